This design comes from an exercise in tuning for small area and a short achievable clock period on the open sky130 flow, not from production work.
At most, simulation tests tie the RTL to the original design; equivalence was not proved.
Order is by start time. A run may have started before the one above it ended, and the first run may already hold edits.
The series may have gaps, and a smaller design here may also do less where the tests do not look.
The RTL of runs 13 and 20 was laid out without a check of its function.

[flow/config.mk]
export PLATFORM = sky130hd
export DESIGN_NAME = md_unit
export DESIGN_NICKNAME = md_unit
export VERILOG_FILES = /design/flow/design.v
export SDC_FILE = /design/flow/constraint.sdc
export NUM_CORES = 4
export LEC_CHECK = 0
export CAP_MARGIN = 20
export CORE_MARGIN = 2
export CORE_UTILIZATION = 40
export SLEW_MARGIN = 20
[flow/constraint.sdc]
create_clock -name core_clock -period 110.0 [get_ports {clk}]
set_input_delay 22.0000 -clock core_clock [delete_from_list [all_inputs] [get_ports {clk}]]
set_output_delay 22.0000 -clock core_clock [all_outputs]
set_load 0.01 [all_outputs]
[flow/design.v]
module md_unit #(
    parameter int MUL_LAT = 5,
    parameter int DIV_LAT = 10
) (
    input  logic        clk,
    input  logic        resetn,
    input  logic        start,
    input  logic        valid,
    input  logic [2:0]  op,
    input  logic [31:0] A,
    input  logic [31:0] B,
    output logic        busy,
    output logic [31:0] HI,
    output logic [31:0] LO
);
    logic        busy_q;
    logic [3:0]  cnt_q;
    logic        isdiv_q;    
    logic        sgn_q;      
    logic        first_q;    
    logic        ybit_q;     
    logic        negq_q;     
    logic        negr_q;     
    logic [31:0] hi_q, lo_q;
    logic [31:0] m_q;        
    logic [31:0] sh_q;       
    logic [34:0] acc_q;      
    logic fire, last;
    assign fire = start & valid & ~busy_q;
    assign last = busy_q & (cnt_q == 4'd0);
    function automatic logic [35:0] rca35(input logic [34:0] a, input logic [34:0] b,
                                          input logic ci);
        logic c;
        logic [35:0] o;
        c = ci;
        for (int j = 0; j < 35; j++) begin
            o[j] = a[j] ^ b[j] ^ c;
            c    = (a[j] & b[j]) | (c & (a[j] ^ b[j]));
        end
        o[35] = c;
        rca35 = o;
    endfunction
    logic [34:0] mx, mx2;
    assign mx  = {{3{sgn_q & m_q[31]}}, m_q};
    assign mx2 = {mx[33:0], 1'b0};
    function automatic logic [35:0] brow(input logic [34:0] acc, input logic [2:0] dig,
                                         input logic [34:0] x1, input logic [34:0] x2);
        logic one, two, neg;
        logic [34:0] pp;
        one = dig[0] ^ dig[1];
        two = (dig == 3'b011) | (dig == 3'b100);
        neg = dig[2] & ~(dig[1] & dig[0]);
        pp  = ((x1 & {35{one}}) | (x2 & {35{two}})) ^ {35{neg}};
        brow = rca35(acc, pp, neg);
    endfunction
    logic [34:0] macc [0:4];
    logic [31:0] msh  [0:4];
    logic        myb  [0:4];
    always_comb begin
        macc[0] = acc_q;
        msh[0]  = sh_q;
        myb[0]  = ybit_q;
        for (int k = 0; k < 4; k++) begin
            logic [35:0] s;
            s         = brow(macc[k], {msh[k][1:0], myb[k]}, mx, mx2);
            macc[k+1] = {{2{s[34]}}, s[34:2]};
            msh[k+1]  = {s[1:0], msh[k][31:2]};
            myb[k+1]  = msh[k][1];
        end
    end
    logic [35:0] mfix;
    assign mfix = rca35(acc_q, {3'd0, m_q & {32{~sgn_q & ybit_q}}}, 1'b0);
    logic        sa, sb;
    logic [31:0] absa;
    logic [32:0] dneg;       
    logic        dcin;
    assign sa   = sgn_q & sh_q[31];
    assign sb   = sgn_q & m_q[31];
    assign absa = (sh_q ^ {32{sa}}) + {31'd0, sa};
    assign dneg = {1'b1, m_q ^ {32{~sb}}};
    assign dcin = ~sb;
    logic bhi0, bhi1, dz, d1, d2, d3;
    assign bhi0 = (m_q[31:2] == 30'd0);
    assign bhi1 = sb & (m_q[31:2] == 30'h3FFF_FFFF);
    assign dz = bhi0 & (m_q[1:0] == 2'd0);
    assign d1 = (bhi0 & (m_q[1:0] == 2'd1)) | (bhi1 & (m_q[1:0] == 2'd3));
    assign d2 = (bhi0 & (m_q[1:0] == 2'd2)) | (bhi1 & (m_q[1:0] == 2'd2));
    assign d3 = (bhi0 & (m_q[1:0] == 2'd3)) | (bhi1 & (m_q[1:0] == 2'd1));
    logic       q31, q30;
    logic       r1;
    logic [1:0] rr2, r2;
    always_comb begin
        q31 = dz | (d1 & absa[31]);
        r1  = absa[31] & ~d1;
        rr2 = {r1, absa[30]};
        q30 = dz | (d1 & (rr2 >= 2'd1)) | (d2 & (rr2 >= 2'd2)) | (d3 & (rr2 == 2'd3));
        r2  = dz ? rr2 : d1 ? (rr2 - 2'd1) & {2{q30}} | rr2 & {2{~q30}} :
              d2 ? (q30 ? rr2 - 2'd2 : rr2) : d3 ? (q30 ? 2'd0 : rr2) : rr2;
    end
    logic [31:0] drem [0:3];
    logic [2:0]  dq;
    logic [2:0]  dbit;
    assign drem[0] = first_q ? {30'd0, r2} : acc_q[31:0];
    assign dbit    = first_q ? absa[29:27] : sh_q[31:29];
    always_comb begin
        for (int k = 0; k < 3; k++) begin
            logic [32:0] rr;
            logic [33:0] t;
            rr        = {drem[k], dbit[2-k]};
            t         = {1'b0, rr} + {1'b0, dneg} + {33'd0, dcin};
            dq[2-k]   = t[33];
            drem[k+1] = t[33] ? t[31:0] : rr[31:0];
        end
    end
    logic [31:0] quo;
    assign quo = {sh_q[28:0], dq};
    logic [31:0] res_hi, res_lo;
    always_comb begin
        if (isdiv_q) begin
            res_hi = (drem[3] ^ {32{negr_q}}) + {31'd0, negr_q};
            res_lo = (quo ^ {32{negq_q}}) + {31'd0, negq_q};
        end else begin
            res_hi = mfix[31:0];
            res_lo = sh_q;
        end
    end
    always_ff @(posedge clk or negedge resetn) begin
        if (!resetn) begin
            busy_q <= 1'b0;
            hi_q   <= '0;
            lo_q   <= '0;
        end else begin
            if (fire & ~op[2])
                busy_q <= 1'b1;
            else if (last)
                busy_q <= 1'b0;
            if (last) begin
                hi_q <= res_hi;
                lo_q <= res_lo;
            end else if (fire & (op == 3'd4)) begin
                hi_q <= A;
            end else if (fire & (op == 3'd5)) begin
                lo_q <= A;
            end
        end
    end
    always_ff @(posedge clk) begin
        if (!busy_q) begin
            cnt_q   <= op[1] ? 4'd9 : 4'd4;
            isdiv_q <= op[1];
            sgn_q   <= ~op[0];
            first_q <= 1'b1;
            m_q     <= B;
            sh_q    <= A;
            acc_q   <= '0;
            ybit_q  <= 1'b0;
        end else begin
            cnt_q   <= cnt_q - 4'd1;
            first_q <= 1'b0;
            if (first_q) begin
                negq_q <= (sa ^ sb) & ~dz;
                negr_q <= sa;
            end
            if (!isdiv_q) begin
                acc_q  <= macc[4];
                sh_q   <= msh[4];
                ybit_q <= myb[4];
            end else begin
                acc_q <= {3'd0, drem[3]};
                sh_q  <= first_q ? {absa[26:0], q31, q30, dq} : {sh_q[28:0], dq};
            end
        end
    end
    assign busy = busy_q;
    assign HI   = hi_q;
    assign LO   = lo_q;
endmodule
[flow/run.sh]
#!/bin/bash
# synth_recipe.tcl (not shown) runs the flow's synth.tcl, then flattens the netlist and writes it again
# the make line also repeats each setting of config.mk as NAME=value (left out here)
make -C /OpenROAD-flow-scripts/flow DESIGN_CONFIG=/design/flow/config.mk WORK_HOME=/design/flow/orfs CLKGATE_MAP_FILE= SYNTH_SCRIPT=/design/flow/synth_recipe.tcl finish
==> metrics.csv, run 1 <==
stage,metric,value,unit
outcome,status,no timing/DRC/antenna violations,
synthesis,synth_edf_count,36,
global_route,grt_pass1_vias,23200,
timing,drv_slew,0,
critical_path,critPathLaunchType,input port,
timing,fmax,42.0,MHz
synthesis,ys_warn_count,5,
synthesis,synth_cell_type_count,117,
timing,slew_headroom,28.3,%
synthesis,synth_area_leaders,"fa_1 13%, xnor2_1 10%, dfrtp_1 6.4%",
die,num_rows,92,
critical_path,path_max_fanout,39,
timing,final-setup-viol-count,0,
cts,cts_tree,done,
cts,ctsHoldBuffers,0,
global_route,grt-ovfl-total,0,
cts,numClockSinks,172,
detailed_routing,dr.pass1.iters,6,
worst_hold_path,hold_class,flop to flop,
timing,worst_slew_pin_slew,1.07,ns
timing,skew,0.0180,ns
cts,cts.clk_slew.worst_paths,0.07,ns
global_route,grt_pass1_wl,146000,um
timing,rsz0062_at_grt,no,
detailed_routing,vias,23800,
synthesis,ys_top_cells_by_count,"300 x xnor2_1, 268 x nor2_1, 232 x a21oi_1, 199 x nand2_1, 173 x clkbuf_1",
synthesis,avgSynthCellArea,8.23,sq um
timing,period_share,21.6,%
critical_path,cp_data_arrival_time,24.10,ns
placement,dp_hpwl,75800,um
cts,h-tree-depth,4,
synthesis,yosysTopAreaCell,fa_1,
cts,cts_resized,0,
layout,syn_to_final_growth,9.28,%
layout,drive_above_1_share,6.48,%
synthesis,post-synth-top-count-cell,xnor2_1,
detailed_routing,wl,97400,um
cts,post-cts-setup-buffers,0,
die,die_area,0.0652,sq mm
global_route,grt_util_all_layers,29.3,%
die,die_w,255,um
cts,cts_root_buf,clkbuf_16,
detailed_routing,avgRoutedWirePerCell,25.1,um
cts,cts_buffer_depth,2,
synthesis,yosysSeqAreaShare,16.3,%
die,start_util,40.3,%
global_route,grt_max_degree,170,
synthesis,synth_flop_cell,dfxtp_1,
detailed_routing,drc,0,
job,maxCapViolCount,0,
detailed_routing,postRouteAntennaNets,0,
placement,dp.cells,3854,
cts,insertion_delay,0.48,ns
critical_path,required,110.31,ns
timing,fin_crit,23.79,ns
critical_path,critPathKind,input port to flop,
synthesis,ys_ff_latch,172,
detailed_routing,avgViaCountPerCell,6.13,
die,io_pins,136,
synthesis,netlist.area_leader.share,12.7,%
layout,fin_cells,3887,
timing,hold_viol_final,0,
critical_path,critPathCaptureType,flop,
timing,setup_tns,0,ns
layout,post-route-util,44.0,%
synthesis,async_flop_share,37.8,%
placement,io_buffers,135,
synthesis,syn_nets,3422,
global_route,grt_antenna_before_repair,3,
synthesis,syn_area,0.0253,sq mm
layout,nets,3376,
die,die_y,255,um
synthesis,syn-instance-count,3073,
placement,gp_congestion,0.962,
cts,cts_buffers,17,
die,core_region_area,0.0627,sq mm
detailed_routing,drtIter0Drc,2272,
-- final timing paths --
kind                       slack (ns)  cells after the start       end  startpoint
setup / recovery                86.21                      9  hi_q[27]       op[1]
hold / removal                   0.48                      2  lo_q[16]    lo_q[16]
setup reg to reg                90.10                     58  hi_q[22]       sgn_q
hold reg to reg                  0.48                      2  lo_q[16]    lo_q[16]
max in group asynchronous       87.69                      2    busy_q      resetn
min in group asynchronous       21.68                      2  lo_q[15]      resetn
-- per-stage QoR --
| stage | cell area, sq um | worst slack [ns] | hold slack, ns |
|---|---|---|---|
| floorplan | 25300 | 86.45 | 0.436 |
| global placement | 27000 | 85.75 | 0.461 |
| detailed placement | 27000 | 85.73 | 0.463 |
| CTS | 27600 | 86.22 | 0.482 |
| global route | 27600 | 86.05 | 0.514 |
| finish | 27600 | 86.21 | 0.478 |
-- flip-flops by register name, indices dropped and copies added, names as in the netlist --
register	flops
isdiv_q	1
busy_q	1
first_q	1
m_q	32
sgn_q	1
negq_q	1
hi_q	32
cnt_q	4
negr_q	1
ybit_q	1
lo_q	32
sh_q	32
acc_q	33
-- cell families after synthesis --
family / Yosys count / synth area share [%]
compound gates: 917 / 24.4
simple gates: 839 / 16.2
mux: 139 / 6.04
flops: 172 / 16.3
fa+ha+maj: 278 / 18.5
xor+xnor: 365 / 12.7
buf+inv: 363 / 5.76
-- placed cells by master, fill, tap and decap left out, types with 24 or more instances in the layout --
cell type and instances:
o21a_1 24, a31oi_1 33, and2_1 54, nand3_1 47, xor2_1 64, edfxtp_1 36, o21ai_0 141, a21o_1 53
a211oi_1 61, o31ai_1 30, dfxtp_1 70, mux2_2 49, nand2_1 198, a21oi_1 231, nor2b_1 28, buf_4 39
dfrtp_1 64, o211ai_1 24, ha_1 117, nor2_1 268, inv_1 120, fa_1 161, xnor2_1 300, clkdlybuf4s50_1 134
a22oi_1 131, nand4_1 27, mux2i_1 82, nor3_1 67
-- per-layer routing --
layer  global-route usage, %  vias to the layer above  routed length [um]
li1                        -                    10900                   -
met1                    36.3                    11700               38700
met2                    49.4                     1019               46500
met3                    3.89                      225                6210
met4                    16.1                        0                5990
met5                       0                        -                   0
-- critical path, stage by stage --
cell	delay, ns
clkdlybuf4s50_1	0.45
nor2_1	0.19
nand4_1	0.12
inv_1	0.12
nand2_2	0.57
mux2i_1	0.38
nand2_1	0.09
o31ai_1	0.10
a21oi_1	0.07
-- final cells by class --
| class | count | area [sq um] |
|---|---|---|
| diodes | 1 | 2.50 |
| clock buffers | 17 | 425 |
| flip-flops and latches | 172 | 4130 |
| well taps | 846 | 1060 |
| clock inverters | 15 | 149 |
| fillers | 6203 | 35100 |
| repair buffers | 175 | 1660 |
| inverters | 123 | 463 |
| multi-input cells | 2538 | 19700 |
Power of run 1 is left out: the tool's default activity adds up to more than one toggle a clock period on the data nets, which glitch-free logic cannot reach.
==> run 2, diff against run 1 <==
--- a/flow/design.v
+++ b/flow/design.v
@@ -42,2 +42,13 @@
     endfunction
+    function automatic logic [31:0] cneg(input logic [31:0] x, input logic n);
+        logic c, v;
+        logic [31:0] o;
+        c = n;
+        for (int j = 0; j < 32; j++) begin
+            v    = x[j] ^ n;
+            o[j] = v ^ c;
+            c    = c & v;
+        end
+        cneg = o;
+    endfunction
     logic [34:0] mx, mx2;
@@ -58,2 +69,3 @@
     logic        myb  [0:4];
+    logic [35:0] mfix;
     always_comb begin
@@ -62,5 +74,12 @@
         myb[0]  = ybit_q;
+        mfix    = '0;
         for (int k = 0; k < 4; k++) begin
             logic [35:0] s;
-            s         = brow(macc[k], {msh[k][1:0], myb[k]}, mx, mx2);
+            logic [2:0]  dig;
+            dig = {msh[k][1:0], myb[k]};
+            if (k == 0 && cnt_q == 4'd0)
+                dig = {2'b00, ~sgn_q & ybit_q};
+            s         = brow(macc[k], dig, mx, mx2);
+            if (k == 0)
+                mfix = s;
             macc[k+1] = {{2{s[34]}}, s[34:2]};
@@ -70,4 +89,2 @@
     end
-    logic [35:0] mfix;
-    assign mfix = rca35(acc_q, {3'd0, m_q & {32{~sgn_q & ybit_q}}}, 1'b0);
     logic        sa, sb;
@@ -78,3 +95,3 @@
     assign sb   = sgn_q & m_q[31];
-    assign absa = (sh_q ^ {32{sa}}) + {31'd0, sa};
+    assign absa = cneg(sh_q, sa);
     assign dneg = {1'b1, m_q ^ {32{~sb}}};
@@ -119,4 +136,4 @@
         if (isdiv_q) begin
-            res_hi = (drem[3] ^ {32{negr_q}}) + {31'd0, negr_q};
-            res_lo = (quo ^ {32{negq_q}}) + {31'd0, negq_q};
+            res_hi = cneg(drem[3], negr_q);
+            res_lo = cneg(quo, negq_q);
         end else begin
==> run 2 against run 1 <==
Effect of this change: utilization is 0.87 points higher; sequential cell count stayed put; hold slack worse by 0.0095 ns; wire length is 22% lower; first-iteration DRC count is 20% lower; synthesized cell count is 17% lower; critical path depth is 105 higher; highest routed layer unchanged; clock skew is 0.0044 ns lower; final area is 12% lower; setup slack worse by 0.23 ns; non-clock buffer count is 9 lower; die area is 13% lower.
==> metrics.csv, run 2 <==
stage,metric,value,unit,change
layout,layout_commonest_cell,xnor2_1,,
detailed_routing,dr.pass1.iters,5,,-1
cts,cts_root_buf,clkbuf_16,,
timing,slew_headroom,29.1,%,+0.83 points
cts,cts_resized,0,,unchanged
critical_path,cp_data_arrival_time,24.33,ns,+0.23 ns
timing,skew,0.0136,ns,-0.00445 ns
outcome,status,no timing/DRC/antenna violations,,
synthesis,synth_edf_count,36,,unchanged
synthesis,synth_flop_cell,dfxtp_1,,
global_route,grt_pass1_vias,19300,,-17%
critical_path,required,110.30,ns,about the same
cts,ctsHoldBuffers,0,,unchanged
timing,worst_slew_pin_slew,1.06,ns,-0.0113 ns
critical_path,max_stage_delay,0.65,ns,+0.08 ns
placement,gp_congestion,0.989,,+2.8%
critical_path,critPathKind,flop to flop,,
global_route,grt_max_degree,105,,-38%
placement,io_buffers,135,,unchanged
detailed_routing,wl,76300,um,-22%
cts,cts_buffers,17,,unchanged
global_route,grt_use_met3,4.41,%,+0.52 points
timing,final-setup-viol-count,0,,unchanged
global_route,busiest_layer,met2,,
die,core_region_area,0.0539,sq mm,-14%
timing,period_share,21.8,%,+0.21 points
die,io_pins,136,,unchanged
timing,fmax,41.6,MHz,-0.97%
global_route,gr-usage-met2,43.1,%,-6.3 points
global_route,use_met1,34.3,%,-1.9 points
synthesis,syn_nets,2957,,-14%
layout,nFillCells,5284,,-15%
die,die_w,238,um,-6.9%
detailed_routing,postRouteAntennaNets,0,,unchanged
synthesis,synth_cell_type_count,73,,-38%
layout,nets,2954,,-13%
critical_path,r2r-start,sgn_q,,
job,maxCapViolCount,0,,unchanged
synthesis,yosysTopAreaCell,fa_1,,
synthesis,synth_area_leaders,"fa_1 12%, ha_1 11%, xnor2_1 10%",,
layout,top_register,acc_q,,
synthesis,syn_area,0.0218,sq mm,-14%
critical_path,critPathCaptureType,flop,,
detailed_routing,vias,19400,,-19%
cts,h-tree-depth,4,,unchanged
critical_path,cpMaxStageDelayCell,nand2_1,,
detailed_routing,drtIter0Drc,1824,,-20%
layout,diodes,0,,-1
synthesis,ys_ff_latch,172,,unchanged
worst_hold_path,hold_class,flop to flop,,
layout,syn_to_final_growth,10.8,%,
die,start_util,40.5,%,+0.22 points
die,die_y,238,um,-6.9%
cts,insertion_delay,0.47,ns,about the same
critical_path,cpMostUsedCell,ha_1,,
layout,largest_reg_flops,33,,unchanged
worst_hold_path,worstHoldStart,cnt_q[0],,
critical_path,path_max_fanout,41,,+5.1%
global_route,grt-ovfl-total,0,,unchanged
synthesis,post-synth-top-count-cell,xnor2_1,,
synthesis,avgSynthCellArea,8.56,sq um,+4.1%
detailed_routing,avgViaCountPerCell,5.95,,-2.9%
placement,dp_hpwl,59200,um,-22%
layout,drive_above_1_share,4.88,%,-1.6 points
critical_path,worstSetupStartpoint,sgn_q,,
synthesis,async_flop_share,37.8,%,unchanged
die,num_rows,85,,-7.6%
synthesis,ys_warn_count,5,,unchanged
synthesis,syn-instance-count,2552,,-17%
detailed_routing,drc,0,,unchanged
synthesis,yosysSeqAreaShare,18.9,%,+2.6 points
cts,cts.clk_slew.worst_paths,0.07,ns,about the same
timing,drv_slew,0,,unchanged
cts,post-cts-setup-buffers,0,,unchanged
die,die_area,0.0565,sq mm,-13%
cts,numClockSinks,172,,unchanged
synthesis,ys_top_cells_by_count,"253 x xnor2_1, 221 x nor2_1, 206 x nand2_1, 199 x ha_1, 147 x clkbuf_1",,
global_route,grt_pass1_wl,116000,um,-21%
timing,rsz0062_at_grt,no,,
layout,mostFrequentLayoutCells,"253 x xnor2_1, 218 x nor2_1, 204 x nand2_1",,
critical_path,critPathLaunchType,flop,,
synthesis,netlist.area_leader.share,12.4,%,-0.38 points
cts,cts_tree,done,,
cts,cts_buffer_depth,2,,unchanged
timing,hold_viol_final,0,,unchanged
timing,setup_tns,0,ns,unchanged
detailed_routing,avgRoutedWirePerCell,23.4,um,-6.6%
global_route,grt_antenna_before_repair,0,,-3
global_route,grt_util_all_layers,26.8,%,-2.6 points
timing,fin_crit,24.03,ns,+0.233 ns
run 2: cell types whose count changed in the layout (fill, tap and decap cells not counted), moves of 33 or more:
cell / change
and2_1: -40
ha_1: +81
xor2_1: +33
nor3_1: -45
a21oi_1: -85
xnor2_1: -47
nor2_1: -50
run 2: per-stage QoR:
stage	util, %	std cells	hold slack (ns)	setup slack [ns]	area (sq um)
global placement	43.8	3225	0.462	85.51	23600
finish	44.9	3258	0.469	85.97	24200
floorplan	-	2552	0.436	86.75	21800
detailed placement	43.8	3226	0.463	85.47	23600
global route	44.9	3258	0.507	84.61	24200
CTS	44.9	3258	0.473	85.96	24200
run 2: metal layers:
metal,vias to the layer above,part of all wire [%]
li1,8930,-
met1,9462,42
met2,805,45
met3,178,7.0
met4,0,5.9
met5,-,0
run 2: cells by family (layout without fill, tap and decap cells):
| group | Yosys count | after routing | synth area share (%) |
|---|---|---|---|
| AOI/OAI and AO/OA | 691 | 691 | 20.9 |
| and+or+nand+nor | 571 | 571 | 11.3 |
| xor gates and xnor gates | 350 | 350 | 14.0 |
| adders and majority gates | 334 | 334 | 23.8 |
| buffers and inverters | 319 | 329 | 5.64 |
| DFF | 172 | 172 | 18.9 |
| muxes | 115 | 115 | 5.46 |
run 2: area by class of cell:
class                           instances  area [sq um]  area share [%]
Tap cell                              696           871            3.60
Inverter                              131           494            2.04
Sequential cell                       172          4130            17.1
Multi-Input combinational cell       2061         16500            68.3
Timing Repair Buffer                  166          1590            6.57
Clock inverter                         12           124           0.512
Clock buffer                           20           458            1.89
run 2: worst paths after layout:
check                      endpoint  cells past startpoint  slack, ns
max                        hi_q[31]                    114      85.97
min                        cnt_q[0]                      1       0.47
max reg2reg                hi_q[31]                    114      85.97
min reg2reg                cnt_q[0]                      1       0.47
max in group asynchronous  hi_q[29]                      2      87.73
min in group asynchronous  hi_q[13]                      2      21.72
run 2: worst max-delay path: cells and delay by family, from the launching register on:
kind / cells / cell delay [ns]
and+or+nand+nor: 11 / 1.84
AOI/OAI and AO/OA: 21 / 4.90
xor gates and xnor gates: 5 / 0.91
buffers and inverters: 8 / 1.87
muxes: 3 / 0.97
adders and majority gates: 66 / 12.95
DFF: 1 / 0.36
Power of run 2 is left out for the same reason.
==> run 3, diff against run 2 <==
--- a/flow/design.v
+++ b/flow/design.v
@@ -20,2 +20,3 @@
     logic        first_q;    
+    logic        last_q;     
     logic        ybit_q;     
@@ -29,3 +30,3 @@
     assign fire = start & valid & ~busy_q;
-    assign last = busy_q & (cnt_q == 4'd0);
+    assign last = busy_q & last_q;
     function automatic logic [35:0] rca35(input logic [34:0] a, input logic [34:0] b,
@@ -42,10 +43,31 @@
     endfunction
+    function automatic logic [36:0] bk_carry(input logic [35:0] g_in, input logic [35:0] p_in,
+                                             input logic ci);
+        logic [35:0] g, p;
+        logic [36:0] c;
+        g = g_in; p = p_in;
+        g[0] = g[0] | (p[0] & ci);
+        for (int l = 0; l < 6; l++)
+            for (int j = 0; j < 36; j++)
+                if ((j % (2 << l)) == (2 << l) - 1) begin
+                    g[j] = g[j] | (p[j] & g[j - (1 << l)]);
+                    p[j] = p[j] & p[j - (1 << l)];
+                end
+        for (int l = 4; l >= 0; l--)
+            for (int j = 0; j < 36; j++)
+                if (j >= (3 << l) - 1 && ((j + 1) % (2 << l)) == (1 << l)) begin
+                    g[j] = g[j] | (p[j] & g[j - (1 << l)]);
+                    p[j] = p[j] & p[j - (1 << l)];
+                end
+        c[0] = ci;
+        for (int j = 0; j < 36; j++) c[j+1] = g[j];
+        bk_carry = c;
+    endfunction
     function automatic logic [31:0] cneg(input logic [31:0] x, input logic n);
-        logic c, v;
+        logic m;
         logic [31:0] o;
-        c = n;
+        m = 1'b0;
         for (int j = 0; j < 32; j++) begin
-            v    = x[j] ^ n;
-            o[j] = v ^ c;
-            c    = c & v;
+            o[j] = x[j] ^ m;
+            m    = m | (n & x[j]);
         end
@@ -79,3 +101,3 @@
             dig = {msh[k][1:0], myb[k]};
-            if (k == 0 && cnt_q == 4'd0)
+            if (k == 0 && last_q)
                 dig = {2'b00, ~sgn_q & ybit_q};
@@ -125,4 +147,6 @@
             logic [33:0] t;
+            logic [36:0] cy;
             rr        = {drem[k], dbit[2-k]};
-            t         = {1'b0, rr} + {1'b0, dneg} + {33'd0, dcin};
+            cy        = bk_carry({3'd0, rr & dneg}, {3'd0, rr ^ dneg}, dcin);
+            t         = {cy[33], rr ^ dneg ^ cy[32:0]};
             dq[2-k]   = t[33];
@@ -169,2 +193,3 @@
             first_q <= 1'b1;
+            last_q  <= 1'b0;
             m_q     <= B;
@@ -176,2 +201,3 @@
             first_q <= 1'b0;
+            last_q  <= (cnt_q == 4'd1);
             if (first_q) begin
==> run 3 against run 2 <==
Effect of this change: still clean; sequential share of layout area shrank 0.082 points; synthesized area grew 0.71%; critical path depth shrank 106; global-route usage grew 1.7 points; via count grew 3.1%; sequential cell count grew 1; final area grew 1.0%; cell count grew 0.61%; fmax is essentially flat; die area grew 0.70%; largest cell class unchanged; highest routed layer is now met5.
==> metrics.csv, run 3 <==
stage,metric,value,unit,change
cts,cts_buffer_depth,2,,unchanged
synthesis,ys_warn_count,5,,unchanged
layout,syn_to_final_growth,11.2,%,
layout,drive_above_1_share,6.40,%,+1.5 points
job,maxCapViolCount,0,,unchanged
die,start_util,40.6,%,+0.13 points
die,die_w,239,um,+0.35%
placement,io_buffers,135,,unchanged
critical_path,r2r-start,sgn_q,,
critical_path,cp_data_arrival_time,24.41,ns,+0.08 ns
critical_path,path_max_fanout,22,,-46%
cts,cts_tree,done,,
critical_path,required,110.36,ns,+0.06 ns
outcome,status,no timing/DRC/antenna violations,,
synthesis,synth_edf_count,36,,unchanged
placement,dp_hpwl,63100,um,+6.5%
timing,slew_headroom,31.3,%,+2.2 points
detailed_routing,postRouteAntennaNets,0,,unchanged
cts,cts_root_buf,clkbuf_16,,
worst_hold_path,hold_depth,1,,unchanged
critical_path,critPathKind,input port to flop,,
global_route,grt_util_all_layers,28.5,%,+1.7 points
detailed_routing,dr.pass1.iters,6,,+1
timing,fmax,41.6,MHz,about the same
timing,period_share,21.9,%,about the same
critical_path,critPathCaptureType,flop,,
synthesis,yosysSeqAreaShare,18.9,%,-0.042 points
worst_hold_path,worstHoldStart,cnt_q[3],,
die,die_y,239,um,+0.35%
global_route,grt-ovfl-total,0,,unchanged
detailed_routing,avgViaCountPerCell,6.09,,+2.4%
timing,hold_viol_final,0,,unchanged
layout,fin_cells,3278,,+0.61%
layout,nets,2922,,-1.1%
placement,gp_congestion,0.940,,-5.0%
layout,largest_reg_flops,33,,unchanged
critical_path,r2r_cells,53,,-54%
detailed_routing,avgRoutedWirePerCell,24.8,um,+6.0%
detailed_routing,drtIter0Drc,2159,,+18%
synthesis,syn_nets,2927,,-1.0%
detailed_routing,drc,0,,unchanged
die,num_rows,85,,unchanged
cts,h-tree-depth,4,,unchanged
synthesis,synth_area_leaders,"fa_1 16%, xnor2_1 7.9%, dfrtp_1 7.4%",,
synthesis,netlist.area_leader.share,16.4,%,+4.0 points
timing,skew,0.0120,ns,-0.00153 ns
timing,worst_slew_pin_slew,1.00,ns,-0.0620 ns
timing,final-setup-viol-count,0,,unchanged
synthesis,async_flop_share,37.6,%,-0.22 points
global_route,grt_pass1_wl,122000,um,+5.6%
cts,post-cts-setup-buffers,0,,unchanged
critical_path,timing.rr.end,acc_q[31],,
cts,cts_resized,0,,unchanged
synthesis,syn-instance-count,2572,,+0.78%
detailed_routing,vias,20000,,+3.1%
critical_path,path_cells,clkdlybuf4s50_1 > nor2_1 > nand4_1 > inv_1 > nand2_1 > a211oi_1 > a31oi_1 > and3_1,,
worst_hold_path,whs_endpoint,last_q,,
timing,setup_tns,0,ns,unchanged
timing,drv_slew,0,,unchanged
placement,dp.cells,3243,,+0.53%
global_route,grt_pass1_vias,19600,,+1.5%
worst_hold_path,hold_class,flop to flop,,
critical_path,crit_family,simple AND/OR/NAND/NOR gates,,
synthesis,syn_area,0.0220,sq mm,+0.71%
critical_path,cpMaxStageDelayCell,nand2_1,,
timing,rsz0062_at_grt,no,,
critical_path,reg2reg_slack,88.29,ns,+2.32 ns
synthesis,synth_flop_cell,dfxtp_1,,
global_route,grt_max_degree,72,,-31%
critical_path,max_stage_delay,0.50,ns,-0.15 ns
synthesis,synth_cell_type_count,93,,+27%
layout,top_register,acc_q,,
timing,fin_crit,24.04,ns,+0.0172 ns
synthesis,ys_top_cells_by_count,"203 x nor2_1, 199 x xnor2_1, 189 x a21oi_1, 186 x nand2_1, 180 x fa_1",,
critical_path,critPathLaunchType,input port,,
synthesis,ys_ff_latch,173,,+0.58%
synthesis,avgSynthCellArea,8.55,sq um,about the same
die,core_region_area,0.0541,sq mm,+0.39%
synthesis,post-synth-top-count-cell,nor2_1,,
global_route,grt_antenna_before_repair,4,,+4
cts,cts.clk_slew.worst_paths,0.08,ns,about the same
layout,fin_area,0.0245,sq mm,+1.0%
placement,placed_area,0.0238,sq mm,+0.71%
critical_path,cp_num_buf_inv,2,,-6
detailed_routing,wl,81300,um,+6.6%
cts,insertion_delay,0.47,ns,about the same
cts,numClockSinks,173,,+0.58%
synthesis,yosysTopAreaCell,fa_1,,
die,io_pins,136,,unchanged
layout,layout_commonest_cell,nor2_1,,
cts,cts_buffers,17,,unchanged
cts,ctsHoldBuffers,0,,unchanged
layout,mostFrequentLayoutCells,"201 x nor2_1, 199 x xnor2_1, 188 x a21oi_1",,
die,die_area,0.0569,sq mm,+0.70%
-- run 3: changes by cell type after synthesis, moves of 17 or more --
cell | previous run | this run
ha_1 | 199 | 104
xnor2_1 | 253 | 199
fa_1 | 135 | 180
a21oi_1 | 146 | 189
inv_1 | 130 | 170
a31oi_1 | 48 | 9
a21o_1 | 59 | 27
a211oi_1 | 76 | 47
nand2_1 | 206 | 186
nor2_1 | 221 | 203
clkbuf_1 | 147 | 164
mux2i_1 | 84 | 101
-- run 3: metrics by stage --
step,setup WS [ns],util (%),hold slack (ns)
global placement,85.64,43.9,0.433
global route,85.82,45.2,0.481
floorplan,86.34,-,0.420
finish,85.96,45.2,0.456
detailed placement,85.55,43.9,0.443
CTS,86.04,45.1,0.454
-- run 3: how the worst max path moves through the flow --
stage | start | end | cells past startpoint
3_3_place_gp | op[1] | hi_q[26] | 8
3_5_place_dp | op[1] | hi_q[27] | 8
6_report | op[1] | hi_q[27] | 8
2_1_floorplan | op[1] | hi_q[8] | 6
4_1_cts | op[1] | hi_q[27] | 8
5_1_grt | op[1] | hi_q[27] | 9
-- run 3: logic make-up after synthesis --
logic type | count (synthesis) | synth area share (%)
xor gates and xnor gates | 300 | 11.9
AOI/OAI and AO/OA | 674 | 20.5
muxes | 129 | 6.06
adders and majority gates | 284 | 22.3
and+or+nand+nor | 635 | 13.8
DFF | 173 | 18.9
buffers and inverters | 377 | 6.59
-- run 3: worst register-to-register path: cells and delay by family (launching register included) --
kind | cells | cell delay (ns)
AO/OA/AOI/OAI | 1 | 0.14
multiplexers | 2 | 0.43
flip-flops | 1 | 0.40
buffers and inverters | 3 | 0.66
AND/OR/NAND/NOR | 5 | 0.53
adder cells (fa/ha/maj) | 42 | 19.51
-- run 3: per-layer routing --
metal / track usage [%] / vias to the layer above / share of wire [%] / wire length, um
li1: - / 8986 / - / -
met1: 36.8 / 9795 / 40 / 32400
met2: 46.8 / 945 / 47 / 38200
met3: 4.46 / 241 / 8.0 / 6540
met4: 13.2 / 4 / 5.1 / 4130
met5: 0 / - / 0.028 / 23
-- run 3: cell type report --
type	count	area (sq um)
fill	5167	29700
multi-input combinational	2022	16500
sequential	173	4150
timing repair buffer	179	1680
tap	696	871
inverter	174	653
clock buffer	17	425
clock inverter	15	208
antenna	2	5.00
Power of run 3 is left out for the same reason.
==> run 4, diff against run 3 <==
==> flow/flow/run.sh (new file) <==
#!/bin/bash
set -euo pipefail
echo 'export BUFFER_PORTS_ARGS = -buffer_cell sky130_fd_sc_hd__buf_2' >> config.mk
bash standard.sh > standard.log 2>&1
==> flow/standard.sh (new file) <==
#!/bin/bash
# synth_recipe.tcl (not shown) runs the flow's synth.tcl, then flattens the netlist and writes it again
# the make line also repeats each setting of config.mk as NAME=value (left out here)
make -C /OpenROAD-flow-scripts/flow DESIGN_CONFIG=/design/flow/config.mk WORK_HOME=/design/flow/orfs CLKGATE_MAP_FILE= SYNTH_SCRIPT=/design/flow/synth_recipe.tcl "${@:-finish}"
--- a/flow/config.mk
+++ b/flow/config.mk
@@ -11 +11,2 @@
 export SLEW_MARGIN = 20
+export BUFFER_PORTS_ARGS = -buffer_cell sky130_fd_sc_hd__buf_2
removed: flow/run.sh
==> run 4 against run 3 <==
Effect of this change: clock-buffer cell count grew 4; wire length shrank 0.89%; register-to-register slack gained 0.18 ns; first-iteration DRC count shrank 1.7%; die area is the same; global-route usage shrank 0.26 points; hold slack lost 0.0033 ns; utilization shrank 1.3 points; largest cell class unchanged; synthesized cell count is the same; clock skew grew 0.0029 ns; still clean on timing, DRC and antenna; setup slack gained 0.33 ns; synthesized area is the same.
==> metrics.csv, run 4 <==
stage,metric,value,unit,change
layout,layout_commonest_cell,nor2_1,,
synthesis,avgSynthCellArea,8.55,sq um,unchanged
timing,period_share,21.6,%,-0.30 points
timing,drv_slew,0,,unchanged
global_route,grt_max_degree,142,,+97%
synthesis,synth_cell_type_count,93,,unchanged
cts,cts_root_buf,clkbuf_16,,
die,core_region_area,0.0541,sq mm,unchanged
layout,largest_reg_flops,33,,unchanged
layout,syn_to_final_growth,7.95,%,
synthesis,async_flop_share,37.6,%,unchanged
synthesis,post-synth-top-count-cell,nor2_1,,
timing,final-setup-viol-count,0,,unchanged
detailed_routing,avgViaCountPerCell,6.09,,about the same
job,maxCapViolCount,0,,unchanged
timing,hold_viol_final,0,,unchanged
timing,worst_slew_pin_slew,1.16,ns,+0.160 ns
timing,fmax,42.2,MHz,+1.4%
global_route,grt_pass1_wl,121000,um,-1.2%
cts,post-cts-setup-buffers,0,,unchanged
detailed_routing,vias,19900,,-0.12%
layout,top_register,acc_q,,
timing,setup_tns,0,ns,unchanged
critical_path,critPathLaunchType,input port,,
critical_path,worstSetupStartpoint,op[1],,
timing,slew_headroom,22.5,%,-8.8 points
worst_hold_path,worstHoldStart,cnt_q[3],,
detailed_routing,postRouteAntennaNets,0,,unchanged
synthesis,syn_nets,2927,,unchanged
die,num_rows,85,,unchanged
placement,gp_congestion,0.937,,-0.30%
cts,cts_tree,done,,
critical_path,path_max_fanout,22,,unchanged
cts,numClockSinks,173,,unchanged
cts,cts_buffers,17,,unchanged
synthesis,synth_edf_count,36,,unchanged
synthesis,syn_area,0.0220,sq mm,unchanged
timing,skew,0.0150,ns,+0.00291 ns
layout,drive_above_1_share,11.4,%,+5.1 points
critical_path,critPathKind,input port to flop,,
timing,fin_crit,23.71,ns,-0.332 ns
detailed_routing,drtIter0Drc,2123,,-1.7%
cts,insertion_delay,0.48,ns,about the same
die,io_pins,136,,unchanged
global_route,grt_antenna_before_repair,2,,-2
synthesis,syn-instance-count,2572,,unchanged
cts,cts_buffer_depth,2,,unchanged
placement,io_buffers,135,,unchanged
detailed_routing,dr.pass1.iters,6,,unchanged
die,start_util,40.6,%,unchanged
synthesis,synth_area_leaders,"fa_1 16%, xnor2_1 7.9%, dfrtp_1 7.4%",,
cts,ctsHoldBuffers,0,,unchanged
die,die_area,0.0569,sq mm,unchanged
synthesis,ys_warn_count,5,,unchanged
synthesis,yosysTopAreaCell,fa_1,,
critical_path,cp_data_arrival_time,24.08,ns,-0.33 ns
cts,h-tree-depth,4,,unchanged
critical_path,reg2reg_slack,88.47,ns,+0.18 ns
detailed_routing,drc,0,,unchanged
detailed_routing,avgRoutedWirePerCell,24.6,um,-0.77%
synthesis,netlist.area_leader.share,16.4,%,unchanged
synthesis,ys_ff_latch,173,,unchanged
layout,nets,2919,,-0.10%
critical_path,r2r-start,sgn_q,,
synthesis,yosysSeqAreaShare,18.9,%,unchanged
synthesis,ys_top_cells_by_count,"203 x nor2_1, 199 x xnor2_1, 189 x a21oi_1, 186 x nand2_1, 180 x fa_1",,
global_route,grt_pass1_vias,19300,,-1.4%
timing,rsz0062_at_grt,no,,
die,die_y,239,um,unchanged
die,die_w,239,um,unchanged
cts,cts.clk_slew.worst_paths,0.07,ns,about the same
critical_path,critPathCaptureType,flop,,
cts,cts_resized,0,,unchanged
detailed_routing,wl,80600,um,-0.89%
worst_hold_path,hold_class,flop to flop,,
synthesis,synth_flop_cell,dfxtp_1,,
critical_path,required,110.37,ns,about the same
global_route,grt-ovfl-total,0,,unchanged
placement,dp_hpwl,62500,um,-0.92%
global_route,grt_util_all_layers,28.2,%,-0.26 points
layout,mostFrequentLayoutCells,"201 x nor2_1, 199 x xnor2_1, 188 x a21oi_1",,
outcome,status,no timing/DRC/antenna violations,,
run 4: cell counts after synthesis:
No cell type changed its count.
run 4: final cells by class:
type	count	area, sq um
Tap cell	696	871
Antenna cell	1	2.50
Clock inverter	11	128
Inverter	174	653
Sequential cell	173	4150
Multi-Input combinational cell	2022	16500
Clock buffer	21	470
Timing Repair Buffer	176	1020
Fill cell	5353	30400
run 4: stage by stage:
stage               utilization [%]  std cells  instance area [sq um]  hold slack, ns  setup slack [ns]
finish                         43.9       3274                  23700           0.453             86.29
global route                   43.9       3273                  23700           0.470             86.21
CTS                            43.8       3273                  23700           0.451             86.36
detailed placement             42.7       3241                  23100           0.438             85.86
global placement               42.7       3240                  23100           0.430             85.95
floorplan                         -       2572                  22000           0.420             86.34
run 4: worst max-delay path, cell delays in order:
cell,delay (ns)
buf_2,0.11
nor2_1,0.19
nand4_1,0.35
inv_1,0.26
nand2_1,0.49
a211oi_1,0.44
a31oi_1,0.06
and3_1,0.17
run 4: metal layers:
metal | routed length (um) | global-route usage, %
met1 | 32500 | 36.7
met4 | 3830 | 12.0
met3 | 6070 | 4.56
met2 | 38200 | 46.5
met5 | 0 | 0
run 4: final timing paths:
path	end	cells past startpoint
max in group asynchronous	busy_q	2
min in group asynchronous	lo_q[21]	2
worst min register to register	last_q	1
worst min-delay path	last_q	1
worst max-delay path	hi_q[26]	8
worst max register to register	acc_q[31]	53
run 4: logic make-up after synthesis:
family          count (synthesis)  synth area share, %
flops                         173                 18.9
mux                           129                 6.06
compound gates                674                 20.5
fa+ha+maj                     284                 22.3
buf+inv                       377                 6.59
simple gates                  635                 13.8
xor+xnor                      300                 11.9
Power of run 4 is left out for the same reason.
==> run 5, diff against run 4 <==
--- a/flow/config.mk
+++ b/flow/config.mk
@@ -7,2 +7,3 @@
 export LEC_CHECK = 0
+export ABC_AREA = 1
 export CAP_MARGIN = 20
==> run 5 against run 4 <==
Effect of this change: wire length is 6.5% lower; clock-buffer cell count shrank 2; hold slack worse by 0.0048 ns; fmax is 2.0% lower; synthesized cell count grew 4.9%; die area is 5.5% lower; sequential share of layout area up 0.86 points; final area decreased by 4.7%; clock skew increased by 0.0042 ns; utilization grew 0.25 points; critical path type unchanged.
==> metrics.csv, run 5 <==
stage,metric,value,unit,change
synthesis,ys_top_cells_by_count,"452 x nand2_1, 297 x inv_1, 225 x xor2_1, 191 x nor2_1",,
detailed_routing,vias,19600,,-1.5%
layout,diodes,0,,-1
cts,cts.clk_slew.worst_paths,0.07,ns,about the same
synthesis,yosysSeqAreaShare,20.0,%,+1.1 points
critical_path,path_max_fanout,39,,+77%
detailed_routing,drc,0,,unchanged
die,die_y,232,um,-2.8%
critical_path,critPathLaunchType,input port,,
synthesis,synth_edf_count,36,,unchanged
synthesis,async_flop_share,37.6,%,unchanged
cts,cts_resized,0,,unchanged
synthesis,syn_area,0.0208,sq mm,-5.6%
critical_path,path_cells,buf_2 > nand3_1 > nor3b_1 > nand2_1 > o21ai_1 > buf_4 > clkinv_1 > nor2_1 > a31oi_1,,
critical_path,worst-path-stages,9,,+1
synthesis,synth_cell_type_count,62,,-33%
cts,cts_root_buf,clkbuf_16,,
critical_path,critPathKind,input port to flop,,
synthesis,post-synth-top-count-cell,nand2_1,,
layout,fin_cells,3434,,+4.9%
critical_path,r2r_cells,53,,unchanged
worst_hold_path,hold_depth,1,,unchanged
timing,fmax,41.3,MHz,-2.0%
layout,seq_area,0.00415,sq mm,unchanged
critical_path,cpMaxStageDelayCell,clkinv_1,,
detailed_routing,avgViaCountPerCell,5.72,,-6.1%
placement,dp.cells,3402,,+5.0%
synthesis,avgSynthCellArea,7.70,sq um,-10%
detailed_routing,wl,75400,um,-6.5%
global_route,grt_pass1_vias,19300,,+0.052%
critical_path,cp_num_buf_inv,3,,+1
placement,io_buffers,135,,unchanged
die,core_region_area,0.0513,sq mm,-5.2%
die,io_pins,136,,unchanged
synthesis,syn_nets,3052,,+4.3%
timing,rsz0062_at_grt,no,,
synthesis,synth_area_leaders,"fa_1 17%, xor2_1 9.5%, nand2_1 8.2%",,
layout,fin_area,0.0226,sq mm,-4.7%
synthesis,ys_ff_latch,173,,unchanged
cts,cts_buffer_depth,2,,unchanged
layout,mostFrequentLayoutCells,"450 x nand2_1, 296 x inv_1, 225 x xor2_1",,
global_route,grt_max_degree,94,,-34%
synthesis,yosysTopAreaCell,fa_1,,
critical_path,cp_data_arrival_time,24.56,ns,+0.48 ns
layout,syn_to_final_growth,9.00,%,
placement,dp_hpwl,57600,um,-7.9%
layout,drive_above_1_share,11.9,%,+0.43 points
timing,hold_viol_final,0,,unchanged
global_route,grt-ovfl-total,0,,unchanged
global_route,grt_pass1_wl,116000,um,-3.8%
critical_path,required,110.37,ns,about the same
timing,period_share,22.0,%,+0.44 points
worst_hold_path,hold_class,flop to flop,,
job,maxCapViolCount,0,,unchanged
cts,insertion_delay,0.51,ns,+0.03 ns
detailed_routing,drtIter0Drc,1832,,-14%
timing,drv_slew,0,,unchanged
die,die_w,232,um,-2.8%
global_route,grt_antenna_before_repair,0,,-2
timing,setup_tns,0,ns,unchanged
global_route,grt_util_all_layers,28.5,%,+0.35 points
critical_path,crit_family,buffers and inverters,,
timing,slew_headroom,26.0,%,+3.4 points
layout,post-route-util,44.1,%,+0.25 points
placement,placed_area,0.0220,sq mm,-4.8%
die,start_util,40.5,%,-0.16 points
cts,ctsHoldBuffers,0,,unchanged
critical_path,critPathCaptureType,flop,,
layout,top_register,acc_q,,
timing,final-setup-viol-count,0,,unchanged
placement,gp_congestion,0.963,,+2.8%
synthesis,netlist.area_leader.share,17.4,%,+0.97 points
synthesis,synth_flop_cell,dfxtp_1,,
layout,largest_reg_flops,33,,unchanged
timing,skew,0.0192,ns,+0.00420 ns
detailed_routing,dr.pass1.iters,6,,unchanged
cts,post-cts-setup-buffers,0,,unchanged
synthesis,syn-instance-count,2697,,+4.9%
synthesis,ys_warn_count,5,,unchanged
cts,cts_tree,done,,
critical_path,max_stage_delay,0.84,ns,+0.35 ns
cts,h-tree-depth,4,,unchanged
layout,layout_commonest_cell,nand2_1,,
layout,nFillCells,5198,,-2.9%
detailed_routing,avgRoutedWirePerCell,22.0,um,-11%
detailed_routing,postRouteAntennaNets,0,,unchanged
die,die_area,0.0538,sq mm,-5.5%
layout,nets,3096,,+6.1%
timing,fin_crit,24.20,ns,+0.487 ns
cts,cts_buffers,17,,unchanged
die,num_rows,83,,-2.4%
outcome,status,no timing/DRC/antenna violations,,
timing,worst_slew_pin_slew,1.10,ns,-0.0613 ns
layout,multiInputGateArea,0.0148,sq mm,-10%
cts,numClockSinks,173,,unchanged
run 5: cell count changes after synthesis, sizes merged, moves of 28 or more:
| cell | change |
|---|---|
| a211oi | -46 |
| a22oi | -117 |
| a31oi | +37 |
| clkbuf | -45 |
| clkinv | +28 |
| inv | +137 |
| mux2i | -98 |
| nand2 | +270 |
| nand3 | +47 |
| o21ai | +70 |
| o22ai | +132 |
| xnor2 | -186 |
| xor2 | +124 |
run 5: worst reg2reg max path, delay by kind of cell, from the launching register on:
kind	cells	cell delay, ns
fa+ha+maj	42	19.39
mux	1	0.14
buf+inv	3	0.57
compound gates	4	0.65
xor+xnor	1	0.18
flops	1	0.62
simple gates	2	0.43
run 5: area by class of cell:
type | instances | share of cell area [%]
well taps | 680 | 3.76
clock buffers | 19 | 2.01
flip-flops and latches | 173 | 18.3
multi-input cells | 2037 | 65.4
repair buffers | 173 | 4.25
clock inverters | 13 | 0.641
inverters | 339 | 5.65
run 5: routing by layer:
metal	vias up	track usage, %	routed length [um]
met1	9573	37.7	31600
met3	153	5.45	6260
li1	9059	-	-
met2	862	45.3	34400
met5	-	0	0
met4	0	12.8	3200
run 5: kinds of logic (layout without fill, tap and decap cells):
logic type / Yosys count / count (layout) / synth area share, %
AOI/OAI and AO/OA: 656 / 656 / 18.5
xor gates and xnor gates: 238 / 238 / 10.0
buffers and inverters: 487 / 544 / 8.96
muxes: 4 / 4 / 0.193
and+or+nand+nor: 855 / 855 / 18.7
adders and majority gates: 284 / 284 / 23.6
DFF: 173 / 173 / 20.0
run 5: stage by stage:
step | hold WS [ns] | setup WS, ns
floorplan | 0.409 | 86.60
global placement | 0.430 | 85.78
detailed placement | 0.436 | 85.69
CTS | 0.447 | 86.23
global route | 0.474 | 85.45
finish | 0.448 | 85.80
run 5: worst paths after layout:
path                       slack, ns     start        end
setup / recovery               85.80     start    lo_q[9]
hold / removal                  0.45  cnt_q[3]     last_q
setup reg to reg               87.99     sgn_q  acc_q[31]
hold reg to reg                 0.45  cnt_q[3]     last_q
max in group asynchronous      87.69    resetn     busy_q
min in group asynchronous      21.68    resetn   lo_q[10]
Power of run 5 is left out for the same reason.
==> run 6, diff against run 5 <==
--- a/flow/design.v
+++ b/flow/design.v
@@ -24,2 +24,3 @@
     logic        negr_q;     
+    logic        sb_q;       
     logic [31:0] hi_q, lo_q;
@@ -76,3 +77,3 @@
     logic [34:0] mx, mx2;
-    assign mx  = {{3{sgn_q & m_q[31]}}, m_q};
+    assign mx  = {{3{sb_q}}, m_q};
     assign mx2 = {mx[33:0], 1'b0};
@@ -116,13 +117,12 @@
     assign sa   = sgn_q & sh_q[31];
-    assign sb   = sgn_q & m_q[31];
+    assign sb   = sb_q;
     assign absa = cneg(sh_q, sa);
-    assign dneg = {1'b1, m_q ^ {32{~sb}}};
+    assign dneg = {1'b1, m_q};
     assign dcin = ~sb;
-    logic bhi0, bhi1, dz, d1, d2, d3;
-    assign bhi0 = (m_q[31:2] == 30'd0);
-    assign bhi1 = sb & (m_q[31:2] == 30'h3FFF_FFFF);
-    assign dz = bhi0 & (m_q[1:0] == 2'd0);
-    assign d1 = (bhi0 & (m_q[1:0] == 2'd1)) | (bhi1 & (m_q[1:0] == 2'd3));
-    assign d2 = (bhi0 & (m_q[1:0] == 2'd2)) | (bhi1 & (m_q[1:0] == 2'd2));
-    assign d3 = (bhi0 & (m_q[1:0] == 2'd3)) | (bhi1 & (m_q[1:0] == 2'd1));
+    logic top1, dz, d1, d2, d3;
+    assign top1 = &m_q[31:2];
+    assign dz = top1 & ~sb & (m_q[1:0] == 2'd3);
+    assign d1 = top1 & (m_q[1:0] == (sb ? 2'd3 : 2'd2));
+    assign d2 = top1 & (m_q[1:0] == (sb ? 2'd2 : 2'd1));
+    assign d3 = top1 & (m_q[1:0] == (sb ? 2'd1 : 2'd0));
     logic       q31, q30;
@@ -141,3 +141,3 @@
     logic [2:0]  dbit;
-    assign drem[0] = first_q ? {30'd0, r2} : acc_q[31:0];
+    assign drem[0] = acc_q[31:0] | {30'd0, r2 & {2{first_q}}};
     assign dbit    = first_q ? absa[29:27] : sh_q[31:29];
@@ -194,3 +194,4 @@
             last_q  <= 1'b0;
-            m_q     <= B;
+            m_q     <= B ^ {32{op[1] & ~(~op[0] & B[31])}};
+            sb_q    <= ~op[0] & B[31];
             sh_q    <= A;
--- a/flow/config.mk
+++ b/flow/config.mk
@@ -8,6 +8,6 @@
 export ABC_AREA = 1
-export CAP_MARGIN = 20
+export CAP_MARGIN = 85
 export CORE_MARGIN = 2
 export CORE_UTILIZATION = 40
-export SLEW_MARGIN = 20
+export SLEW_MARGIN = 85
 export BUFFER_PORTS_ARGS = -buffer_cell sky130_fd_sc_hd__buf_2
==> run 6 against run 5 <==
Effect of this change: clock skew shrank 0.0044 ns; clock-buffer cell count shrank 2; fmax grew 2.3%; hold slack lost 0.033 ns; non-clock buffer count grew 222; global-route usage grew 1.1 points; sequential share of layout area shrank 2.6 points; critical path depth grew 7; utilization grew 9.6 points; via count grew 3.2%.
==> metrics.csv, run 6 <==
stage,metric,value,unit,change
cts,cts_buffers,17,,unchanged
cts,numClockSinks,174,,+0.58%
layout,nets,3211,,+3.7%
synthesis,synth_flop_cell,dfxtp_1,,
die,start_util,40.5,%,+0.042 points
die,die_w,229,um,-1.0%
detailed_routing,vias,20300,,+3.2%
synthesis,ys_top_cells_by_count,"393 x nand2_1, 292 x inv_1, 214 x o21ai_0, 185 x a21oi_1, 183 x fa_1",,
critical_path,critPathKind,input port to flop,,
synthesis,synth_edf_count,37,,+2.8%
timing,fmax,42.3,MHz,+2.3%
timing,final-setup-viol-count,0,,unchanged
cts,cts_tree,done,,
timing,setup_tns,0,ns,unchanged
detailed_routing,avgRoutedWirePerCell,21.9,um,about the same
critical_path,required,110.47,ns,+0.10 ns
detailed_routing,avgViaCountPerCell,5.73,,+0.11%
global_route,grt_pass1_wl,120000,um,+3.1%
timing,slew_headroom,81.7,%,+56 points
worst_hold_path,hold_class,flop to flop,,
synthesis,synth_cell_type_count,56,,-9.7%
layout,top_register,acc_q,,
die,io_pins,136,,unchanged
timing,period_share,21.5,%,-0.49 points
critical_path,critPathCaptureType,flop,,
timing,hold-worst-slack,0.416,ns,-0.0328 ns
detailed_routing,wl,77600,um,+3.0%
global_route,grt_pass1_vias,20400,,+5.7%
layout,drive_above_1_share,29.2,%,+17 points
layout,syn_to_final_growth,32.7,%,
timing,rsz0062_at_grt,no,,
cts,cts_resized,0,,unchanged
timing,worst_slew_pin_slew,0.275,ns,-0.826 ns
synthesis,post-synth-top-count-cell,nand2_1,,
synthesis,yosysSeqAreaShare,20.6,%,+0.58 points
cts,ctsHoldBuffers,0,,unchanged
die,core_region_area,0.0502,sq mm,-2.2%
synthesis,syn_area,0.0203,sq mm,-2.1%
synthesis,avgSynthCellArea,7.90,sq um,+2.6%
layout,largest_reg_flops,33,,unchanged
cts,post-cts-setup-buffers,0,,unchanged
placement,dp_hpwl,62200,um,+7.9%
global_route,grt_util_all_layers,29.6,%,+1.1 points
placement,gp_congestion,0.937,,-2.7%
layout,layout_commonest_cell,nand2_1,,
die,num_rows,82,,-1.2%
synthesis,async_flop_share,37.4,%,-0.22 points
cts,cts.clk_slew.worst_paths,0.09,ns,+0.02 ns
cts,cts_root_buf,clkbuf_16,,
timing,drv_slew,0,,unchanged
placement,io_buffers,135,,unchanged
synthesis,syn_nets,2931,,-4.0%
timing,skew,0.0148,ns,-0.00438 ns
layout,fin_cells,3539,,+3.1%
timing,hold_viol_final,0,,unchanged
timing,fin_crit,23.66,ns,-0.539 ns
critical_path,critPathLaunchType,input port,,
placement,dp.cells,3483,,+2.4%
synthesis,syn-instance-count,2573,,-4.6%
global_route,grt_antenna_before_repair,0,,unchanged
die,die_y,229,um,-1.0%
critical_path,cp_data_arrival_time,24.13,ns,-0.43 ns
outcome,status,no timing/DRC/antenna violations,,
critical_path,path_max_fanout,24,,-38%
detailed_routing,dr.pass1.iters,5,,-1
detailed_routing,drc,0,,unchanged
synthesis,yosysTopAreaCell,fa_1,,
global_route,grt-ovfl-total,0,,unchanged
die,die_area,0.0526,sq mm,-2.1%
cts,h-tree-depth,4,,unchanged
cts,cts_buffer_depth,2,,unchanged
cts,insertion_delay,0.53,ns,+0.02 ns
job,maxCapViolCount,0,,unchanged
detailed_routing,postRouteAntennaNets,0,,unchanged
synthesis,ys_warn_count,5,,unchanged
synthesis,synth_area_leaders,"fa_1 18%, dfrtp_1 8.0%, xor2_1 7.5%",,
synthesis,ys_ff_latch,174,,+0.58%
synthesis,netlist.area_leader.share,18.0,%,+0.67 points
global_route,grt_max_degree,34,,-64%
layout,mostFrequentLayoutCells,"383 x nand2_1, 257 x inv_1, 182 x fa_1",,
detailed_routing,drtIter0Drc,1872,,+2.2%
==> run 6: cell type report <==
class                      instances  area, sq um
antenna                            1         2.50
inverter                         317         1300
clock inverter                    15          191
tap                              672          841
sequential                       174         4240
clock buffer                      17          425
fill                            4523        23200
multi-input combinational       1948        16800
timing repair buffer             395         3200
==> run 6: path summary, 6_finish.rpt <==
path | startpoint | endpoint | slack (ns) | depth (start not counted)
max in group asynchronous | resetn | hi_q[26] | 87.90 | 5
min in group asynchronous | resetn | hi_q[9] | 21.37 | 2
worst min register to register | cnt_q[3] | last_q | 0.42 | 1
worst max register to register | sgn_q | acc_q[31] | 88.29 | 55
worst max-delay path | start | hi_q[31] | 86.34 | 16
worst min-delay path | cnt_q[3] | last_q | 0.42 | 1
==> run 6: cell families after synthesis <==
family / share of synthesized area [%]
mux: 0.197
xor+xnor: 10.7
flops: 20.6
fa+ha+maj: 24.4
compound gates: 19.0
simple gates: 16.7
buf+inv: 8.44
==> run 6: critical path, cell delays in order <==
cell	delay (ns)
buf_2	0.11
nand3_4	0.09
inv_1	0.06
nand4_1	0.08
clkdlybuf4s15_2	0.25
buf_1	0.18
buf_1	0.20
buf_1	0.22
buf_1	0.19
nand2_4	0.13
buf_4	0.19
inv_6	0.16
nand2_1	0.07
o21ai_1	0.07
inv_1	0.05
nand2_1	0.06
==> run 6: through the flow <==
step                setup WS (ns)  area [sq um]  util (%)
global route                86.24         27000      53.7
global placement            85.05         21600      43.1
detailed placement          85.76         25200      50.2
finish                      86.34         27000      53.8
floorplan                   86.85         20300         -
CTS                         86.30         25800      51.4
==> run 6: routing by layer <==
metal / global-route usage, % / routed length (um) / part of all wire, %
met1: 37.9 / 31100 / 40
met2: 48.2 / 36500 / 47
met3: 5.43 / 6000 / 7.7
met4: 14.2 / 4090 / 5.3
met5: 0 / 0 / 0
Power of run 6 is left out for the same reason.
==> run 7, diff against run 6 <==
--- a/flow/config.mk
+++ b/flow/config.mk
@@ -8,6 +8,6 @@
 export ABC_AREA = 1
-export CAP_MARGIN = 85
+export CAP_MARGIN = 40
 export CORE_MARGIN = 2
 export CORE_UTILIZATION = 40
-export SLEW_MARGIN = 85
+export SLEW_MARGIN = 40
 export BUFFER_PORTS_ARGS = -buffer_cell sky130_fd_sc_hd__buf_2
==> run 7 against run 6 <==
Effect of this change: global-route usage decreased by 1.2 points; still clean; fmax shrank 1.4%; synthesized area did not move; via count is 6.5% lower; sequential share of layout area increased by 3.1 points; clock skew rose by 0.0046 ns; final area decreased by 18%; cell count fell by 6.4%; utilization down 9.4 points; first-iteration DRC count is 2.1% lower; critical path depth is 5 lower.
==> metrics.csv, run 7 <==
stage,metric,value,unit,change
placement,place_ws,85.52,ns,-0.233 ns
synthesis,yosysTopAreaCell,fa_1,,
die,start_util,40.5,%,unchanged
timing,rsz0062_at_grt,no,,
die,core_region_area,0.0502,sq mm,unchanged
critical_path,critPathLaunchType,input port,,
cts,insertion_delay,0.51,ns,-0.02 ns
synthesis,synth_edf_count,37,,unchanged
synthesis,ys_warn_count,5,,unchanged
synthesis,ys_ff_latch,174,,unchanged
timing,hold_viol_final,0,,unchanged
detailed_routing,avgViaCountPerCell,5.72,,-0.14%
detailed_routing,avgRoutedWirePerCell,22.1,um,+0.68%
placement,gp_congestion,0.937,,unchanged
cts,h-tree-depth,4,,unchanged
synthesis,synth_area_leaders,"fa_1 18%, dfrtp_1 8.0%, xor2_1 7.5%",,
worst_hold_path,hold_class,flop to flop,,
die,die_y,229,um,unchanged
global_route,grt-ovfl-total,0,,unchanged
die,num_rows,82,,unchanged
layout,mostFrequentLayoutCells,"390 x nand2_1, 291 x inv_1, 211 x o21ai_0",,
placement,dp_hpwl,55600,um,-10%
detailed_routing,topRoutingLayerUsed,met5,,
critical_path,path_cells,buf_2 > inv_1 > nand4_1 > buf_4 > nand2_1 > buf_4 > inv_1 > nand2_1 > o21ai_0 > inv_1 > nand2_1,,
global_route,grt_max_degree,79,,+130%
cts,cts_root_buf,clkbuf_16,,
placement,io_buffers,135,,unchanged
cts,cts_tree,done,,
timing,setup_slack,86.01,ns,-0.333 ns
critical_path,max_stage_delay,0.38,ns,+0.13 ns
timing,slew_headroom,33.5,%,-48 points
detailed_routing,vias,19000,,-6.5%
die,die_area,0.0526,sq mm,unchanged
synthesis,synth_cell_type_count,56,,unchanged
critical_path,path_max_fanout,24,,unchanged
cts,numClockSinks,174,,unchanged
synthesis,syn_nets,2931,,unchanged
cts,cts.clk_slew.worst_paths,0.09,ns,about the same
timing,drv_slew,0,,unchanged
synthesis,synth_flop_cell,dfxtp_1,,
die,die_w,229,um,unchanged
layout,nets,2986,,-7.0%
layout,top_register,acc_q,,
global_route,grt_util_all_layers,28.4,%,-1.2 points
global_route,grt_pass1_wl,114000,um,-4.9%
layout,drive_above_1_share,11.3,%,-18 points
cts,ctsHoldBuffers,0,,unchanged
timing,period_share,21.8,%,+0.30 points
detailed_routing,wl,73200,um,-5.7%
detailed_routing,met1_length,31300,um,+0.79%
timing,worst_slew_pin_slew,0.988,ns,+0.713 ns
critical_path,cp_data_arrival_time,24.39,ns,+0.26 ns
cts,cts_resized,0,,unchanged
layout,syn_to_final_growth,9.44,%,
detailed_routing,met2WireLength,33600,um,-7.8%
timing,fmax,41.7,MHz,-1.4%
layout,diodes,0,,-1
critical_path,critPathKind,input port to flop,,
cts,post-cts-setup-buffers,0,,unchanged
detailed_routing,postRouteAntennaNets,0,,unchanged
synthesis,avgSynthCellArea,7.90,sq um,unchanged
layout,layout_commonest_cell,nand2_1,,
outcome,status,no timing/DRC/antenna violations,,
synthesis,ys_top_cells_by_count,"393 x nand2_1, 292 x inv_1, 214 x o21ai_0, 185 x a21oi_1, 183 x fa_1",,
die,io_pins,136,,unchanged
layout,largest_reg_flops,33,,unchanged
layout,fin_area,0.0222,sq mm,-18%
global_route,grt_pass1_vias,19100,,-6.5%
detailed_routing,met3_length,4850,um,-19%
timing,setup_tns,0,ns,unchanged
detailed_routing,drc,0,,unchanged
detailed_routing,dr.pass1.iters,6,,+1
critical_path,required,110.39,ns,-0.08 ns
timing,skew,0.0194,ns,+0.00457 ns
critical_path,critPathCaptureType,flop,,
synthesis,async_flop_share,37.4,%,unchanged
synthesis,post-synth-top-count-cell,nand2_1,,
synthesis,syn_area,0.0203,sq mm,unchanged
global_route,grt_antenna_before_repair,1,,+1
detailed_routing,drtIter0Drc,1832,,-2.1%
timing,fin_crit,23.99,ns,+0.333 ns
job,maxCapViolCount,0,,unchanged
critical_path,cpMaxStageDelayCell,nand4_1,,
synthesis,yosysSeqAreaShare,20.6,%,unchanged
timing,final-setup-viol-count,0,,unchanged
cts,cts_buffers,17,,unchanged
cts,cts_buffer_depth,2,,unchanged
placement,placed_area,0.0216,sq mm,-14%
synthesis,netlist.area_leader.share,18.0,%,unchanged
synthesis,syn-instance-count,2573,,unchanged
-- run 7: cell count changes in the layout (fill, tap and decap cells not counted), sizes merged --
cell	delta
clkinvlp	+1
clkdlybuf4s18	-3
inv	+4
buf	-173
clkdlybuf4s25	-3
clkdlybuf4s50	-18
clkdlybuf4s15	-5
clkbuf	-23
clkinv	-5
diode	-1
-- run 7: final timing paths --
kind	startpoint	end	slack [ns]	cells past startpoint
min in group asynchronous	resetn	lo_q[5]	21.57	2
max in group asynchronous	resetn	lo_q[1]	87.99	2
setup / recovery	op[1]	hi_q[31]	86.01	11
hold / removal	cnt_q[3]	last_q	0.43	1
setup reg to reg	sh_q[0]	acc_q[31]	87.65	54
hold reg to reg	cnt_q[3]	last_q	0.43	1
-- run 7: metrics by stage --
step	util (%)	hold WS, ns	instances
2_1_floorplan	-	0.395	2573
3_3_place_gp	43.1	0.414	3279
3_5_place_dp	43.1	0.417	3281
4_1_cts	44.3	0.442	3313
5_1_grt	44.3	0.461	3313
6_report	44.3	0.434	3313
-- run 7: cell families after synthesis --
group / count (synthesis) / synth area share, %
xor gates and xnor gates: 247 / 10.7
DFF: 174 / 20.6
muxes: 4 / 0.197
adders and majority gates: 287 / 24.4
and+or+nand+nor: 735 / 16.7
AOI/OAI and AO/OA: 675 / 19.0
buffers and inverters: 451 / 8.44
-- run 7: per-layer routing --
layer / up-vias / GRT usage [%]
met5: - / 0
met4: 2 / 13.5
met3: 153 / 4.17
met2: 757 / 46.0
met1: 9317 / 37.2
li1: 8721 / -
-- run 7: worst max-delay path, delay by kind of cell --
kind,cells,cell delay [ns]
buf+inv,6,1.34
simple gates,4,0.96
compound gates,1,0.09
-- run 7: cell type report --
| class | count | area, sq um |
|---|---|---|
| fill | 5013 | 27900 |
| multi-input combinational | 1948 | 14500 |
| sequential | 174 | 4180 |
| inverter | 317 | 1190 |
| timing repair buffer | 170 | 958 |
| tap | 672 | 841 |
| clock buffer | 17 | 425 |
| clock inverter | 15 | 169 |
Power of run 7 is left out for the same reason.
==> run 8, diff against run 7 <==
--- a/flow/config.mk
+++ b/flow/config.mk
@@ -8,6 +8,6 @@
 export ABC_AREA = 1
-export CAP_MARGIN = 40
+export CAP_MARGIN = 72
 export CORE_MARGIN = 2
 export CORE_UTILIZATION = 40
-export SLEW_MARGIN = 40
+export SLEW_MARGIN = 72
 export BUFFER_PORTS_ARGS = -buffer_cell sky130_fd_sc_hd__buf_2
==> run 8 against run 7 <==
Effect of this change: still clean; final area rose by 2.7%; synthesized cell count did not move; sequential cell count did not move; wire length barely moved; global-route usage fell by 0.061 points; utilization rose by 1.2 points.
==> metrics.csv, run 8 <==
stage,metric,value,unit,change
outcome,status,no timing/DRC/antenna violations,,
detailed_routing,vias,19000,,+0.20%
layout,nets,3020,,+1.1%
global_route,grt_pass1_vias,19000,,-0.12%
timing,slew_headroom,70.9,%,+37 points
layout,drive_above_1_share,13.9,%,+2.6 points
die,die_w,229,um,unchanged
layout,top_register,acc_q,,
synthesis,post-synth-top-count-cell,nand2_1,,
timing,setup_tns,0,ns,unchanged
cts,post-cts-setup-buffers,0,,unchanged
die,die_y,229,um,unchanged
critical_path,critPathCaptureType,flop,,
global_route,grt_pass1_wl,114000,um,about the same
layout,multiInputGateArea,0.0146,sq mm,+1.1%
cts,h-tree-depth,4,,unchanged
detailed_routing,avgRoutedWirePerCell,21.9,um,-1.0%
layout,nFillCells,5005,,-0.16%
synthesis,synth_area_leaders,"fa_1 18%, dfrtp_1 8.0%, xor2_1 7.5%",,
synthesis,ys_ff_latch,174,,unchanged
detailed_routing,dr.pass1.iters,6,,unchanged
cts,cts_buffers,17,,unchanged
cts,cts_buffer_depth,2,,unchanged
synthesis,synth_flop_cell,dfxtp_1,,
timing,worst_slew_pin_slew,0.434,ns,-0.554 ns
timing,final-setup-viol-count,0,,unchanged
worst_hold_path,hold_class,flop to flop,,
cts,cts_root_buf,clkbuf_16,,
detailed_routing,postRouteAntennaNets,0,,unchanged
global_route,grt_antenna_before_repair,1,,unchanged
detailed_routing,drtIter0Drc,1773,,-3.2%
layout,diodes,0,,unchanged
synthesis,syn_nets,2931,,unchanged
cts,cts_tree,done,,
timing,rsz0062_at_grt,no,,
placement,dp_hpwl,55900,um,+0.53%
die,num_rows,82,,unchanged
timing,fin_crit,23.34,ns,-0.656 ns
layout,layout_commonest_cell,nand2_1,,
cts,ctsHoldBuffers,0,,unchanged
timing,drv_slew,0,,unchanged
layout,syn_to_final_growth,12.4,%,
critical_path,critPathLaunchType,input port,,
synthesis,yosysTopAreaCell,fa_1,,
die,die_area,0.0526,sq mm,unchanged
layout,largest_reg_flops,33,,unchanged
cts,numClockSinks,174,,unchanged
detailed_routing,wl,73200,um,about the same
die,start_util,40.5,%,unchanged
critical_path,cp_data_arrival_time,23.75,ns,-0.64 ns
cts,cts_resized,0,,unchanged
detailed_routing,avgViaCountPerCell,5.67,,-0.82%
critical_path,required,110.41,ns,+0.02 ns
die,core_region_area,0.0502,sq mm,unchanged
global_route,grt_max_degree,47,,-41%
global_route,grt-ovfl-total,0,,unchanged
job,maxCapViolCount,0,,unchanged
timing,hold_viol_final,0,,unchanged
synthesis,syn-instance-count,2573,,unchanged
cts,insertion_delay,0.52,ns,about the same
detailed_routing,drc,0,,unchanged
synthesis,synth_edf_count,37,,unchanged
synthesis,async_flop_share,37.4,%,unchanged
synthesis,synth_cell_type_count,56,,unchanged
cts,cts.clk_slew.worst_paths,0.09,ns,about the same
synthesis,netlist.area_leader.share,18.0,%,unchanged
synthesis,ys_warn_count,5,,unchanged
timing,period_share,21.2,%,-0.60 points
synthesis,ys_top_cells_by_count,"393 x nand2_1, 292 x inv_1, 214 x o21ai_0, 185 x a21oi_1, 183 x fa_1",,
critical_path,path_max_fanout,24,,unchanged
die,io_pins,136,,unchanged
timing,skew,0.0152,ns,-0.00419 ns
synthesis,syn_area,0.0203,sq mm,unchanged
timing,fmax,42.8,MHz,+2.8%
placement,gp_congestion,0.937,,unchanged
layout,seq_area,0.00418,sq mm,about the same
synthesis,yosysSeqAreaShare,20.6,%,unchanged
layout,mostFrequentLayoutCells,"387 x nand2_1, 286 x inv_1, 184 x a21oi_1",,
synthesis,avgSynthCellArea,7.90,sq um,unchanged
critical_path,critPathKind,input port to flop,,
placement,io_buffers,135,,unchanged
global_route,grt_util_all_layers,28.3,%,-0.061 points
[run 8: worst max-delay path, cell delays in order]
cell and delay (ns):
buf_2 0.12, inv_1 0.12, nand4_1 0.16, buf_4 0.21, buf_2 0.16, nand2_2 0.23
buf_4 0.30, inv_4 0.16, nand2_1 0.08, o21ai_0 0.09, inv_1 0.06, nand2_1 0.05
[run 8: final timing paths]
kind	start	end	slack, ns	depth (start not counted)
max in group asynchronous	resetn	lo_q[1]	88.09	3
min in group asynchronous	resetn	lo_q[5]	21.44	2
setup reg to reg	sh_q[0]	acc_q[31]	87.87	54
setup / recovery	op[1]	hi_q[31]	86.66	12
hold reg to reg	cnt_q[3]	last_q	0.42	1
hold / removal	cnt_q[3]	last_q	0.42	1
[run 8: layer usage]
| layer | GRT usage [%] | share of wire, % | up-vias |
|---|---|---|---|
| li1 | - | - | 8815 |
| met5 | 0 | 0.018 | - |
| met1 | 36.7 | 42 | 9227 |
| met2 | 45.7 | 46 | 774 |
| met3 | 4.94 | 7.1 | 169 |
| met4 | 13.8 | 4.9 | 2 |
[run 8: through the flow]
step	instance area [sq um]	instances	hold slack [ns]	worst slack, ns	utilization, %
after CTS	22700	3336	0.427	86.69	45.3
final	22900	3347	0.423	86.66	45.6
after detailed placement	22100	3304	0.419	86.13	44.0
after global placement	21600	3279	0.414	85.05	43.1
after floorplan	20300	2573	0.395	86.85	-
after global routing	22900	3347	0.443	86.58	45.6
[run 8: final cells by class]
type | count | share of cell area (%)
clock buffers | 17 | 1.86
clock inverters | 15 | 0.838
inverters | 317 | 5.38
multi-input cells | 1948 | 64.1
flip-flops and latches | 174 | 18.3
well taps | 672 | 3.68
repair buffers | 204 | 5.88
[run 8: logic make-up after synthesis]
family          count (synthesis)  share of synthesized area [%]
compound gates                675                           19.0
flops                         174                           20.6
fa+ha+maj                     287                           24.4
mux                             4                          0.197
xor+xnor                      247                           10.7
simple gates                  735                           16.7
buf+inv                       451                           8.44
Power of run 8 is left out for the same reason.
==> run 9, diff against run 8 <==
--- a/flow/config.mk
+++ b/flow/config.mk
@@ -8,6 +8,6 @@
 export ABC_AREA = 1
-export CAP_MARGIN = 72
+export CAP_MARGIN = 60
 export CORE_MARGIN = 2
 export CORE_UTILIZATION = 40
-export SLEW_MARGIN = 72
+export SLEW_MARGIN = 60
 export BUFFER_PORTS_ARGS = -buffer_cell sky130_fd_sc_hd__buf_2
==> run 9 against run 8 <==
Effect of this change: global-route usage is 0.11 points lower; final area is 2.3% lower; utilization is 1.0 points lower; synthesized cell count unchanged; fmax fell by 1.2%; wire length down 0.45%; first-iteration DRC count increased by 1.0%; cell count is 0.84% lower; sequential share of layout area increased by 0.41 points; register-to-register slack worse by 0.07 ns.
==> metrics.csv, run 9 <==
stage,metric,value,unit,change
timing,drv_slew,0,,unchanged
synthesis,synth_flop_cell,dfxtp_1,,
critical_path,path_max_fanout,24,,unchanged
detailed_routing,avgViaCountPerCell,5.70,,+0.54%
synthesis,netlist.area_leader.share,18.0,%,unchanged
layout,mostFrequentLayoutCells,"389 x nand2_1, 289 x inv_1, 190 x o21ai_0",,
timing,setup_tns,0,ns,unchanged
global_route,grt_util_all_layers,28.2,%,-0.11 points
die,die_w,229,um,unchanged
synthesis,avgSynthCellArea,7.90,sq um,unchanged
layout,largest_reg_flops,33,,unchanged
die,num_rows,82,,unchanged
critical_path,cp_num_buf_inv,6,,-1
timing,slew_headroom,58.7,%,-12 points
timing,period_share,21.5,%,+0.25 points
critical_path,max_stage_delay,0.38,ns,+0.08 ns
global_route,grt-ovfl-total,0,,unchanged
critical_path,cp_data_arrival_time,24.03,ns,+0.28 ns
synthesis,syn_area,0.0203,sq mm,unchanged
timing,hold_viol_final,0,,unchanged
critical_path,path_cells,buf_2 > inv_1 > nand4_1 > buf_2 > nand2_1 > buf_4 > inv_2 > nand2_1 > o21ai_0 > inv_1 > nand2_1,,
placement,gp_congestion,0.937,,unchanged
detailed_routing,postRouteAntennaNets,0,,unchanged
timing,rsz0062_at_grt,no,,
timing,worst_slew_pin_slew,0.616,ns,+0.182 ns
placement,dp_hpwl,55200,um,-1.2%
cts,cts_buffer_depth,2,,unchanged
synthesis,synth_area_leaders,"fa_1 18%, dfrtp_1 8.0%, xor2_1 7.5%",,
cts,post-cts-setup-buffers,0,,unchanged
timing,fin_crit,23.62,ns,+0.279 ns
outcome,status,no timing/DRC/antenna violations,,
cts,ctsHoldBuffers,0,,unchanged
timing,skew,0.0174,ns,+0.00223 ns
die,io_pins,136,,unchanged
critical_path,cpMaxStageDelayCell,nand2_1,,
critical_path,critPathKind,input port to flop,,
worst_hold_path,hold_class,flop to flop,,
synthesis,ys_ff_latch,174,,unchanged
layout,drive_above_1_share,11.9,%,-2.1 points
cts,insertion_delay,0.52,ns,about the same
synthesis,yosysSeqAreaShare,20.6,%,unchanged
cts,cts.clk_slew.worst_paths,0.09,ns,about the same
synthesis,ys_warn_count,5,,unchanged
layout,diodes,0,,unchanged
detailed_routing,drc,0,,unchanged
synthesis,syn_nets,2931,,unchanged
detailed_routing,avgRoutedWirePerCell,21.9,um,+0.39%
die,start_util,40.5,%,unchanged
synthesis,async_flop_share,37.4,%,unchanged
critical_path,cpMostUsedCell,nand2_1,,
global_route,grt_antenna_before_repair,1,,unchanged
placement,io_buffers,135,,unchanged
detailed_routing,wl,72800,um,-0.45%
detailed_routing,drtIter0Drc,1791,,+1.0%
layout,top_register,acc_q,,
critical_path,crit_family,buffers and inverters,,
synthesis,ys_top_cells_by_count,"393 x nand2_1, 292 x inv_1, 214 x o21ai_0, 185 x a21oi_1, 183 x fa_1",,
cts,numClockSinks,174,,unchanged
die,die_area,0.0526,sq mm,unchanged
layout,nFillCells,5024,,+0.38%
cts,cts_buffers,17,,unchanged
critical_path,critPathCaptureType,flop,,
cts,h-tree-depth,4,,unchanged
cts,cts_resized,0,,unchanged
layout,layout_commonest_cell,nand2_1,,
layout,nets,2992,,-0.93%
timing,fmax,42.3,MHz,-1.2%
timing,final-setup-viol-count,0,,unchanged
detailed_routing,dr.pass1.iters,6,,unchanged
cts,cts_tree,done,,
synthesis,yosysTopAreaCell,fa_1,,
job,maxCapViolCount,0,,unchanged
synthesis,post-synth-top-count-cell,nand2_1,,
synthesis,synth_cell_type_count,56,,unchanged
synthesis,synth_edf_count,37,,unchanged
cts,cts_root_buf,clkbuf_16,,
die,die_y,229,um,unchanged
global_route,grt_pass1_vias,18800,,-1.2%
die,core_region_area,0.0502,sq mm,unchanged
critical_path,required,110.41,ns,about the same
synthesis,syn-instance-count,2573,,unchanged
layout,syn_to_final_growth,9.87,%,
detailed_routing,vias,18900,,-0.31%
global_route,grt_pass1_wl,113000,um,-0.44%
critical_path,critPathLaunchType,input port,,
global_route,grt_max_degree,79,,+68%
## run 9: worst reg2reg max path: cells and delay by family (launching register included)
family,cells,cell delay [ns]
adder cells (fa/ha/maj),42,19.42
flip-flops,1,0.53
AO/OA/AOI/OAI,3,0.38
multiplexers,1,0.15
buffers and inverters,4,0.83
AND/OR/NAND/NOR,3,0.66
XOR/XNOR,1,0.17
## run 9: area by class of cell
class                   instances  area, sq um  area share, %
flip-flops and latches        174         4180           18.7
inverters                     317         1200           5.39
repair buffers                176         1000           4.49
clock inverters                15          169          0.756
multi-input cells            1948        14500           65.0
clock buffers                  17          425           1.90
well taps                     672          841           3.76
## run 9: final timing paths
path,startpoint,to,slack [ns],depth (start not counted)
setup / recovery,op[1],hi_q[31],86.38,11
hold / removal,cnt_q[3],last_q,0.43,1
hold reg to reg,cnt_q[3],last_q,0.43,1
min in group asynchronous,resetn,lo_q[5],21.52,2
max in group asynchronous,resetn,lo_q[4],88.08,2
setup reg to reg,sh_q[0],acc_q[31],87.80,54
## run 9: cells by family after synthesis
logic type	Yosys count	share of synthesized area, %
AO/OA/AOI/OAI	675	19.0
XOR/XNOR	247	10.7
AND/OR/NAND/NOR	735	16.7
adder cells (fa/ha/maj)	287	24.4
multiplexers	4	0.197
flip-flops	174	20.6
buffers and inverters	451	8.44
## run 9: per-stage QoR
stage          util, %  worst slack (ns)  hold WS, ns  std cells  area [sq um]
4_1_cts           44.5             86.45        0.437       3317         22300
6_report          44.5             86.38        0.433       3319         22300
3_5_place_dp      43.3             85.89        0.416       3285         21700
2_1_floorplan        -             86.85        0.395       2573         20300
3_3_place_gp      43.1             85.05        0.414       3279         21600
5_1_grt           44.5             86.27        0.457       3319         22300
## run 9: routing by layer
| layer | track usage [%] | routed length (um) |
|---|---|---|
| met3 | 3.93 | 4970 |
| met4 | 12.5 | 2950 |
| met1 | 37.6 | 31200 |
| met5 | 0 | 13 |
| met2 | 45.6 | 33700 |
Power of run 9 is left out for the same reason.
==> run 10, diff against run 9 <==
--- a/flow/config.mk
+++ b/flow/config.mk
@@ -10,3 +10,4 @@
 export CORE_MARGIN = 2
-export CORE_UTILIZATION = 40
+export CORE_UTILIZATION = 60
+export PLACE_DENSITY = 0.7
 export SLEW_MARGIN = 60
==> run 10 against run 9 <==
Effect of this change: still clean; clock skew is 0.0069 ns lower; sequential cell count unchanged; setup slack gained 0.32 ns; final area fell by 1.3%; register-to-register slack gained 0.48 ns; synthesized area is the same; critical path depth shrank 1; synthesized cell count did not move; cell count is 6.8% lower; hold slack worse by 0.0038 ns; highest routed layer is now met4.
==> metrics.csv, run 10 <==
stage,metric,value,unit,change
outcome,status,no timing/DRC/antenna violations,,
cts,post-cts-setup-buffers,0,,unchanged
critical_path,critPathLaunchType,input port,,
die,die_y,188,um,-18%
layout,drive_above_1_share,11.7,%,-0.18 points
detailed_routing,vias,19300,,+2.0%
synthesis,netlist.area_leader.share,18.0,%,unchanged
global_route,grt_pass1_wl,106000,um,-6.2%
synthesis,synth_flop_cell,dfxtp_1,,
detailed_routing,drc,0,,unchanged
synthesis,synth_edf_count,37,,unchanged
synthesis,avgSynthCellArea,7.90,sq um,unchanged
die,io_pins,136,,unchanged
global_route,grt-ovfl-total,0,,unchanged
critical_path,critPathKind,input port to flop,,
layout,mostFrequentLayoutCells,"389 x nand2_1, 290 x inv_1, 198 x o21ai_0",,
worst_hold_path,hold_class,flop to flop,,
cts,insertion_delay,0.48,ns,-0.04 ns
placement,io_buffers,135,,unchanged
critical_path,critPathCaptureType,flop,,
global_route,grt_util_all_layers,39.0,%,+11 points
layout,largest_reg_flops,33,,unchanged
die,die_area,0.0354,sq mm,-33%
critical_path,path_cells,buf_2 > nand3_1 > inv_1 > nand4_1 > nand2_1 > buf_4 > inv_1 > buf_4 > nor2_1 > a21oi_1,,
synthesis,ys_warn_count,5,,unchanged
detailed_routing,drtIter0Drc,2268,,+27%
cts,cts_buffers,17,,unchanged
layout,top_register,acc_q,,
timing,skew,0.0105,ns,-0.00685 ns
cts,cts_buffer_depth,2,,unchanged
detailed_routing,wl,68300,um,-6.3%
detailed_routing,postRouteAntennaNets,0,,unchanged
placement,dp_hpwl,51200,um,-7.3%
die,start_util,60.8,%,+20 points
global_route,grt_max_degree,75,,-5.1%
synthesis,ys_ff_latch,174,,unchanged
cts,cts_tree,done,,
cts,ctsHoldBuffers,0,,unchanged
synthesis,syn_nets,2931,,unchanged
timing,setup_tns,0,ns,unchanged
global_route,grt_antenna_before_repair,0,,-1
detailed_routing,avgRoutedWirePerCell,22.1,um,+0.55%
cts,cts_root_buf,clkbuf_16,,
die,die_w,188,um,-18%
die,num_rows,67,,-18%
cts,h-tree-depth,4,,unchanged
global_route,grt_pass1_vias,18500,,-1.6%
synthesis,yosysTopAreaCell,fa_1,,
timing,period_share,21.2,%,-0.29 points
critical_path,cpMaxStageDelayCell,buf_4,,
timing,final-setup-viol-count,0,,unchanged
critical_path,max_stage_delay,0.42,ns,+0.04 ns
synthesis,synth_area_leaders,"fa_1 18%, dfrtp_1 8.0%, xor2_1 7.5%",,
critical_path,required,110.35,ns,-0.06 ns
timing,slew_headroom,54.8,%,-3.9 points
critical_path,path_max_fanout,42,,+75%
synthesis,post-synth-top-count-cell,nand2_1,,
timing,fmax,42.9,MHz,+1.4%
job,maxCapViolCount,0,,unchanged
cts,cts.clk_slew.worst_paths,0.08,ns,about the same
synthesis,synth_cell_type_count,56,,unchanged
cts,numClockSinks,174,,unchanged
detailed_routing,avgViaCountPerCell,6.24,,+9.4%
layout,fin_area,0.0220,sq mm,-1.3%
synthesis,ys_top_cells_by_count,"393 x nand2_1, 292 x inv_1, 214 x o21ai_0, 185 x a21oi_1, 183 x fa_1",,
timing,hold_viol_final,0,,unchanged
timing,hold-worst-slack,0.429,ns,-0.00375 ns
synthesis,yosysSeqAreaShare,20.6,%,unchanged
timing,drv_slew,0,,unchanged
layout,post-route-util,65.9,%,+21 points
timing,rsz0062_at_grt,no,,
die,core_region_area,0.0334,sq mm,-33%
synthesis,syn_area,0.0203,sq mm,unchanged
timing,worst_slew_pin_slew,0.671,ns,+0.0554 ns
placement,gp_congestion,0.986,,+5.2%
layout,nets,2989,,-0.10%
cts,cts_resized,0,,unchanged
detailed_routing,dr.pass1.iters,6,,unchanged
timing,fin_crit,23.29,ns,-0.322 ns
synthesis,async_flop_share,37.4,%,unchanged
critical_path,cp_data_arrival_time,23.65,ns,-0.38 ns
synthesis,syn-instance-count,2573,,unchanged
layout,syn_to_final_growth,8.46,%,
layout,layout_commonest_cell,nand2_1,,
placement,placed_area,0.0214,sq mm,-1.4%
[run 10: cell counts after synthesis]
No cell type changed its count.
[run 10: path summary, 6_finish.rpt]
kind / to / slack, ns / from / cells after the start
hold reg to reg: last_q / 0.43 / cnt_q[3] / 1
setup reg to reg: acc_q[31] / 88.28 / sh_q[0] / 54
min in group asynchronous: lo_q[12] / 21.58 / resetn / 2
max in group asynchronous: busy_q / 88.04 / resetn / 2
setup / recovery: lo_q[3] / 86.71 / start / 10
hold / removal: last_q / 0.43 / cnt_q[3] / 1
[run 10: kinds of logic after synthesis]
logic type	share of synthesized area, %
AND/OR/NAND/NOR	16.7
buffers and inverters	8.44
multiplexers	0.197
flip-flops	20.6
adder cells (fa/ha/maj)	24.4
AO/OA/AOI/OAI	19.0
XOR/XNOR	10.7
[run 10: worst max-delay path, delay by kind of cell]
| family | cells | cell delay [ns] |
|---|---|---|
| buffers and inverters | 5 | 1.14 |
| AND/OR/NAND/NOR | 4 | 0.40 |
| AO/OA/AOI/OAI | 1 | 0.07 |
[run 10: per-stage QoR]
step                instances  worst slack (ns)
global placement         3055             85.52
detailed placement       3057             86.15
CTS                      3089             86.65
finish                   3093             86.71
floorplan                2573             86.85
global route             3092             86.54
[run 10: routing by layer]
layer  up-vias  wire, um  global-route usage, %
li1       8730         -                      -
met1      9270     26800                   49.8
met2      1100     31100                   62.1
met4         0      4180                   23.2
met3       205      6130                   6.98
met5         -         0                      0
[run 10: final cells by class]
cell class                      count  area [sq um]
Antenna cell                        1          2.50
Clock buffer                       17           425
Clock inverter                     15           170
Fill cell                        2926         11400
Inverter                          317          1200
Multi-Input combinational cell   1948         14500
Sequential cell                   174          4180
Tap cell                          448           561
Timing Repair Buffer              173           998
Power of run 10 is left out for the same reason.
==> run 11, diff against run 10 <==
--- a/flow/config.mk
+++ b/flow/config.mk
@@ -10,4 +10,4 @@
 export CORE_MARGIN = 2
-export CORE_UTILIZATION = 60
-export PLACE_DENSITY = 0.7
+export CORE_UTILIZATION = 70
+export PLACE_DENSITY = 0.8
 export SLEW_MARGIN = 60
==> run 11 against run 10 <==
Effect of this change: setup slack got worse by 0.0076 ns; cell count is 2.1% lower; largest cell class unchanged; synthesized cell count unchanged; global-route usage up 6.7 points; fmax about the same; clock-buffer cell count grew 1; still clean on timing, DRC and antenna; clock skew up 0.0070 ns; highest routed layer is now met5; sequential share of layout area grew 0.082 points; register-to-register slack is essentially flat; final area shrank 0.43%; wire length barely moved; synthesized area stayed put.
==> metrics.csv, run 11 <==
stage,metric,value,unit,change
timing,fin_crit,23.30,ns,+0.00760 ns
critical_path,critPathCaptureType,flop,,
synthesis,synth_area_leaders,"fa_1 18%, dfrtp_1 8.0%, xor2_1 7.5%",,
die,start_util,71.0,%,+10 points
timing,setup_tns,0,ns,unchanged
layout,top_register,acc_q,,
layout,largest_reg_flops,33,,unchanged
cts,cts_buffer_depth,2,,unchanged
cts,cts_tree,done,,
die,die_w,174,um,-7.3%
synthesis,syn_area,0.0203,sq mm,unchanged
global_route,grt_pass1_vias,19400,,+4.5%
synthesis,synth_cell_type_count,56,,unchanged
detailed_routing,dr.pass1.iters,7,,+1
placement,gp_congestion,0.972,,-1.4%
worst_hold_path,hold_class,flop to flop,,
detailed_routing,drtIter0Drc,2529,,+12%
synthesis,yosysTopAreaCell,fa_1,,
cts,cts_root_buf,clkbuf_16,,
timing,hold_viol_final,0,,unchanged
layout,layout_commonest_cell,nand2_1,,
timing,final-setup-viol-count,0,,unchanged
cts,post-cts-setup-buffers,0,,unchanged
die,die_y,174,um,-7.3%
synthesis,avgSynthCellArea,7.90,sq um,unchanged
die,die_area,0.0304,sq mm,-14%
critical_path,required,110.35,ns,about the same
timing,worst_slew_pin_slew,0.615,ns,-0.0566 ns
cts,insertion_delay,0.49,ns,about the same
die,core_region_area,0.0286,sq mm,-14%
global_route,grt-ovfl-total,0,,unchanged
cts,ctsHoldBuffers,0,,unchanged
layout,mostFrequentLayoutCells,"389 x nand2_1, 288 x inv_1, 201 x o21ai_0",,
die,num_rows,62,,-7.5%
critical_path,critPathKind,input port to flop,,
synthesis,syn_nets,2931,,unchanged
synthesis,synth_edf_count,37,,unchanged
cts,numClockSinks,174,,unchanged
synthesis,async_flop_share,37.4,%,unchanged
cts,cts_resized,0,,unchanged
global_route,grt_util_all_layers,45.7,%,+6.7 points
synthesis,syn-instance-count,2573,,unchanged
detailed_routing,vias,19800,,+2.6%
job,maxCapViolCount,0,,unchanged
cts,h-tree-depth,4,,unchanged
global_route,grt_antenna_before_repair,4,,+4
synthesis,ys_top_cells_by_count,"393 x nand2_1, 292 x inv_1, 214 x o21ai_0, 185 x a21oi_1, 183 x fa_1",,
layout,drive_above_1_share,11.7,%,unchanged
timing,fmax,42.9,MHz,about the same
detailed_routing,avgViaCountPerCell,6.54,,+4.8%
detailed_routing,postRouteAntennaNets,0,,unchanged
layout,syn_to_final_growth,7.99,%,
placement,dp_hpwl,50400,um,-1.5%
synthesis,ys_ff_latch,174,,unchanged
synthesis,yosysSeqAreaShare,20.6,%,unchanged
timing,rsz0062_at_grt,no,,
detailed_routing,drc,0,,unchanged
detailed_routing,avgRoutedWirePerCell,22.5,um,+2.1%
timing,slew_headroom,58.9,%,+4.1 points
cts,cts_buffers,17,,unchanged
placement,placed_area,0.0213,sq mm,-0.34%
layout,post-route-util,76.7,%,+11 points
synthesis,netlist.area_leader.share,18.0,%,unchanged
layout,fin_area,0.0220,sq mm,-0.43%
critical_path,critPathLaunchType,input port,,
synthesis,synth_flop_cell,dfxtp_1,,
timing,skew,0.0175,ns,+0.00697 ns
worst_hold_path,hold_depth,1,,unchanged
critical_path,path_max_fanout,25,,-40%
synthesis,post-synth-top-count-cell,nand2_1,,
detailed_routing,wl,68200,um,about the same
die,io_pins,136,,unchanged
layout,diodes,0,,-1
timing,period_share,21.2,%,about the same
global_route,grt_pass1_wl,107000,um,+0.27%
synthesis,ys_warn_count,5,,unchanged
outcome,status,no timing/DRC/antenna violations,,
layout,nets,2989,,unchanged
cts,cts.clk_slew.worst_paths,0.08,ns,about the same
global_route,grt_max_degree,79,,+5.3%
placement,io_buffers,135,,unchanged
critical_path,r2r_cells,52,,-3.7%
critical_path,cp_data_arrival_time,23.65,ns,about the same
timing,drv_slew,0,,unchanged
[run 11: cell counts after synthesis]
Identical to the previous run, type by type.
[run 11: final cells by class]
type	count	area (sq um)
Multi-Input combinational cell	1948	14500
Fill cell	2086	6670
Sequential cell	174	4180
Inverter	317	1200
Timing Repair Buffer	173	975
Tap cell	384	480
Clock buffer	18	450
Clock inverter	14	160
[run 11: layer usage]
layer | track usage [%] | share of wire [%] | wire [um]
met1 | 56.2 | 35 | 24100
met3 | 10.4 | 12 | 7950
met2 | 72.9 | 46 | 31100
met5 | 0 | 0.053 | 36
met4 | 28.9 | 7.4 | 5030
[run 11: stage by stage]
step,cells,worst slack (ns),hold slack (ns)
final,3028,86.70,0.427
after global routing,3028,86.53,0.451
after CTS,3027,86.77,0.431
after detailed placement,2995,86.27,0.419
after global placement,2990,85.50,0.404
after floorplan,2573,86.85,0.395
[run 11: cell families after synthesis]
logic type | synth area share, %
XOR/XNOR | 10.7
adder cells (fa/ha/maj) | 24.4
buffers and inverters | 8.44
flip-flops | 20.6
multiplexers | 0.197
AND/OR/NAND/NOR | 16.7
AO/OA/AOI/OAI | 19.0
[run 11: critical path, cell delays in order]
cell and delay [ns]:
buf_2 0.14, inv_1 0.11, nand4_1 0.11, buf_4 0.20, nand2_1 0.13, buf_4 0.34
inv_2 0.30, nor2_1 0.20, a21oi_1 0.09
[run 11: worst paths after layout]
| path | from | end | slack, ns |
|---|---|---|---|
| worst max-delay path | op[1] | hi_q[17] | 86.70 |
| worst min-delay path | cnt_q[3] | last_q | 0.43 |
| worst max register to register | sh_q[1] | acc_q[31] | 88.27 |
| worst min register to register | cnt_q[3] | last_q | 0.43 |
| max in group asynchronous | resetn | lo_q[14] | 88.04 |
| min in group asynchronous | resetn | lo_q[6] | 21.56 |
Power of run 11 is left out for the same reason.
==> run 12, diff against run 11 <==
==> flow/flow/run.sh (replaced) <==
#!/bin/bash
set -euo pipefail
cat >> config.mk <<'EOF'
export BUFFER_PORTS_ARGS = -buffer_cell sky130_fd_sc_hd__buf_2
export CTS_ARGS = -sink_clustering_enable -repair_clock_nets -dont_use_dummy_load -buf_list sky130_fd_sc_hd__clkbuf_8
EOF
bash standard.sh > standard.log 2>&1
--- a/flow/config.mk
+++ b/flow/config.mk
@@ -10,5 +10,5 @@
 export CORE_MARGIN = 2
-export CORE_UTILIZATION = 70
-export PLACE_DENSITY = 0.8
+export CORE_UTILIZATION = 40
 export SLEW_MARGIN = 60
 export BUFFER_PORTS_ARGS = -buffer_cell sky130_fd_sc_hd__buf_2
+export CTS_ARGS = -sink_clustering_enable -repair_clock_nets -dont_use_dummy_load -buf_list sky130_fd_sc_hd__clkbuf_8
==> run 12 against run 11 <==
Effect of this change: sequential cell count did not move; clock skew is 0.025 ns higher; setup slack worse by 0.24 ns; non-clock buffer count rose by 4; hold slack improved by 0.038 ns; wire length increased by 6.6%; global-route usage is 17 points lower; utilization decreased by 33 points; first-iteration DRC count shrank 34%; critical endpoint is now hi_q[3]; largest cell class unchanged; highest routed layer unchanged.
==> metrics.csv, run 12 <==
stage,metric,value,unit,change
outcome,status,no timing/DRC/antenna violations,,
timing,fin_crit,23.54,ns,+0.243 ns
die,die_y,229,um,+32%
global_route,busiest_layer,met2,,
timing,hold_viol_final,0,,unchanged
cts,cts_root_buf,clkbuf_8,,
critical_path,cpMaxStageDelayCell,nand2_1,,
die,die_w,229,um,+32%
timing,slew_headroom,56.3,%,-2.5 points
cts,h-tree-depth,4,,unchanged
synthesis,ys_top_cells_by_count,"393 x nand2_1, 292 x inv_1, 214 x o21ai_0, 185 x a21oi_1, 183 x fa_1",,
synthesis,synth_simple_gate_area_share,16.7,%,unchanged
synthesis,syn_area,0.0203,sq mm,unchanged
die,io_pins,136,,unchanged
synthesis,syn_nets,2931,,unchanged
timing,skew,0.0427,ns,+0.0252 ns
worst_hold_path,hold_class,flop to flop,,
die,die_area,0.0526,sq mm,+73%
layout,post-route-util,43.9,%,-33 points
cts,post-cts-setup-buffers,0,,unchanged
synthesis,synth_comb_area_leader,adder cells,,
detailed_routing,drc,0,,unchanged
critical_path,r2r_cells,54,,+3.8%
synthesis,synth_area_leaders,"fa_1 18%, dfrtp_1 8.0%, xor2_1 7.5%",,
layout,mostFrequentLayoutCells,"389 x nand2_1, 289 x inv_1, 191 x o21ai_0",,
timing,rsz0062_at_grt,no,,
global_route,grt_antenna_before_repair,2,,-2
die,start_util,40.5,%,-30 points
timing,worst_slew_pin_slew,0.653,ns,+0.0380 ns
timing,hold-worst-slack,0.466,ns,+0.0384 ns
cts,ctsHoldBuffers,0,,unchanged
critical_path,path_max_fanout,24,,-4.0%
layout,nFillCells,5057,,+140%
cts,numClockSinks,174,,unchanged
layout,syn_to_final_growth,8.23,%,
detailed_routing,drtIter0Drc,1661,,-34%
critical_path,path_cells,buf_2 > inv_1 > nand4_1 > buf_2 > nand2_1 > buf_4 > inv_2 > nor2_1 > a21oi_1,,
die,core_region_area,0.0502,sq mm,+75%
critical_path,critPathLaunchType,input port,,
critical_path,critPathKind,input port to flop,,
synthesis,synth_compound_area_share,19.0,%,unchanged
global_route,use_met1,37.3,%,-19 points
critical_path,cp_data_arrival_time,23.98,ns,+0.33 ns
cts,cts_tree,done,,
placement,gp_congestion,0.937,,-3.6%
cts,insertion_delay,0.60,ns,+0.11 ns
layout,top_register,acc_q,,
global_route,grt-ovfl-total,0,,unchanged
timing,fmax,42.5,MHz,-1.0%
detailed_routing,avgViaCountPerCell,5.72,,-13%
detailed_routing,postRouteAntennaNets,0,,unchanged
layout,drive_above_1_share,11.4,%,-0.29 points
timing,final-setup-viol-count,0,,unchanged
synthesis,yosysTopAreaCell,fa_1,,
global_route,grt_pass1_vias,18800,,-3.0%
synthesis,synth_cell_type_count,56,,unchanged
synthesis,synthAdderAreaFrac,24.4,%,unchanged
global_route,grt_max_degree,79,,unchanged
critical_path,required,110.43,ns,+0.08 ns
global_route,gr-usage-met2,45.3,%,-28 points
layout,largest_reg_flops,33,,unchanged
timing,setup_tns,0,ns,unchanged
synthesis,synth_edf_count,37,,unchanged
synthesis,synth_flop_cell,dfxtp_1,,
synthesis,async_flop_share,37.4,%,unchanged
timing,period_share,21.4,%,+0.22 points
job,maxCapViolCount,0,,unchanged
detailed_routing,wl,72700,um,+6.6%
critical_path,cpMostUsedCell,buf_2,,
cts,cts.clk_slew.worst_paths,0.12,ns,+0.04 ns
critical_path,max_stage_delay,0.39,ns,+0.05 ns
layout,nets,2993,,+0.13%
global_route,grt_util_all_layers,28.2,%,-17 points
detailed_routing,avgRoutedWirePerCell,22.0,um,-2.3%
synthesis,ys_warn_count,5,,unchanged
critical_path,worst-path-stages,9,,unchanged
synthesis,netlist.area_leader.share,18.0,%,unchanged
placement,io_buffers,135,,unchanged
worst_hold_path,hold_depth,1,,unchanged
synthesis,yosys.area_share.xor_xnor,10.7,%,unchanged
critical_path,critPathCaptureType,flop,,
global_route,grt_pass1_wl,113000,um,+6.1%
die,num_rows,82,,+32%
synthesis,ys_ff_latch,174,,unchanged
cts,cts_buffers,17,,unchanged
placement,dp_hpwl,55200,um,+9.5%
layout,diodes,0,,unchanged
cts,cts_resized,0,,unchanged
timing,drv_slew,0,,unchanged
synthesis,avgSynthCellArea,7.90,sq um,unchanged
critical_path,crit_family,buffers and inverters,,
detailed_routing,dr.pass1.iters,6,,-1
synthesis,syn-instance-count,2573,,unchanged
global_route,grt_use_met3,4.44,%,-6.0 points
detailed_routing,vias,18900,,-4.6%
synthesis,synthMuxAreaShare,0.197,%,unchanged
synthesis,post-synth-top-count-cell,nand2_1,,
critical_path,cp_num_buf_inv,5,,unchanged
cts,cts_buffer_depth,2,,unchanged
layout,layout_commonest_cell,nand2_1,,
synthesis,yosysSeqAreaShare,20.6,%,unchanged
-- run 12: cell counts after synthesis --
Identical to the previous run, type by type.
-- run 12: path summary, 6_finish.rpt --
kind | start | to | slack, ns
max in group asynchronous | resetn | hi_q[18] | 88.17
setup reg to reg | sh_q[0] | acc_q[31] | 87.78
min in group asynchronous | resetn | hi_q[9] | 21.35
setup / recovery | op[1] | hi_q[3] | 86.46
hold reg to reg | cnt_q[3] | last_q | 0.47
hold / removal | cnt_q[3] | last_q | 0.47
-- run 12: cell families (layout without fill, tap and decap cells) --
| group | count (synthesis) | after routing |
|---|---|---|
| DFF | 174 | 174 |
| buffers and inverters | 451 | 511 |
| muxes | 4 | 4 |
| and+or+nand+nor | 735 | 735 |
| AOI/OAI and AO/OA | 675 | 675 |
| xor gates and xnor gates | 247 | 247 |
| adders and majority gates | 287 | 287 |
-- run 12: stage by stage --
stage               worst slack (ns)  instances  instance area (sq um)
detailed placement             85.89       3285                  21700
CTS                            86.54       3302                  21900
floorplan                      86.85       2573                  20300
global route                   86.36       3305                  22000
finish                         86.46       3305                  22000
global placement               85.05       3279                  21600
-- run 12: worst register-to-register path: cells and delay by family (launching register included) --
kind,cells,cell delay (ns)
AO/OA/AOI/OAI,3,0.40
XOR/XNOR,1,0.18
adder cells (fa/ha/maj),42,19.38
buffers and inverters,4,0.84
flip-flops,1,0.54
multiplexers,1,0.15
AND/OR/NAND/NOR,3,0.66
-- run 12: routing by layer --
layer	vias up	share of wire [%]
li1	8706	-
met1	9192	42
met2	839	46
met3	152	7.6
met4	4	4.4
met5	-	0.037
-- run 12: cell type report --
| class | count | area [sq um] | share of cell area (%) |
|---|---|---|---|
| sequential | 174 | 4180 | 19.0 |
| clock buffer | 17 | 234 | 1.06 |
| inverter | 317 | 1200 | 5.48 |
| multi-input combinational | 1948 | 14500 | 66.0 |
| timing repair buffer | 177 | 1030 | 4.68 |
| tap | 672 | 841 | 3.82 |
Power of run 12 is left out for the same reason.
==> run 13, diff against run 12 <==
--- a/flow/design.v
+++ b/flow/design.v
@@ -32,2 +32,5 @@
     assign last = busy_q & last_q;
+    logic wr_hi, wr_lo;
+    assign wr_hi = last | (start & valid & ~busy_q & op[2] & ~op[1] & ~op[0]);
+    assign wr_lo = last | (start & valid & ~busy_q & op[2] & ~op[1] & op[0]);
     function automatic logic [35:0] rca35(input logic [34:0] a, input logic [34:0] b,
@@ -177,10 +180,4 @@
                 busy_q <= 1'b0;
-            if (last) begin
-                hi_q <= res_hi;
-                lo_q <= res_lo;
-            end else if (fire & (op == 3'd4)) begin
-                hi_q <= A;
-            end else if (fire & (op == 3'd5)) begin
-                lo_q <= A;
-            end
+            if (wr_hi) hi_q <= last ? res_hi : A;
+            if (wr_lo) lo_q <= last ? res_lo : A;
         end
==> flow/flow/run.sh (replaced) <==
#!/bin/bash
set -euo pipefail
cat >> config.mk <<'EOF'
export BUFFER_PORTS_ARGS = -buffer_cell sky130_fd_sc_hd__buf_2
export CTS_ARGS = -sink_clustering_enable -repair_clock_nets -dont_use_dummy_load
EOF
bash standard.sh > standard.log 2>&1
--- a/flow/config.mk
+++ b/flow/config.mk
@@ -10,5 +10,6 @@
 export CORE_MARGIN = 2
-export CORE_UTILIZATION = 40
+export CORE_UTILIZATION = 65
+export PLACE_DENSITY = 0.75
 export SLEW_MARGIN = 60
 export BUFFER_PORTS_ARGS = -buffer_cell sky130_fd_sc_hd__buf_2
-export CTS_ARGS = -sink_clustering_enable -repair_clock_nets -dont_use_dummy_load -buf_list sky130_fd_sc_hd__clkbuf_8
+export CTS_ARGS = -sink_clustering_enable -repair_clock_nets -dont_use_dummy_load
==> run 13 against run 12 <==
Effect of this change: still clean; global-route usage increased by 15 points; die area decreased by 37%; wire length decreased by 2.8%.
==> metrics.csv, run 13 <==
stage,metric,value,unit,change
die,core_region_area,0.0308,sq mm,-39%
global_route,grt-ovfl-total,0,,unchanged
synthesis,netlist.area_leader.share,17.9,%,-0.12 points
synthesis,synthMuxAreaShare,0.196,%,-0.0013 points
global_route,grt_pass1_wl,110000,um,-2.9%
timing,final-setup-viol-count,0,,unchanged
global_route,grt_max_degree,66,,-16%
placement,gp_congestion,1.06,,+13%
synthesis,synth_simple_gate_area_share,17.0,%,+0.30 points
critical_path,critPathCaptureType,flop,,
layout,drive_above_1_share,10.6,%,-0.76 points
critical_path,worst-path-stages,9,,unchanged
critical_path,crit_path_end,hi_q[31],,
synthesis,synth_area_leaders,"fa_1 18%, nand2_1 8.2%, dfrtp_1 7.9%",,
detailed_routing,drtIter0Drc,2444,,+47%
synthesis,synth_compound_area_share,18.8,%,-0.20 points
timing,skew,0.0263,ns,-0.0164 ns
layout,largest_reg_flops,33,,unchanged
global_route,grt_util_all_layers,43.6,%,+15 points
layout,diodes,0,,unchanged
synthesis,ys_ff_latch,174,,unchanged
timing,drv_slew,0,,unchanged
global_route,grt_antenna_before_repair,0,,-2
cts,cts_buffers,17,,unchanged
placement,dp_hpwl,53100,um,-3.8%
detailed_routing,postRouteAntennaNets,0,,unchanged
die,start_util,66.4,%,+26 points
critical_path,r2r_cells,55,,+1.9%
critical_path,reg2reg_slack,87.73,ns,-0.05 ns
synthesis,yosysTopAreaCell,fa_1,,
detailed_routing,avgViaCountPerCell,6.50,,+14%
timing,setup_slack,86.08,ns,-0.374 ns
cts,cts.clk_slew.worst_paths,0.07,ns,-0.05 ns
cts,cts_buffer_depth,2,,unchanged
synthesis,avgSynthCellArea,7.84,sq um,-0.74%
critical_path,required,110.35,ns,-0.08 ns
timing,slew_headroom,59.0,%,+2.7 points
worst_hold_path,hold_class,flop to flop,,
detailed_routing,vias,19800,,+4.9%
cts,h-tree-depth,4,,unchanged
cts,cts_tree,done,,
critical_path,timing.rr.end,acc_q[31],,
die,io_pins,136,,unchanged
die,die_y,181,um,-21%
synthesis,syn-instance-count,2609,,+1.4%
job,maxCapViolCount,0,,unchanged
critical_path,path_cells,buf_2 > nor4_1 > nand2_1 > nand2_2 > inv_2 > nand2_1 > o21ai_0 > inv_1 > nand2_1,,
global_route,grt_pass1_vias,19300,,+3.0%
detailed_routing,avgRoutedWirePerCell,23.2,um,+5.5%
synthesis,async_flop_share,37.4,%,unchanged
synthesis,synth_comb_area_leader,adder cells,,
die,num_rows,64,,-22%
timing,fmax,41.8,MHz,-1.6%
layout,syn_to_final_growth,7.09,%,
critical_path,max_stage_delay,0.49,ns,+0.10 ns
synthesis,yosysSeqAreaShare,20.4,%,-0.13 points
layout,post-route-util,71.1,%,+27 points
detailed_routing,dr.pass1.iters,7,,+1
cts,cts_resized,0,,unchanged
synthesis,post-synth-top-count-cell,nand2_1,,
synthesis,yosys.area_share.xor_xnor,10.7,%,+0.017 points
layout,nFillCells,2510,,-50%
critical_path,critPathKind,input port to flop,,
placement,place_ws,85.71,ns,-0.175 ns
timing,fin_crit,23.92,ns,+0.374 ns
global_route,gr-usage-met2,70.2,%,+25 points
synthesis,syn_nets,2967,,+1.2%
detailed_routing,drc,0,,unchanged
detailed_routing,wl,70700,um,-2.8%
cts,cts_root_buf,clkbuf_16,,
critical_path,cpMaxStageDelayCell,nand2_2,,
critical_path,cp_data_arrival_time,24.27,ns,+0.29 ns
critical_path,critPathLaunchType,input port,,
timing,hold_viol_final,0,,unchanged
timing,rsz0062_at_grt,no,,
timing,period_share,21.7,%,+0.34 points
critical_path,crit_family,simple AND/OR/NAND/NOR gates,,
synthesis,synth_flop_cell,dfxtp_1,,
synthesis,synthAdderAreaFrac,24.3,%,-0.16 points
synthesis,ys_top_cells_by_count,"445 x nand2_1, 302 x inv_1, 208 x o21ai_0, 187 x a21oi_1, 183 x fa_1",,
layout,mostFrequentLayoutCells,"440 x nand2_1, 296 x inv_1, 190 x o21ai_0",,
cts,post-cts-setup-buffers,0,,unchanged
synthesis,syn_area,0.0205,sq mm,+0.65%
critical_path,worstSetupStartpoint,op[1],,
die,die_w,181,um,-21%
cts,numClockSinks,174,,unchanged
critical_path,cpMostUsedCell,nand2_1,,
layout,layout_commonest_cell,nand2_1,,
layout,top_register,acc_q,,
synthesis,synth_cell_type_count,55,,-1.8%
synthesis,synth_edf_count,37,,unchanged
critical_path,r2r-start,sgn_q,,
critical_path,path_max_fanout,29,,+21%
cts,insertion_delay,0.46,ns,-0.14 ns
synthesis,ys_warn_count,5,,unchanged
timing,worst_slew_pin_slew,0.611,ns,-0.0416 ns
global_route,use_met1,55.1,%,+18 points
cts,ctsHoldBuffers,0,,unchanged
global_route,grt_use_met3,7.86,%,+3.4 points
die,die_area,0.0329,sq mm,-37%
layout,nets,3011,,+0.60%
global_route,busiest_layer,met2,,
placement,io_buffers,135,,unchanged
critical_path,cp_num_buf_inv,3,,-2
outcome,status,no timing/DRC/antenna violations,,
timing,setup_tns,0,ns,unchanged
==> run 13: metal layers <==
layer  vias up  share of wire [%]
met5         -                  0
met4         0                7.2
met3       271                 10
met2      1318                 46
met1      9464                 36
li1       8758                  -
==> run 13: area by class of cell <==
type | count | area (sq um) | share of cell area [%]
Sequential cell | 174 | 4180 | 19.1
Multi-Input combinational cell | 1970 | 14600 | 66.7
Tap cell | 396 | 495 | 2.26
Timing Repair Buffer | 164 | 948 | 4.33
Clock buffer | 17 | 425 | 1.94
Inverter | 326 | 1240 | 5.67
==> run 13: how the worst min path moves through the flow <==
stage               startpoint  slack, ns     end  cells past startpoint
floorplan             cnt_q[3]       0.40  last_q                      1
global placement      cnt_q[3]       0.41  last_q                      1
detailed placement    cnt_q[3]       0.41  last_q                      1
CTS                   cnt_q[3]       0.42  last_q                      1
global route          cnt_q[3]       0.44  last_q                      1
finish                cnt_q[3]       0.42  last_q                      1
==> run 13: logic make-up after synthesis <==
kind of cell | count (synthesis)
AND/OR/NAND/NOR | 761
AO/OA/AOI/OAI | 669
buffers and inverters | 465
adder cells (fa/ha/maj) | 287
XOR/XNOR | 249
flip-flops | 174
multiplexers | 4
==> run 13: through the flow <==
step	hold slack, ns	area (sq um)	instances
2_1_floorplan	0.395	20500	2609
3_3_place_gp	0.406	21300	3028
3_5_place_dp	0.413	21500	3030
4_1_cts	0.423	21900	3047
5_1_grt	0.436	21900	3047
6_report	0.420	21900	3047
Power of run 13 is left out for the same reason.
==> run 14, diff against run 13 <==
--- a/flow/design.v
+++ b/flow/design.v
@@ -32,5 +32,2 @@
     assign last = busy_q & last_q;
-    logic wr_hi, wr_lo;
-    assign wr_hi = last | (start & valid & ~busy_q & op[2] & ~op[1] & ~op[0]);
-    assign wr_lo = last | (start & valid & ~busy_q & op[2] & ~op[1] & op[0]);
     function automatic logic [35:0] rca35(input logic [34:0] a, input logic [34:0] b,
@@ -180,4 +177,10 @@
                 busy_q <= 1'b0;
-            if (wr_hi) hi_q <= last ? res_hi : A;
-            if (wr_lo) lo_q <= last ? res_lo : A;
+            if (last) begin
+                hi_q <= res_hi;
+                lo_q <= res_lo;
+            end else if (fire & (op == 3'd4)) begin
+                hi_q <= A;
+            end else if (fire & (op == 3'd5)) begin
+                lo_q <= A;
+            end
         end
==> run 14 against run 13 <==
Effect of this change: critical path depth did not move; first-iteration DRC count fell by 2.8%; clock skew rose by 0.00093 ns; synthesized cell count fell by 1.4%; register-to-register slack improved by 0.51 ns; non-clock buffer count rose by 14; cell count fell by 0.49%; fmax rose by 3.3%; largest cell class unchanged.
==> metrics.csv, run 14 <==
stage,metric,value,unit,change
synthesis,post-synth-top-count-cell,nand2_1,,
timing,worst_slew_pin_slew,0.699,ns,+0.0879 ns
die,core_region_area,0.0307,sq mm,-0.52%
global_route,grt_max_degree,80,,+21%
timing,skew,0.0272,ns,+0.000932 ns
detailed_routing,postRouteAntennaNets,0,,unchanged
timing,fin_crit,23.15,ns,-0.767 ns
detailed_routing,wl,68200,um,-3.5%
synthesis,ys_warn_count,5,,unchanged
cts,ctsHoldBuffers,0,,unchanged
global_route,grt_antenna_before_repair,2,,+2
global_route,grt_pass1_wl,107000,um,-2.9%
timing,hold_viol_final,0,,unchanged
layout,syn_to_final_growth,7.63,%,
timing,slew_headroom,52.9,%,-6.1 points
synthesis,syn_nets,2931,,-1.2%
timing,period_share,21.0,%,-0.70 points
detailed_routing,avgRoutedWirePerCell,22.5,um,-3.0%
synthesis,syn-instance-count,2573,,-1.4%
synthesis,synth_area_leaders,"fa_1 18%, dfrtp_1 8.0%, xor2_1 7.5%",,
critical_path,critPathCaptureType,flop,,
critical_path,path_max_fanout,28,,-3.4%
die,num_rows,64,,unchanged
critical_path,critPathKind,input port to flop,,
detailed_routing,drc,0,,unchanged
outcome,status,no timing/DRC/antenna violations,,
layout,largest_reg_flops,33,,unchanged
cts,post-cts-setup-buffers,0,,unchanged
layout,drive_above_1_share,11.5,%,+0.83 points
cts,cts.clk_slew.worst_paths,0.06,ns,about the same
detailed_routing,drtIter0Drc,2376,,-2.8%
placement,io_buffers,135,,unchanged
cts,cts_tree,done,,
synthesis,yosysSeqAreaShare,20.6,%,+0.13 points
die,die_w,181,um,-0.31%
worst_hold_path,hold_depth,1,,unchanged
synthesis,synth_edf_count,37,,unchanged
cts,cts_buffers,17,,unchanged
global_route,grt_util_all_layers,42.2,%,-1.4 points
placement,gp_congestion,0.981,,-7.1%
detailed_routing,avgViaCountPerCell,6.44,,-0.97%
global_route,grt_pass1_vias,18900,,-2.0%
synthesis,syn_area,0.0203,sq mm,-0.64%
worst_hold_path,hold_class,flop to flop,,
layout,layout_commonest_cell,nand2_1,,
job,maxCapViolCount,0,,unchanged
synthesis,synth_cell_type_count,56,,+1.8%
layout,nets,2994,,-0.56%
cts,cts_resized,0,,unchanged
synthesis,ys_top_cells_by_count,"393 x nand2_1, 292 x inv_1, 214 x o21ai_0, 185 x a21oi_1, 183 x fa_1",,
die,io_pins,136,,unchanged
cts,cts_buffer_depth,2,,unchanged
cts,insertion_delay,0.47,ns,about the same
timing,rsz0062_at_grt,no,,
die,start_util,66.3,%,-0.082 points
synthesis,yosysTopAreaCell,fa_1,,
synthesis,avgSynthCellArea,7.90,sq um,+0.75%
synthesis,netlist.area_leader.share,18.0,%,+0.12 points
cts,cts_root_buf,clkbuf_16,,
synthesis,ys_ff_latch,174,,unchanged
cts,h-tree-depth,4,,unchanged
timing,final-setup-viol-count,0,,unchanged
layout,top_register,acc_q,,
placement,dp_hpwl,51000,um,-4.1%
die,die_y,181,um,-0.31%
critical_path,required,110.37,ns,+0.02 ns
critical_path,r2r_cells,54,,-1.8%
layout,mostFrequentLayoutCells,"388 x nand2_1, 287 x inv_1, 201 x o21ai_0",,
synthesis,async_flop_share,37.4,%,unchanged
die,die_area,0.0327,sq mm,-0.63%
cts,numClockSinks,174,,unchanged
critical_path,cp_data_arrival_time,23.52,ns,-0.75 ns
timing,hold-worst-slack,0.429,ns,+0.00845 ns
timing,fmax,43.2,MHz,+3.3%
timing,drv_slew,0,,unchanged
detailed_routing,vias,19500,,-1.5%
global_route,grt-ovfl-total,0,,unchanged
critical_path,critPathLaunchType,input port,,
timing,setup_tns,0,ns,unchanged
detailed_routing,dr.pass1.iters,8,,+1
synthesis,synth_flop_cell,dfxtp_1,,
==> run 14: per-layer routing <==
| layer | GRT usage, % | vias to the layer above | part of all wire (%) |
|---|---|---|---|
| met2 | 67.3 | 1215 | 46 |
| met1 | 53.3 | 9300 | 38 |
| met3 | 8.37 | 279 | 9.4 |
| li1 | - | 8727 | - |
| met5 | 0 | - | 0.016 |
| met4 | 24.7 | 2 | 6.7 |
==> run 14: through the flow <==
stage               setup WS (ns)  cell area, sq um  instances  utilization (%)
detailed placement          86.20             21400       3008             69.6
CTS                         86.68             21800       3025             71.0
finish                      86.85             21900       3032             71.3
global route                86.73             21900       3030             71.3
global placement            85.56             21300       3005             69.4
floorplan                   86.85             20300       2573                -
==> run 14: worst paths after layout <==
kind	startpoint	to	slack (ns)
worst max-delay path	valid	hi_q[11]	86.85
worst min-delay path	cnt_q[3]	last_q	0.43
worst max register to register	sh_q[0]	acc_q[31]	88.24
worst min register to register	cnt_q[3]	last_q	0.43
max in group asynchronous	resetn	lo_q[20]	88.05
min in group asynchronous	resetn	hi_q[1]	21.45
==> run 14: cells by family after synthesis <==
kind of cell | Yosys count | synth area share, %
AO/OA/AOI/OAI | 675 | 19.0
buffers and inverters | 451 | 8.44
flip-flops | 174 | 20.6
XOR/XNOR | 247 | 10.7
multiplexers | 4 | 0.197
AND/OR/NAND/NOR | 735 | 16.7
adder cells (fa/ha/maj) | 287 | 24.4
==> run 14: layout make-up <==
cell class / count / area [sq um]
timing repair buffer: 178 / 1060
multi-input combinational: 1948 / 14500
tap: 396 / 495
fill: 2563 / 8790
clock buffer: 17 / 425
sequential: 174 / 4180
antenna: 2 / 5.00
inverter: 317 / 1200
==> run 14: worst max-delay path, cell delays in order <==
cell     delay [ns]
buf_2          0.10
nand3_1        0.09
inv_1          0.06
nand4_1        0.06
buf_4          0.25
nand2_4        0.25
inv_2          0.43
nor2_1         0.11
a21oi_1        0.16
Power of run 14 is left out for the same reason.
==> run 15, diff against run 14 <==
==> flow/flow/run.sh (replaced) <==
#!/bin/bash
set -euo pipefail
here=$(pwd)
echo 'set_max_fanout 10 [current_design]' > flow/fanout.tcl
cat >> config.mk <<EOF
export BUFFER_PORTS_ARGS = -buffer_cell sky130_fd_sc_hd__buf_2
export CTS_ARGS = -sink_clustering_enable -repair_clock_nets -dont_use_dummy_load
export PRE_RESIZE_TCL = $here/flow/fanout.tcl
EOF
bash standard.sh > standard.log 2>&1
==> flow/flow/fanout.tcl (new file) <==
set_max_fanout 10 [current_design]
--- a/flow/config.mk
+++ b/flow/config.mk
@@ -15 +15,2 @@
 export CTS_ARGS = -sink_clustering_enable -repair_clock_nets -dont_use_dummy_load
+export PRE_RESIZE_TCL = /design/flow/flow/fanout.tcl
==> run 15 against run 14 <==
Effect of this change: still clean; utilization grew 5.2 points; clock skew shrank 0.0023 ns; synthesized area is the same; wire length grew 13%; first-iteration DRC count grew 20%; non-clock buffer count grew 181; cell count grew 6.1%; via count grew 8.0%; critical path depth grew 7; critical path type unchanged; critical endpoint is now hi_q[31]; largest cell class unchanged; highest routed layer unchanged.
==> metrics.csv, run 15 <==
stage,metric,value,unit,change
synthesis,syn_area,0.0203,sq mm,unchanged
layout,layout_commonest_cell,nand2_1,,
cts,cts.clk_slew.worst_paths,0.07,ns,about the same
layout,mostFrequentLayoutCells,"391 x nand2_1, 292 x inv_1, 199 x o21ai_0",,
die,start_util,66.3,%,unchanged
worst_hold_path,worstHoldStart,cnt_q[3],,
layout,multiInputGateArea,0.0145,sq mm,about the same
synthesis,syn_nets,2931,,unchanged
worst_hold_path,whs_endpoint,last_q,,
critical_path,cpMaxStageDelayCell,clkdlybuf4s50_1,,
synthesis,ys_ff_latch,174,,unchanged
outcome,status,no timing/DRC/antenna violations,,
synthesis,synth_edf_count,37,,unchanged
global_route,grt-ovfl-total,0,,unchanged
detailed_routing,postRouteAntennaNets,0,,unchanged
cts,ctsHoldBuffers,0,,unchanged
cts,h-tree-depth,4,,unchanged
layout,drive_above_1_share,11.5,%,about the same
detailed_routing,drc,0,,unchanged
layout,largest_reg_flops,33,,unchanged
worst_hold_path,hold_class,flop to flop,,
critical_path,required,110.35,ns,-0.02 ns
timing,skew,0.0249,ns,-0.00226 ns
cts,post-cts-setup-buffers,0,,unchanged
cts,numClockSinks,174,,unchanged
critical_path,r2r-start,sgn_q,,
timing,setup_tns,0,ns,unchanged
critical_path,r2r_cells,104,,+93%
global_route,grt_pass1_vias,20700,,+9.4%
detailed_routing,avgViaCountPerCell,6.55,,+1.8%
critical_path,max_stage_delay,0.80,ns,+0.37 ns
cts,cts_buffer_depth,2,,unchanged
synthesis,synth_cell_type_count,56,,unchanged
cts,insertion_delay,0.46,ns,about the same
critical_path,timing.rr.end,hi_q[26],,
synthesis,synth_flop_cell,dfxtp_1,,
die,core_region_area,0.0307,sq mm,unchanged
critical_path,cp_num_buf_inv,11,,+7
synthesis,post-synth-top-count-cell,nand2_1,,
critical_path,critPathCaptureType,flop,,
critical_path,cp_data_arrival_time,27.24,ns,+3.72 ns
critical_path,crit_family,buffers and inverters,,
timing,hold_viol_final,0,,unchanged
timing,drv_slew,0,,unchanged
timing,fin_crit,26.88,ns,+3.73 ns
synthesis,ys_top_cells_by_count,"393 x nand2_1, 292 x inv_1, 214 x o21ai_0, 185 x a21oi_1, 183 x fa_1",,
job,maxCapViolCount,0,,unchanged
placement,placed_area,0.0231,sq mm,+8.0%
synthesis,ys_warn_count,5,,unchanged
cts,cts_tree,done,,
layout,nFillCells,2332,,-9.0%
die,die_area,0.0327,sq mm,unchanged
placement,io_buffers,135,,unchanged
placement,dp_hpwl,62300,um,+22%
layout,fin_area,0.0235,sq mm,+7.3%
layout,syn_to_final_growth,15.4,%,
global_route,grt_util_all_layers,47.8,%,+5.6 points
critical_path,critPathKind,input port to flop,,
timing,rsz0062_at_grt,no,,
die,num_rows,64,,unchanged
placement,gp_congestion,0.981,,unchanged
detailed_routing,drtIter0Drc,2845,,+20%
synthesis,synth_area_leaders,"fa_1 18%, dfrtp_1 8.0%, xor2_1 7.5%",,
synthesis,syn-instance-count,2573,,unchanged
critical_path,path_cells,buf_2 > inv_1 > nand4_1 > buf_4 > clkdlybuf4s50_1 > nand2_1 > clkdlybuf4s50_1 > clkdlybuf4s50_1 > clkdlybuf4s50_1 > inv_1 > clkdlybuf4s50_1 > clkdlybuf4s50_1 > nand2_1 > o21ai_0 > inv_1 > nand2_1,,
synthesis,netlist.area_leader.share,18.0,%,unchanged
critical_path,cpMostUsedCell,clkdlybuf4s50_1,,
die,io_pins,136,,unchanged
layout,top_register,acc_q,,
global_route,grt_max_degree,17,,-79%
die,die_w,181,um,unchanged
timing,worst_slew_pin_slew,0.674,ns,-0.0250 ns
critical_path,reg2reg_slack,86.49,ns,-1.75 ns
timing,fmax,37.2,MHz,-14%
cts,cts_resized,0,,unchanged
worst_hold_path,hold_depth,1,,unchanged
synthesis,avgSynthCellArea,7.90,sq um,unchanged
global_route,grt_antenna_before_repair,3,,+1
detailed_routing,dr.pass1.iters,9,,+1
cts,cts_root_buf,clkbuf_16,,
detailed_routing,wl,77200,um,+13%
die,die_y,181,um,unchanged
cts,cts_buffers,17,,unchanged
timing,period_share,24.4,%,+3.4 points
synthesis,yosysSeqAreaShare,20.6,%,unchanged
synthesis,async_flop_share,37.4,%,unchanged
detailed_routing,avgRoutedWirePerCell,24.0,um,+6.7%
timing,final-setup-viol-count,0,,unchanged
critical_path,path_max_fanout,10,,-64%
global_route,grt_pass1_wl,120000,um,+12%
critical_path,critPathLaunchType,input port,,
timing,slew_headroom,54.8,%,+1.9 points
synthesis,yosysTopAreaCell,fa_1,,
layout,seq_area,0.00418,sq mm,unchanged
layout,nets,3175,,+6.0%
detailed_routing,vias,21100,,+8.0%
run 15: worst max-delay path by stage:
stage | start | to | slack [ns] | cells after the start
2_1_floorplan | start | hi_q[29] | 86.85 | 8
3_3_place_gp | start | hi_q[31] | 85.56 | 11
3_5_place_dp | op[1] | hi_q[19] | 82.83 | 14
4_1_cts | op[1] | hi_q[31] | 83.29 | 16
5_1_grt | op[1] | hi_q[31] | 82.95 | 16
6_report | op[1] | hi_q[31] | 83.12 | 16
run 15: layout make-up:
cell class	instances	share of cell area, %
Timing Repair Buffer	359	11.3
Sequential cell	174	17.8
Clock buffer	17	1.81
Multi-Input combinational cell	1948	61.8
Tap cell	396	2.11
Antenna cell	6	0.0640
Inverter	317	5.08
run 15: kinds of logic (layout without fill, tap and decap cells):
kind of cell / after synthesis / after routing / share of synthesized area (%)
muxes: 4 / 4 / 0.197
DFF: 174 / 174 / 20.6
adders and majority gates: 287 / 287 / 24.4
buffers and inverters: 451 / 693 / 8.44
xor gates and xnor gates: 247 / 247 / 10.7
AOI/OAI and AO/OA: 675 / 675 / 19.0
and+or+nand+nor: 735 / 735 / 16.7
other: 0 / 6 / 0
run 15: worst register-to-register path: cells and delay by family, from the launching register on:
kind	cells	cell delay, ns
AOI/OAI and AO/OA	21	4.51
adders and majority gates	5	1.35
buffers and inverters	24	9.39
DFF	1	0.47
and+or+nand+nor	54	7.67
run 15: per-stage QoR:
step	hold slack (ns)	util, %	setup WS [ns]	cells
after CTS	0.442	76.6	83.29	3208
final	0.446	76.5	83.12	3217
after global placement	0.412	69.4	85.56	3005
after floorplan	0.395	-	86.85	2573
after global routing	0.470	76.5	82.95	3211
after detailed placement	0.425	75.2	82.83	3191
run 15: layer usage:
layer  wire [um]  vias up  global-route usage (%)
li1            -     9118                       -
met1       27000     9912                    57.8
met2       33400     1595                    73.2
met3        9620      451                    13.4
met4        7180        4                    34.7
met5          28        -                       0
Power of run 15 is left out for the same reason.
==> run 16, diff against run 15 <==
==> flow/flow/run.sh (replaced) <==
#!/bin/bash
set -euo pipefail
cat >> config.mk <<'EOF'
export BUFFER_PORTS_ARGS = -buffer_cell sky130_fd_sc_hd__buf_1
export CTS_ARGS = -sink_clustering_enable -repair_clock_nets -dont_use_dummy_load
EOF
bash standard.sh > standard.log 2>&1
--- a/flow/config.mk
+++ b/flow/config.mk
@@ -11,6 +11,6 @@
 export CORE_UTILIZATION = 65
+export CTS_CLUSTER_SIZE = 60
 export PLACE_DENSITY = 0.75
 export SLEW_MARGIN = 60
-export BUFFER_PORTS_ARGS = -buffer_cell sky130_fd_sc_hd__buf_2
+export BUFFER_PORTS_ARGS = -buffer_cell sky130_fd_sc_hd__buf_1
 export CTS_ARGS = -sink_clustering_enable -repair_clock_nets -dont_use_dummy_load
-export PRE_RESIZE_TCL = /design/flow/flow/fanout.tcl
removed: flow/flow/fanout.tcl
==> run 16 against run 15 <==
Effect of this change: final area shrank 7.7%; via count shrank 7.2%; sequential share of layout area up 1.5 points; critical path depth shrank 6; die area unchanged; fmax up 16%; synthesized area is the same.
==> metrics.csv, run 16 <==
stage,metric,value,unit,change
layout,nFillCells,2599,,+11%
critical_path,max_stage_delay,0.47,ns,-0.33 ns
die,io_pins,136,,unchanged
cts,cts_resized,0,,unchanged
global_route,grt_util_all_layers,42.9,%,-4.9 points
worst_hold_path,whs_endpoint,last_q,,
layout,drive_above_1_share,6.24,%,-5.2 points
die,die_area,0.0327,sq mm,unchanged
cts,numClockSinks,174,,unchanged
synthesis,ys_ff_latch,174,,unchanged
critical_path,crit_family,buffers and inverters,,
timing,period_share,21.1,%,-3.3 points
timing,drv_slew,0,,unchanged
layout,top_register,acc_q,,
die,start_util,66.3,%,unchanged
critical_path,critPathKind,input port to flop,,
global_route,grt-ovfl-total,0,,unchanged
synthesis,ys_warn_count,5,,unchanged
detailed_routing,avgViaCountPerCell,6.46,,-1.4%
layout,syn_to_final_growth,6.54,%,
synthesis,avgSynthCellArea,7.90,sq um,unchanged
timing,skew,0.0295,ns,+0.00456 ns
cts,cts_buffer_depth,2,,unchanged
layout,largest_reg_flops,33,,unchanged
worst_hold_path,hold_class,flop to flop,,
job,maxCapViolCount,0,,unchanged
critical_path,critPathLaunchType,input port,,
layout,nets,2990,,-5.8%
layout,layout_commonest_cell,nand2_1,,
worst_hold_path,hold_depth,1,,unchanged
critical_path,cp_num_buf_inv,5,,-6
cts,cts.clk_slew.worst_paths,0.08,ns,about the same
synthesis,syn_nets,2931,,unchanged
detailed_routing,avgRoutedWirePerCell,22.8,um,-4.9%
critical_path,required,110.41,ns,+0.06 ns
critical_path,cp_data_arrival_time,23.63,ns,-3.61 ns
worst_hold_path,worstHoldStart,cnt_q[3],,
cts,insertion_delay,0.47,ns,about the same
layout,mostFrequentLayoutCells,"389 x nand2_1, 288 x inv_1, 202 x o21ai_0",,
outcome,status,no timing/DRC/antenna violations,,
layout,post-route-util,70.6,%,-5.9 points
synthesis,synth_edf_count,37,,unchanged
detailed_routing,wl,69100,um,-11%
die,die_w,181,um,unchanged
global_route,grt_max_degree,70,,+53
cts,post-cts-setup-buffers,0,,unchanged
synthesis,ys_top_cells_by_count,"393 x nand2_1, 292 x inv_1, 214 x o21ai_0, 185 x a21oi_1, 183 x fa_1",,
die,die_y,181,um,unchanged
timing,setup_slack,86.78,ns,+3.66 ns
timing,setup_tns,0,ns,unchanged
die,core_region_area,0.0307,sq mm,unchanged
synthesis,syn_area,0.0203,sq mm,unchanged
placement,gp_congestion,1.02,,+3.5%
synthesis,async_flop_share,37.4,%,unchanged
detailed_routing,postRouteAntennaNets,0,,unchanged
global_route,grt_antenna_before_repair,5,,+2
detailed_routing,drtIter0Drc,2374,,-17%
critical_path,r2r_cells,54,,-48%
placement,place_ws,86.15,ns,+3.33 ns
synthesis,post-synth-top-count-cell,nand2_1,,
timing,hold_viol_final,0,,unchanged
detailed_routing,drc,0,,unchanged
cts,ctsHoldBuffers,0,,unchanged
timing,rsz0062_at_grt,no,,
synthesis,yosysTopAreaCell,fa_1,,
placement,dp_hpwl,51500,um,-17%
cts,cts_buffers,17,,unchanged
global_route,grt_pass1_wl,109000,um,-9.0%
cts,cts_root_buf,clkbuf_16,,
critical_path,critPathCaptureType,flop,,
timing,fin_crit,23.22,ns,-3.66 ns
synthesis,syn-instance-count,2573,,unchanged
cts,h-tree-depth,4,,unchanged
timing,slew_headroom,56.1,%,+1.3 points
synthesis,netlist.area_leader.share,18.0,%,unchanged
synthesis,synth_area_leaders,"fa_1 18%, dfrtp_1 8.0%, xor2_1 7.5%",,
detailed_routing,vias,19600,,-7.2%
synthesis,synth_cell_type_count,56,,unchanged
critical_path,path_cells,buf_1 > inv_1 > nand4_1 > buf_4 > nand2_4 > inv_2 > nand2_1 > o21ai_0 > inv_1 > nand2_1,,
critical_path,timing.rr.end,acc_q[31],,
timing,fmax,43.1,MHz,+16%
placement,io_buffers,135,,unchanged
critical_path,r2r-start,sh_q[0],,
critical_path,path_max_fanout,28,,+18
timing,final-setup-viol-count,0,,unchanged
cts,cts_tree,done,,
critical_path,cpMaxStageDelayCell,inv_2,,
die,num_rows,64,,unchanged
synthesis,yosysSeqAreaShare,20.6,%,unchanged
synthesis,synth_flop_cell,dfxtp_1,,
global_route,grt_pass1_vias,19300,,-6.7%
timing,worst_slew_pin_slew,0.652,ns,-0.0221 ns
detailed_routing,dr.pass1.iters,6,,-3
critical_path,reg2reg_slack,88.15,ns,+1.66 ns
[run 16: cells by family (layout without fill, tap and decap cells)]
| logic type | count (synthesis) | after routing | share of synthesized area, % |
|---|---|---|---|
| multiplexers | 4 | 4 | 0.197 |
| AND/OR/NAND/NOR | 735 | 735 | 16.7 |
| other | 0 | 2 | 0 |
| adder cells (fa/ha/maj) | 287 | 287 | 24.4 |
| AO/OA/AOI/OAI | 675 | 675 | 19.0 |
| buffers and inverters | 451 | 508 | 8.44 |
| XOR/XNOR | 247 | 247 | 10.7 |
| flip-flops | 174 | 174 | 20.6 |
[run 16: stage by stage]
step                std cells  area, sq um  hold slack [ns]
finish                   3028        21700            0.435
global route             3026        21700            0.464
CTS                      3024        21600            0.434
detailed placement       3007        21200            0.414
global placement         3004        21100            0.404
floorplan                2573        20300            0.395
[run 16: routing by layer]
| layer | track usage, % | routed length, um |
|---|---|---|
| met5 | 0 | 39 |
| met1 | 53.1 | 25700 |
| met3 | 11.5 | 7440 |
| met2 | 68.0 | 31600 |
| met4 | 24.3 | 4380 |
[run 16: worst max-delay path by stage]
stage	startpoint	endpoint	slack, ns	depth (start not counted)
4_1_cts	op[1]	hi_q[11]	86.62	8
5_1_grt	op[1]	hi_q[31]	86.63	10
6_report	op[1]	hi_q[31]	86.78	10
3_3_place_gp	start	hi_q[31]	85.51	11
2_1_floorplan	start	hi_q[29]	86.85	8
3_5_place_dp	op[1]	hi_q[31]	86.15	10
[run 16: area by class of cell]
type | count | area, sq um | area share, %
Tap cell | 396 | 495 | 2.29
Sequential cell | 174 | 4180 | 19.3
Timing Repair Buffer | 174 | 837 | 3.86
Multi-Input combinational cell | 1948 | 14500 | 67.0
Inverter | 317 | 1200 | 5.55
Antenna cell | 2 | 5.00 | 0.0231
Clock buffer | 17 | 425 | 1.96
Power of run 16 is left out for the same reason.
==> run 17, diff against run 16 <==
--- a/flow/config.mk
+++ b/flow/config.mk
@@ -11,3 +11,3 @@
 export CORE_UTILIZATION = 65
-export CTS_CLUSTER_SIZE = 60
+export CTS_CLUSTER_SIZE = 30
 export PLACE_DENSITY = 0.75
==> run 17 against run 16 <==
Effect of this change: hold slack is the same; non-clock buffer count is the same; cell count is the same; die area is the same; critical path depth is the same; critical endpoint unchanged.
==> metrics.csv, run 17 <==
stage,metric,value,unit,change
critical_path,cp_num_buf_inv,5,,unchanged
layout,fin_area,0.0217,sq mm,unchanged
cts,post-cts-setup-buffers,0,,unchanged
cts,cts_buffers,17,,unchanged
die,core_region_area,0.0307,sq mm,unchanged
die,io_pins,136,,unchanged
synthesis,ys_warn_count,5,,unchanged
synthesis,yosysSeqAreaShare,20.6,%,unchanged
detailed_routing,drc,0,,unchanged
detailed_routing,postRouteAntennaNets,0,,unchanged
detailed_routing,vias,19600,,unchanged
detailed_routing,drtIter0Drc,2374,,unchanged
critical_path,path_cells,buf_1 > inv_1 > nand4_1 > buf_4 > nand2_4 > inv_2 > nand2_1 > o21ai_0 > inv_1 > nand2_1,,
synthesis,post-synth-top-count-cell,nand2_1,,
global_route,grt_antenna_before_repair,5,,unchanged
layout,mostFrequentLayoutCells,"389 x nand2_1, 288 x inv_1, 202 x o21ai_0",,
detailed_routing,avgRoutedWirePerCell,22.8,um,unchanged
critical_path,required,110.41,ns,about the same
global_route,grt_util_all_layers,42.9,%,unchanged
synthesis,ys_ff_latch,174,,unchanged
timing,rsz0062_at_grt,no,,
critical_path,critPathKind,input port to flop,,
layout,largest_reg_flops,33,,unchanged
timing,worst_slew_pin_slew,0.652,ns,unchanged
cts,cts_buffer_depth,2,,unchanged
critical_path,r2r_cells,54,,unchanged
critical_path,crit_path_end,hi_q[31],,
critical_path,critPathCaptureType,flop,,
detailed_routing,met1_length,25700,um,unchanged
global_route,grt_pass1_vias,19300,,unchanged
synthesis,avgSynthCellArea,7.90,sq um,unchanged
placement,io_buffers,135,,unchanged
timing,final-setup-viol-count,0,,unchanged
cts,h-tree-depth,4,,unchanged
timing,fmax,43.1,MHz,unchanged
synthesis,synth_cell_type_count,56,,unchanged
global_route,grt-ovfl-total,0,,unchanged
cts,cts.clk_slew.worst_paths,0.08,ns,about the same
critical_path,crit_family,buffers and inverters,,
die,die_w,181,um,unchanged
critical_path,critPathLaunchType,input port,,
timing,setup_tns,0,ns,unchanged
layout,layout_commonest_cell,nand2_1,,
layout,top_register,acc_q,,
synthesis,syn_area,0.0203,sq mm,unchanged
outcome,status,no timing/DRC/antenna violations,,
critical_path,worstSetupStartpoint,op[1],,
layout,nFillCells,2599,,unchanged
critical_path,timing.rr.end,acc_q[31],,
detailed_routing,met3_length,7440,um,unchanged
cts,cts_root_buf,clkbuf_16,,
critical_path,cp_data_arrival_time,23.63,ns,about the same
cts,cts_resized,0,,unchanged
layout,nets,2990,,unchanged
layout,drive_above_1_share,6.24,%,unchanged
timing,period_share,21.1,%,unchanged
detailed_routing,met2WireLength,31600,um,unchanged
critical_path,cpMaxStageDelayCell,inv_2,,
die,die_y,181,um,unchanged
cts,ctsHoldBuffers,0,,unchanged
timing,fin_crit,23.22,ns,unchanged
worst_hold_path,hold_class,flop to flop,,
die,num_rows,64,,unchanged
critical_path,r2r-start,sh_q[0],,
job,maxCapViolCount,0,,unchanged
global_route,grt_pass1_wl,109000,um,unchanged
detailed_routing,avgViaCountPerCell,6.46,,unchanged
synthesis,async_flop_share,37.4,%,unchanged
critical_path,reg2reg_slack,88.15,ns,about the same
placement,placed_area,0.0212,sq mm,unchanged
timing,drv_slew,0,,unchanged
cts,numClockSinks,174,,unchanged
synthesis,syn_nets,2931,,unchanged
synthesis,yosysTopAreaCell,fa_1,,
synthesis,syn-instance-count,2573,,unchanged
cts,insertion_delay,0.47,ns,about the same
timing,hold_viol_final,0,,unchanged
critical_path,max_stage_delay,0.47,ns,about the same
synthesis,netlist.area_leader.share,18.0,%,unchanged
placement,gp_congestion,1.02,,unchanged
detailed_routing,dr.pass1.iters,6,,unchanged
cts,cts_tree,done,,
timing,skew,0.0295,ns,unchanged
global_route,grt_max_degree,70,,unchanged
timing,slew_headroom,56.1,%,unchanged
critical_path,worst-path-stages,10,,unchanged
detailed_routing,topRoutingLayerUsed,met5,,
placement,dp_hpwl,51500,um,unchanged
die,start_util,66.3,%,unchanged
timing,setup_slack,86.78,ns,unchanged
critical_path,path_max_fanout,28,,unchanged
placement,place_ws,86.15,ns,unchanged
synthesis,synth_edf_count,37,,unchanged
synthesis,synth_area_leaders,"fa_1 18%, dfrtp_1 8.0%, xor2_1 7.5%",,
die,die_area,0.0327,sq mm,unchanged
layout,syn_to_final_growth,6.54,%,unchanged
synthesis,ys_top_cells_by_count,"393 x nand2_1, 292 x inv_1, 214 x o21ai_0, 185 x a21oi_1, 183 x fa_1",,
detailed_routing,wl,69100,um,unchanged
synthesis,synth_flop_cell,dfxtp_1,,
layout,post-route-util,70.6,%,unchanged
## run 17: cell counts after synthesis
Identical to the previous run, type by type.
## run 17: worst min path at each step
stage,start,to,cells past startpoint
2_1_floorplan,cnt_q[3],last_q,1
3_3_place_gp,cnt_q[3],last_q,1
3_5_place_dp,cnt_q[3],last_q,1
5_1_grt,cnt_q[3],last_q,1
6_report,cnt_q[3],last_q,1
4_1_cts,cnt_q[3],last_q,1
## run 17: area by class of cell
| class | instances | area (sq um) | area share (%) |
|---|---|---|---|
| sequential | 174 | 4180 | 19.3 |
| antenna | 2 | 5.00 | 0.0231 |
| timing repair buffer | 174 | 837 | 3.86 |
| multi-input combinational | 1948 | 14500 | 67.0 |
| clock buffer | 17 | 425 | 1.96 |
| inverter | 317 | 1200 | 5.55 |
| tap | 396 | 495 | 2.29 |
## run 17: logic make-up (layout without fill, tap and decap cells)
logic type / count (synthesis) / in the layout / share of synthesized area (%)
AND/OR/NAND/NOR: 735 / 735 / 16.7
AO/OA/AOI/OAI: 675 / 675 / 19.0
buffers and inverters: 451 / 508 / 8.44
adder cells (fa/ha/maj): 287 / 287 / 24.4
XOR/XNOR: 247 / 247 / 10.7
flip-flops: 174 / 174 / 20.6
multiplexers: 4 / 4 / 0.197
other: 0 / 2 / 0
## run 17: per-stage QoR
stage,hold WS [ns],std cells
floorplan,0.395,2573
global placement,0.404,3004
detailed placement,0.414,3007
CTS,0.434,3024
global route,0.464,3026
finish,0.435,3028
## run 17: worst reg2reg max path: cells and delay by family (launching register included)
family,cells,cell delay (ns)
fa+ha+maj,42,19.43
buf+inv,4,0.71
simple gates,3,0.59
flops,1,0.41
compound gates,3,0.35
xor+xnor,1,0.18
mux,1,0.14
## run 17: routing by layer
metal  vias up  GRT usage [%]
met5         -              0
met4         6           24.3
met3       277           11.5
met2      1248           68.0
met1      9307           53.1
li1       8723              -
Power of run 17 is left out for the same reason.
==> run 18, diff against run 17 <==
--- a/flow/design.v
+++ b/flow/design.v
@@ -24,2 +24,3 @@
     logic        negr_q;     
+    logic        q31_q, q30_q;  
     logic        sb_q;       
@@ -118,3 +119,3 @@
     assign sb   = sb_q;
-    assign absa = cneg(sh_q, sa);
+    assign absa = cneg(sh_q, sa & first_q);    
     assign dneg = {1'b1, m_q};
@@ -142,3 +143,3 @@
     assign drem[0] = acc_q[31:0] | {30'd0, r2 & {2{first_q}}};
-    assign dbit    = first_q ? absa[29:27] : sh_q[31:29];
+    assign dbit    = absa[29:27];
     always_comb begin
@@ -156,13 +157,6 @@
     logic [31:0] quo;
-    assign quo = {sh_q[28:0], dq};
+    assign quo = {q31_q, q30_q, sh_q[26:0], dq};
     logic [31:0] res_hi, res_lo;
-    always_comb begin
-        if (isdiv_q) begin
-            res_hi = cneg(drem[3], negr_q);
-            res_lo = cneg(quo, negq_q);
-        end else begin
-            res_hi = mfix[31:0];
-            res_lo = sh_q;
-        end
-    end
+    assign res_hi = cneg(isdiv_q ? drem[3] : mfix[31:0], negr_q);
+    assign res_lo = cneg(isdiv_q ? quo : sh_q, negq_q);
     always_ff @(posedge clk or negedge resetn) begin
@@ -204,4 +198,6 @@
             if (first_q) begin
-                negq_q <= (sa ^ sb) & ~dz;
-                negr_q <= sa;
+                negq_q <= (sa ^ sb) & ~dz & isdiv_q;
+                negr_q <= sa & isdiv_q;
+                q31_q  <= q31;
+                q30_q  <= q30;
             end
@@ -213,3 +209,3 @@
                 acc_q <= {3'd0, drem[3]};
-                sh_q  <= first_q ? {absa[26:0], q31, q30, dq} : {sh_q[28:0], dq};
+                sh_q  <= {absa[28:0], dq};
             end
--- a/flow/config.mk
+++ b/flow/config.mk
@@ -11,3 +11,2 @@
 export CORE_UTILIZATION = 65
-export CTS_CLUSTER_SIZE = 30
 export PLACE_DENSITY = 0.75
==> run 18 against run 17 <==
Effect of this change: register-to-register slack lost 0.09 ns; synthesized area shrank 2.3%; clock-buffer cell count is the same.
==> metrics.csv, run 18 <==
stage,metric,value,unit,change
die,num_rows,64,,unchanged
timing,period_share,22.1,%,+1.0 points
die,die_w,179,um,-1.1%
placement,gp_congestion,0.994,,-2.1%
worst_hold_path,hold_depth,1,,unchanged
detailed_routing,avgRoutedWirePerCell,21.9,um,-4.1%
global_route,grt_antenna_before_repair,0,,-5
synthesis,synth_area_leaders,"fa_1 18%, dfrtp_1 8.2%, dfxtp_1 7.3%",,
global_route,grt_util_all_layers,41.3,%,-1.6 points
detailed_routing,drtIter0Drc,1933,,-19%
layout,post-route-util,69.7,%,-0.88 points
layout,syn_to_final_growth,6.56,%,about the same
die,die_area,0.0320,sq mm,-2.2%
timing,rsz0062_at_grt,no,,
synthesis,ys_ff_latch,176,,+1.1%
timing,hold_viol_final,0,,unchanged
synthesis,syn_area,0.0199,sq mm,-2.3%
worst_hold_path,whs_endpoint,last_q,,
cts,h-tree-depth,4,,unchanged
job,maxCapViolCount,0,,unchanged
global_route,grt-ovfl-total,0,,unchanged
critical_path,cp_data_arrival_time,24.65,ns,+1.02 ns
synthesis,syn_nets,2858,,-2.5%
critical_path,critPathLaunchType,input port,,
worst_hold_path,hold_class,flop to flop,,
layout,mostFrequentLayoutCells,"354 x nand2_1, 253 x inv_1, 219 x nor2_1",,
synthesis,avgSynthCellArea,7.95,sq um,+0.56%
detailed_routing,drc,0,,unchanged
cts,cts.clk_slew.worst_paths,0.08,ns,about the same
cts,post-cts-setup-buffers,0,,unchanged
critical_path,required,110.33,ns,-0.08 ns
timing,drv_slew,0,,unchanged
outcome,status,no timing/DRC/antenna violations,,
detailed_routing,dr.pass1.iters,7,,+1
synthesis,ys_top_cells_by_count,"355 x nand2_1, 257 x inv_1, 222 x nor2_1, 183 x fa_1, 151 x o21ai_0",,
critical_path,timing.rr.end,acc_q[31],,
detailed_routing,vias,18900,,-3.6%
layout,largest_reg_flops,33,,unchanged
die,io_pins,136,,unchanged
global_route,grt_pass1_vias,18000,,-6.8%
synthesis,yosysSeqAreaShare,21.3,%,+0.79 points
critical_path,r2r_cells,53,,-1.9%
synthesis,netlist.area_leader.share,18.4,%,+0.42 points
synthesis,ys_warn_count,5,,unchanged
die,start_util,65.4,%,-0.84 points
layout,nets,2917,,-2.4%
cts,cts_buffer_depth,2,,unchanged
cts,insertion_delay,0.47,ns,about the same
worst_hold_path,worstHoldStart,cnt_q[3],,
cts,cts_buffers,17,,unchanged
cts,cts_tree,done,,
layout,layout_commonest_cell,nand2_1,,
timing,skew,0.0220,ns,-0.00750 ns
critical_path,reg2reg_slack,88.06,ns,-0.09 ns
synthesis,syn-instance-count,2500,,-2.8%
placement,io_buffers,135,,unchanged
layout,drive_above_1_share,5.44,%,-0.80 points
cts,numClockSinks,176,,+1.1%
placement,dp_hpwl,48800,um,-5.2%
synthesis,synth_edf_count,39,,+5.4%
synthesis,async_flop_share,36.9,%,-0.42 points
synthesis,yosysTopAreaCell,fa_1,,
cts,cts_resized,0,,unchanged
synthesis,post-synth-top-count-cell,nand2_1,,
timing,fin_crit,24.32,ns,+1.10 ns
timing,setup_tns,0,ns,unchanged
timing,hold-worst-slack,0.444,ns,+0.00923 ns
synthesis,synth_flop_cell,dfxtp_1,,
timing,slew_headroom,57.9,%,+1.8 points
global_route,grt_pass1_wl,99900,um,-8.2%
critical_path,r2r-start,last_q,,
timing,fmax,41.1,MHz,-4.5%
critical_path,critPathKind,input port to flop,,
synthesis,synth_cell_type_count,69,,+23%
critical_path,critPathCaptureType,flop,,
layout,top_register,acc_q,,
detailed_routing,postRouteAntennaNets,0,,unchanged
layout,diodes,0,,-2
detailed_routing,wl,64600,um,-6.5%
timing,worst_slew_pin_slew,0.631,ns,-0.0203 ns
global_route,grt_max_degree,95,,+36%
timing,final-setup-viol-count,0,,unchanged
cts,cts_root_buf,clkbuf_16,,
cts,ctsHoldBuffers,0,,unchanged
die,die_y,179,um,-1.1%
die,core_region_area,0.0303,sq mm,-1.0%
detailed_routing,avgViaCountPerCell,6.39,,-1.1%
critical_path,path_max_fanout,47,,+68%
[run 18: how the worst max path moves through the flow]
stage	start	end
final	start	lo_q[12]
after CTS	start	lo_q[28]
after detailed placement	start	lo_q[12]
after global routing	valid	lo_q[28]
after global placement	start	lo_q[13]
after floorplan	start	hi_q[17]
[run 18: cells by family (layout without fill, tap and decap cells)]
group | count (synthesis) | in the layout | share of synthesized area, %
simple gates | 808 | 808 | 18.1
compound gates | 599 | 599 | 18.0
buf+inv | 411 | 468 | 7.85
fa+ha+maj | 287 | 287 | 25.0
xor+xnor | 215 | 215 | 9.48
flops | 176 | 176 | 21.3
mux | 4 | 4 | 0.202
[run 18: per-layer routing]
metal,track usage (%),vias up,wire (um)
li1,-,8568,-
met1,52.4,9094,25000
met2,65.3,997,29500
met3,8.27,204,5870
met4,25.0,0,4220
met5,0,-,0
[run 18: cell type report]
type                       count  area [sq um]
inverter                     285          1080
multi-input combinational   1913         14100
sequential                   176          4240
clock buffer                  17           425
tap                          396           495
timing repair buffer         166           792
fill                        2622          9180
[run 18: worst max-delay path: stages]
cell and delay (ns):
buf_1 0.08, nand3_1 0.10, nor3b_1 0.49, nand2_1 0.42
o21ai_0 0.35, clkinv_1 0.51, buf_4 0.44, nor2_1 0.19
a31oi_1 0.06
[run 18: metrics by stage]
step	cells	cell area, sq um	worst slack (ns)
after global placement	2934	20600	85.36
after detailed placement	2934	20700	85.27
after floorplan	2500	19900	86.66
after global routing	2953	21200	85.53
after CTS	2951	21100	85.72
final	2953	21200	85.68
Power of run 18 is left out for the same reason.
==> run 19, diff against run 18 <==
--- a/flow/config.mk
+++ b/flow/config.mk
@@ -8,3 +8,3 @@
 export ABC_AREA = 1
-export CAP_MARGIN = 60
+export CAP_MARGIN = 50
 export CORE_MARGIN = 2
@@ -12,3 +12,3 @@
 export PLACE_DENSITY = 0.75
-export SLEW_MARGIN = 60
+export SLEW_MARGIN = 50
 export BUFFER_PORTS_ARGS = -buffer_cell sky130_fd_sc_hd__buf_1
==> run 19 against run 18 <==
Effect of this change: first-iteration DRC count increased by 2.2%; utilization decreased by 0.23 points; clock skew about the same; global-route usage increased by 0.19 points; wire length increased by 0.11%; cell count about the same; setup slack improved by 0.060 ns.
==> metrics.csv, run 19 <==
stage,metric,value,unit,change
timing,final-setup-viol-count,0,,unchanged
outcome,status,no timing/DRC/antenna violations,,
timing,period_share,22.1,%,-0.055 points
die,num_rows,64,,unchanged
layout,multiInputGateArea,0.0141,sq mm,-0.11%
critical_path,cpMaxStageDelayCell,clkinv_1,,
critical_path,critPathKind,input port to flop,,
die,die_y,179,um,unchanged
detailed_routing,drc,0,,unchanged
layout,seq_area,0.00424,sq mm,unchanged
cts,cts_root_buf,clkbuf_16,,
detailed_routing,met3_length,6000,um,+2.3%
global_route,grt_util_all_layers,41.5,%,+0.19 points
placement,io_buffers,135,,unchanged
critical_path,path_cells,buf_1 > nand3_1 > nor3b_1 > nand2_1 > o21ai_0 > clkinv_1 > buf_4 > nor2_1 > a31oi_1,,
placement,gp_congestion,0.994,,unchanged
cts,insertion_delay,0.46,ns,about the same
critical_path,max_stage_delay,0.49,ns,-0.02 ns
critical_path,path_max_fanout,47,,unchanged
cts,cts_tree,done,,
cts,h-tree-depth,4,,unchanged
timing,drv_slew,0,,unchanged
die,start_util,65.4,%,unchanged
detailed_routing,met2WireLength,29200,um,-1.3%
layout,drive_above_1_share,5.17,%,-0.27 points
synthesis,yosysTopAreaCell,fa_1,,
detailed_routing,avgRoutedWirePerCell,21.9,um,+0.18%
synthesis,ys_top_cells_by_count,"355 x nand2_1, 257 x inv_1, 222 x nor2_1, 183 x fa_1, 151 x o21ai_0",,
synthesis,ys_warn_count,5,,unchanged
placement,dp_hpwl,48800,um,about the same
global_route,grt-ovfl-total,0,,unchanged
timing,worst_slew_pin_slew,0.743,ns,+0.111 ns
die,core_region_area,0.0303,sq mm,unchanged
global_route,grt_max_degree,95,,unchanged
detailed_routing,dr.pass1.iters,6,,-1
worst_hold_path,hold_class,flop to flop,,
die,die_area,0.0320,sq mm,unchanged
cts,cts_buffers,17,,unchanged
job,maxCapViolCount,0,,unchanged
detailed_routing,postRouteAntennaNets,0,,unchanged
layout,nFillCells,2627,,+0.19%
synthesis,post-synth-top-count-cell,nand2_1,,
die,die_w,179,um,unchanged
critical_path,cp_data_arrival_time,24.57,ns,-0.08 ns
synthesis,synth_cell_type_count,69,,unchanged
timing,hold_viol_final,0,,unchanged
layout,mostFrequentLayoutCells,"354 x nand2_1, 255 x inv_1, 219 x nor2_1",,
critical_path,critPathLaunchType,input port,,
synthesis,synth_flop_cell,dfxtp_1,,
cts,post-cts-setup-buffers,0,,unchanged
cts,cts_buffer_depth,2,,unchanged
die,io_pins,136,,unchanged
synthesis,netlist.area_leader.share,18.4,%,unchanged
synthesis,syn_area,0.0199,sq mm,unchanged
layout,post-route-util,69.5,%,-0.23 points
global_route,grt_pass1_vias,18100,,+0.23%
synthesis,syn_nets,2858,,unchanged
timing,rsz0062_at_grt,no,,
synthesis,synth_edf_count,39,,unchanged
critical_path,critPathCaptureType,flop,,
timing,slew_headroom,50.1,%,-7.8 points
detailed_routing,met1_length,25100,um,+0.38%
synthesis,ys_ff_latch,176,,unchanged
layout,diodes,0,,unchanged
timing,skew,0.0215,ns,-0.000473 ns
synthesis,syn-instance-count,2500,,unchanged
timing,fmax,41.2,MHz,+0.25%
cts,numClockSinks,176,,unchanged
critical_path,required,110.32,ns,about the same
cts,cts_resized,0,,unchanged
detailed_routing,vias,18900,,+0.18%
layout,largest_reg_flops,33,,unchanged
synthesis,avgSynthCellArea,7.95,sq um,unchanged
timing,setup_tns,0,ns,unchanged
cts,cts.clk_slew.worst_paths,0.07,ns,about the same
detailed_routing,topRoutingLayerUsed,met4,,
global_route,grt_pass1_wl,100000,um,+0.38%
layout,layout_commonest_cell,nand2_1,,
detailed_routing,wl,64700,um,+0.11%
cts,ctsHoldBuffers,0,,unchanged
synthesis,async_flop_share,36.9,%,unchanged
synthesis,yosysSeqAreaShare,21.3,%,unchanged
synthesis,synth_area_leaders,"fa_1 18%, dfrtp_1 8.2%, dfxtp_1 7.3%",,
timing,fin_crit,24.26,ns,-0.0601 ns
detailed_routing,avgViaCountPerCell,6.40,,+0.25%
layout,syn_to_final_growth,6.21,%,
global_route,grt_antenna_before_repair,0,,unchanged
layout,nets,2915,,-0.069%
detailed_routing,drtIter0Drc,1975,,+2.2%
layout,top_register,acc_q,,
-- run 19: cell counts after synthesis --
Identical to the previous run, type by type.
-- run 19: final cells by class --
class	count	area share [%]
clock buffers	17	2.02
repair buffers	164	3.51
well taps	396	2.35
flip-flops and latches	176	20.1
multi-input cells	1913	66.9
inverters	285	5.09
-- run 19: metal layers --
layer	vias to the layer above	GRT usage, %
li1	8568	-
met1	9042	52.7
met2	1049	65.2
met3	238	8.14
met4	0	26.2
met5	-	0
-- run 19: path summary, 6_finish.rpt --
path	slack, ns	to	startpoint	cells past startpoint
max	85.74	lo_q[16]	valid	9
max reg2reg	88.05	acc_q[31]	last_q	53
min reg2reg	0.45	last_q	cnt_q[3]	1
min	0.45	last_q	cnt_q[3]	1
max in group asynchronous	87.94	hi_q[7]	resetn	2
min in group asynchronous	21.64	lo_q[26]	resetn	2
-- run 19: cell families after synthesis --
logic type,after synthesis,synth area share (%)
adders and majority gates,287,25.0
AOI/OAI and AO/OA,599,18.0
and+or+nand+nor,808,18.1
muxes,4,0.202
xor gates and xnor gates,215,9.48
DFF,176,21.3
buffers and inverters,411,7.85
-- run 19: critical path, delay by kind of cell --
| family | cells | cell delay, ns |
|---|---|---|
| AO/OA/AOI/OAI | 2 | 0.42 |
| buffers and inverters | 3 | 0.99 |
| AND/OR/NAND/NOR | 4 | 1.15 |
-- run 19: through the flow --
stage          instances  setup WS [ns]  area, sq um  hold WS [ns]
2_1_floorplan       2500          86.66        19900         0.409
3_3_place_gp        2934          85.36        20600         0.428
3_5_place_dp        2934          85.26        20700         0.447
4_1_cts             2951          85.74        21100         0.452
5_1_grt             2951          85.53        21100         0.472
6_report            2951          85.74        21100         0.446
Power of run 19 is left out for the same reason.
==> run 20, diff against run 19 <==
--- a/flow/design.v
+++ b/flow/design.v
@@ -159,4 +159,11 @@
     logic [31:0] res_hi, res_lo;
-    assign res_hi = cneg(isdiv_q ? drem[3] : mfix[31:0], negr_q);
-    assign res_lo = cneg(isdiv_q ? quo : sh_q, negq_q);
+    always_comb begin
+        if (isdiv_q) begin
+            res_hi = cneg(drem[3], negr_q);
+            res_lo = cneg(quo, negq_q);
+        end else begin
+            res_hi = mfix[31:0];
+            res_lo = sh_q;
+        end
+    end
     always_ff @(posedge clk or negedge resetn) begin
@@ -198,4 +205,4 @@
             if (first_q) begin
-                negq_q <= (sa ^ sb) & ~dz & isdiv_q;
-                negr_q <= sa & isdiv_q;
+                negq_q <= (sa ^ sb) & ~dz;
+                negr_q <= sa;
                 q31_q  <= q31;
--- a/flow/config.mk
+++ b/flow/config.mk
@@ -8,3 +8,3 @@
 export ABC_AREA = 1
-export CAP_MARGIN = 50
+export CAP_MARGIN = 60
 export CORE_MARGIN = 2
@@ -12,3 +12,3 @@
 export PLACE_DENSITY = 0.75
-export SLEW_MARGIN = 50
+export SLEW_MARGIN = 60
 export BUFFER_PORTS_ARGS = -buffer_cell sky130_fd_sc_hd__buf_1
==> run 20 against run 19 <==
Effect of this change: clock-buffer cell count did not move; setup slack better by 0.77 ns; fmax is 3.3% higher; critical path depth stayed put; clock skew grew 0.0032 ns; die area increased by 1.5%; utilization increased by 0.85 points; via count fell by 0.19%; non-clock buffer count grew 10; sequential cell count is the same.
==> metrics.csv, run 20 <==
stage,metric,value,unit,change
global_route,grt_max_degree,73,,-23%
detailed_routing,vias,18900,,-0.19%
detailed_routing,dr.pass1.iters,7,,+1
timing,period_share,21.3,%,-0.70 points
timing,worst_slew_pin_slew,0.668,ns,-0.0741 ns
placement,gp_congestion,0.949,,-4.5%
synthesis,ys_top_cells_by_count,"384 x nand2_1, 285 x inv_1, 201 x o21ai_0, 183 x fa_1, 169 x xor2_1",,
placement,dp_hpwl,47100,um,-3.5%
synthesis,synth_flop_cell,dfxtp_1,,
synthesis,syn_nets,2890,,+1.1%
critical_path,path_cells,buf_1 > nor3b_1 > nand2_2 > nand2_4 > inv_2 > nand2_1 > o21ai_0 > inv_1 > nand2_1,,
cts,cts_buffer_depth,2,,unchanged
detailed_routing,met2WireLength,29900,um,+2.6%
global_route,grt-ovfl-total,0,,unchanged
detailed_routing,met1_length,24800,um,-1.4%
timing,setup_tns,0,ns,unchanged
global_route,grt_pass1_vias,18400,,+1.7%
layout,layout_commonest_cell,nand2_1,,
job,maxCapViolCount,0,,unchanged
detailed_routing,drc,0,,unchanged
detailed_routing,wl,63600,um,-1.7%
die,start_util,65.9,%,+0.49 points
detailed_routing,avgViaCountPerCell,6.30,,-1.6%
global_route,grt_pass1_wl,101000,um,+0.52%
die,die_area,0.0325,sq mm,+1.5%
critical_path,critPathCaptureType,flop,,
cts,cts.clk_slew.worst_paths,0.07,ns,about the same
synthesis,yosysTopAreaCell,fa_1,,
synthesis,synth_cell_type_count,59,,-14%
layout,mostFrequentLayoutCells,"379 x nand2_1, 282 x inv_1, 191 x o21ai_0",,
cts,cts_resized,0,,unchanged
die,core_region_area,0.0306,sq mm,+0.79%
timing,final-setup-viol-count,0,,unchanged
critical_path,cp_data_arrival_time,23.82,ns,-0.75 ns
detailed_routing,avgRoutedWirePerCell,21.2,um,-3.1%
global_route,grt_antenna_before_repair,2,,+2
cts,h-tree-depth,4,,unchanged
synthesis,synth_area_leaders,"fa_1 18%, dfrtp_1 8.1%, xor2_1 7.3%",,
global_route,grt_util_all_layers,39.4,%,-2.1 points
layout,syn_to_final_growth,6.71,%,
layout,top_register,acc_q,,
detailed_routing,topRoutingLayerUsed,met4,,
cts,insertion_delay,0.46,ns,about the same
synthesis,syn-instance-count,2532,,+1.3%
critical_path,r2r_cells,54,,+1.9%
detailed_routing,drtIter0Drc,1797,,-9.0%
timing,fmax,42.6,MHz,+3.3%
cts,cts_buffers,17,,unchanged
layout,nFillCells,2584,,-1.6%
die,die_y,180,um,+0.75%
critical_path,critPathLaunchType,input port,,
timing,drv_slew,0,,unchanged
timing,rsz0062_at_grt,no,,
timing,hold_viol_final,0,,unchanged
synthesis,ys_warn_count,5,,unchanged
synthesis,synth_edf_count,39,,unchanged
layout,largest_reg_flops,33,,unchanged
die,num_rows,64,,unchanged
critical_path,required,110.34,ns,+0.02 ns
critical_path,cpMaxStageDelayCell,nand2_4,,
cts,cts_root_buf,clkbuf_16,,
worst_hold_path,hold_class,flop to flop,,
critical_path,reg2reg_slack,87.93,ns,-0.12 ns
timing,slew_headroom,55.0,%,+4.9 points
synthesis,async_flop_share,36.9,%,unchanged
die,io_pins,136,,unchanged
layout,drive_above_1_share,6.36,%,+1.2 points
critical_path,cpMostUsedCell,nand2_1,,
outcome,status,no timing/DRC/antenna violations,,
cts,ctsHoldBuffers,0,,unchanged
synthesis,netlist.area_leader.share,18.2,%,-0.28 points
synthesis,ys_ff_latch,176,,unchanged
critical_path,critPathKind,input port to flop,,
detailed_routing,met3_length,5640,um,-6.1%
die,die_w,180,um,+0.75%
critical_path,path_max_fanout,30,,-36%
layout,nets,2953,,+1.3%
placement,io_buffers,135,,unchanged
cts,post-cts-setup-buffers,0,,unchanged
synthesis,syn_area,0.0202,sq mm,+1.5%
detailed_routing,postRouteAntennaNets,0,,unchanged
synthesis,avgSynthCellArea,7.97,sq um,+0.26%
cts,cts_tree,done,,
synthesis,post-synth-top-count-cell,nand2_1,,
synthesis,yosysSeqAreaShare,21.0,%,-0.32 points
timing,fin_crit,23.48,ns,-0.775 ns
cts,numClockSinks,176,,unchanged
timing,skew,0.0247,ns,+0.00322 ns
worst_hold_path,hold_depth,1,,unchanged
critical_path,max_stage_delay,0.39,ns,-0.10 ns
run 20: cell count changes in the layout (fill, tap and decap cells not counted), moves of 14 or more:
| cell | change |
|---|---|
| or2_2 | +24 |
| o21ai_0 | +47 |
| nor3_1 | -14 |
| nor2_1 | -72 |
| xor2_1 | +21 |
| inv_1 | +27 |
| nand2_1 | +25 |
| nand3_1 | +18 |
run 20: layout make-up:
cell class / instances / area (sq um) / area share, %
repair buffers: 174 / 843 / 3.92
diodes: 3 / 7.51 / 0.0349
multi-input cells: 1916 / 14300 / 66.6
clock buffers: 17 / 425 / 1.98
inverters: 310 / 1170 / 5.45
flip-flops and latches: 176 / 4240 / 19.7
well taps: 396 / 495 / 2.30
run 20: stage by stage:
| stage | instance area (sq um) | worst slack, ns | std cells | hold WS, ns | utilization [%] |
|---|---|---|---|---|---|
| after floorplan | 20200 | 86.67 | 2532 | 0.409 | - |
| final | 21500 | 86.52 | 2992 | 0.448 | 70.4 |
| after detailed placement | 21000 | 85.79 | 2970 | 0.445 | 68.8 |
| after global routing | 21500 | 86.34 | 2989 | 0.476 | 70.3 |
| after global placement | 21000 | 85.07 | 2964 | 0.437 | 68.5 |
| after CTS | 21500 | 86.26 | 2987 | 0.450 | 70.2 |
run 20: logic make-up (layout without fill, tap and decap cells):
| logic type | after synthesis | count (layout) | share of synthesized area [%] |
|---|---|---|---|
| xor gates and xnor gates | 240 | 240 | 10.4 |
| DFF | 176 | 176 | 21.0 |
| adders and majority gates | 287 | 287 | 24.6 |
| muxes | 4 | 4 | 0.199 |
| AOI/OAI and AO/OA | 619 | 619 | 17.8 |
| other | 0 | 3 | 0 |
| and+or+nand+nor | 766 | 766 | 17.7 |
| buffers and inverters | 440 | 501 | 8.21 |
run 20: worst paths after layout:
kind	to	from
min in group asynchronous	hi_q[16]	resetn
max	hi_q[31]	op[1]
min reg2reg	last_q	cnt_q[3]
max in group asynchronous	lo_q[18]	resetn
min	last_q	cnt_q[3]
max reg2reg	acc_q[31]	sh_q[0]
run 20: metal layers:
metal,up-vias,GRT usage (%)
met2,999,65.3
met4,0,18.9
met1,9094,50.0
met5,-,0
li1,8588,-
met3,180,7.19
run 20: critical path, delay by kind of cell:
| family | cells | cell delay [ns] |
|---|---|---|
| compound gates | 1 | 0.08 |
| buf+inv | 3 | 0.50 |
| simple gates | 5 | 1.22 |
Power of run 20 is left out for the same reason.
==> run 21, diff against run 20 <==
--- a/flow/design.v
+++ b/flow/design.v
@@ -24,3 +24,2 @@
     logic        negr_q;     
-    logic        q31_q, q30_q;  
     logic        sb_q;       
@@ -119,3 +118,3 @@
     assign sb   = sb_q;
-    assign absa = cneg(sh_q, sa & first_q);    
+    assign absa = cneg(sh_q, sa);
     assign dneg = {1'b1, m_q};
@@ -143,3 +142,3 @@
     assign drem[0] = acc_q[31:0] | {30'd0, r2 & {2{first_q}}};
-    assign dbit    = absa[29:27];
+    assign dbit    = first_q ? absa[29:27] : sh_q[31:29];
     always_comb begin
@@ -157,3 +156,3 @@
     logic [31:0] quo;
-    assign quo = {q31_q, q30_q, sh_q[26:0], dq};
+    assign quo = {sh_q[28:0], dq};
     logic [31:0] res_hi, res_lo;
@@ -207,4 +206,2 @@
                 negr_q <= sa;
-                q31_q  <= q31;
-                q30_q  <= q30;
             end
@@ -216,3 +213,3 @@
                 acc_q <= {3'd0, drem[3]};
-                sh_q  <= {absa[28:0], dq};
+                sh_q  <= first_q ? {absa[26:0], q31, q30, dq} : {sh_q[28:0], dq};
             end
==> run 21 against run 20 <==
Effect of this change: hold slack worse by 0.013 ns; largest cell class unchanged; highest routed layer is now met5; utilization grew 0.26 points; setup slack improved by 0.26 ns; sequential cell count is 2 lower; synthesized area increased by 0.79%; clock-buffer cell count unchanged; die area grew 0.78%; wire length rose by 8.7%; first-iteration DRC count grew 32%; via count up 3.7%; non-clock buffer count unchanged; final area grew 0.63%.
==> metrics.csv, run 21 <==
stage,metric,value,unit,change
outcome,status,no timing/DRC/antenna violations,,
cts,post-cts-setup-buffers,0,,unchanged
cts,h-tree-depth,4,,unchanged
synthesis,post-synth-top-count-cell,nand2_1,,
detailed_routing,postRouteAntennaNets,0,,unchanged
timing,setup_slack,86.78,ns,+0.264 ns
critical_path,critPathKind,input port to flop,,
cts,cts_resized,0,,unchanged
critical_path,path_max_fanout,28,,-6.7%
timing,slew_headroom,56.1,%,+1.1 points
layout,seq_area,0.00418,sq mm,-1.4%
layout,nFillCells,2599,,+0.58%
synthesis,ys_warn_count,5,,unchanged
synthesis,synth_flop_cell,dfxtp_1,,
detailed_routing,drtIter0Drc,2374,,+32%
synthesis,synth_edf_count,37,,-5.1%
critical_path,worst-path-stages,10,,+1
timing,fin_crit,23.22,ns,-0.264 ns
die,die_area,0.0327,sq mm,+0.78%
layout,syn_to_final_growth,6.54,%,
detailed_routing,met3_length,7440,um,+32%
detailed_routing,vias,19600,,+3.7%
die,core_region_area,0.0307,sq mm,+0.26%
detailed_routing,met2WireLength,31600,um,+5.7%
global_route,grt_antenna_before_repair,5,,+3
synthesis,async_flop_share,37.4,%,+0.42 points
global_route,grt_max_degree,70,,-4.1%
die,die_y,181,um,+0.39%
critical_path,required,110.41,ns,+0.07 ns
detailed_routing,drc,0,,unchanged
placement,place_ws,86.15,ns,+0.362 ns
detailed_routing,dr.pass1.iters,6,,-1
critical_path,cpMaxStageDelayCell,inv_2,,
cts,cts_buffers,17,,unchanged
placement,dp_hpwl,51500,um,+9.3%
critical_path,critPathLaunchType,input port,,
timing,fmax,43.1,MHz,+1.1%
timing,worst_slew_pin_slew,0.652,ns,-0.0168 ns
cts,cts_tree,done,,
timing,rsz0062_at_grt,no,,
placement,gp_congestion,1.02,,+7.0%
timing,drv_slew,0,,unchanged
detailed_routing,avgViaCountPerCell,6.46,,+2.5%
global_route,grt_pass1_wl,109000,um,+8.0%
synthesis,netlist.area_leader.share,18.0,%,-0.14 points
die,num_rows,64,,unchanged
detailed_routing,topRoutingLayerUsed,met5,,
detailed_routing,wl,69100,um,+8.7%
layout,mostFrequentLayoutCells,"389 x nand2_1, 288 x inv_1, 202 x o21ai_0",,
critical_path,critPathCaptureType,flop,,
global_route,grt_util_all_layers,42.9,%,+3.5 points
synthesis,syn-instance-count,2573,,+1.6%
critical_path,crit_family,buffers and inverters,,
layout,largest_reg_flops,33,,unchanged
placement,io_buffers,135,,unchanged
synthesis,ys_top_cells_by_count,"393 x nand2_1, 292 x inv_1, 214 x o21ai_0, 185 x a21oi_1, 183 x fa_1",,
synthesis,syn_nets,2931,,+1.4%
critical_path,r2r_cells,54,,unchanged
timing,final-setup-viol-count,0,,unchanged
critical_path,max_stage_delay,0.47,ns,+0.08 ns
worst_hold_path,hold_class,flop to flop,,
global_route,grt-ovfl-total,0,,unchanged
cts,insertion_delay,0.47,ns,about the same
timing,hold_viol_final,0,,unchanged
layout,multiInputGateArea,0.0145,sq mm,+1.2%
cts,cts.clk_slew.worst_paths,0.08,ns,about the same
critical_path,path_cells,buf_1 > inv_1 > nand4_1 > buf_4 > nand2_4 > inv_2 > nand2_1 > o21ai_0 > inv_1 > nand2_1,,
die,io_pins,136,,unchanged
layout,drive_above_1_share,6.24,%,-0.13 points
synthesis,yosysTopAreaCell,fa_1,,
detailed_routing,avgRoutedWirePerCell,22.8,um,+7.4%
synthesis,yosysSeqAreaShare,20.6,%,-0.46 points
layout,top_register,acc_q,,
cts,cts_buffer_depth,2,,unchanged
layout,layout_commonest_cell,nand2_1,,
critical_path,cp_data_arrival_time,23.63,ns,-0.19 ns
critical_path,cp_num_buf_inv,5,,+2
job,maxCapViolCount,0,,unchanged
synthesis,ys_ff_latch,174,,-1.1%
cts,cts_root_buf,clkbuf_16,,
synthesis,synth_cell_type_count,56,,-5.1%
timing,period_share,21.1,%,-0.24 points
synthesis,syn_area,0.0203,sq mm,+0.79%
global_route,grt_pass1_vias,19300,,+5.3%
synthesis,synth_area_leaders,"fa_1 18%, dfrtp_1 8.0%, xor2_1 7.5%",,
cts,ctsHoldBuffers,0,,unchanged
detailed_routing,met1_length,25700,um,+3.6%
timing,skew,0.0295,ns,+0.00476 ns
worst_hold_path,hold_depth,1,,unchanged
die,start_util,66.3,%,+0.35 points
synthesis,avgSynthCellArea,7.90,sq um,-0.81%
timing,setup_tns,0,ns,unchanged
cts,numClockSinks,174,,-1.1%
die,die_w,181,um,+0.39%
layout,nets,2990,,+1.3%
## run 21: cell count changes in the layout (fill, tap and decap cells not counted), moves of 7 or more
| cell | before | now |
|---|---|---|
| a21oi_1 | 146 | 184 |
| a31oi_1 | 45 | 38 |
| nand2_1 | 379 | 389 |
| nand3_1 | 122 | 74 |
| nor2_1 | 147 | 155 |
| o211ai_1 | 29 | 49 |
| o21ai_0 | 191 | 202 |
## run 21: cell type report
cell class,instances,share of cell area [%]
clock buffer,17,1.96
antenna,2,0.0231
timing repair buffer,174,3.86
multi-input combinational,1948,67.0
inverter,317,5.55
tap,396,2.29
sequential,174,19.3
## run 21: worst register-to-register path: cells and delay by family, from the launching register on
| kind | cells | cell delay [ns] |
|---|---|---|
| fa+ha+maj | 42 | 19.43 |
| buf+inv | 4 | 0.71 |
| simple gates | 3 | 0.59 |
| flops | 1 | 0.41 |
| compound gates | 3 | 0.35 |
| xor+xnor | 1 | 0.18 |
| mux | 1 | 0.14 |
## run 21: stage by stage
stage               hold WS, ns  std cells  area (sq um)  utilization [%]
floorplan                 0.395       2573         20300                -
global placement          0.404       3004         21100             68.8
detailed placement        0.414       3007         21200             69.0
CTS                       0.434       3024         21600             70.4
global route              0.464       3026         21700             70.6
finish                    0.435       3028         21700             70.6
## run 21: path summary, 6_finish.rpt
| check | slack [ns] | end | start |
|---|---|---|---|
| worst max-delay path | 86.78 | hi_q[31] | op[1] |
| worst min-delay path | 0.44 | last_q | cnt_q[3] |
| worst max register to register | 88.15 | acc_q[31] | sh_q[0] |
| worst min register to register | 0.44 | last_q | cnt_q[3] |
| max in group asynchronous | 88.04 | hi_q[28] | resetn |
| min in group asynchronous | 21.46 | busy_q | resetn |
## run 21: logic make-up after synthesis
family | share of synthesized area, %
flip-flops | 20.6
buffers and inverters | 8.44
AND/OR/NAND/NOR | 16.7
multiplexers | 0.197
adder cells (fa/ha/maj) | 24.4
XOR/XNOR | 10.7
AO/OA/AOI/OAI | 19.0
## run 21: layer usage
metal  track usage, %  up-vias
met3             11.5      277
met2             68.0     1248
met5                0        -
li1                 -     8723
met1             53.1     9307
met4             24.3        6
Power of run 21 is left out for the same reason.
==> run 22, diff against run 21 <==
--- a/flow/config.mk
+++ b/flow/config.mk
@@ -10,4 +10,4 @@
 export CORE_MARGIN = 2
-export CORE_UTILIZATION = 65
-export PLACE_DENSITY = 0.75
+export CORE_UTILIZATION = 70
+export PLACE_DENSITY = 0.8
 export SLEW_MARGIN = 60
==> run 22 against run 21 <==
Effect of this change: wire length fell by 1.6%; utilization rose by 5.0 points; clock skew grew 0.0018 ns; cell count shrank 0.33%; critical path type unchanged; still clean.
==> metrics.csv, run 22 <==
stage,metric,value,unit,change
outcome,status,no timing/DRC/antenna violations,,
critical_path,cp_num_buf_inv,6,,+1
cts,insertion_delay,0.46,ns,about the same
global_route,grt_util_all_layers,45.2,%,+2.3 points
detailed_routing,avgRoutedWirePerCell,22.5,um,-1.3%
critical_path,path_max_fanout,28,,unchanged
detailed_routing,drc,0,,unchanged
synthesis,syn_area,0.0203,sq mm,unchanged
synthesis,netlist.area_leader.share,18.0,%,unchanged
synthesis,ys_ff_latch,174,,unchanged
global_route,grt_antenna_before_repair,1,,-4
synthesis,synth_edf_count,37,,unchanged
cts,numClockSinks,174,,unchanged
placement,dp_hpwl,50500,um,-1.9%
detailed_routing,avgViaCountPerCell,6.55,,+1.4%
detailed_routing,dr.pass1.iters,8,,+2
placement,gp_congestion,1.03,,+1.4%
global_route,grt-ovfl-total,0,,unchanged
synthesis,syn-instance-count,2573,,unchanged
cts,cts_buffers,17,,unchanged
timing,period_share,21.6,%,+0.45 points
detailed_routing,postRouteAntennaNets,0,,unchanged
die,die_y,174,um,-3.6%
synthesis,syn_nets,2931,,unchanged
cts,cts_tree,done,,
die,core_region_area,0.0286,sq mm,-6.7%
placement,io_buffers,135,,unchanged
layout,layout_commonest_cell,nand2_1,,
critical_path,path_cells,buf_1 > inv_1 > nand4_1 > buf_2 > buf_4 > nand2_4 > inv_2 > nand2_1 > o21ai_0 > inv_1 > nand2_1,,
timing,setup_tns,0,ns,unchanged
synthesis,post-synth-top-count-cell,nand2_1,,
timing,final-setup-viol-count,0,,unchanged
critical_path,cp_data_arrival_time,24.10,ns,+0.47 ns
critical_path,critPathLaunchType,input port,,
layout,drive_above_1_share,6.34,%,+0.10 points
timing,hold_viol_final,0,,unchanged
layout,diodes,0,,-2
timing,rsz0062_at_grt,no,,
critical_path,crit_family,buffers and inverters,,
synthesis,yosysSeqAreaShare,20.6,%,unchanged
timing,fin_crit,23.71,ns,+0.493 ns
cts,post-cts-setup-buffers,0,,unchanged
global_route,grt_pass1_wl,106000,um,-2.5%
die,die_area,0.0304,sq mm,-7.0%
detailed_routing,vias,19800,,+1.0%
cts,h-tree-depth,4,,unchanged
timing,fmax,42.2,MHz,-2.1%
layout,largest_reg_flops,33,,unchanged
critical_path,cpMaxStageDelayCell,inv_2,,
timing,worst_slew_pin_slew,0.627,ns,-0.0249 ns
cts,ctsHoldBuffers,0,,unchanged
synthesis,avgSynthCellArea,7.90,sq um,unchanged
timing,skew,0.0313,ns,+0.00184 ns
global_route,grt_max_degree,66,,-5.7%
worst_hold_path,hold_class,flop to flop,,
cts,cts_resized,0,,unchanged
cts,cts.clk_slew.worst_paths,0.07,ns,about the same
critical_path,critPathKind,input port to flop,,
detailed_routing,drtIter0Drc,2059,,-13%
layout,seq_area,0.00418,sq mm,unchanged
layout,nets,2994,,+0.13%
synthesis,ys_top_cells_by_count,"393 x nand2_1, 292 x inv_1, 214 x o21ai_0, 185 x a21oi_1, 183 x fa_1",,
critical_path,required,110.39,ns,-0.02 ns
die,start_util,71.0,%,+4.7 points
synthesis,async_flop_share,37.4,%,unchanged
die,num_rows,62,,-3.1%
layout,mostFrequentLayoutCells,"389 x nand2_1, 288 x inv_1, 201 x o21ai_0",,
cts,cts_buffer_depth,2,,unchanged
synthesis,yosysTopAreaCell,fa_1,,
timing,drv_slew,0,,unchanged
layout,multiInputGateArea,0.0145,sq mm,about the same
layout,nFillCells,2169,,-17%
synthesis,synth_area_leaders,"fa_1 18%, dfrtp_1 8.0%, xor2_1 7.5%",,
job,maxCapViolCount,0,,unchanged
die,io_pins,136,,unchanged
cts,cts_root_buf,clkbuf_16,,
critical_path,critPathCaptureType,flop,,
timing,slew_headroom,58.2,%,+2.1 points
critical_path,max_stage_delay,0.49,ns,+0.02 ns
synthesis,synth_cell_type_count,56,,unchanged
layout,syn_to_final_growth,6.54,%,unchanged
die,die_w,174,um,-3.6%
detailed_routing,wl,68000,um,-1.6%
global_route,grt_pass1_vias,19400,,+0.49%
layout,top_register,acc_q,,
synthesis,ys_warn_count,5,,unchanged
synthesis,synth_flop_cell,dfxtp_1,,
-- run 22: cell counts after synthesis --
No cell type changed its count.
-- run 22: layer usage --
layer / track usage (%) / wire, um
met3: 10.5 / 7990
met4: 29.8 / 5230
met1: 55.6 / 24300
met2: 71.3 / 30500
met5: 0 / 0
-- run 22: final timing paths --
check,startpoint,to,slack [ns],cells after the start
hold reg to reg,cnt_q[3],last_q,0.42,1
max in group asynchronous,resetn,lo_q[31],88.00,2
setup reg to reg,sh_q[0],acc_q[31],88.22,54
min in group asynchronous,resetn,hi_q[6],21.60,2
setup / recovery,op[1],hi_q[31],86.29,11
hold / removal,cnt_q[3],last_q,0.42,1
-- run 22: cell families (layout without fill, tap and decap cells) --
group	count (synthesis)	count (layout)	synth area share, %
xor gates and xnor gates	247	247	10.7
muxes	4	4	0.197
adders and majority gates	287	287	24.4
DFF	174	174	20.6
buffers and inverters	451	512	8.44
and+or+nand+nor	735	735	16.7
AOI/OAI and AO/OA	675	675	19.0
-- run 22: through the flow --
stage	instances	instance area [sq um]	setup WS [ns]	hold slack (ns)	utilization, %
CTS	3014	21600	86.37	0.424	75.5
detailed placement	2997	21200	85.93	0.412	74.0
global route	3018	21700	86.19	0.434	75.7
finish	3018	21700	86.29	0.419	75.7
global placement	2992	21100	84.85	0.407	73.7
floorplan	2573	20300	86.85	0.395	-
-- run 22: area by class of cell --
class,instances,share of cell area [%]
tap,384,2.22
timing repair buffer,178,3.94
multi-input combinational,1948,67.1
clock buffer,17,1.96
inverter,317,5.52
sequential,174,19.3
-- run 22: worst register-to-register path, delay by kind of cell, from the launching register on --
kind | cells | cell delay (ns)
AO/OA/AOI/OAI | 3 | 0.37
XOR/XNOR | 1 | 0.18
adder cells (fa/ha/maj) | 42 | 19.49
buffers and inverters | 5 | 0.69
flip-flops | 1 | 0.41
AND/OR/NAND/NOR | 3 | 0.60
Power of run 22 is left out for the same reason.
==> run 23, diff against run 22 <==
--- a/flow/config.mk
+++ b/flow/config.mk
@@ -8,7 +8,7 @@
 export ABC_AREA = 1
-export CAP_MARGIN = 60
+export CAP_MARGIN = 65
 export CORE_MARGIN = 2
-export CORE_UTILIZATION = 70
-export PLACE_DENSITY = 0.8
-export SLEW_MARGIN = 60
+export CORE_UTILIZATION = 65
+export PLACE_DENSITY = 0.75
+export SLEW_MARGIN = 65
 export BUFFER_PORTS_ARGS = -buffer_cell sky130_fd_sc_hd__buf_1
==> run 23 against run 22 <==
Effect of this change: still clean; hold slack better by 0.015 ns; via count is 0.93% lower; global-route usage is 2.6 points lower; non-clock buffer count is 2 higher; register-to-register slack better by 0.02 ns; clock skew is 0.0013 ns higher; synthesized cell count stayed put; wire length is 1.3% higher; synthesized area stayed put; first-iteration DRC count is 8.2% higher; critical endpoint unchanged; highest routed layer is now met5.
==> metrics.csv, run 23 <==
stage,metric,value,unit,change
die,core_region_area,0.0307,sq mm,+7.1%
timing,worst_slew_pin_slew,0.575,ns,-0.0513 ns
synthesis,synth_area_leaders,"fa_1 18%, dfrtp_1 8.0%, xor2_1 7.5%",,
layout,nets,2996,,+0.067%
timing,final-setup-viol-count,0,,unchanged
synthesis,yosysTopAreaCell,fa_1,,
layout,fin_cells,3034,,+0.53%
critical_path,r2r_cells,55,,+1.9%
synthesis,ys_top_cells_by_count,"393 x nand2_1, 292 x inv_1, 214 x o21ai_0, 185 x a21oi_1, 183 x fa_1",,
job,maxCapViolCount,0,,unchanged
die,die_y,181,um,+3.7%
layout,largest_reg_flops,33,,unchanged
timing,hold_viol_final,0,,unchanged
global_route,grt_pass1_wl,108000,um,+1.8%
synthesis,yosysSeqAreaShare,20.6,%,unchanged
detailed_routing,drc,0,,unchanged
layout,layout_commonest_cell,nand2_1,,
layout,mostFrequentLayoutCells,"387 x nand2_1, 288 x inv_1, 186 x o21ai_0",,
global_route,grt-ovfl-total,0,,unchanged
layout,syn_to_final_growth,7.09,%,
critical_path,path_max_fanout,28,,unchanged
synthesis,post-synth-top-count-cell,nand2_1,,
cts,insertion_delay,0.48,ns,+0.02 ns
worst_hold_path,hold_class,flop to flop,,
placement,dp.cells,3013,,+0.53%
critical_path,r2r-start,sh_q[0],,
critical_path,critPathKind,input port to flop,,
critical_path,cp_data_arrival_time,23.66,ns,-0.44 ns
synthesis,avgSynthCellArea,7.90,sq um,unchanged
cts,h-tree-depth,4,,unchanged
global_route,grt_util_all_layers,42.5,%,-2.6 points
layout,top_register,acc_q,,
synthesis,synth_edf_count,37,,unchanged
detailed_routing,drtIter0Drc,2228,,+8.2%
die,num_rows,64,,+3.2%
global_route,grt_max_degree,70,,+6.1%
critical_path,crit_path_end,hi_q[31],,
critical_path,cpMaxStageDelayCell,inv_2,,
critical_path,critPathLaunchType,input port,,
die,die_w,181,um,+3.7%
timing,fmax,43.0,MHz,+2.1%
layout,post-route-util,71.0,%,-4.7 points
critical_path,max_stage_delay,0.47,ns,-0.02 ns
detailed_routing,dr.pass1.iters,6,,-2
synthesis,syn_nets,2931,,unchanged
layout,nFillCells,2549,,+18%
die,io_pins,136,,unchanged
die,die_area,0.0327,sq mm,+7.5%
synthesis,syn-instance-count,2573,,unchanged
synthesis,ys_ff_latch,174,,unchanged
synthesis,async_flop_share,37.4,%,unchanged
placement,io_buffers,135,,unchanged
cts,post-cts-setup-buffers,0,,unchanged
cts,cts_resized,0,,unchanged
critical_path,reg2reg_slack,88.24,ns,+0.02 ns
cts,ctsHoldBuffers,0,,unchanged
critical_path,path_cells,buf_1 > inv_1 > nand4_1 > buf_4 > nand2_4 > inv_2 > nand2_1 > o21ai_0 > inv_1 > nand2_1,,
critical_path,worstSetupStartpoint,op[1],,
layout,drive_above_1_share,6.56,%,+0.22 points
detailed_routing,wl,68900,um,+1.3%
outcome,status,no timing/DRC/antenna violations,,
cts,cts_root_buf,clkbuf_16,,
critical_path,timing.rr.end,acc_q[31],,
synthesis,synth_flop_cell,dfxtp_1,,
critical_path,critPathCaptureType,flop,,
detailed_routing,avgRoutedWirePerCell,22.7,um,+0.78%
placement,dp_hpwl,51800,um,+2.5%
cts,cts_buffer_depth,2,,unchanged
global_route,grt_pass1_vias,19400,,-0.33%
synthesis,ys_warn_count,5,,unchanged
synthesis,netlist.area_leader.share,18.0,%,unchanged
detailed_routing,avgViaCountPerCell,6.45,,-1.4%
timing,skew,0.0326,ns,+0.00130 ns
die,start_util,66.3,%,-4.7 points
global_route,grt_antenna_before_repair,2,,+1
cts,numClockSinks,174,,unchanged
timing,period_share,21.1,%,-0.43 points
timing,setup_tns,0,ns,unchanged
placement,gp_congestion,1.02,,-1.4%
timing,drv_slew,0,,unchanged
worst_hold_path,hold_depth,1,,unchanged
cts,cts.clk_slew.worst_paths,0.08,ns,about the same
timing,rsz0062_at_grt,no,,
critical_path,required,110.42,ns,+0.03 ns
cts,cts_tree,done,,
timing,slew_headroom,61.2,%,+3.0 points
timing,fin_crit,23.24,ns,-0.477 ns
detailed_routing,vias,19600,,-0.93%
synthesis,synth_cell_type_count,56,,unchanged
synthesis,syn_area,0.0203,sq mm,unchanged
detailed_routing,postRouteAntennaNets,0,,unchanged
cts,cts_buffers,17,,unchanged
run 23: area by class of cell:
class	count	area (sq um)	share of cell area, %
Sequential cell	174	4180	19.2
Antenna cell	2	5.00	0.0230
Multi-Input combinational cell	1948	14500	66.7
Tap cell	396	495	2.28
Timing Repair Buffer	180	932	4.28
Clock buffer	17	425	1.95
Inverter	317	1210	5.55
run 23: kinds of logic after synthesis:
family / share of synthesized area [%]
AND/OR/NAND/NOR: 16.7
AO/OA/AOI/OAI: 19.0
buffers and inverters: 8.44
adder cells (fa/ha/maj): 24.4
XOR/XNOR: 10.7
flip-flops: 20.6
multiplexers: 0.197
run 23: worst max-delay path: cells and delay by family:
| kind | cells | cell delay, ns |
|---|---|---|
| compound gates | 1 | 0.10 |
| buf+inv | 5 | 1.02 |
| simple gates | 4 | 0.51 |
run 23: stage by stage:
step,instance area [sq um],setup WS (ns),hold slack [ns]
3_5_place_dp,21300,86.36,0.411
6_report,21800,86.76,0.434
2_1_floorplan,20300,86.85,0.395
5_1_grt,21800,86.64,0.461
3_3_place_gp,21100,85.51,0.404
4_1_cts,21700,86.84,0.434
run 23: worst min-delay path by stage:
stage | end | slack (ns) | start
final | last_q | 0.43 | cnt_q[3]
after global routing | last_q | 0.46 | cnt_q[3]
after CTS | last_q | 0.43 | cnt_q[3]
after detailed placement | last_q | 0.41 | cnt_q[3]
after global placement | last_q | 0.40 | cnt_q[3]
after floorplan | last_q | 0.40 | cnt_q[3]
run 23: per-layer routing:
layer  GRT usage (%)  vias up  part of all wire (%)
li1                -     8724                     -
met1            53.6     9308                    37
met2            68.2     1266                    46
met3            8.45      280                    10
met4            25.1        2                   6.8
met5               0        -                 0.016
Power of run 23 is left out for the same reason.
==> run 24, diff against run 23 <==
--- a/flow/design.v
+++ b/flow/design.v
@@ -24,2 +24,3 @@
     logic        negr_q;     
+    logic        q31_q, q30_q;  
     logic        sb_q;       
@@ -92,17 +93,10 @@
     logic        myb  [0:4];
-    logic [35:0] mfix;
-    always_comb begin
-        macc[0] = acc_q;
+    logic [32:0] mnext;
+    always_comb begin
+        macc[0] = {{3{acc_q[32]}}, acc_q[28:0], acc_q[31:29]};
         msh[0]  = sh_q;
         myb[0]  = ybit_q;
-        mfix    = '0;
         for (int k = 0; k < 4; k++) begin
             logic [35:0] s;
-            logic [2:0]  dig;
-            dig = {msh[k][1:0], myb[k]};
-            if (k == 0 && last_q)
-                dig = {2'b00, ~sgn_q & ybit_q};
-            s         = brow(macc[k], dig, mx, mx2);
-            if (k == 0)
-                mfix = s;
+            s         = brow(macc[k], {msh[k][1:0], myb[k]}, mx, mx2);
             macc[k+1] = {{2{s[34]}}, s[34:2]};
@@ -112,2 +106,3 @@
     end
+    assign mnext = macc[4][32:0];
     logic        sa, sb;
@@ -118,5 +113,5 @@
     assign sb   = sb_q;
-    assign absa = cneg(sh_q, sa);
+    assign absa = cneg(sh_q, sa & first_q);    
     assign dneg = {1'b1, m_q};
-    assign dcin = ~sb;
+    assign dcin = isdiv_q & ~sb;
     logic top1, dz, d1, d2, d3;
@@ -142,3 +137,3 @@
     assign drem[0] = acc_q[31:0] | {30'd0, r2 & {2{first_q}}};
-    assign dbit    = first_q ? absa[29:27] : sh_q[31:29];
+    assign dbit    = isdiv_q ? absa[29:27] : acc_q[31:29];
     always_comb begin
@@ -148,2 +143,3 @@
             logic [36:0] cy;
+            logic        sel;
             rr        = {drem[k], dbit[2-k]};
@@ -151,4 +147,5 @@
             t         = {cy[33], rr ^ dneg ^ cy[32:0]};
+            sel       = isdiv_q ? t[33] : (k == 2) & ~sgn_q & ybit_q;
             dq[2-k]   = t[33];
-            drem[k+1] = t[33] ? t[31:0] : rr[31:0];
+            drem[k+1] = sel ? t[31:0] : rr[31:0];
         end
@@ -156,12 +153,7 @@
     logic [31:0] quo;
-    assign quo = {sh_q[28:0], dq};
+    assign quo = {q31_q, q30_q, sh_q[26:0], dq};
     logic [31:0] res_hi, res_lo;
     always_comb begin
-        if (isdiv_q) begin
-            res_hi = cneg(drem[3], negr_q);
-            res_lo = cneg(quo, negq_q);
-        end else begin
-            res_hi = mfix[31:0];
-            res_lo = sh_q;
-        end
+        res_hi = cneg(drem[3], negr_q);
+        res_lo = isdiv_q ? cneg(quo, negq_q) : sh_q;
     end
@@ -205,6 +197,8 @@
                 negq_q <= (sa ^ sb) & ~dz;
-                negr_q <= sa;
+                negr_q <= sa & isdiv_q;
+                q31_q  <= q31;
+                q30_q  <= q30;
             end
             if (!isdiv_q) begin
-                acc_q  <= macc[4];
+                acc_q  <= {{2{mnext[32]}}, mnext[32], mnext[2:0], mnext[31:3]};
                 sh_q   <= msh[4];
@@ -213,3 +207,3 @@
                 acc_q <= {3'd0, drem[3]};
-                sh_q  <= first_q ? {absa[26:0], q31, q30, dq} : {sh_q[28:0], dq};
+                sh_q  <= {absa[28:0], dq};
             end
--- a/flow/config.mk
+++ b/flow/config.mk
@@ -8,3 +8,3 @@
 export ABC_AREA = 1
-export CAP_MARGIN = 65
+export CAP_MARGIN = 60
 export CORE_MARGIN = 2
@@ -12,3 +12,3 @@
 export PLACE_DENSITY = 0.75
-export SLEW_MARGIN = 65
+export SLEW_MARGIN = 60
 export BUFFER_PORTS_ARGS = -buffer_cell sky130_fd_sc_hd__buf_1
==> run 24 against run 23 <==
Effect of this change: hold slack better by 0.020 ns; critical path depth unchanged; clock skew down 0.012 ns; setup slack worse by 0.34 ns; wire length down 8.1%; final area down 2.1%; register-to-register slack better by 0.23 ns; largest cell class unchanged.
==> metrics.csv, run 24 <==
stage,metric,value,unit,change
critical_path,cp_data_arrival_time,23.89,ns,+0.23 ns
global_route,grt_antenna_before_repair,1,,-1
detailed_routing,postRouteAntennaNets,0,,unchanged
timing,hold_viol_final,0,,unchanged
synthesis,netlist.area_leader.share,18.4,%,+0.37 points
cts,cts_buffer_depth,2,,unchanged
synthesis,ys_ff_latch,176,,+1.1%
placement,place_ws,86.14,ns,-0.224 ns
synthesis,avgSynthCellArea,7.96,sq um,+0.75%
synthesis,async_flop_share,36.9,%,-0.42 points
placement,dp_hpwl,48600,um,-6.2%
synthesis,post-synth-top-count-cell,nand2_1,,
global_route,grt-ovfl-total,0,,unchanged
layout,drive_above_1_share,6.31,%,-0.25 points
timing,final-setup-viol-count,0,,unchanged
job,maxCapViolCount,0,,unchanged
detailed_routing,dr.pass1.iters,6,,unchanged
global_route,grt_pass1_vias,17900,,-7.6%
placement,io_buffers,135,,unchanged
synthesis,synth_flop_cell,dfxtp_1,,
synthesis,synth_area_leaders,"fa_1 18%, dfrtp_1 8.2%, dfxtp_1 7.2%",,
critical_path,path_max_fanout,40,,+43%
die,die_area,0.0321,sq mm,-1.9%
synthesis,ys_warn_count,5,,unchanged
synthesis,syn-instance-count,2503,,-2.7%
detailed_routing,avgViaCountPerCell,6.27,,-2.8%
global_route,grt_max_degree,83,,+19%
timing,skew,0.0209,ns,-0.0118 ns
cts,cts_tree,done,,
timing,slew_headroom,59.0,%,-2.3 points
critical_path,required,110.31,ns,-0.11 ns
detailed_routing,wl,63400,um,-8.1%
worst_hold_path,hold_class,flop to flop,,
layout,nets,2926,,-2.3%
synthesis,syn_nets,2861,,-2.4%
layout,mostFrequentLayoutCells,"380 x nand2_1, 249 x inv_1, 188 x o21ai_0",,
cts,insertion_delay,0.45,ns,-0.03 ns
critical_path,max_stage_delay,0.42,ns,-0.05 ns
die,die_y,179,um,-0.98%
cts,cts_buffers,17,,unchanged
global_route,grt_util_all_layers,40.5,%,-2.0 points
timing,fin_crit,23.58,ns,+0.339 ns
synthesis,yosysSeqAreaShare,21.3,%,+0.72 points
critical_path,path_cells,buf_1 > inv_1 > nand4_1 > inv_1 > nor2_1 > buf_4 > clkinv_1 > buf_4 > nor2_1 > a31oi_1,,
cts,post-cts-setup-buffers,0,,unchanged
timing,drv_slew,0,,unchanged
critical_path,cp_num_buf_inv,6,,+1
layout,top_register,acc_q,,
layout,layout_commonest_cell,nand2_1,,
synthesis,syn_area,0.0199,sq mm,-2.0%
layout,largest_reg_flops,33,,unchanged
detailed_routing,drtIter0Drc,1769,,-21%
cts,numClockSinks,176,,+1.1%
placement,placed_area,0.0208,sq mm,-2.0%
layout,fin_area,0.0213,sq mm,-2.1%
layout,nFillCells,2553,,+0.16%
timing,setup_tns,0,ns,unchanged
timing,period_share,21.4,%,+0.31 points
cts,h-tree-depth,4,,unchanged
die,num_rows,64,,unchanged
critical_path,critPathCaptureType,flop,,
critical_path,critPathLaunchType,input port,,
timing,setup_slack,86.42,ns,-0.339 ns
global_route,grt_pass1_wl,98700,um,-8.6%
die,start_util,65.7,%,-0.63 points
layout,syn_to_final_growth,7.02,%,about the same
critical_path,critPathKind,input port to flop,,
synthesis,synth_edf_count,39,,+5.4%
detailed_routing,drc,0,,unchanged
critical_path,crit_family,buffers and inverters,,
synthesis,synth_cell_type_count,58,,+3.6%
detailed_routing,avgRoutedWirePerCell,21.4,um,-5.8%
critical_path,cpMaxStageDelayCell,buf_4,,
layout,diodes,0,,-2
cts,cts_resized,0,,unchanged
die,die_w,179,um,-0.98%
synthesis,ys_top_cells_by_count,"384 x nand2_1, 252 x inv_1, 211 x o21ai_0, 183 x fa_1, 169 x nor2_1",,
cts,cts.clk_slew.worst_paths,0.07,ns,about the same
die,io_pins,136,,unchanged
timing,fmax,42.4,MHz,-1.4%
synthesis,yosysTopAreaCell,fa_1,,
timing,worst_slew_pin_slew,0.609,ns,+0.0334 ns
outcome,status,no timing/DRC/antenna violations,,
cts,ctsHoldBuffers,0,,unchanged
placement,gp_congestion,0.996,,-1.8%
detailed_routing,vias,18600,,-5.1%
cts,cts_root_buf,clkbuf_16,,
timing,rsz0062_at_grt,no,,
die,core_region_area,0.0303,sq mm,-1.0%
[run 24: cell families (layout without fill, tap and decap cells)]
group / Yosys count / after routing / share of synthesized area, %
AOI/OAI and AO/OA: 596 / 596 / 17.0
xor gates and xnor gates: 226 / 226 / 9.93
adders and majority gates: 287 / 287 / 24.9
buffers and inverters: 412 / 475 / 7.82
DFF: 176 / 176 / 21.3
muxes: 4 / 4 / 0.201
and+or+nand+nor: 802 / 802 / 18.9
[run 24: path summary, 6_finish.rpt]
path	depth (start not counted)	end	start	slack, ns
setup / recovery	10	hi_q[15]	op[1]	86.42
hold / removal	1	busy_q	last_q	0.45
setup reg to reg	53	acc_q[28]	sh_q[0]	88.47
hold reg to reg	1	busy_q	last_q	0.45
max in group asynchronous	2	busy_q	resetn	88.01
min in group asynchronous	2	hi_q[23]	resetn	21.59
[run 24: area by class of cell]
cell class	instances	area, sq um	area share, %
inverters	287	1080	5.08
repair buffers	171	848	3.98
clock buffers	17	425	1.99
multi-input cells	1915	14200	66.7
well taps	396	495	2.32
flip-flops and latches	176	4240	19.9
[run 24: metal layers]
| layer | global-route usage (%) | share of wire, % |
|---|---|---|
| met5 | 0 | 0.021 |
| met4 | 24.6 | 6.8 |
| met3 | 7.55 | 8.8 |
| met2 | 65.4 | 46 |
| met1 | 50.5 | 38 |
[run 24: per-stage QoR]
step	hold slack [ns]	util, %	cells
after floorplan	0.409	-	2503
after global placement	0.440	68.3	2942
final	0.454	70.3	2962
after detailed placement	0.436	68.7	2944
after CTS	0.456	70.1	2961
after global routing	0.486	70.3	2962
[run 24: worst reg2reg max path, delay by kind of cell, from the launching register on]
family	cells	cell delay, ns
xor gates and xnor gates	1	0.18
muxes	1	0.15
adders and majority gates	41	19.10
buffers and inverters	3	0.63
DFF	1	0.50
AOI/OAI and AO/OA	3	0.33
and+or+nand+nor	4	0.61
Power of run 24 is left out for the same reason.
==> run 25, diff against run 24 <==
--- a/flow/design.v
+++ b/flow/design.v
@@ -24,3 +24,2 @@
     logic        negr_q;     
-    logic        q31_q, q30_q;  
     logic        sb_q;       
@@ -113,3 +112,3 @@
     assign sb   = sb_q;
-    assign absa = cneg(sh_q, sa & first_q);    
+    assign absa = cneg(sh_q, sa);
     assign dneg = {1'b1, m_q};
@@ -137,3 +136,3 @@
     assign drem[0] = acc_q[31:0] | {30'd0, r2 & {2{first_q}}};
-    assign dbit    = isdiv_q ? absa[29:27] : acc_q[31:29];
+    assign dbit    = !isdiv_q ? acc_q[31:29] : first_q ? absa[29:27] : sh_q[31:29];
     always_comb begin
@@ -153,3 +152,3 @@
     logic [31:0] quo;
-    assign quo = {q31_q, q30_q, sh_q[26:0], dq};
+    assign quo = {sh_q[28:0], dq};
     logic [31:0] res_hi, res_lo;
@@ -198,4 +197,2 @@
                 negr_q <= sa & isdiv_q;
-                q31_q  <= q31;
-                q30_q  <= q30;
             end
@@ -207,3 +204,3 @@
                 acc_q <= {3'd0, drem[3]};
-                sh_q  <= {absa[28:0], dq};
+                sh_q  <= first_q ? {absa[26:0], q31, q30, dq} : {sh_q[28:0], dq};
             end
==> run 25 against run 24 <==
Effect of this change: largest cell class unchanged; hold slack lost 0.0096 ns; sequential share of layout area shrank 0.42 points; critical endpoint is now hi_q[4]; utilization shrank 0.28 points; critical path type unchanged; synthesized cell count grew 0.64%; critical path depth shrank 3; still clean; register-to-register slack is essentially flat; non-clock buffer count is the same; fmax grew 0.84%; synthesized area grew 1.7%; first-iteration DRC count grew 16%; cell count grew 0.30%.
==> metrics.csv, run 25 <==
stage,metric,value,unit,change
outcome,status,no timing/DRC/antenna violations,,
global_route,grt_pass1_vias,18500,,+3.7%
layout,multiInputGateArea,0.0144,sq mm,+1.3%
critical_path,timing.rr.end,acc_q[28],,
die,io_pins,136,,unchanged
critical_path,critPathLaunchType,input port,,
cts,insertion_delay,0.46,ns,about the same
layout,fin_area,0.0215,sq mm,+0.66%
synthesis,netlist.area_leader.share,18.1,%,-0.32 points
worst_hold_path,whs_endpoint,last_q,,
placement,io_buffers,135,,unchanged
detailed_routing,drtIter0Drc,2046,,+16%
critical_path,r2r-start,sh_q[0],,
global_route,grt_pass1_wl,99000,um,+0.27%
synthesis,yosysTopAreaCell,fa_1,,
layout,drive_above_1_share,7.46,%,+1.1 points
cts,cts_root_buf,clkbuf_16,,
die,die_w,181,um,+0.85%
layout,diodes,0,,unchanged
timing,slew_headroom,59.0,%,about the same
cts,cts_resized,0,,unchanged
die,num_rows,64,,unchanged
worst_hold_path,worstHoldStart,cnt_q[3],,
synthesis,yosysSeqAreaShare,20.6,%,-0.66 points
synthesis,synth_area_leaders,"fa_1 18%, dfrtp_1 8.0%, nand2_1 7.8%",,
global_route,grt_antenna_before_repair,0,,-1
synthesis,ys_top_cells_by_count,"419 x nand2_1, 230 x inv_1, 195 x o21ai_0, 183 x fa_1, 172 x xor2_1",,
cts,cts_tree,done,,
synthesis,ys_warn_count,5,,unchanged
synthesis,syn-instance-count,2519,,+0.64%
synthesis,syn_area,0.0203,sq mm,+1.7%
layout,syn_to_final_growth,5.88,%,
die,die_y,181,um,+0.85%
timing,setup_slack,86.62,ns,+0.196 ns
global_route,grt_util_all_layers,38.2,%,-2.3 points
die,start_util,66.1,%,+0.45 points
timing,skew,0.0251,ns,+0.00417 ns
detailed_routing,avgViaCountPerCell,6.33,,+0.84%
cts,cts.clk_slew.worst_paths,0.06,ns,about the same
critical_path,critPathKind,input port to flop,,
placement,placed_area,0.0209,sq mm,+0.43%
placement,gp_congestion,0.962,,-3.5%
synthesis,ys_ff_latch,174,,-1.1%
worst_hold_path,hold_class,flop to flop,,
synthesis,synth_cell_type_count,70,,+21%
timing,period_share,21.3,%,-0.18 points
detailed_routing,dr.pass1.iters,6,,unchanged
synthesis,synth_flop_cell,dfxtp_1,,
cts,cts_buffer_depth,2,,unchanged
worst_hold_path,hold_depth,1,,unchanged
synthesis,post-synth-top-count-cell,nand2_1,,
synthesis,async_flop_share,37.4,%,+0.42 points
layout,nFillCells,2570,,+0.67%
critical_path,r2r_cells,51,,-3.8%
critical_path,critPathCaptureType,flop,,
timing,worst_slew_pin_slew,0.610,ns,+0.00160 ns
global_route,grt-ovfl-total,0,,unchanged
cts,post-cts-setup-buffers,0,,unchanged
detailed_routing,avgRoutedWirePerCell,20.7,um,-3.3%
synthesis,syn_nets,2877,,+0.56%
timing,hold_viol_final,0,,unchanged
placement,dp_hpwl,45800,um,-5.7%
die,die_area,0.0326,sq mm,+1.7%
layout,fin_cells,2971,,+0.30%
layout,top_register,acc_q,,
timing,fmax,42.8,MHz,+0.84%
die,core_region_area,0.0307,sq mm,+1.1%
timing,drv_slew,0,,unchanged
layout,mostFrequentLayoutCells,"417 x nand2_1, 227 x inv_1, 183 x fa_1",,
critical_path,required,110.34,ns,+0.03 ns
timing,setup_tns,0,ns,unchanged
job,maxCapViolCount,0,,unchanged
detailed_routing,vias,18800,,+1.1%
layout,nets,2935,,+0.31%
timing,fin_crit,23.38,ns,-0.196 ns
cts,ctsHoldBuffers,0,,unchanged
critical_path,reg2reg_slack,88.46,ns,about the same
timing,final-setup-viol-count,0,,unchanged
synthesis,synth_edf_count,37,,-5.1%
cts,cts_buffers,17,,unchanged
critical_path,path_max_fanout,54,,+35%
layout,largest_reg_flops,33,,unchanged
synthesis,avgSynthCellArea,8.05,sq um,+1.1%
layout,layout_commonest_cell,nand2_1,,
global_route,grt_max_degree,77,,-7.2%
detailed_routing,wl,61400,um,-3.1%
cts,numClockSinks,174,,-1.1%
layout,seq_area,0.00418,sq mm,-1.4%
detailed_routing,drc,0,,unchanged
detailed_routing,postRouteAntennaNets,0,,unchanged
placement,place_ws,86.06,ns,-0.0710 ns
critical_path,cp_data_arrival_time,23.72,ns,-0.17 ns
cts,h-tree-depth,4,,unchanged
placement,dp.cells,2951,,+0.24%
timing,rsz0062_at_grt,no,,
[run 25: through the flow]
step	utilization, %	hold slack (ns)
2_1_floorplan	-	0.409
3_3_place_gp	68.1	0.424
3_5_place_dp	68.3	0.442
4_1_cts	69.7	0.451
5_1_grt	70.0	0.474
6_report	70.0	0.445
[run 25: kinds of logic after synthesis]
logic type	count (synthesis)	synth area share, %
flip-flops	174	20.6
AO/OA/AOI/OAI	636	18.1
multiplexers	5	0.247
XOR/XNOR	235	10.2
buffers and inverters	410	8.72
adder cells (fa/ha/maj)	287	24.5
AND/OR/NAND/NOR	772	17.7
[run 25: metal layers]
layer,share of wire [%],global-route usage (%),vias to the layer above,routed length (um)
met2,48,63.5,992,29300
met1,38,48.8,9028,23400
met3,8.8,6.49,232,5390
li1,-,-,8543,-
met4,5.5,18.0,0,3390
met5,0,0,-,0
[run 25: area by class of cell]
| type | count | area share [%] |
|---|---|---|
| Sequential cell | 174 | 19.5 |
| Multi-Input combinational cell | 1935 | 67.2 |
| Inverter | 278 | 5.05 |
| Timing Repair Buffer | 171 | 4.00 |
| Clock buffer | 17 | 1.98 |
| Tap cell | 396 | 2.31 |
[run 25: worst max-delay path, stage by stage]
cell	delay [ns]
buf_1	0.19
nor4_1	0.53
nor2_1	0.20
clkinv_1	0.12
buf_6	0.35
nand2_1	0.10
o22a_1	0.19
[run 25: worst max path at each step]
| stage | start | to | slack [ns] |
|---|---|---|---|
| 2_1_floorplan | start | hi_q[3] | 86.54 |
| 3_3_place_gp | start | hi_q[4] | 86.21 |
| 5_1_grt | op[1] | hi_q[4] | 86.51 |
| 3_5_place_dp | op[1] | hi_q[21] | 86.06 |
| 4_1_cts | op[1] | hi_q[4] | 86.52 |
| 6_report | op[1] | hi_q[4] | 86.62 |
Power of run 25 is left out for the same reason.
==> run 26, diff against run 25 <==
==> flow/flow/run.sh (replaced) <==
#!/bin/bash
set -euo pipefail
here=$(pwd)
cat >> config.mk <<EOF
export BUFFER_PORTS_ARGS = -inputs -buffer_cell sky130_fd_sc_hd__buf_2
export PRE_GLOBAL_PLACE_TCL = $here/flow/outbuf.tcl
export CTS_ARGS = -sink_clustering_enable -repair_clock_nets -dont_use_dummy_load
EOF
bash standard.sh > standard.log 2>&1
==> flow/flow/outbuf.tcl (new file) <==
buffer_ports -outputs -buffer_cell sky130_fd_sc_hd__buf_1
--- a/flow/config.mk
+++ b/flow/config.mk
@@ -13,3 +13,4 @@
 export SLEW_MARGIN = 60
-export BUFFER_PORTS_ARGS = -buffer_cell sky130_fd_sc_hd__buf_1
+export BUFFER_PORTS_ARGS = -inputs -buffer_cell sky130_fd_sc_hd__buf_2
+export PRE_GLOBAL_PLACE_TCL = /design/flow/flow/outbuf.tcl
 export CTS_ARGS = -sink_clustering_enable -repair_clock_nets -dont_use_dummy_load
==> run 26 against run 25 <==
Effect of this change: still clean on timing, DRC and antenna; final area down 0.68%; global-route usage down 0.43 points; synthesized cell count unchanged; via count down 2.5%; synthesized area unchanged; non-clock buffer count down 59; critical path depth unchanged; wire length down 1.4%; hold slack better by 0.012 ns; die area unchanged; fmax up 0.42%; sequential share of layout area up 0.13 points.
==> metrics.csv, run 26 <==
stage,metric,value,unit,change
outcome,status,no timing/DRC/antenna violations,,
timing,drv_slew,0,,unchanged
detailed_routing,topRoutingLayerUsed,met4,,
layout,layout_commonest_cell,nand2_1,,
cts,cts_buffers,17,,unchanged
cts,h-tree-depth,4,,unchanged
detailed_routing,drc,0,,unchanged
synthesis,syn_area,0.0203,sq mm,unchanged
timing,skew,0.0224,ns,-0.00268 ns
die,die_y,181,um,unchanged
layout,largest_reg_flops,33,,unchanged
timing,slew_headroom,59.7,%,+0.69 points
timing,fmax,42.9,MHz,+0.42%
detailed_routing,postRouteAntennaNets,0,,unchanged
global_route,grt_pass1_wl,97300,um,-1.7%
cts,cts.clk_slew.worst_paths,0.07,ns,about the same
detailed_routing,met2WireLength,28500,um,-2.6%
global_route,grt_pass1_vias,18300,,-1.5%
die,start_util,66.1,%,unchanged
die,core_region_area,0.0307,sq mm,unchanged
critical_path,path_max_fanout,55,,+1.9%
cts,post-cts-setup-buffers,0,,unchanged
layout,post-route-util,69.5,%,-0.48 points
synthesis,ys_ff_latch,174,,unchanged
cts,insertion_delay,0.47,ns,about the same
cts,cts_tree,done,,
critical_path,cpMaxStageDelayCell,nor4_1,,
die,die_area,0.0326,sq mm,unchanged
synthesis,synth_flop_cell,dfxtp_1,,
layout,nets,2876,,-2.0%
global_route,grt_antenna_before_repair,0,,unchanged
synthesis,avgSynthCellArea,8.05,sq um,unchanged
job,maxCapViolCount,0,,unchanged
layout,mostFrequentLayoutCells,"418 x nand2_1, 226 x inv_1, 183 x fa_1",,
worst_hold_path,hold_class,flop to flop,,
placement,io_buffers,135,,unchanged
synthesis,yosysSeqAreaShare,20.6,%,unchanged
layout,diodes,0,,unchanged
synthesis,syn_nets,2877,,unchanged
detailed_routing,avgRoutedWirePerCell,20.8,um,+0.60%
detailed_routing,met1_length,23500,um,+0.68%
cts,cts_root_buf,clkbuf_16,,
synthesis,yosysTopAreaCell,fa_1,,
timing,hold-worst-slack,0.457,ns,+0.0120 ns
critical_path,critPathCaptureType,flop,,
timing,period_share,21.2,%,-0.088 points
cts,ctsHoldBuffers,0,,unchanged
detailed_routing,avgViaCountPerCell,6.29,,-0.57%
cts,cts_buffer_depth,2,,unchanged
synthesis,synth_cell_type_count,70,,unchanged
synthesis,ys_top_cells_by_count,"419 x nand2_1, 230 x inv_1, 195 x o21ai_0, 183 x fa_1, 172 x xor2_1",,
synthesis,post-synth-top-count-cell,nand2_1,,
die,io_pins,136,,unchanged
layout,drive_above_1_share,10.6,%,+3.1 points
synthesis,ys_warn_count,5,,unchanged
detailed_routing,wl,60600,um,-1.4%
synthesis,async_flop_share,37.4,%,unchanged
timing,worst_slew_pin_slew,0.598,ns,-0.0126 ns
detailed_routing,vias,18300,,-2.5%
synthesis,netlist.area_leader.share,18.1,%,unchanged
synthesis,syn-instance-count,2519,,unchanged
die,num_rows,64,,unchanged
global_route,grt-ovfl-total,0,,unchanged
detailed_routing,dr.pass1.iters,6,,unchanged
synthesis,synth_edf_count,37,,unchanged
synthesis,synth_area_leaders,"fa_1 18%, dfrtp_1 8.0%, nand2_1 7.8%",,
placement,gp_congestion,0.937,,-2.6%
detailed_routing,drtIter0Drc,1605,,-22%
timing,final-setup-viol-count,0,,unchanged
critical_path,cp_data_arrival_time,23.63,ns,-0.09 ns
cts,numClockSinks,174,,unchanged
detailed_routing,met3_length,5060,um,-6.1%
timing,hold_viol_final,0,,unchanged
timing,fin_crit,23.28,ns,-0.0967 ns
layout,top_register,acc_q,,
global_route,grt_util_all_layers,37.8,%,-0.43 points
layout,syn_to_final_growth,5.15,%,
critical_path,max_stage_delay,0.47,ns,-0.06 ns
critical_path,required,110.35,ns,about the same
critical_path,critPathKind,input port to flop,,
timing,setup_tns,0,ns,unchanged
critical_path,critPathLaunchType,input port,,
placement,dp_hpwl,46000,um,+0.48%
die,die_w,181,um,unchanged
global_route,grt_max_degree,77,,unchanged
timing,rsz0062_at_grt,no,,
cts,cts_resized,0,,unchanged
critical_path,path_cells,buf_2 > nor4_1 > nor2_1 > clkinv_1 > buf_6 > nand2_1 > o22a_1,,
[run 26: cell families after synthesis]
family,Yosys count,synth area share (%)
simple gates,772,17.7
compound gates,636,18.1
buf+inv,410,8.72
fa+ha+maj,287,24.5
xor+xnor,235,10.2
flops,174,20.6
mux,5,0.247
[run 26: worst paths after layout]
kind,start,end,slack (ns),cells after the start
max,op[1],hi_q[4],86.72,7
min,last_q,busy_q,0.46,1
max reg2reg,sh_q[0],acc_q[28],88.51,51
min reg2reg,last_q,busy_q,0.46,1
max in group asynchronous,resetn,hi_q[24],88.06,2
min in group asynchronous,resetn,hi_q[14],21.58,2
[run 26: area by class of cell]
class	count	area (sq um)
well taps	396	495
fillers	2578	9350
flip-flops and latches	174	4180
multi-input cells	1935	14400
clock buffers	17	425
inverters	278	1090
repair buffers	112	714
[run 26: worst max-delay path, delay by kind of cell]
family	cells	cell delay (ns)
buffers and inverters	3	0.60
and+or+nand+nor	3	0.78
AOI/OAI and AO/OA	1	0.19
[run 26: per-layer routing]
metal / vias up / GRT usage [%]
met5: - / 0
met4: 0 / 20.9
met3: 202 / 7.52
met2: 852 / 61.7
met1: 8828 / 47.2
li1: 8434 / -
[run 26: per-stage QoR]
step / worst slack (ns) / std cells / cell area, sq um
after floorplan: 86.54 / 2519 / 20300
after global placement: 86.26 / 2890 / 20700
after detailed placement: 86.10 / 2891 / 20800
after CTS: 86.57 / 2908 / 21200
after global routing: 86.57 / 2912 / 21300
final: 86.72 / 2912 / 21300
Power of run 26 is left out for the same reason.
==> run 27, diff against run 26 <==
--- a/flow/design.v
+++ b/flow/design.v
@@ -24,2 +24,3 @@
     logic        negr_q;     
+    logic        q31_q, q30_q;  
     logic        sb_q;       
@@ -112,3 +113,3 @@
     assign sb   = sb_q;
-    assign absa = cneg(sh_q, sa);
+    assign absa = cneg(sh_q, sa & first_q);    
     assign dneg = {1'b1, m_q};
@@ -136,3 +137,3 @@
     assign drem[0] = acc_q[31:0] | {30'd0, r2 & {2{first_q}}};
-    assign dbit    = !isdiv_q ? acc_q[31:29] : first_q ? absa[29:27] : sh_q[31:29];
+    assign dbit    = isdiv_q ? absa[29:27] : acc_q[31:29];
     always_comb begin
@@ -152,3 +153,3 @@
     logic [31:0] quo;
-    assign quo = {sh_q[28:0], dq};
+    assign quo = {q31_q, q30_q, sh_q[26:0], dq};
     logic [31:0] res_hi, res_lo;
@@ -197,2 +198,4 @@
                 negr_q <= sa & isdiv_q;
+                q31_q  <= q31;
+                q30_q  <= q30;
             end
@@ -204,3 +207,3 @@
                 acc_q <= {3'd0, drem[3]};
-                sh_q  <= first_q ? {absa[26:0], q31, q30, dq} : {sh_q[28:0], dq};
+                sh_q  <= {absa[28:0], dq};
             end
==> run 27 against run 26 <==
Effect of this change: still clean; non-clock buffer count fell by 6; via count increased by 0.25%; cell count is 0.52% lower; die area down 1.7%; sequential cell count increased by 2; clock-buffer cell count unchanged; synthesized cell count decreased by 0.64%; global-route usage grew 3.1 points; clock skew fell by 0.0029 ns; fmax up 1.1%; critical path type is now flop to primary output.
==> metrics.csv, run 27 <==
stage,metric,value,unit,change
outcome,status,no timing/DRC/antenna violations,,
synthesis,synth_area_leaders,"fa_1 18%, dfrtp_1 8.2%, dfxtp_1 7.2%",,
synthesis,yosys.area_share.xor_xnor,9.93,%,-0.22 points
synthesis,async_flop_share,36.9,%,-0.42 points
synthesis,avgSynthCellArea,7.96,sq um,-1.1%
placement,gp_congestion,0.990,,+5.7%
detailed_routing,drtIter0Drc,1574,,-1.9%
job,maxCapViolCount,0,,unchanged
timing,drv_slew,0,,unchanged
synthesis,synth_cell_type_count,58,,-17%
synthesis,synth_flop_cell,dfxtp_1,,
timing,fmax,43.4,MHz,+1.1%
synthesis,netlist.area_leader.share,18.4,%,+0.32 points
cts,numClockSinks,176,,+1.1%
cts,cts_buffer_depth,2,,unchanged
cts,ctsHoldBuffers,0,,unchanged
synthesis,ys_warn_count,5,,unchanged
detailed_routing,postRouteAntennaNets,0,,unchanged
worst_hold_path,hold_depth,1,,unchanged
detailed_routing,wl,64100,um,+5.9%
die,num_rows,64,,unchanged
timing,setup_tns,0,ns,unchanged
synthesis,synthAdderAreaFrac,24.9,%,+0.43 points
worst_hold_path,worstHoldStart,cnt_q[3],,
cts,cts_resized,0,,unchanged
die,core_region_area,0.0303,sq mm,-1.0%
synthesis,post-synth-top-count-cell,nand2_1,,
layout,syn_to_final_growth,6.19,%,
global_route,grt_antenna_before_repair,1,,+1
global_route,grt_util_all_layers,40.9,%,+3.1 points
timing,slew_headroom,54.8,%,-4.9 points
synthesis,yosysSeqAreaShare,21.3,%,+0.66 points
synthesis,syn_nets,2861,,-0.56%
global_route,grt-ovfl-total,0,,unchanged
timing,final-setup-viol-count,0,,unchanged
critical_path,worstSetupStartpoint,hi_q[29],,
cts,cts_buffers,17,,unchanged
placement,dp_hpwl,49000,um,+6.4%
cts,h-tree-depth,4,,unchanged
timing,fin_crit,23.02,ns,-0.261 ns
synthesis,synth_simple_gate_area_share,18.9,%,+1.2 points
layout,nFillCells,2554,,-0.93%
die,die_area,0.0321,sq mm,-1.7%
synthesis,synth_compound_area_share,17.0,%,-1.2 points
die,io_pins,136,,unchanged
global_route,grt_pass1_wl,98700,um,+1.4%
placement,io_buffers,135,,unchanged
synthesis,synth_edf_count,39,,+5.4%
cts,insertion_delay,0.46,ns,about the same
layout,diodes,0,,unchanged
detailed_routing,dr.pass1.iters,5,,-1
timing,rsz0062_at_grt,no,,
timing,hold_viol_final,0,,unchanged
detailed_routing,drc,0,,unchanged
cts,post-cts-setup-buffers,0,,unchanged
global_route,grt_pass1_vias,17700,,-3.1%
synthesis,ys_ff_latch,176,,+1.1%
layout,top_register,acc_q,,
critical_path,critPathLaunchType,flop,,
critical_path,required,88.00,ns,-22.35 ns
die,start_util,65.7,%,-0.45 points
critical_path,critPathKind,flop to primary output,,
die,die_w,179,um,-0.84%
layout,nets,2861,,-0.52%
cts,cts_root_buf,clkbuf_16,,
timing,worst_slew_pin_slew,0.671,ns,+0.0728 ns
timing,hold-worst-slack,0.448,ns,-0.00858 ns
die,die_y,179,um,-0.84%
critical_path,timing.rr.end,acc_q[28],,
synthesis,yosysTopAreaCell,fa_1,,
cts,cts.clk_slew.worst_paths,0.07,ns,about the same
layout,layout_commonest_cell,nand2_1,,
critical_path,reg2reg_slack,88.45,ns,-0.06 ns
critical_path,r2r-start,sh_q[0],,
detailed_routing,vias,18400,,+0.25%
synthesis,syn-instance-count,2503,,-0.64%
critical_path,path_max_fanout,2,,-96%
timing,skew,0.0195,ns,-0.00289 ns
critical_path,critPathCaptureType,primary output,,
timing,period_share,20.9,%,-0.24 points
critical_path,cp_data_arrival_time,1.02,ns,-22.61 ns
synthesis,ys_top_cells_by_count,"384 x nand2_1, 252 x inv_1, 211 x o21ai_0, 183 x fa_1, 169 x nor2_1",,
detailed_routing,avgRoutedWirePerCell,22.1,um,+6.4%
synthesis,synthMuxAreaShare,0.201,%,-0.046 points
layout,drive_above_1_share,9.20,%,-1.4 points
layout,mostFrequentLayoutCells,"380 x nand2_1, 250 x inv_1, 189 x o21ai_0",,
global_route,grt_max_degree,84,,+9.1%
layout,largest_reg_flops,33,,unchanged
critical_path,r2r_cells,53,,+3.9%
worst_hold_path,hold_class,flop to flop,,
detailed_routing,avgViaCountPerCell,6.34,,+0.77%
synthesis,syn_area,0.0199,sq mm,-1.7%
synthesis,synth_comb_area_leader,adder cells,,
cts,cts_tree,done,,
worst_hold_path,whs_endpoint,last_q,,
-- run 27: logic make-up (layout without fill, tap and decap cells) --
| kind of cell | count (synthesis) | in the layout |
|---|---|---|
| compound gates | 596 | 596 |
| xor+xnor | 226 | 226 |
| fa+ha+maj | 287 | 287 |
| buf+inv | 412 | 410 |
| flops | 176 | 176 |
| mux | 4 | 4 |
| simple gates | 802 | 802 |
-- run 27: per-stage QoR --
| stage | std cells | area (sq um) | setup slack, ns | util [%] |
|---|---|---|---|---|
| after floorplan | 2503 | 19900 | 86.73 | - |
| after global placement | 2877 | 20600 | 86.20 | 67.8 |
| after detailed placement | 2879 | 20700 | 86.46 | 68.1 |
| after CTS | 2896 | 21100 | 86.93 | 69.5 |
| after global routing | 2897 | 21200 | 86.80 | 69.7 |
| final | 2897 | 21200 | 86.98 | 69.7 |
-- run 27: cell type report --
cell class	instances	area, sq um	area share (%)
timing repair buffer	106	691	3.26
inverter	287	1080	5.12
clock buffer	17	425	2.01
tap	396	495	2.34
sequential	176	4240	20.0
multi-input combinational	1915	14200	67.2
-- run 27: routing by layer --
| metal | vias to the layer above | global-route usage [%] | share of wire (%) |
|---|---|---|---|
| li1 | 8385 | - | - |
| met1 | 8819 | 48.7 | 37 |
| met2 | 949 | 66.0 | 46 |
| met3 | 207 | 9.61 | 9.1 |
| met4 | 2 | 27.1 | 7.4 |
| met5 | - | 0 | 0.022 |
-- run 27: how the worst max path moves through the flow --
stage               depth (start not counted)  slack (ns)        to
global placement                            8       86.20  lo_q[18]
CTS                                        10       86.93   hi_q[4]
global route                                9       86.80  hi_q[26]
detailed placement                         10       86.46   hi_q[4]
finish                                      0       86.98    HI[29]
floorplan                                  10       86.73  hi_q[30]
-- run 27: worst register-to-register path, delay by kind of cell, from the launching register on --
| family | cells | cell delay [ns] |
|---|---|---|
| compound gates | 3 | 0.34 |
| xor+xnor | 1 | 0.18 |
| fa+ha+maj | 41 | 19.12 |
| buf+inv | 3 | 0.63 |
| flops | 1 | 0.50 |
| mux | 1 | 0.14 |
| simple gates | 4 | 0.60 |
Power of run 27 is left out for the same reason.
==> run 28, diff against run 27 <==
--- a/flow/flow/run.sh
+++ b/flow/flow/run.sh
@@ -6,3 +6,3 @@
 export PRE_GLOBAL_PLACE_TCL = $here/flow/outbuf.tcl
-export CTS_ARGS = -sink_clustering_enable -repair_clock_nets -dont_use_dummy_load
+export CTS_ARGS = -sink_clustering_enable -repair_clock_nets -dont_use_dummy_load -sink_clustering_size 30 -sink_clustering_max_diameter 100
 EOF
--- a/flow/config.mk
+++ b/flow/config.mk
@@ -15,2 +15,2 @@
 export PRE_GLOBAL_PLACE_TCL = /design/flow/flow/outbuf.tcl
-export CTS_ARGS = -sink_clustering_enable -repair_clock_nets -dont_use_dummy_load
+export CTS_ARGS = -sink_clustering_enable -repair_clock_nets -dont_use_dummy_load -sink_clustering_size 30 -sink_clustering_max_diameter 100
==> run 28 against run 27 <==
Effect of this change: die area unchanged; critical path type unchanged; critical endpoint unchanged; utilization unchanged; still clean; sequential cell count unchanged; synthesized area unchanged; global-route usage unchanged; first-iteration DRC count unchanged.
==> metrics.csv, run 28 <==
stage,metric,value,unit,change
critical_path,r2r-start,sh_q[0],,
detailed_routing,avgViaCountPerCell,6.34,,unchanged
placement,place_ws,86.46,ns,unchanged
timing,drv_slew,0,,unchanged
synthesis,syn-instance-count,2503,,unchanged
cts,ctsHoldBuffers,0,,unchanged
timing,fmax,43.4,MHz,unchanged
critical_path,r2r_cells,53,,unchanged
cts,cts_resized,0,,unchanged
global_route,grt_max_degree,84,,unchanged
synthesis,async_flop_share,36.9,%,unchanged
cts,h-tree-depth,4,,unchanged
die,die_w,179,um,unchanged
worst_hold_path,hold_class,flop to flop,,
critical_path,timing.rr.end,acc_q[28],,
synthesis,ys_warn_count,5,,unchanged
synthesis,syn_nets,2861,,unchanged
die,die_area,0.0321,sq mm,unchanged
worst_hold_path,worstHoldStart,cnt_q[3],,
placement,io_buffers,135,,unchanged
placement,placed_area,0.0207,sq mm,unchanged
timing,slew_headroom,54.8,%,unchanged
placement,dp_hpwl,49000,um,unchanged
detailed_routing,dr.pass1.iters,5,,unchanged
critical_path,path_max_fanout,2,,unchanged
outcome,status,no timing/DRC/antenna violations,,
detailed_routing,avgRoutedWirePerCell,22.1,um,unchanged
detailed_routing,drc,0,,unchanged
critical_path,reg2reg_slack,88.45,ns,about the same
timing,skew,0.0195,ns,unchanged
placement,gp_congestion,0.990,,unchanged
synthesis,netlist.area_leader.share,18.4,%,unchanged
synthesis,avgSynthCellArea,7.96,sq um,unchanged
synthesis,synth_edf_count,39,,unchanged
global_route,grt_pass1_wl,98700,um,unchanged
timing,rsz0062_at_grt,no,,
layout,fin_area,0.0212,sq mm,unchanged
global_route,grt_util_all_layers,40.9,%,unchanged
layout,mostFrequentLayoutCells,"380 x nand2_1, 250 x inv_1, 189 x o21ai_0",,
layout,drive_above_1_share,9.20,%,unchanged
synthesis,synth_flop_cell,dfxtp_1,,
timing,setup_slack,86.98,ns,unchanged
critical_path,crit_path_end,HI[29],,
timing,hold_viol_final,0,,unchanged
cts,cts_tree,done,,
critical_path,worst-path-stages,0,,unchanged
layout,syn_to_final_growth,6.19,%,unchanged
cts,cts_root_buf,clkbuf_16,,
cts,cts_buffers,17,,unchanged
timing,fin_crit,23.02,ns,unchanged
layout,largest_reg_flops,33,,unchanged
cts,cts_buffer_depth,2,,unchanged
global_route,grt_antenna_before_repair,1,,unchanged
cts,post-cts-setup-buffers,0,,unchanged
timing,hold-worst-slack,0.448,ns,unchanged
critical_path,worstSetupStartpoint,hi_q[29],,
synthesis,post-synth-top-count-cell,nand2_1,,
timing,setup_tns,0,ns,unchanged
critical_path,critPathLaunchType,flop,,
synthesis,synth_area_leaders,"fa_1 18%, dfrtp_1 8.2%, dfxtp_1 7.2%",,
cts,cts.clk_slew.worst_paths,0.07,ns,about the same
die,die_y,179,um,unchanged
global_route,grt-ovfl-total,0,,unchanged
timing,worst_slew_pin_slew,0.671,ns,unchanged
synthesis,yosysSeqAreaShare,21.3,%,unchanged
global_route,grt_pass1_vias,17700,,unchanged
timing,final-setup-viol-count,0,,unchanged
layout,layout_commonest_cell,nand2_1,,
critical_path,critPathCaptureType,primary output,,
detailed_routing,vias,18400,,unchanged
layout,diodes,0,,unchanged
synthesis,yosysTopAreaCell,fa_1,,
detailed_routing,drtIter0Drc,1574,,unchanged
die,num_rows,64,,unchanged
synthesis,syn_area,0.0199,sq mm,unchanged
synthesis,synth_cell_type_count,58,,unchanged
critical_path,required,88.00,ns,about the same
critical_path,cp_data_arrival_time,1.02,ns,about the same
critical_path,critPathKind,flop to primary output,,
cts,insertion_delay,0.46,ns,about the same
die,core_region_area,0.0303,sq mm,unchanged
job,maxCapViolCount,0,,unchanged
detailed_routing,postRouteAntennaNets,0,,unchanged
timing,period_share,20.9,%,unchanged
synthesis,ys_ff_latch,176,,unchanged
cts,numClockSinks,176,,unchanged
detailed_routing,wl,64100,um,unchanged
synthesis,ys_top_cells_by_count,"384 x nand2_1, 252 x inv_1, 211 x o21ai_0, 183 x fa_1, 169 x nor2_1",,
layout,top_register,acc_q,,
layout,nets,2861,,unchanged
die,io_pins,136,,unchanged
die,start_util,65.7,%,unchanged
==> run 28: cell counts after synthesis <==
No cell type changed its count.
==> run 28: cell families after synthesis <==
logic type	synth area share, %
AND/OR/NAND/NOR	18.9
AO/OA/AOI/OAI	17.0
buffers and inverters	7.82
adder cells (fa/ha/maj)	24.9
XOR/XNOR	9.93
flip-flops	21.3
multiplexers	0.201
==> run 28: how the worst min path moves through the flow <==
stage | end | slack [ns] | depth (start not counted)
after global routing | last_q | 0.49 | 1
after floorplan | last_q | 0.41 | 1
after CTS | last_q | 0.45 | 1
after global placement | last_q | 0.44 | 1
final | last_q | 0.45 | 1
after detailed placement | last_q | 0.43 | 1
==> run 28: metrics by stage <==
stage                     std cells  utilization [%]
after floorplan                2503                -
after global placement         2877             67.8
after detailed placement       2879             68.1
after CTS                      2896             69.5
after global routing           2897             69.7
final                          2897             69.7
==> run 28: per-layer routing <==
layer	part of all wire [%]	global-route usage (%)
met2	46	66.0
met3	9.1	9.61
met5	0.022	0
met1	37	48.7
met4	7.4	27.1
==> run 28: layout make-up <==
type	count	area (sq um)
clock buffer	17	425
inverter	287	1080
tap	396	495
fill	2554	9190
sequential	176	4240
multi-input combinational	1915	14200
timing repair buffer	106	691
Power of run 28 is left out for the same reason.
==> run 29, diff against run 28 <==
==> flow/flow/run.sh (replaced) <==
#!/bin/bash
set -euo pipefail
here=$(pwd)
cat >> config.mk <<EOF
export BUFFER_PORTS_ARGS = -inputs -buffer_cell sky130_fd_sc_hd__buf_2
export PRE_GLOBAL_PLACE_TCL = $here/flow/outbuf.tcl
export CTS_ARGS = -sink_clustering_enable -repair_clock_nets -dont_use_dummy_load
EOF
bash standard.sh > standard.log 2>&1
==> flow/config.mk (replaced) <==
export PLATFORM = sky130hd
export DESIGN_NAME = md_unit
export DESIGN_NICKNAME = md_unit
export VERILOG_FILES = /design/flow/design.v
export SDC_FILE = /design/flow/constraint.sdc
export NUM_CORES = 4
export LEC_CHECK = 0
export ABC_AREA = 1
export CAP_MARGIN = 55
export CORE_MARGIN = 2
export CORE_UTILIZATION = 65
export PLACE_DENSITY = 0.75
export SLEW_MARGIN = 55
export BUFFER_PORTS_ARGS = -inputs -buffer_cell sky130_fd_sc_hd__buf_2
export PRE_GLOBAL_PLACE_TCL = /design/flow/flow/outbuf.tcl
export CTS_ARGS = -sink_clustering_enable -repair_clock_nets -dont_use_dummy_load
==> run 29 against run 28 <==
Effect of this change: cell count about the same; wire length about the same; critical path depth rose by 10; hold slack improved by 0.0014 ns; die area stayed put; non-clock buffer count is 1 lower; clock skew increased by 0.0025 ns; sequential share of layout area grew 0.074 points; still clean on timing, DRC and antenna; synthesized cell count stayed put; sequential cell count unchanged.
==> metrics.csv, run 29 <==
stage,metric,value,unit,change
synthesis,ys_warn_count,5,,unchanged
detailed_routing,drc,0,,unchanged
placement,io_buffers,135,,unchanged
layout,syn_to_final_growth,5.80,%,
global_route,grt_max_degree,84,,unchanged
placement,dp.cells,2877,,-0.069%
global_route,grt-ovfl-total,0,,unchanged
layout,diodes,0,,unchanged
synthesis,yosysSeqAreaShare,21.3,%,unchanged
placement,dp_hpwl,48900,um,-0.22%
timing,final-setup-viol-count,0,,unchanged
placement,gp_congestion,0.990,,unchanged
job,maxCapViolCount,0,,unchanged
synthesis,yosysTopAreaCell,fa_1,,
die,core_region_area,0.0303,sq mm,unchanged
layout,top_register,acc_q,,
timing,fmax,43.3,MHz,-0.40%
timing,setup_tns,0,ns,unchanged
global_route,grt_pass1_wl,99300,um,+0.59%
synthesis,post-synth-top-count-cell,nand2_1,,
cts,numClockSinks,176,,unchanged
layout,largest_reg_flops,33,,unchanged
detailed_routing,drtIter0Drc,1778,,+13%
timing,skew,0.0220,ns,+0.00251 ns
global_route,grt_pass1_vias,17900,,+0.81%
synthesis,synth_area_leaders,"fa_1 18%, dfrtp_1 8.2%, dfxtp_1 7.2%",,
critical_path,critPathKind,input port to flop,,
critical_path,required,110.33,ns,+22.33 ns
critical_path,critPathLaunchType,input port,,
detailed_routing,vias,18400,,+0.39%
cts,ctsHoldBuffers,0,,unchanged
timing,drv_slew,0,,unchanged
global_route,grt_util_all_layers,40.9,%,about the same
cts,insertion_delay,0.47,ns,about the same
critical_path,path_max_fanout,57,,+55
cts,h-tree-depth,4,,unchanged
cts,post-cts-setup-buffers,0,,unchanged
timing,period_share,21.0,%,+0.084 points
detailed_routing,wl,64100,um,about the same
detailed_routing,avgViaCountPerCell,6.37,,+0.43%
synthesis,syn_area,0.0199,sq mm,unchanged
synthesis,async_flop_share,36.9,%,unchanged
layout,drive_above_1_share,8.92,%,-0.28 points
synthesis,syn-instance-count,2503,,unchanged
die,io_pins,136,,unchanged
layout,nets,2860,,-0.035%
layout,mostFrequentLayoutCells,"380 x nand2_1, 250 x inv_1, 192 x o21ai_0",,
die,die_area,0.0321,sq mm,unchanged
synthesis,ys_ff_latch,176,,unchanged
critical_path,critPathCaptureType,flop,,
synthesis,avgSynthCellArea,7.96,sq um,unchanged
layout,fin_cells,2896,,-0.035%
timing,fin_crit,23.11,ns,+0.0927 ns
die,die_w,179,um,unchanged
detailed_routing,dr.pass1.iters,8,,+3
synthesis,synth_cell_type_count,58,,unchanged
global_route,grt_antenna_before_repair,0,,-1
die,num_rows,64,,unchanged
die,start_util,65.7,%,unchanged
synthesis,synth_edf_count,39,,unchanged
cts,cts.clk_slew.worst_paths,0.07,ns,about the same
detailed_routing,postRouteAntennaNets,0,,unchanged
critical_path,cp_data_arrival_time,23.45,ns,+22.43 ns
outcome,status,no timing/DRC/antenna violations,,
synthesis,synth_flop_cell,dfxtp_1,,
cts,cts_tree,done,,
timing,slew_headroom,54.2,%,-0.58 points
layout,nFillCells,2555,,+0.039%
cts,cts_root_buf,clkbuf_16,,
timing,worst_slew_pin_slew,0.679,ns,+0.00868 ns
layout,layout_commonest_cell,nand2_1,,
cts,cts_buffers,17,,unchanged
synthesis,netlist.area_leader.share,18.4,%,unchanged
detailed_routing,avgRoutedWirePerCell,22.1,um,about the same
timing,hold_viol_final,0,,unchanged
timing,rsz0062_at_grt,no,,
synthesis,ys_top_cells_by_count,"384 x nand2_1, 252 x inv_1, 211 x o21ai_0, 183 x fa_1, 169 x nor2_1",,
cts,cts_resized,0,,unchanged
cts,cts_buffer_depth,2,,unchanged
die,die_y,179,um,unchanged
synthesis,syn_nets,2861,,unchanged
worst_hold_path,hold_class,flop to flop,,
==> run 29: layout make-up <==
| cell class | instances | area (sq um) | share of cell area, % |
|---|---|---|---|
| Clock buffer | 17 | 425 | 2.02 |
| Sequential cell | 176 | 4240 | 20.1 |
| Multi-Input combinational cell | 1915 | 14200 | 67.3 |
| Inverter | 287 | 1080 | 5.13 |
| Timing Repair Buffer | 105 | 653 | 3.10 |
| Tap cell | 396 | 495 | 2.35 |
==> run 29: final timing paths <==
| path | start | slack [ns] | end | depth (start not counted) |
|---|---|---|---|---|
| max in group asynchronous | resetn | 88.00 | busy_q | 2 |
| hold reg to reg | cnt_q[3] | 0.45 | last_q | 1 |
| setup / recovery | start | 86.89 | hi_q[4] | 10 |
| hold / removal | cnt_q[3] | 0.45 | last_q | 1 |
| setup reg to reg | sh_q[0] | 88.37 | acc_q[28] | 53 |
| min in group asynchronous | resetn | 21.62 | lo_q[19] | 2 |
==> run 29: metrics by stage <==
| step | instance area, sq um | worst slack (ns) | hold slack (ns) | util (%) |
|---|---|---|---|---|
| final | 21100 | 86.89 | 0.449 | 69.5 |
| after global routing | 21100 | 86.67 | 0.485 | 69.5 |
| after CTS | 21000 | 86.91 | 0.455 | 69.3 |
| after detailed placement | 20600 | 86.45 | 0.433 | 67.9 |
| after global placement | 20600 | 86.20 | 0.439 | 67.8 |
| after floorplan | 19900 | 86.73 | 0.409 | - |
==> run 29: per-layer routing <==
metal  GRT usage (%)  vias up  wire (um)
met4            27.8        0       4800
met5               0        -          0
met2            66.4      962      29700
li1                -     8372          -
met1            49.4     8878      23600
met3            7.65      222       6010
==> run 29: critical path: stages <==
cell and delay (ns):
buf_2 0.08, nand3_1 0.09, inv_1 0.11, nand4_1 0.08
inv_1 0.09, nor2_1 0.11, inv_1 0.10, buf_4 0.46
nand2_1 0.10, o22a_1 0.20
==> run 29: kinds of logic after synthesis <==
group | after synthesis | share of synthesized area [%]
adders and majority gates | 287 | 24.9
xor gates and xnor gates | 226 | 9.93
DFF | 176 | 21.3
AOI/OAI and AO/OA | 596 | 17.0
and+or+nand+nor | 802 | 18.9
muxes | 4 | 0.201
buffers and inverters | 412 | 7.82
Power of run 29 is left out for the same reason.
==> run 30, diff against run 29 <==
--- a/flow/config.mk
+++ b/flow/config.mk
@@ -8,3 +8,3 @@
 export ABC_AREA = 1
-export CAP_MARGIN = 55
+export CAP_MARGIN = 66
 export CORE_MARGIN = 2
@@ -12,3 +12,3 @@
 export PLACE_DENSITY = 0.75
-export SLEW_MARGIN = 55
+export SLEW_MARGIN = 66
 export BUFFER_PORTS_ARGS = -inputs -buffer_cell sky130_fd_sc_hd__buf_2
==> run 30 against run 29 <==
Effect of this change: hold slack worse by 0.0028 ns; largest cell class unchanged; still clean on timing, DRC and antenna; non-clock buffer count is 6 higher; utilization grew 0.68 points.
==> metrics.csv, run 30 <==
stage,metric,value,unit,change
layout,drive_above_1_share,9.86,%,+0.94 points
cts,ctsHoldBuffers,0,,unchanged
layout,layout_commonest_cell,nand2_1,,
cts,insertion_delay,0.46,ns,about the same
critical_path,critPathKind,flop to primary output,,
die,core_region_area,0.0303,sq mm,unchanged
synthesis,synth_cell_type_count,58,,unchanged
critical_path,cp_data_arrival_time,1.01,ns,-22.44 ns
layout,largest_reg_flops,33,,unchanged
cts,h-tree-depth,4,,unchanged
detailed_routing,dr.pass1.iters,6,,-2
cts,cts_buffer_depth,2,,unchanged
cts,cts_root_buf,clkbuf_16,,
timing,period_share,20.9,%,-0.098 points
timing,setup_slack,86.99,ns,+0.107 ns
global_route,grt_util_all_layers,40.5,%,-0.38 points
die,die_area,0.0321,sq mm,unchanged
layout,syn_to_final_growth,6.84,%,
timing,setup_tns,0,ns,unchanged
die,io_pins,136,,unchanged
worst_hold_path,hold_class,flop to flop,,
timing,drv_slew,0,,unchanged
global_route,grt-ovfl-total,0,,unchanged
synthesis,synth_edf_count,39,,unchanged
job,maxCapViolCount,0,,unchanged
cts,numClockSinks,176,,unchanged
timing,rsz0062_at_grt,no,,
placement,place_ws,86.53,ns,+0.0837 ns
synthesis,yosysTopAreaCell,fa_1,,
global_route,grt_antenna_before_repair,0,,unchanged
placement,dp_hpwl,49300,um,+0.96%
placement,io_buffers,135,,unchanged
synthesis,syn-instance-count,2503,,unchanged
layout,multiInputGateArea,0.0143,sq mm,+0.57%
synthesis,avgSynthCellArea,7.96,sq um,unchanged
detailed_routing,vias,18400,,-0.10%
cts,cts_tree,done,,
cts,cts_resized,0,,unchanged
synthesis,ys_top_cells_by_count,"384 x nand2_1, 252 x inv_1, 211 x o21ai_0, 183 x fa_1, 169 x nor2_1",,
cts,cts_buffers,17,,unchanged
critical_path,critPathLaunchType,flop,,
layout,seq_area,0.00424,sq mm,unchanged
layout,mostFrequentLayoutCells,"380 x nand2_1, 248 x inv_1, 183 x fa_1",,
critical_path,critPathCaptureType,primary output,,
detailed_routing,drtIter0Drc,1603,,-9.8%
outcome,status,no timing/DRC/antenna violations,,
timing,worst_slew_pin_slew,0.513,ns,-0.166 ns
detailed_routing,wl,64100,um,about the same
synthesis,yosysSeqAreaShare,21.3,%,unchanged
timing,final-setup-viol-count,0,,unchanged
synthesis,syn_area,0.0199,sq mm,unchanged
timing,skew,0.0206,ns,-0.00142 ns
layout,top_register,acc_q,,
detailed_routing,avgViaCountPerCell,6.34,,-0.34%
synthesis,syn_nets,2861,,unchanged
synthesis,ys_ff_latch,176,,unchanged
cts,post-cts-setup-buffers,0,,unchanged
detailed_routing,avgRoutedWirePerCell,22.1,um,-0.20%
critical_path,path_max_fanout,2,,-96%
synthesis,synth_flop_cell,dfxtp_1,,
detailed_routing,postRouteAntennaNets,0,,unchanged
synthesis,post-synth-top-count-cell,nand2_1,,
layout,nets,2866,,+0.21%
synthesis,async_flop_share,36.9,%,unchanged
timing,slew_headroom,65.4,%,+11 points
die,die_y,179,um,unchanged
die,num_rows,64,,unchanged
global_route,grt_pass1_wl,98200,um,-1.1%
layout,nFillCells,2565,,+0.39%
timing,hold_viol_final,0,,unchanged
timing,fmax,43.5,MHz,+0.47%
synthesis,netlist.area_leader.share,18.4,%,unchanged
die,die_w,179,um,unchanged
global_route,grt_pass1_vias,17800,,-0.15%
cts,cts.clk_slew.worst_paths,0.07,ns,about the same
detailed_routing,drc,0,,unchanged
synthesis,ys_warn_count,5,,unchanged
die,start_util,65.7,%,unchanged
synthesis,synth_area_leaders,"fa_1 18%, dfrtp_1 8.2%, dfxtp_1 7.2%",,
placement,gp_congestion,0.990,,unchanged
critical_path,reg2reg_slack,88.42,ns,+0.05 ns
timing,fin_crit,23.01,ns,-0.107 ns
critical_path,required,88.00,ns,-22.33 ns
global_route,grt_max_degree,75,,-11%
-- run 30: path summary, 6_finish.rpt --
check                      cells past startpoint     start        end
max in group asynchronous                      3    resetn     busy_q
min in group asynchronous                      2    resetn   lo_q[19]
min                                            1  cnt_q[3]     last_q
min reg2reg                                    1  cnt_q[3]     last_q
max reg2reg                                   53   sh_q[0]  acc_q[28]
max                                            0  hi_q[18]     HI[18]
-- run 30: stage by stage --
stage,instance area [sq um],util (%),hold WS [ns],instances
after CTS,21200,69.9,0.455,2898
after global routing,21300,70.1,0.488,2902
final,21300,70.1,0.447,2903
after floorplan,19900,-,0.409,2503
after detailed placement,20800,68.5,0.433,2881
after global placement,20600,67.8,0.439,2877
-- run 30: cell families (layout without fill, tap and decap cells) --
| logic type | count (synthesis) | after routing | synth area share, % |
|---|---|---|---|
| XOR/XNOR | 226 | 226 | 9.93 |
| buffers and inverters | 412 | 415 | 7.82 |
| flip-flops | 176 | 176 | 21.3 |
| AND/OR/NAND/NOR | 802 | 802 | 18.9 |
| other | 0 | 1 | 0 |
| multiplexers | 4 | 4 | 0.201 |
| AO/OA/AOI/OAI | 596 | 596 | 17.0 |
| adder cells (fa/ha/maj) | 287 | 287 | 24.9 |
-- run 30: routing by layer --
metal  vias up  share of wire (%)  wire, um  global-route usage [%]
li1       8398                  -         -                       -
met1      8787                 37     23900                    48.0
met2       996                 46     29600                    65.7
met3       234                9.2      5890                    9.31
met4         0                7.5      4780                    27.2
met5         -                  0         0                       0
-- run 30: area by class of cell --
cell class              instances  share of cell area, %
multi-input cells            1915                   67.0
diodes                          1                 0.0118
inverters                     287                   5.11
well taps                     396                   2.33
flip-flops and latches        176                   19.9
repair buffers                111                   3.63
clock buffers                  17                   2.00
Power of run 30 is left out for the same reason.

## port drivers added, routing unchanged
The results above use ideal ports. As a check the final layouts listed here were re-extracted and re-timed, cells and wires unchanged.
Step 1 assumes that a clkbuf_16 drives the clock port and a buf_2 every other input.
Step 2 adds t to the input delays and takes it off the output delays; t is the mean of the earliest and latest rising clock arrival at the registers after step 1. Input paths then give back, and output paths get back, about the clock's delay inside the block.
Three values: ideal ports, drivers, drivers and shift; two values: the first two.
run	t, ns	slack for setup (ns)	clock arrival spread, ns	cell pins on the clock port's net
run 1	0.536	86.206 / 86.246 / 85.710	0.018 / 0.019	1
run 2	0.520	85.973 / 85.973 / 85.487	0.014 / 0.014	1
run 3	0.523	85.956 / 85.992 / 85.469	0.012 / 0.012	1
run 4	0.526	86.288 / 86.322 / 85.796	0.016 / 0.016	1
run 5	0.569	85.801 / 85.839 / 85.270	0.019 / 0.019	1
run 6	0.581	86.340 / 86.380 / 85.799	0.015 / 0.015	1
run 7	0.562	86.007 / 86.047 / 85.485	0.019 / 0.020	1
run 8	0.571	86.663 / 86.687 / 86.132	0.015 / 0.015	1
run 9	0.570	86.383 / 86.425 / 85.855	0.017 / 0.018	1
run 10	0.528	86.706 / 86.743 / 86.215	0.011 / 0.011	1
run 11	0.534	86.698 / 86.734 / 86.200	0.017 / 0.017	1
run 12	0.631	86.455 / 86.491 / 85.860	0.043 / 0.043	1
run 13	0.504	86.082 / 86.115 / 85.611	0.027 / 0.026	1
run 14	0.516	86.849 / 86.823 / 86.370	0.027 / 0.028	1
run 15	0.506	83.118 / 83.154 / 82.648	0.025 / 0.025	1
run 16	0.510	86.780 / 86.817 / 86.307	0.029 / 0.029	1
run 17	0.510	86.780 / 86.817 / 86.307	0.029 / 0.029	1
run 18	0.510	85.681 / 85.714 / 85.204	0.022 / 0.022	1
run 19	0.508	85.741 / 85.759 / 85.251	0.022 / 0.021	1
run 20	0.499	86.516 / 86.546 / 86.046	0.024 / 0.025	1
run 21	0.510	86.780 / 86.817 / 86.307	0.029 / 0.029	1
run 22	0.497	86.287 / 86.318 / 85.820	0.031 / 0.031	1
run 23	0.516	86.764 / 86.796 / 86.281	0.033 / 0.033	1
run 24	0.495	86.424 / 86.454 / 85.959	0.022 / 0.022	1
run 25	0.506	86.620 / 86.651 / 86.145	0.025 / 0.025	1
run 26	0.512	86.717 / 86.750 / 86.239	0.022 / 0.023	1
run 27	0.508	86.978 / 86.922 / 86.510	0.019 / 0.020	1
run 28	0.508	86.978 / 86.922 / 86.510	0.019 / 0.020	1
run 29	0.510	86.885 / 86.913 / 86.403	0.022 / 0.022	1
run 30	0.502	86.993 / 86.937 / 86.591	0.020 / 0.020	1
After both steps every run listed still meets setup and hold. For run 12, which loses most, drivers alone change the setup slack by +0.036 ns; drivers and shift together by -0.595 ns.
